From an optimization exercise on the open Yosys and OpenROAD flow, aimed at small area; shortcuts taken in it are not production practice. Where RTL was checked, it was by simulation tests only, not by an equivalence proof against the original. Runs are listed by start time; runs that overlapped did not see each other's results, and the first one shown may already differ from the original design. Not every run is shown, and edits may drop behaviour that the tests do not exercise. For run 7, only the layout was checked, not whether the RTL still works. Power is estimated from default activity; no workload was simulated.

==> flow/design.v <==
package breakout_pkg;
	typedef enum logic [2:0] {
		CMD_NONE,
		CMD_START,
		CMD_RESTART,
		CMD_LEFT,
		CMD_RIGHT
	} key_cmd_t;
	typedef enum logic [1:0] {
		ST_IDLE,
		ST_PLAY,
		ST_OVER
	} game_state_t;
endpackage
`timescale 1ns/1ps
module inc_bit (
	input logic a,
	input logic ci,
	output logic s,
	output logic co
);
	assign s = a ^ ci;
	assign co = a & ci;
endmodule
`timescale 1ns/1ps
module ud_bit (
	input logic a,
	input logic ci,
	input logic dn,
	output logic s,
	output logic co
);
	assign s = a ^ ci;
	assign co = ci & (a ^ dn);
endmodule
`timescale 1ns/1ps
module add_bit (
	input logic a,
	input logic b,
	input logic ci,
	output logic s,
	output logic co
);
	assign s = a ^ b ^ ci;
	assign co = (a & b) | (ci & (a ^ b));
endmodule
`timescale 1ns/1ps
module breakout_top #(
	parameter int step_period = 2000
) (
	input logic VGA_clk,
	input logic reset,
	input logic [7:0] scan_code,
	input logic key_strobe,
	output logic [10-1:0] VGA_R,
	output logic [10-1:0] VGA_G,
	output logic [10-1:0] VGA_B,
	output logic VGA_hSync,
	output logic VGA_vSync,
	output logic blank_n,
	output logic [1:0] lives,
	output breakout_pkg::game_state_t game_state
);
	localparam int H_TOTAL = 640 + 16 + 96 + 48;  
	localparam int V_TOTAL = 480 + 10 + 2 + 33;  
	localparam int H_SYNC_START = 640 + 16;
	localparam int V_SYNC_START = 480 + 10;
	localparam int X_MIN = 10 + 1;  
	localparam int X_MAX = 640 - 10 - 1 - 80;  
	localparam int X_HOME = (640 / 2) - (80 / 2);  
	localparam int X_LO = 10 + 7;  
	localparam int X_HI = 640 - 10 - 7;  
	localparam int YH_BOTTOM = (480 - 7) / 2;  
	localparam int YH_TOP = (10 + 7) / 2;  
	localparam int YH_PAD = (450 - 7) / 2;  
	localparam int YH_SIDE_LO = 450 / 2;  
	localparam int YH_SIDE_HI = (450 + 10 - 1) / 2;  
	localparam logic [255:0] DISC = 256'h0000000003f807fc0ffe1fff1fff1fff1fff1fff1fff1fff0ffe07fc03f80000;
	breakout_pkg::key_cmd_t cmd;
	logic serve;
	breakout_pkg::game_state_t state;
	logic [9:0] px;
	logic [9:0] py;
	logic [2:0] pm5;  
	logic x_wrap;
	logic [9:0] px_inc;
	logic [9:0] py_inc;
	logic [10:0] cxv;
	logic [10:0] cyv;
	assign x_wrap = (px == 10'(H_TOTAL - 1));
	assign px_inc[0] = !px[0];
	assign cxv[1] = px[0];
	assign cyv[0] = x_wrap;
	inc_bit u_y0 (.a(py[0]), .ci(cyv[0]), .s(py_inc[0]), .co(cyv[1]));
	for (genvar i = 1; i < 9; i++)
	begin : g_raster
		inc_bit u_x (.a(px[i]), .ci(cxv[i]), .s(px_inc[i]), .co(cxv[i + 1]));
		inc_bit u_y (.a(py[i]), .ci(cyv[i]), .s(py_inc[i]), .co(cyv[i + 1]));
	end
	assign px_inc[9] = px[9] ^ cxv[9];
	assign py_inc[9] = py[9] ^ cyv[9];
	always_ff @(posedge VGA_clk)
	begin
		px <= reset ? 10'(H_TOTAL - 1) : x_wrap ? 10'd0 : px_inc;
		py <= reset ? 10'(V_TOTAL - 1) : (x_wrap && py == 10'(V_TOTAL - 1)) ? 10'd0 : py_inc;
		if (reset)
			pm5 <= 3'((V_TOTAL - 1) % 5);
		else if (x_wrap)
			pm5 <= (pm5 == 3'd4) ? 3'd0 : pm5 + 3'd1;
	end
	always_ff @(posedge VGA_clk)
	begin
		if (reset || serve)
			cmd <= breakout_pkg::CMD_NONE;
		else if (key_strobe)
		begin
			case (scan_code)
				8'h5A: cmd <= breakout_pkg::CMD_START;
				8'h66: cmd <= breakout_pkg::CMD_RESTART;
				8'h1C: cmd <= breakout_pkg::CMD_LEFT;
				8'h23: cmd <= breakout_pkg::CMD_RIGHT;
				default: cmd <= cmd;
			endcase
		end
	end
	logic step_wrap;  
	logic play;  
	logic [1:0] mv;  
	logic rsd;  
	generate
		if (step_period == 2000)
		begin : g_step_raster
			assign step_wrap = (pm5 == 3'd2 && px == 10'd399) || (pm5 == 3'd4 && px == 10'd799);
		end
		else
		begin : g_step_count
			localparam int CNT_W = $clog2(step_period + 1);
			logic [CNT_W-1:0] step_cnt;  
			assign step_wrap = (step_cnt == CNT_W'(step_period - 1));
			always_ff @(posedge VGA_clk)
			begin
				if (reset)
					step_cnt <= CNT_W'(step_period - 1);
				else
					step_cnt <= step_wrap ? '0 : step_cnt + 1'b1;
			end
		end
	endgenerate
	always_ff @(posedge VGA_clk)
	begin
		play <= !reset && (state == breakout_pkg::ST_PLAY);
		rsd <= reset || serve;
		if (!(step_wrap && play))
			mv <= 2'd0;
		else if (cmd == breakout_pkg::CMD_LEFT)
			mv <= 2'd2;
		else if (cmd == breakout_pkg::CMD_RIGHT)
			mv <= 2'd3;
		else
			mv <= 2'd1;
	end
	logic miss;
	always_ff @(posedge VGA_clk)
	begin
		if (reset)
		begin
			state <= breakout_pkg::ST_IDLE;
			lives <= 2'(3);
			serve <= 1'b0;
		end
		else
		begin
			serve <= 1'b0;
			if (cmd == breakout_pkg::CMD_RESTART && !serve)
			begin
				state <= breakout_pkg::ST_IDLE;
				lives <= 2'(3);
				serve <= 1'b1;
			end
			else
			begin
				case (state)
					breakout_pkg::ST_IDLE:
						if (cmd == breakout_pkg::CMD_START)
							state <= breakout_pkg::ST_PLAY;
					breakout_pkg::ST_PLAY:
						if (miss)
						begin
							if (lives != 2'd0)
							begin
								lives <= lives - 2'd1;
								serve <= 1'b1;
							end
							else
								state <= breakout_pkg::ST_OVER;
						end
					breakout_pkg::ST_OVER: state <= breakout_pkg::ST_OVER;
					default: state <= breakout_pkg::ST_IDLE;
				endcase
			end
		end
	end
	assign game_state = state;
	logic [9:0] q;
	logic left;
	logic right;
	logic [8:0] q_step;
	logic [9:0] cqv;
	assign left = (mv == 2'd2);
	assign right = (mv == 2'd3);
	assign cqv[0] = left || right;
	for (genvar i = 0; i < 8; i++)
	begin : g_paddle
		ud_bit u_q (.a(q[i + 1]), .ci(cqv[i]), .dn(right), .s(q_step[i]), .co(cqv[i + 1]));
	end
	assign q_step[8] = q[9] ^ cqv[8];
	always_ff @(posedge VGA_clk)
	begin
		if (rsd)
			q <= 10'(1023 - X_HOME);
		else if (left && q > 10'(1023 - X_MIN - 2))
			q <= 10'(1023 - X_MIN);  
		else if (right && q < 10'(1023 - X_MAX + 2))
			q <= 10'(1023 - X_MAX);  
		else
			q <= {q_step, q[0]};
	end
	logic [9:0] bq;
	logic [9:0] yq;
	logic dxp;
	logic dxm;
	logic dyd;
	logic [2:0] cls;  
	logic cap_en;
	logic [2:0] cls_now;
	logic hit_side_wall;
	logic hit_bottom;
	logic hit_top;
	logic hit_pad_top;
	logic hit_pad_side;
	logic take_miss;
	logic step;
	logic move;
	logic ndxp;
	logic ndxm;
	logic ndyd;
	logic [9:0] bq_n;
	logic [9:0] yq_n;
	logic [10:0] cbv;
	logic [10:0] cwv;
	always_comb
	begin
		hit_side_wall = (bq == 10'(6 - X_HI)) || (bq == 10'(6 - X_LO));
		hit_bottom = (yq == 10'(3 - YH_BOTTOM));
		hit_top = (yq == 10'(3 - YH_TOP));
		hit_pad_top = (yq == 10'(3 - YH_PAD)) && cls[2];
		hit_pad_side = (yq >= 10'(3 - YH_SIDE_HI)) && (yq <= 10'(3 - YH_SIDE_LO))
			&& !cls[2] && cls[0];
		take_miss = hit_bottom && !hit_side_wall;
		step = (mv != 2'd0) && !rsd;
		move = step && !take_miss;
		miss = step && take_miss;
		ndxp = dxp;
		ndxm = dxm;
		ndyd = dyd;
		if (hit_side_wall || (!hit_top && !hit_pad_top && hit_pad_side))
		begin
			ndxp = dxm;
			ndxm = dxp;
		end
		else if (hit_top)
			ndyd = !dyd;
		else if (hit_pad_top)
		begin
			ndyd = !dyd;
			case (cls[1:0])
				2'd0: if (!dxp) ndxm = 1'b1;  
				2'd1: begin ndxp = 1'b0; ndxm = 1'b0; end  
				2'd2: if (!dxm) ndxp = 1'b1;  
				default: ;
			endcase
		end
	end
	assign cbv[0] = move && (ndxp || ndxm);
	assign cwv[0] = move;
	for (genvar i = 0; i < 9; i++)
	begin : g_ball
		ud_bit u_b (.a(bq[i]), .ci(cbv[i]), .dn(ndxp), .s(bq_n[i]), .co(cbv[i + 1]));
		ud_bit u_y (.a(yq[i]), .ci(cwv[i]), .dn(ndyd), .s(yq_n[i]), .co(cwv[i + 1]));
	end
	assign bq_n[9] = bq[9] ^ cbv[9];
	assign yq_n[9] = yq[9] ^ cwv[9];
	always_ff @(posedge VGA_clk)
	begin
		if (rsd)
		begin
			bq <= 10'(6 - 640 / 2);
			yq <= 10'(3 - YH_PAD);
			dxp <= 1'b0;
			dxm <= 1'b0;
			dyd <= 1'b1;
			cls <= 3'b101;  
		end
		else
		begin
			bq <= bq_n;
			yq <= yq_n;
			if (move)
			begin
				dxp <= ndxp;
				dxm <= ndxm;
				dyd <= ndyd;
			end
			if (cap_en)
				cls <= cls_now;
		end
	end
	logic [10:0] tx;  
	logic [10:0] ty;  
	logic [10:0] tp;  
	logic vis;
	logic is_border;
	logic is_ball;
	logic is_paddle;
	logic on_top;
	logic [11:0] ctx;
	logic [11:0] cty;
	logic [11:0] ctp;
	assign tx[0] = px[0] ^ bq[0];
	assign ctx[1] = px[0] & bq[0];
	assign tp[0] = px[0] ^ q[0];
	assign ctp[1] = px[0] & q[0];
	assign ty[0] = py[0];
	assign ty[1] = py[1] ^ yq[0];
	assign cty[2] = py[1] & yq[0];
	for (genvar i = 1; i < 10; i++)
	begin : g_render
		add_bit u_tx (.a(px[i]), .b(bq[i]), .ci(ctx[i]), .s(tx[i]), .co(ctx[i + 1]));
		add_bit u_tp (.a(px[i]), .b(q[i]), .ci(ctp[i]), .s(tp[i]), .co(ctp[i + 1]));
		if (i > 1)
		begin : g_y
			add_bit u_ty (.a(py[i]), .b(yq[i - 1]), .ci(cty[i]), .s(ty[i]), .co(cty[i + 1]));
		end
	end
	assign tx[10] = !ctx[10];
	assign tp[10] = !ctp[10];
	assign ty[10] = yq[9] ^ cty[10];
	always_comb
	begin
		vis = (px < 640) && (py < 480);
		is_border = (px <= 10) || (px >= 640 - 10) || (py <= 10);
		is_ball = (tx[10:4] == 7'd0) && (ty[10:4] == 7'd0) && DISC[{ty[3:0], tx[3:0]}];
		is_paddle = (tp <= 11'(80 - 2))
			&& (py >= 450) && (py <= 450 + 10);
		cap_en = (tx == 11'd6);
		on_top = (tp == 11'h7ff) || (tp <= 11'(80 - 1));
		cls_now[2] = on_top;
		if (on_top)
		begin
			if (tp < 11'((3 * 80) / 8 - 1) || tp == 11'h7ff)
				cls_now[1:0] = 2'd0;
			else if (tp < 11'((5 * 80) / 8 - 1))
				cls_now[1:0] = 2'd1;
			else if (tp < 11'(80 - 1))
				cls_now[1:0] = 2'd2;
			else
				cls_now[1:0] = 2'd3;
		end
		else
			cls_now[1:0] = {1'b0, (tp == 11'(-7 - 1)) || (tp == 11'(80 + 7 - 1))};
	end
	assign VGA_R = {10{is_border && vis}};
	assign VGA_G = {10{is_ball && vis}};
	assign VGA_B = {10{is_paddle && vis}};
	assign VGA_hSync = !((px >= H_SYNC_START) && (px < H_SYNC_START + 96));
	assign VGA_vSync = !((py >= V_SYNC_START) && (py < V_SYNC_START + 2));
	assign blank_n = vis;
endmodule
==> flow/flow/run.sh <==
#!/bin/bash
# The standard layout, with two changes: the port buffers are the smallest
# buffer (buf_1) instead of the default, and clock tree synthesis uses
# clkbuf_4 and adds no dummy loads.
set -euo pipefail
export BUFFER_PORTS_ARGS="-buffer_cell sky130_fd_sc_hd__buf_1"
export CTS_ARGS="-sink_clustering_enable -repair_clock_nets -buf_list sky130_fd_sc_hd__clkbuf_4 -dont_use_dummy_load"
bash standard.sh > standard.log 2>&1
==> flow/standard.sh <==
#!/bin/bash
# synth_recipe.tcl (not shown) runs the flow's synth.tcl, then flattens the netlist and writes it again
# the make line also repeats each setting of config.mk as NAME=value (left out here)
make -C /OpenROAD-flow-scripts/flow DESIGN_CONFIG=/design/flow/config.mk WORK_HOME=/design/flow/orfs CLKGATE_MAP_FILE= SYNTH_SCRIPT=/design/flow/synth_recipe.tcl "${@:-finish}"
==> flow/config.mk <==
export PLATFORM = sky130hd
export DESIGN_NAME = breakout_top
export DESIGN_NICKNAME = breakout_top
export VERILOG_FILES = /design/flow/design.v
export SDC_FILE = /design/flow/constraint.sdc
export NUM_CORES = 4
export LEC_CHECK = 0
export CAP_MARGIN = 20
export CORE_MARGIN = 2
export CORE_UTILIZATION = 40
export SLEW_MARGIN = 20
export SYNTH_HIERARCHICAL = 1
export SYNTH_MINIMUM_KEEP_SIZE = 0
==> flow/constraint.sdc <==
create_clock -name core_clock -period 40.0 [get_ports {VGA_clk}]
set_input_delay 8.0000 -clock core_clock [delete_from_list [all_inputs] [get_ports {VGA_clk}]]
set_output_delay 8.0000 -clock core_clock [all_outputs]
set_load 0.01 [all_outputs]
==> results of run 1 <==
[sequential cells by signal, summed over array words and instances, names as in the netlist, 2 cells and up]
signal / cells
bq: 10
cls: 3
cmd: 3
lives: 2
mv: 2
pm5: 3
px: 10
py: 10
q: 10
state: 2
yq: 10
[modules after synthesis (local to each module, per instance)]
module / copies in the design / cells inside / flops+latches / cell area, um^2
add_bit: 26 / 1 / 0 / 20.0
breakout_top: 1 / 414 / 71 / 3670
inc_bit: 17 / 1 / 0 / 12.5
ud_bit: 26 / 3 / 0 / 23.8
[critical path, cell delays in order (launching register included)]
cell      delay [ns]
dfxtp_1         0.38
ha_1            0.23
fa_1            0.39
fa_1            0.39
fa_1            0.38
fa_1            0.39
fa_1            0.38
fa_1            0.40
fa_1            0.39
fa_1            0.40
fa_1            0.44
nor4b_1         0.46
nand2_1         0.13
nor4_1          0.25
nand3_1         0.12
a311oi_1        0.72
buf_1           0.22
[area by class of cell]
class | count | area (um^2) | share of cell area
Timing Repair Buffer | 50 | 199 | 0.0380
Sequential cell | 71 | 1420 | 0.271
Tap cell | 168 | 210 | 0.0401
Multi-Input combinational cell | 406 | 3270 | 0.624
Inverter | 19 | 72.6 | 0.0139
Clock buffer | 9 | 67.6 | 0.0129
[through the flow]
| stage | util | hold WS, ns | power, uW | worst slack (ns) | std cells |
|---|---|---|---|---|---|
| after global routing | 0.432 | 0.521 | 240 | 25.05 | 723 |
| after CTS | 0.432 | 0.490 | 221 | 25.42 | 723 |
| after global placement | 0.427 | 0.463 | 184 | 26.06 | 714 |
| after detailed placement | 0.427 | 0.476 | 187 | 25.92 | 714 |
| final | 0.432 | 0.487 | 220 | 25.50 | 723 |
| after floorplan | - | 0.428 | 164 | 26.07 | 535 |
[routing by layer]
metal / GRT usage / part of all wire / vias up
met1: 0.232 / 0.47 / 1841
met2: 0.273 / 0.47 / 77
li1: - / - / 1888
met3: 0.0382 / 0.045 / 12
met5: 0 / 0 / -
met4: 0.0524 / 0.013 / 0
[worst max-delay path by stage]
stage,from,end,slack (ns),cells past startpoint
floorplan,px[0],VGA_G[1],26.07,16
global placement,px[0],VGA_G[1],26.06,16
detailed placement,px[0],VGA_G[8],25.92,16
CTS,px[0],VGA_G[8],25.42,16
global route,px[0],VGA_G[8],25.05,16
finish,px[0],VGA_G[8],25.50,16
[placed cells by master, fill, tap and decap left out, types with 5 or more instances in the layout]
master	instances
dfxtp_1	71
xor2_1	54
buf_1	47
and2_1	35
ha_1	30
fa_1	26
nor2_1	25
nand3_1	20
a21oi_1	19
inv_1	18
nand2_1	17
nor2b_1	16
a21o_1	15
o21ai_0	14
nor3_1	13
or2_2	11
nand2b_1	10
clkbuf_4	9
or4_1	6
nor3b_1	6
nand4_1	5
nand4b_1	5
xnor2_1	5
[power by group through the flow]
stage,logic (uW),registers (uW),clock network [uW]
2_1_floorplan,74.5,89.4,0
3_3_place_gp,89.5,94.0,0
3_5_place_dp,92.7,93.9,0
4_1_cts,93.0,92.3,35.4
5_1_grt,107,94.8,38.1
6_report,94.0,92.4,33.6
[logic make-up (layout without fill, tap and decap cells)]
family / after synthesis / in the layout / synth area share
AND/OR/NAND/NOR: 198 / 198 / 0.238
AO/OA/AOI/OAI: 90 / 90 / 0.125
XOR/XNOR: 59 / 59 / 0.103
multiplexers: 3 / 3 / 0.00599
adder cells (fa/ha/maj): 56 / 56 / 0.179
buffers and inverters: 58 / 78 / 0.0658
flip-flops: 71 / 71 / 0.283
==> out/results.ini, run 1 <==
[floorplanning]
dieHeight_um = 116
start_util = 0.414
die_w_um = 116
rows = 40
core_mm2 = 0.0121
num_io_pins = 48
dieArea_mm2 = 0.0135

[routing]
wl_per_cell_um = 14.6
drc = 0
ant_nets = 0
drt_iter0_drc = 204
first_pass_iters = 5
vias = 3818
via_per_inst = 5.28
routed_wl_um = 10600

[cts]
cts_resized = 0
cts_tree = done
insertion_delay_ns = 0.45
cts_sinks = 71
cts.path.max_buffers = 2
root_buffer = clkbuf_4
postCtsSetupBuffers = 0
hold_buffers = 0
numCtsBuffers = 9
htreeDepth = 3
clk_pin_slew_ns = 0.10

[yosys]
syn_area_mm2 = 0.00502
synth_area_leaders = dfxtp_1 28%, fa_1 10%, xor2_1 9.4%, ha_1 7.5%, and2_1 4.4%
async_flop_share = 0
yosysWarningCount = 7
yosys.area.top_type_share = 0.283
synth_cell_types = 70
ys_seq_area_frac = 0.283
synth_edf_count = 0
yosysTopAreaCell = dfxtp_1
synth_flop_cell = dfxtp_1
ys_ff_latch = 71
mappedNetlistNets = 602
synth_most_common_cell = dfxtp_1
syn_area_per_cell_um2 = 9.38
syn_inst = 535
synth_common_cells = 71 x dfxtp_1, 54 x xor2_1, 35 x and2_1, 30 x ha_1, 27 x buf_4

[worst_hold_path]
hold_end = pm5[0]
hold_depth = 2
hp-class = reg -> reg
hold_start = pm5[0]

[power]
powerDensity_mw_per_mm2 = 42.0
power_switching_share = 0.409
p_seq_frac = 0.420
p_clk_frac = 0.153
p_int_uw = 130
combPwrFrac = 0.427
switchingPower_uw = 89.9
ir_drop_v = 0.0000231
power_leakage_uw = 0.00215

[setup_path]
startpoint_type = flop
path_class = reg -> out
r2r-start = px[0]
cp.arrival_ns = 6.50
end_kind = primary output
cp.required_ns = 32.00
crit_path_max_fanout = 10
rrSetupSlack_ns = 34.34
r2r_cells = 14
r2r-end = cls[1]

[place]
placed_cell_area_mm2 = 0.00517
io_buffers = 47
place.gp.congestion = 0.832
dp.final_hpwl_um = 8020

[timing]
setup_viol = 0
setup-tns-final_ns = 0
min_period_over_period = 0.362
finalCriticalPeriod_ns = 14.50
hold_violations = 0
slew_viol_final = 0
rsz0062_at_grt = no
fmax_mhz = 69.0
worst_pin_slew_ns = 0.890
maxSlewHeadroom = 0.403
skew_ns = 0.0339

[grt]
grt_max_degree = 36
antenna_found_initial = 0
grt_pass1_wl_um = 17900
grt_pass1_vias = 3629
grt_usage = 0.171
grt_overflow = 0

[run]
maxCapViolCount = 0

[cells_and_area]
finalInstanceArea_mm2 = 0.00524
areaGrowthSynthToFinish_pct = 4.36
nets = 624
num_antenna_cells = 0
post_route_cells_drive_above_1_share = 0.0631
n_fill_cell = 1220

[outcome]
status = timing/DRC/antenna clean

==> run 2, diff against run 1 <==
--- a/flow/design.v
+++ b/flow/design.v
@@ -148,7 +148,7 @@
 	endgenerate
 	always_ff @(posedge VGA_clk)
 	begin
-		play <= !reset && (state == breakout_pkg::ST_PLAY);
+		play <= !reset && !out;
 		rsd <= reset || serve;
 		if (!(step_wrap && play))
 			mv <= 2'd0;
@@ -160,11 +160,12 @@
 			mv <= 2'd1;
 	end
 	logic miss;
+	logic out;
 	always_ff @(posedge VGA_clk)
 	begin
 		if (reset)
 		begin
-			state <= breakout_pkg::ST_IDLE;
+			out <= 1'b1;
 			lives <= 2'(3);
 			serve <= 1'b0;
 		end
@@ -173,33 +174,28 @@
 			serve <= 1'b0;
 			if (cmd == breakout_pkg::CMD_RESTART && !serve)
 			begin
-				state <= breakout_pkg::ST_IDLE;
+				out <= 1'b1;
 				lives <= 2'(3);
 				serve <= 1'b1;
 			end
-			else
+			else if (out)
 			begin
-				case (state)
-					breakout_pkg::ST_IDLE:
-						if (cmd == breakout_pkg::CMD_START)
-							state <= breakout_pkg::ST_PLAY;
-					breakout_pkg::ST_PLAY:
-						if (miss)
-						begin
-							if (lives != 2'd0)
-							begin
-								lives <= lives - 2'd1;
-								serve <= 1'b1;
-							end
-							else
-								state <= breakout_pkg::ST_OVER;
-						end
-					breakout_pkg::ST_OVER: state <= breakout_pkg::ST_OVER;
-					default: state <= breakout_pkg::ST_IDLE;
-				endcase
+				if (lives[0] && cmd == breakout_pkg::CMD_START)
+					out <= 1'b0;
+			end
+			else if (miss)
+			begin
+				if (lives != 2'd0)
+				begin
+					lives <= lives - 2'd1;
+					serve <= 1'b1;
+				end
+				else
+					out <= 1'b1;
 			end
 		end
 	end
+	assign state = out ? (lives[0] ? breakout_pkg::ST_IDLE : breakout_pkg::ST_OVER) : breakout_pkg::ST_PLAY;
 	assign game_state = state;
 	logic [9:0] q;
 	logic left;
==> flow/flow/run.sh (replaced) <==
#!/bin/bash
# The standard layout with three changes:
# - after the standard synthesis, its combinational logic is mapped again by
#   ABC with an area-oriented script (resyn.sh); every flip-flop of the
#   standard synthesis stays as it is, with its name and cell
# - the port buffers are the smallest buffer (buf_1) instead of the default
# - clock tree synthesis uses clkbuf_4 and adds no dummy loads
# Each tool's output goes to a log file of its own in this folder.
set -euo pipefail
export BUFFER_PORTS_ARGS="-buffer_cell sky130_fd_sc_hd__buf_1"
export CTS_ARGS="-sink_clustering_enable -repair_clock_nets -buf_list sky130_fd_sc_hd__clkbuf_8 -dont_use_dummy_load"
bash standard.sh synth > standard_synth.log 2>&1
bash flow/resyn.sh > resyn.log 2>&1
bash standard.sh > standard.log 2>&1
==> flow/flow/resyn.sh (new file) <==
#!/bin/bash
# Map the standard synthesis's combinational logic again, keeping its
# flip-flops (and their names) untouched.
set -euo pipefail
R=orfs/results/${FLOW_PLATFORM}/breakout_top/base
LIB=${FLOW_HOME}/platforms/sky130hd/lib/sky130_fd_sc_hd__tt_025C_1v80.lib
YOSYS=${FLOW_HOME}/../tools/install/yosys/bin/yosys
[[ -x $YOSYS ]] || YOSYS=yosys
cp $R/1_2_yosys.v std_1_2_yosys.v
cat > resyn.ys <<EOS
read_liberty -ignore_miss_func $LIB
read_verilog std_1_2_yosys.v
hierarchy -top ${FLOW_TOP}
setattr -mod -set keep_hierarchy 1 sky130_fd_sc_hd__dfxtp_*
flatten
techmap
opt -purge
abc -liberty $LIB -dont_use sky130_fd_sc_hd__lpflow_bleeder_1 -dont_use sky130_fd_sc_hd__lpflow_clkbufkapwr_1 -dont_use sky130_fd_sc_hd__lpflow_clkbufkapwr_16 -dont_use sky130_fd_sc_hd__lpflow_clkbufkapwr_2 -dont_use sky130_fd_sc_hd__lpflow_clkbufkapwr_4 -dont_use sky130_fd_sc_hd__lpflow_clkbufkapwr_8 -dont_use sky130_fd_sc_hd__lpflow_clkinvkapwr_1 -dont_use sky130_fd_sc_hd__lpflow_clkinvkapwr_16 -dont_use sky130_fd_sc_hd__lpflow_clkinvkapwr_2 -dont_use sky130_fd_sc_hd__lpflow_clkinvkapwr_4 -dont_use sky130_fd_sc_hd__lpflow_clkinvkapwr_8 -dont_use sky130_fd_sc_hd__lpflow_decapkapwr_12 -dont_use sky130_fd_sc_hd__lpflow_decapkapwr_3 -dont_use sky130_fd_sc_hd__lpflow_decapkapwr_4 -dont_use sky130_fd_sc_hd__lpflow_decapkapwr_6 -dont_use sky130_fd_sc_hd__lpflow_decapkapwr_8 -dont_use sky130_fd_sc_hd__lpflow_inputiso0n_1 -dont_use sky130_fd_sc_hd__lpflow_inputiso0p_1 -dont_use sky130_fd_sc_hd__lpflow_inputiso1n_1 -dont_use sky130_fd_sc_hd__lpflow_inputiso1p_1 -dont_use sky130_fd_sc_hd__lpflow_inputisolatch_1 -dont_use sky130_fd_sc_hd__lpflow_isobufsrc_1 -dont_use sky130_fd_sc_hd__lpflow_isobufsrc_16 -dont_use sky130_fd_sc_hd__lpflow_isobufsrc_2 -dont_use sky130_fd_sc_hd__lpflow_isobufsrc_4 -dont_use sky130_fd_sc_hd__lpflow_isobufsrc_8 -dont_use sky130_fd_sc_hd__lpflow_isobufsrckapwr_16 -dont_use sky130_fd_sc_hd__lpflow_lsbuf_lh_hl_isowell_tap_1 -dont_use sky130_fd_sc_hd__lpflow_lsbuf_lh_hl_isowell_tap_2 -dont_use sky130_fd_sc_hd__lpflow_lsbuf_lh_hl_isowell_tap_4 -dont_use sky130_fd_sc_hd__lpflow_lsbuf_lh_isowell_4 -dont_use sky130_fd_sc_hd__lpflow_lsbuf_lh_isowell_tap_1 -dont_use sky130_fd_sc_hd__lpflow_lsbuf_lh_isowell_tap_2 -dont_use sky130_fd_sc_hd__lpflow_lsbuf_lh_isowell_tap_4 -dont_use sky130_fd_sc_hd__probe_p_8 -dont_use sky130_fd_sc_hd__probec_p_8  -script "+strash;&get -n;&deepsyn -T 30;&put;amap"
setundef -zero
splitnets
opt_clean -purge
hilomap -singleton -hicell sky130_fd_sc_hd__conb_1 HI -locell sky130_fd_sc_hd__conb_1 LO
insbuf -buf sky130_fd_sc_hd__buf_4 A X
blackbox sky130_fd_sc_hd__*
stat -liberty $LIB
write_verilog -noattr -nohex -nodec resyn_1_2_yosys.v
EOS
$YOSYS -s resyn.ys > resyn_yosys.log 2>&1
if grep -q "lpflow\|probe" resyn_1_2_yosys.v; then echo "don't-use cell in the netlist"; exit 1; fi
cp resyn_1_2_yosys.v $R/1_2_yosys.v
rm -f $R/1_synth.odb
==> out/results.ini, run 2 <==
[outcome]
status = timing/DRC/antenna clean  ; unchanged

[power]
p_int_uw = 104  ; was 130 uW
p_clk_frac = 0.288  ; was 0.153
ir_drop_v = 0.0000145  ; was 0.0000231 V
combPwrFrac = 0.218  ; was 0.427
power_leakage_uw = 0.00160  ; was 0.00215 uW
p_seq_frac = 0.494  ; was 0.420
power.total_uw = 155  ; was 220 uW
power_switching_share = 0.328  ; was 0.409
powerDensity_mw_per_mm2 = 32.9  ; was 42.0 mW/mm^2
switchingPower_uw = 50.6  ; was 89.9 uW

[setup_path]
cp.required_ns = 32.00  ; about the same
crit_top_cell = o21ai_0  ; was fa_1
cp.arrival_ns = 3.89  ; was 6.50 ns
rrSetupSlack_ns = 35.87  ; was 34.34 ns
r2r-start = yq[2]  ; was px[0]
path_cells = clkinv_1 -> a22oi_1 -> o21ai_0 -> o21bai_1 -> o21a_1 -> nand2_1 -> o21ai_0 -> nand2_1 -> o21ai_0 -> nand2_1 -> o21ai_0 -> nand2_1 -> o21ai_0 -> o21a_1 -> o21ai_0 -> clkinv_1 -> o221ai_1 -> nor4_1 -> buf_4 -> buf_1  ; was ha_1 -> fa_1 -> fa_1 -> fa_1 -> fa_1 -> fa_1 -> fa_1 -> fa_1 -> fa_1 -> fa_1 -> nor4b_1 -> nand2_1 -> nor4_1 -> nand3_1 -> a311oi_1 -> buf_1
crit_path_max_fanout = 10  ; unchanged
r2r-end = bq[9]  ; was cls[1]
critical_path_buf_inv_count = 4  ; was 1
critPathSlowestCell = dfxtp_1  ; was a311oi_1
crit_cells = 20  ; was 16
slowest_delay_ns = 0.41  ; was 0.72 ns
path_class = reg -> out  ; unchanged
startpoint_type = flop  ; unchanged
end_kind = primary output  ; unchanged
crit_end = VGA_B[7]  ; was VGA_G[8]
path_delay_family = compound AO/OA/AOI/OAI gates  ; was adder cells
r2r_cells = 21  ; was 14
crit_path_start = q[2]  ; was px[0]

[yosys]
syn_area_mm2 = 0.00442  ; was 0.00502 mm^2
syn_inst = 653  ; was 535
syn_area_per_cell_um2 = 6.77  ; was 9.38 um^2
mappedNetlistNets = 664  ; was 602
yosysWarningCount = 7  ; unchanged

[cts]
htreeDepth = 3  ; unchanged
cts_resized = 0  ; unchanged
root_buffer = clkbuf_8  ; was clkbuf_4
clk_pin_slew_ns = 0.09  ; was 0.10 ns
numCtsBuffers = 9  ; unchanged
cts.path.max_buffers = 2  ; unchanged
postCtsSetupBuffers = 0  ; unchanged
cts_sinks = 70  ; was 71
insertion_delay_ns = 0.36  ; was 0.45 ns
hold_buffers = 0  ; unchanged
cts_tree = done  ; unchanged

[floorplanning]
dieArea_mm2 = 0.0119  ; was 0.0135 mm^2
num_io_pins = 48  ; unchanged
dieHeight_um = 109  ; was 116 um
rows = 38  ; was 40
core_mm2 = 0.0108  ; was 0.0121 mm^2
start_util = 0.410  ; was 0.414
die_w_um = 109  ; was 116 um

[timing]
setup-tns-final_ns = 0  ; unchanged
slew_viol_final = 0  ; unchanged
hold_violations = 0  ; unchanged
setup_viol = 0  ; unchanged
rsz0062_at_grt = no  ; unchanged
skew_ns = 0.0252  ; was 0.0339 ns
min_period_over_period = 0.297  ; was 0.362
fmax_mhz = 84.1  ; was 69.0 MHz
maxSlewHeadroom = 0.401  ; was 0.403
worst_pin_slew_ns = 0.891  ; was 0.890 ns
finalCriticalPeriod_ns = 11.89  ; was 14.50 ns
hold_ws_ns = 0.463  ; was 0.487 ns

[place]
dp.final_hpwl_um = 9060  ; was 8020 um
placed_cell_area_mm2 = 0.00457  ; was 0.00517 mm^2
place_inst = 813  ; was 714
io_buffers = 47  ; unchanged
place.gp.congestion = 0.918  ; was 0.832

[grt]
grt_pass1_wl_um = 19700  ; was 17900 um
grt_overflow = 0  ; unchanged
grt_pass1_vias = 4162  ; was 3629
grt_max_degree = 19  ; was 36
grt_usage = 0.208  ; was 0.171
antenna_found_initial = 0  ; unchanged

[cells_and_area]
final_cells = 822  ; was 723
num_antenna_cells = 0  ; unchanged
areaGrowthSynthToFinish_pct = 6.17  ; was 4.36%
final_common_cell = nor2_1  ; was dfxtp_1
regArea_mm2 = 0.00140  ; was 0.00142 mm^2
nets = 695  ; was 624
final_cell_mix = 128 x nor2_1, 100 x clkinv_1, 70 x dfxtp_1, 54 x o21ai_0, 49 x nand2_1  ; was 71 x dfxtp_1, 54 x xor2_1, 47 x buf_1, 35 x and2_1, 30 x ha_1
multi_input_area_mm2 = 0.00243  ; was 0.00327 mm^2
post_route_cells_drive_above_1_share = 0.0161  ; was 0.0631
n_fill_cell = 1112  ; was 1220
finalInstanceArea_mm2 = 0.00470  ; was 0.00524 mm^2

[routing]
routed_wl_um = 11700  ; was 10600 um
wl_per_cell_um = 14.2  ; was 14.6 um
ant_nets = 0  ; unchanged
vias = 4661  ; was 3818
drc = 0  ; unchanged
via_per_inst = 5.67  ; was 5.28
first_pass_iters = 5  ; unchanged
drt_iter0_drc = 233  ; was 204

[worst_hold_path]
hold_depth = 1  ; was 2
hp-class = reg -> reg  ; unchanged

[run]
maxCapViolCount = 0  ; unchanged

run 2: cell count changes in the layout (fill, tap and decap cells not counted), moves of 21 or more:
| cell | delta |
|---|---|
| fa_1 | -26 |
| xor2_1 | -54 |
| nor2_1 | +103 |
| ha_1 | -30 |
| nand2_1 | +32 |
| clkinv_1 | +100 |
| nor3_1 | +21 |
| and2_1 | -35 |
| o21ai_0 | +40 |
run 2: through the flow:
stage                      util  setup slack (ns)
after detailed placement  0.424             28.54
after global placement    0.424             28.68
after global routing      0.435             27.55
after floorplan               -             28.21
after CTS                 0.435             28.14
final                     0.435             28.11
run 2: worst min-delay path by stage:
stage | from | to | slack, ns
6_report | out | play | 0.46
3_3_place_gp | out | play | 0.43
2_1_floorplan | out | play | 0.40
3_5_place_dp | out | play | 0.45
4_1_cts | px[0] | px[0] | 0.47
5_1_grt | out | play | 0.49
run 2: area by class of cell:
class	instances	share of cell area
multi-input combinational	454	0.517
sequential	70	0.298
inverter	100	0.0799
timing repair buffer	49	0.0408
tap	140	0.0373
clock buffer	9	0.0264
run 2: power groups by stage:
stage / logic [uW] / registers, uW / clock network, uW
2_1_floorplan: 25.6 / 76.7 / 0
3_3_place_gp: 32.4 / 77.7 / 0
3_5_place_dp: 33.0 / 77.7 / 0
4_1_cts: 33.2 / 76.2 / 45.7
5_1_grt: 38.7 / 76.8 / 48.5
6_report: 33.6 / 76.3 / 44.6
run 2: per-layer routing:
metal	vias up	global-route usage	wire length (um)
met1	2126	0.277	5480
met2	136	0.347	5460
met5	-	0	0
met4	0	0.0641	194
li1	2380	-	-
met3	19	0.0293	575
==> run 3, diff against run 2 <==
--- a/flow/flow/run.sh
+++ b/flow/flow/run.sh
@@ -8,7 +8,7 @@
 # Each tool's output goes to a log file of its own in this folder.
 set -euo pipefail
 export BUFFER_PORTS_ARGS="-buffer_cell sky130_fd_sc_hd__buf_1"
-export CTS_ARGS="-sink_clustering_enable -repair_clock_nets -buf_list sky130_fd_sc_hd__clkbuf_8 -dont_use_dummy_load"
+export CTS_ARGS='-sink_clustering_enable -repair_clock_nets -buf_list "sky130_fd_sc_hd__clkbuf_4 sky130_fd_sc_hd__clkbuf_8" -dont_use_dummy_load'
 bash standard.sh synth > standard_synth.log 2>&1
 bash flow/resyn.sh > resyn.log 2>&1
 bash standard.sh > standard.log 2>&1
==> out/results.ini, run 3 <==
[routing]
ant_nets = 0  ; unchanged
drt_iter0_drc = 233  ; unchanged
first_pass_iters = 5  ; unchanged
routed_wl_um = 11700  ; unchanged
vias = 4661  ; unchanged
wl_per_cell_um = 14.2  ; unchanged
drc = 0  ; unchanged
via_per_inst = 5.67  ; unchanged

[cts]
cts_tree = done  ; unchanged
cts.path.max_buffers = 2  ; unchanged
insertion_delay_ns = 0.36  ; about the same
root_buffer = clkbuf_8  ; unchanged
cts_resized = 0  ; unchanged
htreeDepth = 3  ; unchanged
clk_pin_slew_ns = 0.09  ; about the same
postCtsSetupBuffers = 0  ; unchanged
cts_sinks = 70  ; unchanged
hold_buffers = 0  ; unchanged
numCtsBuffers = 9  ; unchanged

[place]
placed_cell_area_mm2 = 0.00457  ; unchanged
dp.final_hpwl_um = 9060  ; unchanged
place.gp.congestion = 0.918  ; unchanged
io_buffers = 47  ; unchanged

[cells_and_area]
areaGrowthSynthToFinish_pct = 6.17  ; unchanged
finalInstanceArea_mm2 = 0.00470  ; unchanged
num_antenna_cells = 0  ; unchanged
regArea_mm2 = 0.00140  ; unchanged
nets = 695  ; unchanged
final_util = 0.435  ; unchanged
final_cell_mix = 128 x nor2_1, 100 x clkinv_1, 70 x dfxtp_1, 54 x o21ai_0, 49 x nand2_1  ; unchanged
n_fill_cell = 1112  ; unchanged
final_common_cell = nor2_1  ; unchanged
multi_input_area_mm2 = 0.00243  ; unchanged
post_route_cells_drive_above_1_share = 0.0161  ; unchanged

[yosys]
syn_area_mm2 = 0.00442  ; unchanged
syn_area_per_cell_um2 = 6.77  ; unchanged
yosysWarningCount = 7  ; unchanged
mappedNetlistNets = 664  ; unchanged
syn_inst = 653  ; unchanged

[setup_path]
crit_path_max_fanout = 10  ; unchanged
r2r_cells = 21  ; unchanged
crit_path_start = q[2]  ; unchanged
startpoint_type = flop  ; unchanged
path_class = reg -> out  ; unchanged
cp.required_ns = 32.00  ; about the same
r2r-end = bq[9]  ; unchanged
cp.arrival_ns = 3.89  ; about the same
rrSetupSlack_ns = 35.87  ; about the same
end_kind = primary output  ; unchanged
r2r-start = yq[2]  ; unchanged

[power]
power_leakage_uw = 0.00160  ; unchanged
switchingPower_uw = 50.6  ; unchanged
combPwrFrac = 0.218  ; about the same
p_int_uw = 104  ; unchanged
ir_drop_v = 0.0000145  ; unchanged
p_clk_frac = 0.288  ; about the same
powerDensity_mw_per_mm2 = 32.9  ; unchanged
power_switching_share = 0.328  ; unchanged
p_seq_frac = 0.494  ; about the same

[timing]
hold_ws_ns = 0.463  ; unchanged
skew_ns = 0.0252  ; unchanged
worst_pin_slew_ns = 0.891  ; unchanged
min_period_over_period = 0.297  ; unchanged
fmax_mhz = 84.1  ; unchanged
finalCriticalPeriod_ns = 11.89  ; unchanged
rsz0062_at_grt = no  ; unchanged
slew_viol_final = 0  ; unchanged
maxSlewHeadroom = 0.401  ; unchanged
setup_viol = 0  ; unchanged
hold_violations = 0  ; unchanged
setup-tns-final_ns = 0  ; unchanged

[floorplanning]
rows = 38  ; unchanged
dieHeight_um = 109  ; unchanged
core_mm2 = 0.0108  ; unchanged
die_w_um = 109  ; unchanged
num_io_pins = 48  ; unchanged
dieArea_mm2 = 0.0119  ; unchanged
start_util = 0.410  ; unchanged

[grt]
grt_pass1_wl_um = 19700  ; unchanged
met1_usage = 0.277  ; unchanged
met2_usage = 0.347  ; unchanged
use_met3 = 0.0293  ; unchanged
antenna_found_initial = 0  ; unchanged
grt_overflow = 0  ; unchanged
grt_pass1_vias = 4162  ; unchanged
grt_max_degree = 19  ; unchanged
grt_usage = 0.208  ; unchanged
grt.busiest_layer = met2  ; unchanged

[worst_hold_path]
hold_depth = 1  ; unchanged
hold_start = out  ; unchanged
hold_end = play  ; unchanged
hp-class = reg -> reg  ; unchanged

[run]
maxCapViolCount = 0  ; unchanged

[outcome]
status = timing/DRC/antenna clean  ; unchanged

==> run 3: worst max path at each step <==
stage	to	slack [ns]	depth (start not counted)
2_1_floorplan	VGA_B[1]	28.21	18
3_3_place_gp	VGA_B[0]	28.68	20
3_5_place_dp	VGA_B[7]	28.54	20
4_1_cts	VGA_B[7]	28.14	20
5_1_grt	VGA_B[9]	27.55	19
6_report	VGA_B[7]	28.11	20
==> run 3: cell type report <==
type,instances,share of cell area
multi-input cells,454,0.517
inverters,100,0.0799
repair buffers,49,0.0408
well taps,140,0.0373
flip-flops and latches,70,0.298
clock buffers,9,0.0264
==> run 3: metal layers <==
metal / vias to the layer above / part of all wire
met5: - / 0
met4: 0 / 0.017
met3: 19 / 0.049
met2: 136 / 0.47
met1: 2126 / 0.47
li1: 2380 / -
==> run 3: power groups by stage <==
stage / Clock (uW) / Combinational, uW / Sequential [uW]
final: 44.6 / 33.6 / 76.3
after global routing: 48.5 / 38.7 / 76.8
after CTS: 45.7 / 33.2 / 76.2
after detailed placement: 0 / 33.0 / 77.7
after global placement: 0 / 32.4 / 77.7
after floorplan: 0 / 25.6 / 76.7
==> run 3: worst max-delay path, cell delays in order, from the launching register on <==
cell      delay (ns)
dfxtp_1         0.41
clkinv_1        0.16
a22oi_1         0.26
o21ai_0         0.17
o21bai_1        0.22
o21a_1          0.13
nand2_1         0.08
o21ai_0         0.10
nand2_1         0.09
o21ai_0         0.09
nand2_1         0.08
o21ai_0         0.10
nand2_1         0.08
o21ai_0         0.20
o21a_1          0.23
o21ai_0         0.29
clkinv_1        0.15
o221ai_1        0.32
nor4_1          0.08
buf_4           0.17
buf_1           0.13
==> run 3: metrics by stage <==
| stage | instances | setup WS, ns | power, uW |
|---|---|---|---|
| floorplan | 653 | 28.21 | 102 |
| global placement | 813 | 28.68 | 110 |
| detailed placement | 813 | 28.54 | 111 |
| CTS | 822 | 28.14 | 155 |
| global route | 822 | 27.55 | 164 |
| finish | 822 | 28.11 | 155 |
==> run 4, diff against run 3 <==
==> flow/flow/run.sh (replaced) <==
#!/bin/bash
# The standard layout with three changes:
# - after the standard synthesis, its combinational logic is mapped again by
#   ABC with an area-oriented script (resyn.sh); every flip-flop of the
#   standard synthesis stays as it is, with its name and cell
# - the port buffers are the smallest buffer (buf_1) instead of the default
# - clock tree synthesis uses clkbuf_8 and adds no dummy loads
# Each tool's output goes to a log file of its own in this folder.
set -euo pipefail
export BUFFER_PORTS_ARGS="-buffer_cell sky130_fd_sc_hd__buf_1"
export CTS_ARGS="-sink_clustering_enable -repair_clock_nets -buf_list sky130_fd_sc_hd__clkbuf_8 -dont_use_dummy_load"
bash standard.sh synth > standard_synth.log 2>&1
bash flow/resyn.sh > resyn.log 2>&1
bash standard.sh > standard.log 2>&1
==> out/results.ini, run 4 <==
[outcome]
status = timing/DRC/antenna clean  ; unchanged

[timing]
setup_viol = 0  ; unchanged
finalCriticalPeriod_ns = 11.89  ; unchanged
maxSlewHeadroom = 0.401  ; unchanged
worst_pin_slew_ns = 0.891  ; unchanged
skew_ns = 0.0252  ; unchanged
hold_ws_ns = 0.463  ; unchanged
setup-tns-final_ns = 0  ; unchanged
rsz0062_at_grt = no  ; unchanged
hold_violations = 0  ; unchanged
fmax_mhz = 84.1  ; unchanged
slew_viol_final = 0  ; unchanged
min_period_over_period = 0.297  ; unchanged

[floorplanning]
core_mm2 = 0.0108  ; unchanged
num_io_pins = 48  ; unchanged
dieArea_mm2 = 0.0119  ; unchanged
start_util = 0.410  ; unchanged
rows = 38  ; unchanged
die_w_um = 109  ; unchanged
dieHeight_um = 109  ; unchanged

[grt]
grt_overflow = 0  ; unchanged
grt_usage = 0.208  ; unchanged
grt_pass1_vias = 4162  ; unchanged
antenna_found_initial = 0  ; unchanged
grt_max_degree = 19  ; unchanged
grt_pass1_wl_um = 19700  ; unchanged

[cells_and_area]
final_util = 0.435  ; unchanged
num_antenna_cells = 0  ; unchanged
final_common_cell = nor2_1  ; unchanged
n_fill_cell = 1112  ; unchanged
final_cell_mix = 128 x nor2_1, 100 x clkinv_1, 70 x dfxtp_1, 54 x o21ai_0, 49 x nand2_1  ; unchanged
nets = 695  ; unchanged
post_route_cells_drive_above_1_share = 0.0161  ; unchanged
regArea_mm2 = 0.00140  ; unchanged
multi_input_area_mm2 = 0.00243  ; unchanged
areaGrowthSynthToFinish_pct = 6.17  ; unchanged

[cts]
postCtsSetupBuffers = 0  ; unchanged
root_buffer = clkbuf_8  ; unchanged
cts.path.max_buffers = 2  ; unchanged
numCtsBuffers = 9  ; unchanged
htreeDepth = 3  ; unchanged
cts_tree = done  ; unchanged
hold_buffers = 0  ; unchanged
clk_pin_slew_ns = 0.09  ; about the same
insertion_delay_ns = 0.36  ; about the same
cts_resized = 0  ; unchanged
cts_sinks = 70  ; unchanged

[setup_path]
cp.arrival_ns = 3.89  ; about the same
startpoint_type = flop  ; unchanged
end_kind = primary output  ; unchanged
path_class = reg -> out  ; unchanged
crit_path_max_fanout = 10  ; unchanged
cp.required_ns = 32.00  ; about the same

[yosys]
syn_area_per_cell_um2 = 6.77  ; unchanged
yosysWarningCount = 7  ; unchanged
mappedNetlistNets = 664  ; unchanged
syn_inst = 653  ; unchanged
syn_area_mm2 = 0.00442  ; unchanged

[routing]
vias = 4661  ; unchanged
wl_per_cell_um = 14.2  ; unchanged
ant_nets = 0  ; unchanged
drc = 0  ; unchanged
first_pass_iters = 5  ; unchanged
drt_iter0_drc = 233  ; unchanged
via_per_inst = 5.67  ; unchanged
routed_wl_um = 11700  ; unchanged

[place]
place.gp.congestion = 0.918  ; unchanged
dp.final_hpwl_um = 9060  ; unchanged
io_buffers = 47  ; unchanged

[run]
maxCapViolCount = 0  ; unchanged

[power]
ir_drop_v = 0.0000145  ; unchanged
powerDensity_mw_per_mm2 = 32.9  ; unchanged
power.total_uw = 155  ; unchanged
power_leakage_uw = 0.00160  ; unchanged

[worst_hold_path]
hp-class = reg -> reg  ; unchanged

-- run 4: cell counts in the layout (fill, tap and decap cells not counted) --
No cell type changed its count.
-- run 4: critical path, cell delays in order (launching register included) --
cell,delay [ns]
dfxtp_1,0.41
clkinv_1,0.16
a22oi_1,0.26
o21ai_0,0.17
o21bai_1,0.22
o21a_1,0.13
nand2_1,0.08
o21ai_0,0.10
nand2_1,0.09
o21ai_0,0.09
nand2_1,0.08
o21ai_0,0.10
nand2_1,0.08
o21ai_0,0.20
o21a_1,0.23
o21ai_0,0.29
clkinv_1,0.15
o221ai_1,0.32
nor4_1,0.08
buf_4,0.17
buf_1,0.13
-- run 4: power by group --
group	leakage [uW]	internal, uW	switching (uW)
clock network	0.0000647	20.1	24.5
registers	0.000568	72.4	3.95
logic	0.000967	11.5	22.2
-- run 4: per-layer routing --
metal  up-vias  wire length, um  global-route usage
li1       2380                -                   -
met1      2126             5480               0.277
met2       136             5460               0.347
met3        19              575              0.0293
met4         0              194              0.0641
met5         -                0                   0
-- run 4: area by class of cell --
cell class	count	area share
clock buffer	9	0.0264
inverter	100	0.0799
multi-input combinational	454	0.517
sequential	70	0.298
tap	140	0.0373
timing repair buffer	49	0.0408
-- run 4: worst paths after layout --
check        start        to  slack, ns  cells past startpoint
max           q[2]  VGA_B[7]      28.11                     20
min            out      play       0.46                      1
max reg2reg  yq[2]     bq[9]      35.87                     21
min reg2reg    out      play       0.46                      1
-- run 4: stage by stage --
step	cells	area [um^2]	setup WS, ns
finish	822	4700	28.11
detailed placement	813	4570	28.54
CTS	822	4700	28.14
floorplan	653	4420	28.21
global placement	813	4570	28.68
global route	822	4700	27.55
==> run 5, diff against run 4 <==
--- a/flow/flow/run.sh
+++ b/flow/flow/run.sh
@@ -8,7 +8,7 @@
 # Each tool's output goes to a log file of its own in this folder.
 set -euo pipefail
 export BUFFER_PORTS_ARGS="-buffer_cell sky130_fd_sc_hd__buf_1"
-export CTS_ARGS="-sink_clustering_enable -repair_clock_nets -buf_list sky130_fd_sc_hd__clkbuf_8 -dont_use_dummy_load"
+export CTS_ARGS="-sink_clustering_enable -repair_clock_nets -buf_list sky130_fd_sc_hd__clkbuf_4 -root_buf sky130_fd_sc_hd__clkbuf_8 -dont_use_dummy_load"
 bash standard.sh synth > standard_synth.log 2>&1
 bash flow/resyn.sh > resyn.log 2>&1
 bash standard.sh > standard.log 2>&1
==> out/results.ini, run 5 <==
[floorplanning]
dieArea_mm2 = 0.0119  ; unchanged
die_w_um = 109  ; unchanged
dieHeight_um = 109  ; unchanged
start_util = 0.410  ; unchanged
num_io_pins = 48  ; unchanged
core_mm2 = 0.0108  ; unchanged
rows = 38  ; unchanged

[yosys]
yosysWarningCount = 7  ; unchanged
mappedNetlistNets = 664  ; unchanged
syn_inst = 653  ; unchanged
syn_area_mm2 = 0.00442  ; unchanged
syn_area_per_cell_um2 = 6.77  ; unchanged

[grt]
grt_pass1_vias = 4162  ; unchanged
grt_overflow = 0  ; unchanged
grt_pass1_wl_um = 19700  ; unchanged
antenna_found_initial = 0  ; unchanged
grt_usage = 0.208  ; unchanged
grt_max_degree = 19  ; unchanged

[cts]
cts_resized = 0  ; unchanged
cts.path.max_buffers = 2  ; unchanged
root_buffer = clkbuf_8  ; unchanged
cts_sinks = 70  ; unchanged
htreeDepth = 3  ; unchanged
clk_pin_slew_ns = 0.09  ; about the same
cts_tree = done  ; unchanged
postCtsSetupBuffers = 0  ; unchanged
numCtsBuffers = 9  ; unchanged
hold_buffers = 0  ; unchanged
insertion_delay_ns = 0.36  ; about the same

[timing]
maxSlewHeadroom = 0.401  ; unchanged
worst_pin_slew_ns = 0.891  ; unchanged
finalCriticalPeriod_ns = 11.89  ; unchanged
setup-tns-final_ns = 0  ; unchanged
slew_viol_final = 0  ; unchanged
hold_ws_ns = 0.463  ; unchanged
fmax_mhz = 84.1  ; unchanged
setup_viol = 0  ; unchanged
min_period_over_period = 0.297  ; unchanged
rsz0062_at_grt = no  ; unchanged
hold_violations = 0  ; unchanged
skew_ns = 0.0252  ; unchanged

[setup_path]
crit_top_cell = o21ai_0  ; unchanged
crit_cells = 20  ; unchanged
crit_path_start = q[2]  ; unchanged
startpoint_type = flop  ; unchanged
path_class = reg -> out  ; unchanged
crit_path_max_fanout = 10  ; unchanged
critical_path_buf_inv_count = 4  ; unchanged
cp.required_ns = 32.00  ; about the same
cp.arrival_ns = 3.89  ; about the same
end_kind = primary output  ; unchanged
r2r-end = bq[9]  ; unchanged
slowest_delay_ns = 0.41  ; about the same
r2r-start = yq[2]  ; unchanged
critPathSlowestCell = dfxtp_1  ; unchanged
r2r_cells = 21  ; unchanged
crit_end = VGA_B[7]  ; unchanged
path_delay_family = compound AO/OA/AOI/OAI gates  ; unchanged
path_cells = clkinv_1 -> a22oi_1 -> o21ai_0 -> o21bai_1 -> o21a_1 -> nand2_1 -> o21ai_0 -> nand2_1 -> o21ai_0 -> nand2_1 -> o21ai_0 -> nand2_1 -> o21ai_0 -> o21a_1 -> o21ai_0 -> clkinv_1 -> o221ai_1 -> nor4_1 -> buf_4 -> buf_1  ; unchanged
rrSetupSlack_ns = 35.87  ; about the same

[cells_and_area]
areaGrowthSynthToFinish_pct = 6.17  ; unchanged
num_antenna_cells = 0  ; unchanged
final_cells = 822  ; unchanged
post_route_cells_drive_above_1_share = 0.0161  ; unchanged
nets = 695  ; unchanged
finalInstanceArea_mm2 = 0.00470  ; unchanged
final_cell_mix = 128 x nor2_1, 100 x clkinv_1, 70 x dfxtp_1, 54 x o21ai_0, 49 x nand2_1  ; unchanged
final_common_cell = nor2_1  ; unchanged

[routing]
first_pass_iters = 5  ; unchanged
via_per_inst = 5.67  ; unchanged
drc = 0  ; unchanged
wl_per_cell_um = 14.2  ; unchanged
vias = 4661  ; unchanged
routed_wl_um = 11700  ; unchanged
ant_nets = 0  ; unchanged
drt_iter0_drc = 233  ; unchanged

[power]
powerDensity_mw_per_mm2 = 32.9  ; unchanged
ir_drop_v = 0.0000145  ; unchanged
power_leakage_uw = 0.00160  ; unchanged

[worst_hold_path]
hold_depth = 1  ; unchanged
hp-class = reg -> reg  ; unchanged

[run]
maxCapViolCount = 0  ; unchanged

[place]
placed_cell_area_mm2 = 0.00457  ; unchanged
io_buffers = 47  ; unchanged
place.gp.congestion = 0.918  ; unchanged
place_inst = 813  ; unchanged
dp.final_hpwl_um = 9060  ; unchanged

[outcome]
status = timing/DRC/antenna clean  ; unchanged

==> run 5: where the power goes <==
part	internal (uW)	switching [uW]
logic	11.5	22.2
registers	72.4	3.95
clock network	20.1	24.5
==> run 5: worst reg2reg max path, delay by kind of cell (launching register included) <==
kind	cells	cell delay, ns
flip-flops	1	0.50
AND/OR/NAND/NOR	11	1.84
AO/OA/AOI/OAI	7	1.21
buffers and inverters	3	0.46
==> run 5: worst min path at each step <==
stage | start | to | slack [ns]
3_5_place_dp | out | play | 0.45
4_1_cts | px[0] | px[0] | 0.47
5_1_grt | out | play | 0.49
2_1_floorplan | out | play | 0.40
3_3_place_gp | out | play | 0.43
6_report | out | play | 0.46
==> run 5: metal layers <==
| layer | vias up | wire [um] | global-route usage |
|---|---|---|---|
| li1 | 2380 | - | - |
| met1 | 2126 | 5480 | 0.277 |
| met2 | 136 | 5460 | 0.347 |
| met3 | 19 | 575 | 0.0293 |
| met4 | 0 | 194 | 0.0641 |
| met5 | - | 0 | 0 |
==> run 5: metrics by stage <==
step | util | setup slack [ns] | total power, uW
finish | 0.435 | 28.11 | 155
detailed placement | 0.424 | 28.54 | 111
CTS | 0.435 | 28.14 | 155
global route | 0.435 | 27.55 | 164
floorplan | - | 28.21 | 102
global placement | 0.424 | 28.68 | 110
==> run 5: final cells by class <==
| cell class | count | area, um^2 |
|---|---|---|
| Clock buffer | 9 | 124 |
| Multi-Input combinational cell | 454 | 2430 |
| Fill cell | 1112 | 6100 |
| Inverter | 100 | 375 |
| Tap cell | 140 | 175 |
| Timing Repair Buffer | 49 | 191 |
| Sequential cell | 70 | 1400 |
==> run 6, diff against run 5 <==
--- a/flow/flow/run.sh
+++ b/flow/flow/run.sh
@@ -8,7 +8,7 @@
 # Each tool's output goes to a log file of its own in this folder.
 set -euo pipefail
 export BUFFER_PORTS_ARGS="-buffer_cell sky130_fd_sc_hd__buf_1"
-export CTS_ARGS="-sink_clustering_enable -repair_clock_nets -buf_list sky130_fd_sc_hd__clkbuf_4 -root_buf sky130_fd_sc_hd__clkbuf_8 -dont_use_dummy_load"
+export CTS_ARGS="-sink_clustering_enable -repair_clock_nets -buf_list sky130_fd_sc_hd__clkbuf_8 -dont_use_dummy_load"
 bash standard.sh synth > standard_synth.log 2>&1
 bash flow/resyn.sh > resyn.log 2>&1
 bash standard.sh > standard.log 2>&1
==> flow/flow/resyn.sh (replaced) <==
#!/bin/bash
# Map the standard synthesis's combinational logic again, keeping its
# flip-flops (and their names) untouched. ABC's deepsyn runs from several
# random seeds at once; the smallest netlist is kept.
set -euo pipefail
R=orfs/results/${FLOW_PLATFORM}/breakout_top/base
LIB=${FLOW_HOME}/platforms/sky130hd/lib/sky130_fd_sc_hd__tt_025C_1v80.lib
YOSYS=${FLOW_HOME}/../tools/install/yosys/bin/yosys
[[ -x $YOSYS ]] || YOSYS=yosys
cp $R/1_2_yosys.v std_1_2_yosys.v
for s in 1 2 3 4; do
cat > resyn_$s.ys <<EOS
read_liberty -ignore_miss_func $LIB
read_verilog std_1_2_yosys.v
hierarchy -top ${FLOW_TOP}
setattr -mod -set keep_hierarchy 1 sky130_fd_sc_hd__dfxtp_*
flatten
techmap
opt -purge
abc -liberty $LIB -dont_use sky130_fd_sc_hd__lpflow_bleeder_1 -dont_use sky130_fd_sc_hd__lpflow_clkbufkapwr_1 -dont_use sky130_fd_sc_hd__lpflow_clkbufkapwr_16 -dont_use sky130_fd_sc_hd__lpflow_clkbufkapwr_2 -dont_use sky130_fd_sc_hd__lpflow_clkbufkapwr_4 -dont_use sky130_fd_sc_hd__lpflow_clkbufkapwr_8 -dont_use sky130_fd_sc_hd__lpflow_clkinvkapwr_1 -dont_use sky130_fd_sc_hd__lpflow_clkinvkapwr_16 -dont_use sky130_fd_sc_hd__lpflow_clkinvkapwr_2 -dont_use sky130_fd_sc_hd__lpflow_clkinvkapwr_4 -dont_use sky130_fd_sc_hd__lpflow_clkinvkapwr_8 -dont_use sky130_fd_sc_hd__lpflow_decapkapwr_12 -dont_use sky130_fd_sc_hd__lpflow_decapkapwr_3 -dont_use sky130_fd_sc_hd__lpflow_decapkapwr_4 -dont_use sky130_fd_sc_hd__lpflow_decapkapwr_6 -dont_use sky130_fd_sc_hd__lpflow_decapkapwr_8 -dont_use sky130_fd_sc_hd__lpflow_inputiso0n_1 -dont_use sky130_fd_sc_hd__lpflow_inputiso0p_1 -dont_use sky130_fd_sc_hd__lpflow_inputiso1n_1 -dont_use sky130_fd_sc_hd__lpflow_inputiso1p_1 -dont_use sky130_fd_sc_hd__lpflow_inputisolatch_1 -dont_use sky130_fd_sc_hd__lpflow_isobufsrc_1 -dont_use sky130_fd_sc_hd__lpflow_isobufsrc_16 -dont_use sky130_fd_sc_hd__lpflow_isobufsrc_2 -dont_use sky130_fd_sc_hd__lpflow_isobufsrc_4 -dont_use sky130_fd_sc_hd__lpflow_isobufsrc_8 -dont_use sky130_fd_sc_hd__lpflow_isobufsrckapwr_16 -dont_use sky130_fd_sc_hd__lpflow_lsbuf_lh_hl_isowell_tap_1 -dont_use sky130_fd_sc_hd__lpflow_lsbuf_lh_hl_isowell_tap_2 -dont_use sky130_fd_sc_hd__lpflow_lsbuf_lh_hl_isowell_tap_4 -dont_use sky130_fd_sc_hd__lpflow_lsbuf_lh_isowell_4 -dont_use sky130_fd_sc_hd__lpflow_lsbuf_lh_isowell_tap_1 -dont_use sky130_fd_sc_hd__lpflow_lsbuf_lh_isowell_tap_2 -dont_use sky130_fd_sc_hd__lpflow_lsbuf_lh_isowell_tap_4 -dont_use sky130_fd_sc_hd__probe_p_8 -dont_use sky130_fd_sc_hd__probec_p_8  -script "+strash;&get -n;&deepsyn -T 60 -S $s;&put;amap"
setundef -zero
splitnets
opt_clean -purge
hilomap -singleton -hicell sky130_fd_sc_hd__conb_1 HI -locell sky130_fd_sc_hd__conb_1 LO
insbuf -buf sky130_fd_sc_hd__buf_4 A X
blackbox sky130_fd_sc_hd__*
tee -o resyn_$s.stat stat -liberty $LIB
write_verilog -noattr -nohex -nodec resyn_$s.v
EOS
$YOSYS -s resyn_$s.ys > resyn_yosys_$s.log 2>&1 &
done
wait
best=""
for s in 1 2 3 4; do
  [[ -f resyn_$s.v ]] || continue
  a=$(grep "Chip area" resyn_$s.stat | tail -1 | awk '{print $NF}')
  echo "seed $s area $a"
  if [[ -z "$best" ]] || python3 -c "import sys; sys.exit(0 if $a < $best_a else 1)"; then best=$s; best_a=$a; fi
done
[[ -n "$best" ]] || { echo "no netlist"; exit 1; }
echo "kept seed $best"
if grep -q "lpflow\|probe" resyn_$best.v; then echo "don't-use cell in the netlist"; exit 1; fi
cp resyn_$best.v resyn_1_2_yosys.v
cp resyn_1_2_yosys.v $R/1_2_yosys.v
rm -f $R/1_synth.odb
==> out/results.ini, run 6 <==
[grt]
grt_max_degree = 24  ; was 19
grt.busiest_layer = met2  ; unchanged
grt_overflow = 0  ; unchanged
met1_usage = 0.293  ; was 0.277
use_met3 = 0.0323  ; was 0.0293
met2_usage = 0.343  ; was 0.347
grt_pass1_vias = 4180  ; was 4162
grt_pass1_wl_um = 20100  ; was 19700 um
grt_usage = 0.215  ; was 0.208
antenna_found_initial = 0  ; unchanged

[setup_path]
path_cells = clkinv_1 -> a22oi_1 -> o21ai_0 -> o21bai_1 -> o21a_1 -> nand2_1 -> o21a_1 -> nand2_1 -> o21ai_0 -> nand2_1 -> o21ai_0 -> nand2_1 -> o21ai_0 -> nand2_1 -> o22ai_1 -> o211ai_1 -> or2_0 -> nor3_1 -> buf_1  ; was clkinv_1 -> a22oi_1 -> o21ai_0 -> o21bai_1 -> o21a_1 -> nand2_1 -> o21ai_0 -> nand2_1 -> o21ai_0 -> nand2_1 -> o21ai_0 -> nand2_1 -> o21ai_0 -> o21a_1 -> o21ai_0 -> clkinv_1 -> o221ai_1 -> nor4_1 -> buf_4 -> buf_1
path_class = reg -> out  ; unchanged
r2r-end = bq[8]  ; was bq[9]
r2r-start = yq[2]  ; unchanged
slowest_delay_ns = 0.61  ; was 0.41 ns
end_kind = primary output  ; unchanged
rrSetupSlack_ns = 35.67  ; was 35.87 ns
crit_path_max_fanout = 10  ; unchanged
crit_top_cell = nand2_1  ; was o21ai_0
cp.arrival_ns = 4.09  ; was 3.89 ns
cp.required_ns = 32.00  ; about the same
critPathSlowestCell = nor3_1  ; was dfxtp_1
startpoint_type = flop  ; unchanged
r2r_cells = 21  ; unchanged

[routing]
ant_nets = 0  ; unchanged
drt_iter0_drc = 232  ; was 233
vias = 4666  ; was 4661
wl_per_cell_um = 14.8  ; was 14.2 um
via_per_inst = 5.68  ; was 5.67
drc = 0  ; unchanged
first_pass_iters = 5  ; unchanged
routed_wl_um = 12100  ; was 11700 um

[cts]
htreeDepth = 3  ; unchanged
cts_tree = done  ; unchanged
clk_pin_slew_ns = 0.08  ; was 0.09 ns
cts_sinks = 70  ; unchanged
cts_resized = 0  ; unchanged
hold_buffers = 0  ; unchanged
numCtsBuffers = 9  ; unchanged
root_buffer = clkbuf_8  ; unchanged
postCtsSetupBuffers = 0  ; unchanged
cts.path.max_buffers = 2  ; unchanged
insertion_delay_ns = 0.36  ; about the same

[floorplanning]
num_io_pins = 48  ; unchanged
die_w_um = 109  ; about the same
dieArea_mm2 = 0.0119  ; about the same
rows = 38  ; unchanged
dieHeight_um = 109  ; about the same
start_util = 0.410  ; about the same
core_mm2 = 0.0108  ; unchanged

[cells_and_area]
final_common_cell = nor2_1  ; unchanged
nets = 694  ; was 695
multi_input_area_mm2 = 0.00244  ; was 0.00243 mm^2
post_route_cells_drive_above_1_share = 0.0162  ; was 0.0161
n_fill_cell = 1126  ; was 1112
final_cell_mix = 124 x nor2_1, 97 x clkinv_1, 70 x dfxtp_1, 55 x o21ai_0, 51 x nand2_1  ; was 128 x nor2_1, 100 x clkinv_1, 70 x dfxtp_1, 54 x o21ai_0, 49 x nand2_1
areaGrowthSynthToFinish_pct = 6.17  ; about the same
regArea_mm2 = 0.00140  ; unchanged
num_antenna_cells = 0  ; unchanged

[yosys]
syn_area_per_cell_um2 = 6.78  ; was 6.77 um^2
syn_area_mm2 = 0.00442  ; about the same
yosysWarningCount = 7  ; unchanged
syn_inst = 652  ; was 653
mappedNetlistNets = 663  ; was 664

[timing]
min_period_over_period = 0.302  ; was 0.297
rsz0062_at_grt = no  ; unchanged
hold_ws_ns = 0.433  ; was 0.463 ns
finalCriticalPeriod_ns = 12.09  ; was 11.89 ns
setup-tns-final_ns = 0  ; unchanged
hold_violations = 0  ; unchanged
setup_viol = 0  ; unchanged
fmax_mhz = 82.7  ; was 84.1 MHz
skew_ns = 0.0174  ; was 0.0252 ns
worst_pin_slew_ns = 0.952  ; was 0.891 ns
slew_viol_final = 0  ; unchanged
maxSlewHeadroom = 0.360  ; was 0.401

[power]
power_leakage_uw = 0.00157  ; was 0.00160 uW
powerDensity_mw_per_mm2 = 32.1  ; was 32.9 mW/mm^2
ir_drop_v = 0.0000209  ; was 0.0000145 V

[place]
place.gp.congestion = 1.01  ; was 0.918
io_buffers = 47  ; unchanged
dp.final_hpwl_um = 9320  ; was 9060 um

[outcome]
status = timing/DRC/antenna clean  ; unchanged

[worst_hold_path]
hold_start = out  ; unchanged
hp-class = reg -> reg  ; unchanged
hold_end = play  ; unchanged
hold_depth = 1  ; unchanged

[run]
maxCapViolCount = 0  ; unchanged

-- run 6: worst max-delay path by stage --
stage / from / to / slack [ns] / cells after the start
finish: px[2] / VGA_B[4] / 27.91 / 19
global route: px[2] / VGA_B[9] / 27.36 / 19
CTS: px[2] / VGA_B[8] / 27.91 / 19
detailed placement: px[2] / VGA_B[8] / 28.31 / 19
global placement: px[2] / VGA_B[0] / 28.62 / 19
floorplan: px[2] / VGA_B[1] / 28.63 / 19
-- run 6: power breakdown --
part           internal, uW  switching (uW)
Sequential             72.2            3.90
Clock                  20.1            24.9
Combinational          10.4            19.3
Total                   103            48.2
-- run 6: through the flow --
stage	total power, uW	instances	area (um^2)	utilization	worst slack (ns)
after floorplan	99.2	652	4420	-	28.63
after global placement	106	812	4570	0.423	28.62
after detailed placement	107	812	4570	0.423	28.31
after CTS	152	821	4690	0.435	27.91
after global routing	160	821	4690	0.435	27.36
final	151	821	4690	0.435	27.91
-- run 6: final cells by class --
cell class / count / area share
Multi-Input combinational cell: 456 / 0.519
Timing Repair Buffer: 49 / 0.0408
Inverter: 97 / 0.0776
Tap cell: 140 / 0.0373
Sequential cell: 70 / 0.299
Clock buffer: 9 / 0.0264
-- run 6: critical path, delay by kind of cell (launching register included) --
kind	cells	cell delay, ns
flops	1	0.42
compound gates	10	1.63
simple gates	7	1.30
buf+inv	2	0.39
-- run 6: layer usage --
layer,part of all wire,routed length [um],vias up
li1,-,-,2389
met1,0.48,5760,2105
met2,0.44,5350,152
met3,0.062,746,20
met4,0.021,260,0
met5,0,0,-
==> run 7, diff against run 6 <==
--- a/flow/design.v
+++ b/flow/design.v
@@ -104,9 +104,9 @@
 		px <= reset ? 10'(H_TOTAL - 1) : x_wrap ? 10'd0 : px_inc;
 		py <= reset ? 10'(V_TOTAL - 1) : (x_wrap && py == 10'(V_TOTAL - 1)) ? 10'd0 : py_inc;
 		if (reset)
-			pm5 <= 3'((V_TOTAL - 1) % 5);
+			pm5 <= 3'b100;
 		else if (x_wrap)
-			pm5 <= (pm5 == 3'd4) ? 3'd0 : pm5 + 3'd1;
+			pm5 <= {pm5[1:0], !(pm5[2] || pm5[1])};
 	end
 	always_ff @(posedge VGA_clk)
 	begin
@@ -130,7 +130,7 @@
 	generate
 		if (step_period == 2000)
 		begin : g_step_raster
-			assign step_wrap = (pm5 == 3'd2 && px == 10'd399) || (pm5 == 3'd4 && px == 10'd799);
+			assign step_wrap = (pm5 == 3'b011 && px == 10'd399) || (pm5 == 3'b100 && px == 10'd799);
 		end
 		else
 		begin : g_step_count
--- a/flow/flow/run.sh
+++ b/flow/flow/run.sh
@@ -8,7 +8,7 @@
 # Each tool's output goes to a log file of its own in this folder.
 set -euo pipefail
 export BUFFER_PORTS_ARGS="-buffer_cell sky130_fd_sc_hd__buf_1"
-export CTS_ARGS="-sink_clustering_enable -repair_clock_nets -buf_list sky130_fd_sc_hd__clkbuf_8 -dont_use_dummy_load"
+export CTS_ARGS="-sink_clustering_enable -repair_clock_nets -buf_list sky130_fd_sc_hd__clkbuf_4 -sink_clustering_size 5 -dont_use_dummy_load"
 bash standard.sh synth > standard_synth.log 2>&1
 bash flow/resyn.sh > resyn.log 2>&1
 bash standard.sh > standard.log 2>&1
==> out/results.ini, run 7 <==
[routing]
drc = 0  ; unchanged
via_per_inst = 5.67  ; was 5.68
vias = 4635  ; was 4666
ant_nets = 0  ; unchanged
routed_wl_um = 12200  ; was 12100 um
drt_iter0_drc = 285  ; was 232
wl_per_cell_um = 14.9  ; was 14.8 um
first_pass_iters = 5  ; unchanged

[yosys]
mappedNetlistNets = 659  ; was 663
yosysWarningCount = 7  ; unchanged
syn_inst = 648  ; was 652
syn_area_mm2 = 0.00439  ; was 0.00442 mm^2
syn_area_per_cell_um2 = 6.78  ; about the same

[grt]
grt_usage = 0.215  ; about the same
grt_pass1_wl_um = 20000  ; was 20100 um
antenna_found_initial = 0  ; unchanged
grt_pass1_vias = 4260  ; was 4180
grt_max_degree = 20  ; was 24
grt_overflow = 0  ; unchanged

[cts]
postCtsSetupBuffers = 0  ; unchanged
insertion_delay_ns = 0.43  ; was 0.36 ns
numCtsBuffers = 9  ; unchanged
cts.path.max_buffers = 2  ; unchanged
root_buffer = clkbuf_4  ; was clkbuf_8
cts_sinks = 70  ; unchanged
cts_tree = done  ; unchanged
cts_resized = 0  ; unchanged
hold_buffers = 0  ; unchanged
clk_pin_slew_ns = 0.12  ; was 0.08 ns
htreeDepth = 3  ; unchanged

[cells_and_area]
nets = 690  ; was 694
finalInstanceArea_mm2 = 0.00462  ; was 0.00469 mm^2
final_common_cell = nor2_1  ; unchanged
areaGrowthSynthToFinish_pct = 5.07  ; was 6.17%
num_antenna_cells = 0  ; unchanged
post_route_cells_drive_above_1_share = 0.0177  ; was 0.0162
final_cell_mix = 116 x nor2_1, 108 x clkinv_1, 70 x dfxtp_1, 67 x o21ai_0, 49 x nand2_1  ; was 124 x nor2_1, 97 x clkinv_1, 70 x dfxtp_1, 55 x o21ai_0, 51 x nand2_1
final_cells = 817  ; was 821

[power]
combPwrFrac = 0.220  ; was 0.197
p_int_uw = 93.3  ; was 103 uW
p_clk_frac = 0.241  ; was 0.298
switchingPower_uw = 48.1  ; was 48.2 uW
powerDensity_mw_per_mm2 = 30.6  ; was 32.1 mW/mm^2
p_seq_frac = 0.540  ; was 0.504
ir_drop_v = 0.0000169  ; was 0.0000209 V
power_leakage_uw = 0.00156  ; was 0.00157 uW
power_switching_share = 0.340  ; was 0.319

[floorplanning]
dieArea_mm2 = 0.0118  ; was 0.0119 mm^2
dieHeight_um = 109  ; about the same
core_mm2 = 0.0108  ; unchanged
num_io_pins = 48  ; unchanged
start_util = 0.407  ; was 0.410
rows = 38  ; unchanged
die_w_um = 109  ; about the same

[timing]
maxSlewHeadroom = 0.533  ; was 0.360
hold_ws_ns = 0.443  ; was 0.433 ns
setup_viol = 0  ; unchanged
worst_pin_slew_ns = 0.694  ; was 0.952 ns
setup-tns-final_ns = 0  ; unchanged
rsz0062_at_grt = no  ; unchanged
hold_violations = 0  ; unchanged
fmax_mhz = 85.1  ; was 82.7 MHz
min_period_over_period = 0.294  ; was 0.302
finalCriticalPeriod_ns = 11.75  ; was 12.09 ns
slew_viol_final = 0  ; unchanged
setup_slack_ns = 28.25  ; was 27.91 ns
skew_ns = 0.0187  ; was 0.0174 ns

[setup_path]
path_class = reg -> out  ; unchanged
slowest_delay_ns = 0.54  ; was 0.61 ns
rrSetupSlack_ns = 35.40  ; was 35.67 ns
startpoint_type = flop  ; unchanged
crit_cells = 19  ; unchanged
crit_path_max_fanout = 10  ; unchanged
end_kind = primary output  ; unchanged
r2r-end = bq[9]  ; was bq[8]
critical_path_buf_inv_count = 2  ; unchanged
crit_end = VGA_B[1]  ; was VGA_B[4]
cp.arrival_ns = 3.75  ; was 4.09 ns
critPathSlowestCell = nor4_2  ; was nor3_1
crit_top_cell = nor2_1  ; was nand2_1
crit_path_start = px[0]  ; was px[2]
r2r-start = bq[5]  ; was yq[2]
cp.required_ns = 32.00  ; about the same
path_cells = clkinv_1 -> nor2_1 -> a21oi_1 -> nor2_1 -> nor2_1 -> a21oi_1 -> nor2_1 -> nand2_1 -> o21ai_0 -> nand2_1 -> o21ai_0 -> nand2_1 -> o21ai_0 -> o221ai_1 -> o2111ai_1 -> nor2_1 -> o31ai_1 -> nor4_2 -> buf_1  ; was clkinv_1 -> a22oi_1 -> o21ai_0 -> o21bai_1 -> o21a_1 -> nand2_1 -> o21a_1 -> nand2_1 -> o21ai_0 -> nand2_1 -> o21ai_0 -> nand2_1 -> o21ai_0 -> nand2_1 -> o22ai_1 -> o211ai_1 -> or2_0 -> nor3_1 -> buf_1
path_delay_family = simple AND/OR/NAND/NOR gates  ; was compound AO/OA/AOI/OAI gates
r2r_cells = 22  ; was 21

[run]
maxCapViolCount = 0  ; unchanged

[place]
place.gp.congestion = 0.982  ; was 1.01
io_buffers = 47  ; unchanged
placed_cell_area_mm2 = 0.00454  ; was 0.00457 mm^2
dp.final_hpwl_um = 9450  ; was 9320 um
dp_slack_ns = 28.42  ; was 28.31 ns
place_inst = 808  ; was 812

[worst_hold_path]
hp-class = reg -> reg  ; unchanged

[outcome]
status = timing/DRC/antenna clean  ; unchanged

-- run 7: cell count changes in the layout (fill, tap and decap cells not counted), sizes merged, moves of 3 or more --
cell | previous run | this run
o31ai | 5 | 2
or3 | 6 | 0
nor2 | 124 | 116
a31oi | 11 | 8
nor3 | 36 | 28
o221ai | 10 | 14
a22oi | 14 | 7
clkinv | 97 | 108
o21ai | 55 | 67
o2111ai | 5 | 2
o211a | 1 | 5
o21a | 7 | 11
nor4 | 15 | 9
or4 | 0 | 7
-- run 7: power by group through the flow --
| stage | clock network, uW | logic [uW] | registers, uW |
|---|---|---|---|
| 6_report | 34.0 | 31.1 | 76.3 |
| 5_1_grt | 38.4 | 35.0 | 76.8 |
| 4_1_cts | 35.1 | 30.2 | 76.2 |
| 3_5_place_dp | 0 | 30.0 | 77.8 |
| 3_3_place_gp | 0 | 29.8 | 77.7 |
| 2_1_floorplan | 0 | 22.9 | 76.5 |
-- run 7: layout make-up --
type	instances	area (um^2)
clock buffer	9	67.6
fill	1131	6180
inverter	108	405
multi-input combinational	441	2370
sequential	70	1400
tap	140	175
timing repair buffer	49	191
-- run 7: worst min path at each step --
stage / start / end / slack (ns) / depth (start not counted)
floorplan: out / play / 0.40 / 1
global placement: out / play / 0.42 / 1
detailed placement: out / play / 0.44 / 1
CTS: out / play / 0.44 / 1
global route: out / play / 0.47 / 1
finish: out / play / 0.44 / 1
-- run 7: through the flow --
stage | util | total power, uW
finish | 0.428 | 141
global route | 0.428 | 150
CTS | 0.427 | 141
detailed placement | 0.421 | 108
global placement | 0.421 | 108
floorplan | - | 99.4
-- run 7: metal layers --
metal | vias to the layer above | GRT usage | routed length, um
li1 | 2343 | - | -
met1 | 2118 | 0.271 | 5620
met2 | 147 | 0.350 | 5610
met3 | 27 | 0.0580 | 658
met4 | 0 | 0.0806 | 330
met5 | - | 0 | 0
-- run 7: worst reg2reg max path: cells and delay by family (launching register included) --
family          cells  cell delay, ns
buf+inv             4            0.54
simple gates        9            2.31
flops               1            0.37
compound gates      9            1.33
==> run 8, diff against run 7 <==
--- a/flow/design.v
+++ b/flow/design.v
@@ -226,9 +226,9 @@
 	logic dxp;
 	logic dxm;
 	logic dyd;
-	logic [2:0] cls;  
+	logic bounced;  
 	logic cap_en;
-	logic [2:0] cls_now;
+	logic [2:0] cls_now;  
 	logic hit_side_wall;
 	logic hit_bottom;
 	logic hit_top;
@@ -249,9 +249,9 @@
 		hit_side_wall = (bq == 10'(6 - X_HI)) || (bq == 10'(6 - X_LO));
 		hit_bottom = (yq == 10'(3 - YH_BOTTOM));
 		hit_top = (yq == 10'(3 - YH_TOP));
-		hit_pad_top = (yq == 10'(3 - YH_PAD)) && cls[2];
+		hit_pad_top = (yq == 10'(3 - YH_PAD)) && cls_now[2];
 		hit_pad_side = (yq >= 10'(3 - YH_SIDE_HI)) && (yq <= 10'(3 - YH_SIDE_LO))
-			&& !cls[2] && cls[0];
+			&& !cls_now[2] && cls_now[0];
 		take_miss = hit_bottom && !hit_side_wall;
 		step = (mv != 2'd0) && !rsd;
 		move = step && !take_miss;
@@ -269,7 +269,7 @@
 		else if (hit_pad_top)
 		begin
 			ndyd = !dyd;
-			case (cls[1:0])
+			case (cls_now[1:0])
 				2'd0: if (!dxp) ndxm = 1'b1;  
 				2'd1: begin ndxp = 1'b0; ndxm = 1'b0; end  
 				2'd2: if (!dxm) ndxp = 1'b1;  
@@ -277,12 +277,12 @@
 			endcase
 		end
 	end
-	assign cbv[0] = move && (ndxp || ndxm);
+	assign cbv[0] = move && (dxp || dxm);
 	assign cwv[0] = move;
 	for (genvar i = 0; i < 9; i++)
 	begin : g_ball
-		ud_bit u_b (.a(bq[i]), .ci(cbv[i]), .dn(ndxp), .s(bq_n[i]), .co(cbv[i + 1]));
-		ud_bit u_y (.a(yq[i]), .ci(cwv[i]), .dn(ndyd), .s(yq_n[i]), .co(cwv[i + 1]));
+		ud_bit u_b (.a(bq[i]), .ci(cbv[i]), .dn(dxp), .s(bq_n[i]), .co(cbv[i + 1]));
+		ud_bit u_y (.a(yq[i]), .ci(cwv[i]), .dn(dyd), .s(yq_n[i]), .co(cwv[i + 1]));
 	end
 	assign bq_n[9] = bq[9] ^ cbv[9];
 	assign yq_n[9] = yq[9] ^ cwv[9];
@@ -294,21 +294,22 @@
 			yq <= 10'(3 - YH_PAD);
 			dxp <= 1'b0;
 			dxm <= 1'b0;
-			dyd <= 1'b1;
-			cls <= 3'b101;  
+			dyd <= 1'b0;
+			bounced <= 1'b1;
 		end
 		else
 		begin
 			bq <= bq_n;
 			yq <= yq_n;
 			if (move)
+				bounced <= 1'b0;
+			else if (cap_en && !bounced)
 			begin
 				dxp <= ndxp;
 				dxm <= ndxm;
 				dyd <= ndyd;
+				bounced <= 1'b1;
 			end
-			if (cap_en)
-				cls <= cls_now;
 		end
 	end
 	logic [10:0] tx;  
--- a/flow/flow/run.sh
+++ b/flow/flow/run.sh
@@ -8,7 +8,7 @@
 # Each tool's output goes to a log file of its own in this folder.
 set -euo pipefail
 export BUFFER_PORTS_ARGS="-buffer_cell sky130_fd_sc_hd__buf_1"
-export CTS_ARGS="-sink_clustering_enable -repair_clock_nets -buf_list sky130_fd_sc_hd__clkbuf_4 -sink_clustering_size 5 -dont_use_dummy_load"
+export CTS_ARGS="-sink_clustering_enable -repair_clock_nets -buf_list sky130_fd_sc_hd__clkbuf_8 -dont_use_dummy_load"
 bash standard.sh synth > standard_synth.log 2>&1
 bash flow/resyn.sh > resyn.log 2>&1
 bash standard.sh > standard.log 2>&1
==> out/results.ini, run 8 <==
[outcome]
status = timing/DRC/antenna clean  ; unchanged

[yosys]
syn_area_mm2 = 0.00429  ; was 0.00439 mm^2
syn_area_per_cell_um2 = 6.75  ; was 6.78 um^2
yosysWarningCount = 7  ; unchanged
mappedNetlistNets = 647  ; was 659
syn_inst = 636  ; was 648

[cts]
cts_resized = 0  ; unchanged
numCtsBuffers = 9  ; unchanged
hold_buffers = 0  ; unchanged
clk_pin_slew_ns = 0.09  ; was 0.12 ns
cts_sinks = 68  ; was 70
cts.path.max_buffers = 2  ; unchanged
root_buffer = clkbuf_8  ; was clkbuf_4
insertion_delay_ns = 0.36  ; was 0.43 ns
cts_tree = done  ; unchanged
htreeDepth = 3  ; unchanged
postCtsSetupBuffers = 0  ; unchanged

[routing]
ant_nets = 0  ; unchanged
drt_iter0_drc = 235  ; was 285
drc = 0  ; unchanged
wl_per_cell_um = 14.6  ; was 14.9 um
first_pass_iters = 5  ; unchanged
via_per_inst = 5.60  ; was 5.67
routed_wl_um = 11700  ; was 12200 um
vias = 4494  ; was 4635

[timing]
setup-tns-final_ns = 0  ; unchanged
rsz0062_at_grt = no  ; unchanged
hold_ws_ns = 0.436  ; was 0.443 ns
worst_pin_slew_ns = 0.790  ; was 0.694 ns
finalCriticalPeriod_ns = 11.64  ; was 11.75 ns
fmax_mhz = 85.9  ; was 85.1 MHz
slew_viol_final = 0  ; unchanged
maxSlewHeadroom = 0.473  ; was 0.533
min_period_over_period = 0.291  ; was 0.294
hold_violations = 0  ; unchanged
setup_viol = 0  ; unchanged
skew_ns = 0.0269  ; was 0.0187 ns

[floorplanning]
dieArea_mm2 = 0.0116  ; was 0.0118 mm^2
rows = 37  ; was 38
num_io_pins = 48  ; unchanged
core_mm2 = 0.0104  ; was 0.0108 mm^2
die_w_um = 108  ; was 109 um
dieHeight_um = 108  ; was 109 um
start_util = 0.414  ; was 0.407

[setup_path]
startpoint_type = flop  ; unchanged
crit_path_max_fanout = 10  ; unchanged
crit_top_cell = o21ai_0  ; was nor2_1
path_class = reg -> out  ; unchanged
rrSetupSlack_ns = 35.54  ; was 35.40 ns
critical_path_buf_inv_count = 4  ; was 2
cp.arrival_ns = 3.64  ; was 3.75 ns
path_delay_family = compound AO/OA/AOI/OAI gates  ; was simple AND/OR/NAND/NOR gates
path_cells = clkinv_1 -> nor2_1 -> clkinv_1 -> o221ai_1 -> o21ai_0 -> nand2_1 -> o21ai_0 -> o21ai_0 -> nand2_1 -> o21ai_0 -> nand2_1 -> o21ai_0 -> clkinv_1 -> a31oi_1 -> o21ai_0 -> nor2_1 -> and4_1 -> buf_1  ; was clkinv_1 -> nor2_1 -> a21oi_1 -> nor2_1 -> nor2_1 -> a21oi_1 -> nor2_1 -> nand2_1 -> o21ai_0 -> nand2_1 -> o21ai_0 -> nand2_1 -> o21ai_0 -> o221ai_1 -> o2111ai_1 -> nor2_1 -> o31ai_1 -> nor4_2 -> buf_1
slowest_delay_ns = 0.42  ; was 0.54 ns
critPathSlowestCell = dfxtp_1  ; was nor4_2
end_kind = primary output  ; unchanged
cp.required_ns = 32.00  ; about the same

[power]
power_leakage_uw = 0.00161  ; was 0.00156 uW
ir_drop_v = 0.0000180  ; was 0.0000169 V
powerDensity_mw_per_mm2 = 32.5  ; was 30.6 mW/mm^2

[cells_and_area]
areaGrowthSynthToFinish_pct = 6.41  ; was 5.07%
final_cell_mix = 122 x nor2_1, 100 x clkinv_1, 79 x o21ai_0, 68 x dfxtp_1, 47 x buf_1  ; was 116 x nor2_1, 108 x clkinv_1, 70 x dfxtp_1, 67 x o21ai_0, 49 x nand2_1
num_antenna_cells = 0  ; unchanged
n_fill_cell = 1094  ; was 1131
post_route_cells_drive_above_1_share = 0.0180  ; was 0.0177
final_common_cell = nor2_1  ; unchanged
nets = 679  ; was 690

[worst_hold_path]
hp-class = reg -> reg  ; unchanged

[grt]
grt_pass1_vias = 3941  ; was 4260
antenna_found_initial = 0  ; unchanged
grt_max_degree = 18  ; was 20
grt_pass1_wl_um = 19300  ; was 20000 um
grt_overflow = 0  ; unchanged
grt_usage = 0.209  ; was 0.215

[place]
place.gp.congestion = 0.908  ; was 0.982
dp.final_hpwl_um = 9250  ; was 9450 um
io_buffers = 47  ; unchanged

[run]
maxCapViolCount = 0  ; unchanged

run 8: final timing paths:
check | end | cells after the start | from
setup / recovery | VGA_B[6] | 18 | px[0]
hold / removal | play | 1 | out
setup reg to reg | dxp | 23 | px[0]
hold reg to reg | play | 1 | out
run 8: metrics by stage:
step                worst slack (ns)  cells   util  power, uW  cell area, um^2
global placement               28.86    793  0.429        105             4440
detailed placement             28.75    793  0.429        105             4440
floorplan                      29.10    636      -       97.1             4290
global route                   27.91    802  0.441        157             4570
finish                         28.36    802  0.441        149             4570
CTS                            28.36    802  0.441        149             4570
run 8: worst reg2reg max path: stages, from the launching register on:
cell and delay [ns]:
dfxtp_1 0.42, clkinv_1 0.15, nor2_1 0.16, clkinv_1 0.08
o221ai_1 0.28, o21ai_0 0.17, nand2_1 0.11, o21ai_0 0.13
o21ai_0 0.23, nand2_1 0.09, o21ai_0 0.09, nand2_1 0.09
o21ai_0 0.13, clkinv_1 0.16, a31oi_1 0.17, o21ai_0 0.14
nor4_1 0.21, a31oi_1 0.08, o21ai_0 0.38, o21a_1 0.23
o211ai_1 0.14, or2_0 0.28, a222oi_1 0.36, a211oi_1 0.08
run 8: routing by layer:
layer,share of wire,track usage,vias up
li1,-,-,2309
met1,0.48,0.279,2049
met2,0.46,0.337,115
met3,0.045,0.0430,21
met4,0.015,0.0641,0
met5,0,0,-
run 8: cell type report:
class | count | area (um^2) | share of cell area
well taps | 136 | 170 | 0.0373
flip-flops and latches | 68 | 1360 | 0.298
multi-input cells | 439 | 2340 | 0.512
clock buffers | 9 | 124 | 0.0271
repair buffers | 50 | 199 | 0.0435
inverters | 100 | 375 | 0.0822
run 8: report_power, final:
| part | internal [uW] | total, uW | switching, uW |
|---|---|---|---|
| clock network | 20.1 | 44.1 | 24.0 |
| registers | 70.6 | 75.3 | 4.62 |
| logic | 10.0 | 29.2 | 19.2 |
==> run 9, diff against run 8 <==
--- a/flow/design.v
+++ b/flow/design.v
@@ -76,9 +76,13 @@
 	localparam int YH_SIDE_LO = 450 / 2;  
 	localparam int YH_SIDE_HI = (450 + 10 - 1) / 2;  
 	localparam logic [255:0] DISC = 256'h0000000003f807fc0ffe1fff1fff1fff1fff1fff1fff1fff0ffe07fc03f80000;
-	breakout_pkg::key_cmd_t cmd;
 	logic serve;
 	breakout_pkg::game_state_t state;
+	localparam logic [1:0] C_NONE = 2'd0;
+	localparam logic [1:0] C_RESTART = 2'd1;
+	localparam logic [1:0] C_A = 2'd2;
+	localparam logic [1:0] C_B = 2'd3;
+	logic [1:0] cmd;
 	logic [9:0] px;
 	logic [9:0] py;
 	logic [2:0] pm5;  
@@ -108,21 +112,6 @@
 		else if (x_wrap)
 			pm5 <= {pm5[1:0], !(pm5[2] || pm5[1])};
 	end
-	always_ff @(posedge VGA_clk)
-	begin
-		if (reset || serve)
-			cmd <= breakout_pkg::CMD_NONE;
-		else if (key_strobe)
-		begin
-			case (scan_code)
-				8'h5A: cmd <= breakout_pkg::CMD_START;
-				8'h66: cmd <= breakout_pkg::CMD_RESTART;
-				8'h1C: cmd <= breakout_pkg::CMD_LEFT;
-				8'h23: cmd <= breakout_pkg::CMD_RIGHT;
-				default: cmd <= cmd;
-			endcase
-		end
-	end
 	logic step_wrap;  
 	logic play;  
 	logic [1:0] mv;  
@@ -152,15 +141,61 @@
 		rsd <= reset || serve;
 		if (!(step_wrap && play))
 			mv <= 2'd0;
-		else if (cmd == breakout_pkg::CMD_LEFT)
+		else if (cmd == C_A)
 			mv <= 2'd2;
-		else if (cmd == breakout_pkg::CMD_RIGHT)
+		else if (cmd == C_B)
 			mv <= 2'd3;
 		else
 			mv <= 2'd1;
 	end
 	logic miss;
 	logic out;
+	logic out_n;
+	logic [1:0] lives_n;
+	logic serve_n;
+	logic idle_n;
+	logic play_n;
+	logic [1:0] cmd_n;
+	always_comb
+	begin
+		out_n = out;
+		lives_n = lives;
+		serve_n = 1'b0;
+		if (cmd == C_RESTART && !serve)
+		begin
+			out_n = 1'b1;
+			lives_n = 2'(3);
+			serve_n = 1'b1;
+		end
+		else if (out)
+		begin
+			if (lives[0] && cmd == C_A)
+				out_n = 1'b0;
+		end
+		else if (miss)
+		begin
+			if (lives != 2'd0)
+			begin
+				lives_n = lives - 2'd1;
+				serve_n = 1'b1;
+			end
+			else
+				out_n = 1'b1;
+		end
+		idle_n = out_n && lives_n[0];
+		play_n = !out_n;
+		cmd_n = (out && !out_n) ? C_NONE : cmd;  
+		if (key_strobe)
+		begin
+			case (scan_code)
+				8'h5A: cmd_n = idle_n ? C_A : C_NONE;
+				8'h66: cmd_n = C_RESTART;
+				8'h1C: cmd_n = play_n ? C_A : C_NONE;
+				8'h23: cmd_n = play_n ? C_B : C_NONE;
+				default: ;
+			endcase
+		end
+	end
 	always_ff @(posedge VGA_clk)
 	begin
 		if (reset)
@@ -171,29 +206,11 @@
 		end
 		else
 		begin
-			serve <= 1'b0;
-			if (cmd == breakout_pkg::CMD_RESTART && !serve)
-			begin
-				out <= 1'b1;
-				lives <= 2'(3);
-				serve <= 1'b1;
-			end
-			else if (out)
-			begin
-				if (lives[0] && cmd == breakout_pkg::CMD_START)
-					out <= 1'b0;
-			end
-			else if (miss)
-			begin
-				if (lives != 2'd0)
-				begin
-					lives <= lives - 2'd1;
-					serve <= 1'b1;
-				end
-				else
-					out <= 1'b1;
-			end
+			out <= out_n;
+			lives <= lives_n;
+			serve <= serve_n;
 		end
+		cmd <= (reset || serve) ? C_NONE : cmd_n;
 	end
 	assign state = out ? (lives[0] ? breakout_pkg::ST_IDLE : breakout_pkg::ST_OVER) : breakout_pkg::ST_PLAY;
 	assign game_state = state;
--- a/flow/flow/run.sh
+++ b/flow/flow/run.sh
@@ -8,7 +8,7 @@
 # Each tool's output goes to a log file of its own in this folder.
 set -euo pipefail
 export BUFFER_PORTS_ARGS="-buffer_cell sky130_fd_sc_hd__buf_1"
-export CTS_ARGS="-sink_clustering_enable -repair_clock_nets -buf_list sky130_fd_sc_hd__clkbuf_8 -dont_use_dummy_load"
+export CTS_ARGS="-sink_clustering_enable -repair_clock_nets -buf_list sky130_fd_sc_hd__clkbuf_8 -sink_clustering_size 14 -dont_use_dummy_load"
 bash standard.sh synth > standard_synth.log 2>&1
 bash flow/resyn.sh > resyn.log 2>&1
 bash standard.sh > standard.log 2>&1
==> out/results.ini, run 9 <==
[outcome]
status = timing/DRC/antenna clean  ; unchanged

[floorplanning]
dieHeight_um = 107  ; was 108 um
num_io_pins = 48  ; unchanged
start_util = 0.412  ; was 0.414
core_mm2 = 0.0104  ; unchanged
dieArea_mm2 = 0.0115  ; was 0.0116 mm^2
rows = 37  ; unchanged
die_w_um = 107  ; was 108 um

[timing]
skew_ns = 0.0336  ; was 0.0269 ns
maxSlewHeadroom = 0.542  ; was 0.473
rsz0062_at_grt = no  ; unchanged
finalCriticalPeriod_ns = 11.66  ; was 11.64 ns
setup_viol = 0  ; unchanged
hold_violations = 0  ; unchanged
worst_pin_slew_ns = 0.680  ; was 0.790 ns
slew_viol_final = 0  ; unchanged
min_period_over_period = 0.291  ; about the same
setup-tns-final_ns = 0  ; unchanged
fmax_mhz = 85.8  ; was 85.9 MHz

[yosys]
syn_area_mm2 = 0.00427  ; was 0.00429 mm^2
syn_area_per_cell_um2 = 6.76  ; was 6.75 um^2
syn_inst = 632  ; was 636
yosysWarningCount = 7  ; unchanged
mappedNetlistNets = 643  ; was 647

[grt]
grt_pass1_wl_um = 19400  ; was 19300 um
grt_pass1_vias = 4044  ; was 3941
grt_usage = 0.209  ; about the same
grt_max_degree = 18  ; unchanged
grt_overflow = 0  ; unchanged
antenna_found_initial = 0  ; unchanged

[cts]
root_buffer = clkbuf_8  ; unchanged
cts.path.max_buffers = 2  ; unchanged
clk_pin_slew_ns = 0.06  ; was 0.09 ns
cts_tree = done  ; unchanged
cts_resized = 0  ; unchanged
htreeDepth = 3  ; unchanged
cts_sinks = 67  ; was 68
postCtsSetupBuffers = 0  ; unchanged
insertion_delay_ns = 0.35  ; was 0.36 ns
numCtsBuffers = 9  ; unchanged
hold_buffers = 0  ; unchanged

[worst_hold_path]
hp-class = reg -> reg  ; unchanged

[cells_and_area]
multi_input_area_mm2 = 0.00234  ; about the same
final_common_cell = nor2_1  ; unchanged
num_antenna_cells = 0  ; unchanged
nets = 675  ; was 679
regArea_mm2 = 0.00134  ; was 0.00136 mm^2
areaGrowthSynthToFinish_pct = 6.44  ; was 6.41%
post_route_cells_drive_above_1_share = 0.0181  ; was 0.0180
final_cell_mix = 114 x nor2_1, 99 x clkinv_1, 67 x dfxtp_1, 64 x o21ai_0, 49 x nand2_1  ; was 122 x nor2_1, 100 x clkinv_1, 79 x o21ai_0, 68 x dfxtp_1, 47 x buf_1
n_fill_cell = 1125  ; was 1094

[power]
power_switching_share = 0.326  ; was 0.322
power_leakage_uw = 0.00153  ; was 0.00161 uW
switchingPower_uw = 48.7  ; was 47.9 uW
combPwrFrac = 0.216  ; was 0.197
powerDensity_mw_per_mm2 = 32.8  ; was 32.5 mW/mm^2
p_int_uw = 101  ; about the same
p_seq_frac = 0.489  ; was 0.506
p_clk_frac = 0.295  ; was 0.297
ir_drop_v = 0.0000186  ; was 0.0000180 V
power.total_uw = 149  ; about the same

[setup_path]
rrSetupSlack_ns = 36.25  ; was 35.54 ns
crit_path_max_fanout = 10  ; unchanged
startpoint_type = flop  ; unchanged
cp.required_ns = 32.00  ; about the same
critPathSlowestCell = dfxtp_1  ; unchanged
path_class = reg -> out  ; unchanged
end_kind = primary output  ; unchanged
crit_top_cell = o21ai_0  ; unchanged
cp.arrival_ns = 3.66  ; was 3.64 ns
path_cells = clkinv_1 -> a22oi_1 -> o21ai_0 -> or2_0 -> o21ai_0 -> nand2_1 -> o21ai_0 -> nand2_1 -> o21ai_0 -> nand2_1 -> o21ai_0 -> nand2_1 -> o21ai_0 -> clkinv_1 -> nand3_1 -> o221ai_1 -> a21oi_1 -> nor4bb_1 -> buf_4 -> buf_1  ; was clkinv_1 -> nor2_1 -> clkinv_1 -> o221ai_1 -> o21ai_0 -> nand2_1 -> o21ai_0 -> o21ai_0 -> nand2_1 -> o21ai_0 -> nand2_1 -> o21ai_0 -> clkinv_1 -> a31oi_1 -> o21ai_0 -> nor2_1 -> and4_1 -> buf_1
slowest_delay_ns = 0.39  ; was 0.42 ns

[routing]
first_pass_iters = 5  ; unchanged
ant_nets = 0  ; unchanged
drc = 0  ; unchanged
wl_per_cell_um = 14.7  ; was 14.6 um
via_per_inst = 5.68  ; was 5.60
routed_wl_um = 11700  ; about the same
vias = 4530  ; was 4494
drt_iter0_drc = 300  ; was 235

[run]
maxCapViolCount = 0  ; unchanged

[place]
place.gp.congestion = 0.919  ; was 0.908
dp.final_hpwl_um = 9130  ; was 9250 um
io_buffers = 47  ; unchanged

## run 9: final cells by class
class / count / area share
timing repair buffer: 50 / 0.0437
tap: 136 / 0.0374
multi-input combinational: 437 / 0.515
clock buffer: 9 / 0.0272
inverter: 99 / 0.0817
sequential: 67 / 0.295
## run 9: worst max-delay path, delay by kind of cell (launching register included)
family / cells / cell delay (ns)
AOI/OAI and AO/OA: 9 / 1.31
and+or+nand+nor: 7 / 0.96
buffers and inverters: 4 / 0.68
DFF: 1 / 0.39
## run 9: per-stage QoR
| stage | utilization | worst slack, ns | cell area (um^2) | std cells | hold slack (ns) |
|---|---|---|---|---|---|
| floorplan | - | 28.40 | 4270 | 632 | 0.405 |
| global placement | 0.427 | 28.85 | 4430 | 789 | 0.418 |
| detailed placement | 0.427 | 28.71 | 4430 | 789 | 0.449 |
| CTS | 0.439 | 28.35 | 4550 | 798 | 0.464 |
| global route | 0.439 | 27.68 | 4550 | 798 | 0.479 |
| finish | 0.439 | 28.34 | 4550 | 798 | 0.458 |
## run 9: worst paths after layout
kind | from | end | cells past startpoint
worst min-delay path | px[0] | px[0] | 1
worst min register to register | px[0] | px[0] | 1
worst max-delay path | q[2] | VGA_B[4] | 20
worst max register to register | q[2] | dxp | 21
## run 9: power groups by stage
stage,clock network (uW),registers (uW),logic [uW]
global route,48.2,73.5,36.7
floorplan,0,73.5,24.0
CTS,44.9,72.8,32.0
detailed placement,0,74.3,31.9
finish,44.0,73.1,32.3
global placement,0,74.2,31.5
## run 9: per-layer routing
metal | track usage | wire length (um) | part of all wire | up-vias
met1 | 0.282 | 5710 | 0.49 | 2047
met4 | 0.0705 | 287 | 0.024 | 0
met5 | 0 | 0 | 0 | -
met2 | 0.344 | 5240 | 0.45 | 144
met3 | 0.0272 | 484 | 0.041 | 25
li1 | - | - | - | 2314
==> run 10, diff against run 9 <==
--- a/flow/flow/run.sh
+++ b/flow/flow/run.sh
@@ -8,7 +8,7 @@
 # Each tool's output goes to a log file of its own in this folder.
 set -euo pipefail
 export BUFFER_PORTS_ARGS="-buffer_cell sky130_fd_sc_hd__buf_1"
-export CTS_ARGS="-sink_clustering_enable -repair_clock_nets -buf_list sky130_fd_sc_hd__clkbuf_8 -sink_clustering_size 14 -dont_use_dummy_load"
+export CTS_ARGS="-sink_clustering_enable -repair_clock_nets -buf_list sky130_fd_sc_hd__clkbuf_8 -dont_use_dummy_load"
 bash standard.sh synth > standard_synth.log 2>&1
 bash flow/resyn.sh > resyn.log 2>&1
 bash standard.sh > standard.log 2>&1
==> out/results.ini, run 10 <==
[outcome]
status = timing/DRC/antenna clean  ; unchanged

[cells_and_area]
num_antenna_cells = 0  ; unchanged
post_route_cells_drive_above_1_share = 0.0181  ; unchanged
final_cells = 798  ; unchanged
final_common_cell = nor2_1  ; unchanged
areaGrowthSynthToFinish_pct = 6.44  ; unchanged
nets = 675  ; unchanged
final_cell_mix = 114 x nor2_1, 99 x clkinv_1, 67 x dfxtp_1, 64 x o21ai_0, 49 x nand2_1  ; unchanged

[setup_path]
cp.required_ns = 32.00  ; about the same
path_cells = clkinv_1 -> a22oi_1 -> o21ai_0 -> or2_0 -> o21ai_0 -> nand2_1 -> o21ai_0 -> nand2_1 -> o21ai_0 -> nand2_1 -> o21ai_0 -> nand2_1 -> o21ai_0 -> clkinv_1 -> nand3_1 -> o221ai_1 -> a21oi_1 -> nor4bb_1 -> buf_4 -> buf_1  ; unchanged
r2r-start = q[2]  ; unchanged
end_kind = primary output  ; unchanged
crit_path_start = q[2]  ; unchanged
crit_path_max_fanout = 10  ; unchanged
startpoint_type = flop  ; unchanged
critPathSlowestCell = dfxtp_1  ; unchanged
cp.arrival_ns = 3.66  ; about the same
crit_top_cell = o21ai_0  ; unchanged
path_class = reg -> out  ; unchanged
slowest_delay_ns = 0.39  ; about the same
critical_path_buf_inv_count = 4  ; unchanged
path_delay_family = compound AO/OA/AOI/OAI gates  ; unchanged

[cts]
cts.path.max_buffers = 2  ; unchanged
numCtsBuffers = 9  ; unchanged
hold_buffers = 0  ; unchanged
cts_resized = 0  ; unchanged
htreeDepth = 3  ; unchanged
insertion_delay_ns = 0.35  ; about the same
cts_sinks = 67  ; unchanged
postCtsSetupBuffers = 0  ; unchanged
root_buffer = clkbuf_8  ; unchanged
cts_tree = done  ; unchanged
clk_pin_slew_ns = 0.06  ; about the same

[worst_hold_path]
hp-class = reg -> reg  ; unchanged
hold_start = px[0]  ; unchanged

[routing]
drc = 0  ; unchanged
wl_per_cell_um = 14.7  ; unchanged
routed_wl_um = 11700  ; unchanged
via_per_inst = 5.68  ; unchanged
ant_nets = 0  ; unchanged
drt_iter0_drc = 300  ; unchanged
first_pass_iters = 5  ; unchanged
vias = 4530  ; unchanged

[grt]
antenna_found_initial = 0  ; unchanged
grt_pass1_vias = 4044  ; unchanged
met1_usage = 0.282  ; unchanged
use_met3 = 0.0272  ; unchanged
grt_usage = 0.209  ; unchanged
grt_pass1_wl_um = 19400  ; unchanged
met2_usage = 0.344  ; unchanged
grt_overflow = 0  ; unchanged
grt.busiest_layer = met2  ; unchanged
grt_max_degree = 18  ; unchanged

[floorplanning]
start_util = 0.412  ; unchanged
num_io_pins = 48  ; unchanged
core_mm2 = 0.0104  ; unchanged
die_w_um = 107  ; unchanged
rows = 37  ; unchanged
dieHeight_um = 107  ; unchanged
dieArea_mm2 = 0.0115  ; unchanged

[place]
place_inst = 789  ; unchanged
place.gp.congestion = 0.919  ; unchanged
dp_slack_ns = 28.71  ; unchanged
io_buffers = 47  ; unchanged
dp.final_hpwl_um = 9130  ; unchanged

[timing]
min_period_over_period = 0.291  ; unchanged
hold_violations = 0  ; unchanged
maxSlewHeadroom = 0.542  ; unchanged
worst_pin_slew_ns = 0.680  ; unchanged
skew_ns = 0.0336  ; unchanged
rsz0062_at_grt = no  ; unchanged
setup_slack_ns = 28.34  ; unchanged
hold_ws_ns = 0.458  ; unchanged
slew_viol_final = 0  ; unchanged
setup_viol = 0  ; unchanged
finalCriticalPeriod_ns = 11.66  ; unchanged
setup-tns-final_ns = 0  ; unchanged
fmax_mhz = 85.8  ; unchanged

[yosys]
syn_area_mm2 = 0.00427  ; unchanged
mappedNetlistNets = 643  ; unchanged
syn_inst = 632  ; unchanged
syn_area_per_cell_um2 = 6.76  ; unchanged
yosysWarningCount = 7  ; unchanged

[run]
maxCapViolCount = 0  ; unchanged

[power]
powerDensity_mw_per_mm2 = 32.8  ; unchanged
power_leakage_uw = 0.00153  ; unchanged
ir_drop_v = 0.0000186  ; unchanged
power.total_uw = 149  ; unchanged

## run 10: power by group
group	internal (uW)	total, uW	switching, uW
sequential	69.3	73.1	3.80
clock	20.1	44.0	23.9
combinational	11.3	32.3	21.0
total	101	149	48.7
## run 10: area by class of cell
type	count	area, um^2
clock buffer	9	124
fill	1125	5820
inverter	99	372
multi-input combinational	437	2340
sequential	67	1340
tap	136	170
timing repair buffer	50	199
## run 10: routing by layer
layer | vias to the layer above | wire [um]
met5 | - | 0
met2 | 144 | 5240
met3 | 25 | 484
met4 | 0 | 287
met1 | 2047 | 5710
li1 | 2314 | -
## run 10: path summary, 6_finish.rpt
path                                 end  slack [ns]  cells past startpoint
worst max-delay path            VGA_B[4]       28.34                     20
worst min-delay path               px[0]        0.46                      1
worst max register to register       dxp       36.25                     21
worst min register to register     px[0]        0.46                      1
## run 10: per-stage QoR
step / util / area [um^2]
after CTS: 0.439 / 4550
after floorplan: - / 4270
after detailed placement: 0.427 / 4430
after global placement: 0.427 / 4430
after global routing: 0.439 / 4550
final: 0.439 / 4550
## run 10: worst register-to-register path, delay by kind of cell (launching register included)
kind	cells	cell delay (ns)
flip-flops	1	0.39
AO/OA/AOI/OAI	12	2.23
buffers and inverters	2	0.31
AND/OR/NAND/NOR	7	0.77
==> run 11, diff against run 10 <==
--- a/flow/flow/run.sh
+++ b/flow/flow/run.sh
@@ -8,7 +8,7 @@
 # Each tool's output goes to a log file of its own in this folder.
 set -euo pipefail
 export BUFFER_PORTS_ARGS="-buffer_cell sky130_fd_sc_hd__buf_1"
-export CTS_ARGS="-sink_clustering_enable -repair_clock_nets -buf_list sky130_fd_sc_hd__clkbuf_8 -dont_use_dummy_load"
+export CTS_ARGS="-sink_clustering_enable -repair_clock_nets -buf_list sky130_fd_sc_hd__clkbuf_16 -dont_use_dummy_load"
 bash standard.sh synth > standard_synth.log 2>&1
 bash flow/resyn.sh > resyn.log 2>&1
 bash standard.sh > standard.log 2>&1
==> out/results.ini, run 11 <==
[setup_path]
r2r-start = q[2]  ; unchanged
crit_top_cell = o21ai_0  ; unchanged
path_cells = clkinv_1 -> a22oi_1 -> o21ai_0 -> or2_0 -> o21ai_0 -> nand2_1 -> o21ai_0 -> nand2_1 -> o21ai_0 -> nand2_1 -> o21ai_0 -> nand2_1 -> o21ai_0 -> clkinv_1 -> nand3_1 -> o221ai_1 -> a21oi_1 -> nor4bb_1 -> buf_4 -> buf_1  ; unchanged
path_class = reg -> out  ; unchanged
r2r_cells = 21  ; unchanged
r2r-end = dxp  ; unchanged
critical_path_buf_inv_count = 4  ; unchanged
end_kind = primary output  ; unchanged
cp.required_ns = 32.00  ; about the same
cp.arrival_ns = 3.65  ; was 3.66 ns
critPathSlowestCell = dfxtp_1  ; unchanged
startpoint_type = flop  ; unchanged
slowest_delay_ns = 0.39  ; about the same
path_delay_family = compound AO/OA/AOI/OAI gates  ; unchanged
rrSetupSlack_ns = 36.28  ; was 36.25 ns
crit_path_max_fanout = 10  ; unchanged

[floorplanning]
die_w_um = 107  ; unchanged
core_mm2 = 0.0104  ; unchanged
dieArea_mm2 = 0.0115  ; unchanged
rows = 37  ; unchanged
start_util = 0.412  ; unchanged
dieHeight_um = 107  ; unchanged
num_io_pins = 48  ; unchanged

[grt]
antenna_found_initial = 0  ; unchanged
grt_pass1_vias = 4048  ; was 4044
grt_max_degree = 18  ; unchanged
grt_pass1_wl_um = 19400  ; about the same
grt_overflow = 0  ; unchanged
grt_usage = 0.212  ; was 0.209

[routing]
vias = 4513  ; was 4530
via_per_inst = 5.66  ; was 5.68
wl_met2_um = 5260  ; was 5240 um
wl_per_cell_um = 14.7  ; about the same
wirelength_met1_um = 5500  ; was 5710 um
first_pass_iters = 5  ; unchanged
routed_wl_um = 11700  ; about the same
wl_met3_um = 676  ; was 484 um
routed.top_layer = met4  ; unchanged
drc = 0  ; unchanged
ant_nets = 0  ; unchanged
drt_iter0_drc = 268  ; was 300

[cells_and_area]
final_util = 0.448  ; was 0.439
final_cell_mix = 114 x nor2_1, 99 x clkinv_1, 67 x dfxtp_1, 64 x o21ai_0, 49 x nand2_1  ; unchanged
n_fill_cell = 1110  ; was 1125
areaGrowthSynthToFinish_pct = 8.81  ; was 6.44%
finalInstanceArea_mm2 = 0.00465  ; was 0.00455 mm^2
post_route_cells_drive_above_1_share = 0.0181  ; unchanged
nets = 675  ; unchanged
num_antenna_cells = 0  ; unchanged
regArea_mm2 = 0.00134  ; unchanged
final_common_cell = nor2_1  ; unchanged
multi_input_area_mm2 = 0.00234  ; unchanged

[cts]
cts_resized = 0  ; unchanged
clk_pin_slew_ns = 0.05  ; was 0.06 ns
hold_buffers = 0  ; unchanged
postCtsSetupBuffers = 0  ; unchanged
numCtsBuffers = 9  ; unchanged
htreeDepth = 3  ; unchanged
root_buffer = clkbuf_16  ; was clkbuf_8
cts.path.max_buffers = 2  ; unchanged
cts_tree = done  ; unchanged
insertion_delay_ns = 0.34  ; was 0.35 ns
cts_sinks = 67  ; unchanged

[yosys]
mappedNetlistNets = 643  ; unchanged
syn_inst = 632  ; unchanged
syn_area_mm2 = 0.00427  ; unchanged
yosysWarningCount = 7  ; unchanged
syn_area_per_cell_um2 = 6.76  ; unchanged

[timing]
slew_viol_final = 0  ; unchanged
fmax_mhz = 85.8  ; about the same
worst_pin_slew_ns = 0.696  ; was 0.680 ns
hold_violations = 0  ; unchanged
setup-tns-final_ns = 0  ; unchanged
min_period_over_period = 0.291  ; about the same
skew_ns = 0.0202  ; was 0.0336 ns
maxSlewHeadroom = 0.532  ; was 0.542
finalCriticalPeriod_ns = 11.65  ; was 11.66 ns
setup_viol = 0  ; unchanged
rsz0062_at_grt = no  ; unchanged

[place]
io_buffers = 47  ; unchanged
placed_cell_area_mm2 = 0.00443  ; unchanged
place.gp.congestion = 0.919  ; unchanged
dp.final_hpwl_um = 9130  ; unchanged

[power]
power_leakage_uw = 0.00158  ; was 0.00153 uW
ir_drop_v = 0.0000146  ; was 0.0000186 V
powerDensity_mw_per_mm2 = 36.9  ; was 32.8 mW/mm^2

[worst_hold_path]
hold_depth = 1  ; unchanged
hold_end = px[0]  ; unchanged
hp-class = reg -> reg  ; unchanged
hold_start = px[0]  ; unchanged

[outcome]
status = timing/DRC/antenna clean  ; unchanged

[run]
maxCapViolCount = 0  ; unchanged

-- run 11: stage by stage --
step / worst slack, ns / std cells / power (uW) / hold slack [ns]
4_1_cts: 28.35 / 798 / 172 / 0.461
3_3_place_gp: 28.85 / 789 / 106 / 0.418
5_1_grt: 27.69 / 798 / 180 / 0.475
2_1_floorplan: 28.40 / 632 / 97.5 / 0.405
6_report: 28.35 / 798 / 171 / 0.450
3_5_place_dp: 28.71 / 789 / 106 / 0.449
-- run 11: power by group --
group	internal (uW)	total, uW	leakage [uW]	switching, uW
registers	69.4	73.2	0.000544	3.78
logic	11.3	32.2	0.000925	20.9
clock network	39.3	66.1	0.000111	26.8
total	120	171	0.00158	51.4
-- run 11: cell type report --
class / count / share of cell area
Clock buffer: 9 / 0.0484
Sequential cell: 67 / 0.288
Timing Repair Buffer: 50 / 0.0428
Multi-Input combinational cell: 437 / 0.504
Tap cell: 136 / 0.0366
Inverter: 99 / 0.0799
-- run 11: worst max-delay path by stage --
stage / start / to / slack (ns) / cells past startpoint
6_report: q[2] / VGA_B[0] / 28.35 / 20
5_1_grt: q[2] / VGA_B[9] / 27.69 / 20
4_1_cts: q[2] / VGA_B[2] / 28.35 / 20
3_5_place_dp: q[2] / VGA_B[2] / 28.71 / 20
3_3_place_gp: q[2] / VGA_B[1] / 28.85 / 20
2_1_floorplan: q[2] / VGA_B[1] / 28.40 / 19
-- run 11: worst reg2reg max path, stage by stage, from the launching register on --
cell and delay (ns):
dfxtp_1 0.39, clkinv_1 0.20, a22oi_1 0.26, o21ai_0 0.15
or2_0 0.27, o21ai_0 0.12, nand2_1 0.09, o21ai_0 0.10
nand2_1 0.09, o21ai_0 0.10, nand2_1 0.08, o21ai_0 0.10
nand2_1 0.10, o21ai_0 0.12, clkinv_1 0.12, o221ai_1 0.27
o22a_1 0.23, nor3_1 0.05, o21ai_0 0.33, o21ai_0 0.19
o22a_1 0.24, nor2_1 0.08
-- run 11: layer usage --
metal,GRT usage,vias to the layer above
met5,0,-
met1,0.282,2027
li1,-,2313
met2,0.343,150
met4,0.0824,0
met3,0.0351,23
==> run 12, diff against run 11 <==
--- a/flow/flow/run.sh
+++ b/flow/flow/run.sh
@@ -8,7 +8,7 @@
 # Each tool's output goes to a log file of its own in this folder.
 set -euo pipefail
 export BUFFER_PORTS_ARGS="-buffer_cell sky130_fd_sc_hd__buf_1"
-export CTS_ARGS="-sink_clustering_enable -repair_clock_nets -buf_list sky130_fd_sc_hd__clkbuf_16 -dont_use_dummy_load"
+export CTS_ARGS="-repair_clock_nets -buf_list sky130_fd_sc_hd__clkbuf_8 -dont_use_dummy_load"
 bash standard.sh synth > standard_synth.log 2>&1
 bash flow/resyn.sh > resyn.log 2>&1
 bash standard.sh > standard.log 2>&1
==> out/results.ini, run 12 <==
[outcome]
status = timing/DRC/antenna clean  ; unchanged

[setup_path]
crit_top_cell = o21ai_0  ; unchanged
end_kind = primary output  ; unchanged
r2r_cells = 21  ; unchanged
r2r-end = dxp  ; unchanged
critPathSlowestCell = dfxtp_1  ; unchanged
path_cells = clkinv_1 -> a22oi_1 -> o21ai_0 -> or2_0 -> o21ai_0 -> nand2_1 -> o21ai_0 -> nand2_1 -> o21ai_0 -> nand2_1 -> o21ai_0 -> nand2_1 -> o21ai_0 -> clkinv_1 -> nand3_1 -> o221ai_1 -> a21oi_1 -> nor4bb_1 -> buf_4 -> buf_1  ; unchanged
startpoint_type = flop  ; unchanged
path_class = reg -> out  ; unchanged
slowest_delay_ns = 0.39  ; about the same
path_delay_family = compound AO/OA/AOI/OAI gates  ; unchanged
rrSetupSlack_ns = 36.25  ; was 36.28 ns
cp.arrival_ns = 3.66  ; was 3.65 ns
crit_path_max_fanout = 10  ; unchanged
critical_path_buf_inv_count = 4  ; unchanged
r2r-start = q[2]  ; unchanged
cp.required_ns = 32.00  ; about the same

[timing]
skew_ns = 0.0336  ; was 0.0202 ns
min_period_over_period = 0.291  ; about the same
hold_violations = 0  ; unchanged
hold_ws_ns = 0.458  ; was 0.450 ns
fmax_mhz = 85.8  ; about the same
setup_viol = 0  ; unchanged
setup-tns-final_ns = 0  ; unchanged
slew_viol_final = 0  ; unchanged
maxSlewHeadroom = 0.542  ; was 0.532
finalCriticalPeriod_ns = 11.66  ; was 11.65 ns
worst_pin_slew_ns = 0.680  ; was 0.696 ns
rsz0062_at_grt = no  ; unchanged

[yosys]
syn_inst = 632  ; unchanged
yosysWarningCount = 7  ; unchanged
syn_area_per_cell_um2 = 6.76  ; unchanged
mappedNetlistNets = 643  ; unchanged
syn_area_mm2 = 0.00427  ; unchanged

[routing]
vias = 4530  ; was 4513
routed_wl_um = 11700  ; about the same
ant_nets = 0  ; unchanged
first_pass_iters = 5  ; unchanged
drc = 0  ; unchanged
wl_per_cell_um = 14.7  ; about the same
via_per_inst = 5.68  ; was 5.66
drt_iter0_drc = 300  ; was 268

[cts]
postCtsSetupBuffers = 0  ; unchanged
cts_tree = done  ; unchanged
clk_pin_slew_ns = 0.06  ; was 0.05 ns
htreeDepth = 3  ; unchanged
root_buffer = clkbuf_8  ; was clkbuf_16
cts_resized = 0  ; unchanged
insertion_delay_ns = 0.35  ; was 0.34 ns
cts_sinks = 67  ; unchanged
numCtsBuffers = 9  ; unchanged
hold_buffers = 0  ; unchanged
cts.path.max_buffers = 2  ; unchanged

[place]
place.gp.congestion = 0.919  ; unchanged
dp.final_hpwl_um = 9130  ; unchanged
place_inst = 789  ; unchanged
io_buffers = 47  ; unchanged
placed_cell_area_mm2 = 0.00443  ; unchanged

[cells_and_area]
finalInstanceArea_mm2 = 0.00455  ; was 0.00465 mm^2
final_cell_mix = 114 x nor2_1, 99 x clkinv_1, 67 x dfxtp_1, 64 x o21ai_0, 49 x nand2_1  ; unchanged
areaGrowthSynthToFinish_pct = 6.44  ; was 8.81%
post_route_cells_drive_above_1_share = 0.0181  ; unchanged
final_cells = 798  ; unchanged
nets = 675  ; unchanged
final_common_cell = nor2_1  ; unchanged
num_antenna_cells = 0  ; unchanged
final_util = 0.439  ; was 0.448

[floorplanning]
dieArea_mm2 = 0.0115  ; unchanged
start_util = 0.412  ; unchanged
rows = 37  ; unchanged
core_mm2 = 0.0104  ; unchanged
num_io_pins = 48  ; unchanged
die_w_um = 107  ; unchanged
dieHeight_um = 107  ; unchanged

[run]
maxCapViolCount = 0  ; unchanged

[power]
power_switching_share = 0.326  ; was 0.300
p_int_uw = 101  ; was 120 uW
power_leakage_uw = 0.00153  ; was 0.00158 uW
combPwrFrac = 0.216  ; was 0.188
p_seq_frac = 0.489  ; was 0.427
p_clk_frac = 0.295  ; was 0.385
ir_drop_v = 0.0000186  ; was 0.0000146 V
switchingPower_uw = 48.7  ; was 51.4 uW
powerDensity_mw_per_mm2 = 32.8  ; was 36.9 mW/mm^2

[grt]
grt_overflow = 0  ; unchanged
grt_usage = 0.209  ; was 0.212
grt_pass1_vias = 4044  ; was 4048
grt_max_degree = 18  ; unchanged
grt_pass1_wl_um = 19400  ; about the same
antenna_found_initial = 0  ; unchanged

[worst_hold_path]
hp-class = reg -> reg  ; unchanged
hold_start = px[0]  ; unchanged
hold_depth = 1  ; unchanged
hold_end = px[0]  ; unchanged

==> run 12: power groups by stage <==
stage               Clock (uW)  Sequential (uW)  Combinational (uW)
floorplan                    0             73.5                24.0
global placement             0             74.2                31.5
detailed placement           0             74.3                31.9
CTS                       44.9             72.8                32.0
global route              48.2             73.5                36.7
finish                    44.0             73.1                32.3
==> run 12: cell type report <==
type | count | area (um^2)
fill | 1125 | 5820
multi-input combinational | 437 | 2340
sequential | 67 | 1340
inverter | 99 | 372
timing repair buffer | 50 | 199
tap | 136 | 170
clock buffer | 9 | 124
==> run 12: worst max path at each step <==
stage / start / end / cells past startpoint
after global routing: q[2] / VGA_B[9] / 20
after global placement: q[2] / VGA_B[1] / 20
final: q[2] / VGA_B[4] / 20
after detailed placement: q[2] / VGA_B[2] / 20
after CTS: q[2] / VGA_B[2] / 20
after floorplan: q[2] / VGA_B[1] / 19
==> run 12: per-layer routing <==
metal | vias up | routed length, um | track usage
met4 | 0 | 287 | 0.0705
met3 | 25 | 484 | 0.0272
met1 | 2047 | 5710 | 0.282
met5 | - | 0 | 0
met2 | 144 | 5240 | 0.344
li1 | 2314 | - | -
==> run 12: metrics by stage <==
step | power (uW) | worst slack [ns]
after floorplan | 97.5 | 28.40
after global placement | 106 | 28.85
after detailed placement | 106 | 28.71
after CTS | 150 | 28.35
after global routing | 158 | 27.68
final | 149 | 28.34
==> run 13, diff against run 12 <==
--- a/flow/design.v
+++ b/flow/design.v
@@ -340,6 +340,21 @@
 	logic [11:0] ctx;
 	logic [11:0] cty;
 	logic [11:0] ctp;
+	logic [10:0] td;  
+	generate
+		if (step_period == 2000)
+		begin : g_cap_raster
+			assign cap_en = (tx == 11'd6);
+			assign td = tp;
+		end
+		else
+		begin : g_cap_direct
+			logic [9:0] bx;
+			assign bx = 10'(6) - bq;
+			assign cap_en = 1'b1;
+			assign td = {1'b0, bx} + {1'b1, q};
+		end
+	endgenerate
 	assign tx[0] = px[0] ^ bq[0];
 	assign ctx[1] = px[0] & bq[0];
 	assign tp[0] = px[0] ^ q[0];
@@ -366,22 +381,21 @@
 		is_ball = (tx[10:4] == 7'd0) && (ty[10:4] == 7'd0) && DISC[{ty[3:0], tx[3:0]}];
 		is_paddle = (tp <= 11'(80 - 2))
 			&& (py >= 450) && (py <= 450 + 10);
-		cap_en = (tx == 11'd6);
-		on_top = (tp == 11'h7ff) || (tp <= 11'(80 - 1));
+		on_top = (td == 11'h7ff) || (td <= 11'(80 - 1));
 		cls_now[2] = on_top;
 		if (on_top)
 		begin
-			if (tp < 11'((3 * 80) / 8 - 1) || tp == 11'h7ff)
+			if (td < 11'((3 * 80) / 8 - 1) || td == 11'h7ff)
 				cls_now[1:0] = 2'd0;
-			else if (tp < 11'((5 * 80) / 8 - 1))
+			else if (td < 11'((5 * 80) / 8 - 1))
 				cls_now[1:0] = 2'd1;
-			else if (tp < 11'(80 - 1))
+			else if (td < 11'(80 - 1))
 				cls_now[1:0] = 2'd2;
 			else
 				cls_now[1:0] = 2'd3;
 		end
 		else
-			cls_now[1:0] = {1'b0, (tp == 11'(-7 - 1)) || (tp == 11'(80 + 7 - 1))};
+			cls_now[1:0] = {1'b0, (td == 11'(-7 - 1)) || (td == 11'(80 + 7 - 1))};
 	end
 	assign VGA_R = {10{is_border && vis}};
 	assign VGA_G = {10{is_ball && vis}};
--- a/flow/flow/run.sh
+++ b/flow/flow/run.sh
@@ -8,7 +8,7 @@
 # Each tool's output goes to a log file of its own in this folder.
 set -euo pipefail
 export BUFFER_PORTS_ARGS="-buffer_cell sky130_fd_sc_hd__buf_1"
-export CTS_ARGS="-repair_clock_nets -buf_list sky130_fd_sc_hd__clkbuf_8 -dont_use_dummy_load"
+export CTS_ARGS="-sink_clustering_enable -repair_clock_nets -buf_list sky130_fd_sc_hd__clkbuf_8 -dont_use_dummy_load"
 bash standard.sh synth > standard_synth.log 2>&1
 bash flow/resyn.sh > resyn.log 2>&1
 bash standard.sh > standard.log 2>&1
==> out/results.ini, run 13 <==
[outcome]
status = timing/DRC/antenna clean  ; unchanged

[floorplanning]
dieArea_mm2 = 0.0116  ; was 0.0115 mm^2
num_io_pins = 48  ; unchanged
rows = 37  ; unchanged
dieHeight_um = 108  ; was 107 um
die_w_um = 108  ; was 107 um
core_mm2 = 0.0104  ; unchanged
start_util = 0.414  ; was 0.412

[cells_and_area]
final_cell_mix = 102 x nor2_1, 94 x clkinv_1, 67 x dfxtp_1, 63 x o21ai_0, 58 x nand2_1  ; was 114 x nor2_1, 99 x clkinv_1, 67 x dfxtp_1, 64 x o21ai_0, 49 x nand2_1
n_fill_cell = 1115  ; was 1125
num_antenna_cells = 0  ; unchanged
finalInstanceArea_mm2 = 0.00456  ; was 0.00455 mm^2
nets = 669  ; was 675
final_common_cell = nor2_1  ; unchanged
final_cells = 792  ; was 798
post_route_cells_drive_above_1_share = 0.0168  ; was 0.0181
areaGrowthSynthToFinish_pct = 6.21  ; was 6.44%

[routing]
drt_iter0_drc = 226  ; was 300
drc = 0  ; unchanged
wl_per_cell_um = 14.8  ; was 14.7 um
ant_nets = 0  ; unchanged
first_pass_iters = 5  ; unchanged
vias = 4496  ; was 4530
via_per_inst = 5.68  ; about the same
routed_wl_um = 11800  ; was 11700 um

[setup_path]
rrSetupSlack_ns = 35.44  ; was 36.25 ns
r2r_cells = 25  ; was 21
cp.arrival_ns = 4.69  ; was 3.66 ns
crit_end = VGA_B[9]  ; was VGA_B[4]
r2r-start = q[1]  ; was q[2]
startpoint_type = flop  ; unchanged
crit_path_start = q[1]  ; was q[2]
end_kind = primary output  ; unchanged
cp.required_ns = 32.00  ; about the same
path_class = reg -> out  ; unchanged
r2r-end = dxm  ; was dxp
crit_path_max_fanout = 10  ; unchanged

[place]
place.gp.congestion = 0.938  ; was 0.919
place_inst = 783  ; was 789
io_buffers = 47  ; unchanged
dp.final_hpwl_um = 9110  ; was 9130 um
placed_cell_area_mm2 = 0.00443  ; unchanged

[grt]
grt_pass1_wl_um = 19000  ; was 19400 um
grt_usage = 0.207  ; was 0.209
antenna_found_initial = 0  ; unchanged
grt_pass1_vias = 4114  ; was 4044
grt_max_degree = 22  ; was 18
grt_overflow = 0  ; unchanged

[cts]
cts_resized = 0  ; unchanged
hold_buffers = 0  ; unchanged
insertion_delay_ns = 0.35  ; about the same
cts.path.max_buffers = 2  ; unchanged
htreeDepth = 3  ; unchanged
root_buffer = clkbuf_8  ; unchanged
cts_sinks = 67  ; unchanged
clk_pin_slew_ns = 0.06  ; about the same
numCtsBuffers = 9  ; unchanged
postCtsSetupBuffers = 0  ; unchanged
cts_tree = done  ; unchanged

[timing]
finalCriticalPeriod_ns = 12.69  ; was 11.66 ns
hold_violations = 0  ; unchanged
setup-tns-final_ns = 0  ; unchanged
worst_pin_slew_ns = 0.816  ; was 0.680 ns
slew_viol_final = 0  ; unchanged
skew_ns = 0.0248  ; was 0.0336 ns
min_period_over_period = 0.317  ; was 0.291
setup_viol = 0  ; unchanged
maxSlewHeadroom = 0.452  ; was 0.542
rsz0062_at_grt = no  ; unchanged
fmax_mhz = 78.8  ; was 85.8 MHz

[run]
maxCapViolCount = 0  ; unchanged

[worst_hold_path]
hp-class = reg -> reg  ; unchanged

[power]
ir_drop_v = 0.0000174  ; was 0.0000186 V
power.total_uw = 150  ; was 149 uW
powerDensity_mw_per_mm2 = 33.0  ; was 32.8 mW/mm^2
power_leakage_uw = 0.00156  ; was 0.00153 uW

[yosys]
mappedNetlistNets = 639  ; was 643
syn_area_mm2 = 0.00429  ; was 0.00427 mm^2
yosysWarningCount = 7  ; unchanged
syn_inst = 628  ; was 632
syn_area_per_cell_um2 = 6.83  ; was 6.76 um^2

-- run 13: cell count changes in the layout (fill, tap and decap cells not counted), moves of 6 or more --
cell      before  now
nand2_1       49   58
nand4_1        9    3
nor2_1       114  102
o221ai_1      14    8
o22ai_1        7   14
-- run 13: critical path: stages (launching register included) --
cell	delay (ns)
dfxtp_1	0.40
clkinv_1	0.19
nor2_1	0.23
clkinv_1	0.11
o21ai_0	0.11
o31ai_1	0.11
or2_0	0.23
o21a_1	0.12
nand2_1	0.07
o21a_1	0.13
nand2_1	0.07
o21ai_0	0.11
nand2_1	0.09
o21ai_0	0.12
nand2_1	0.10
o21ai_0	0.14
o21ai_0	0.22
o32ai_1	0.29
o221ai_1	0.30
nor2_1	0.17
o21ai_0	0.16
nor3_1	0.65
buf_1	0.22
-- run 13: report_power, final --
part | internal (uW) | total (uW) | switching (uW) | leakage (uW)
Clock | 20.1 | 43.9 | 23.8 | 0.0000647
Combinational | 11.7 | 32.8 | 21.1 | 0.000948
Sequential | 69.4 | 73.7 | 4.22 | 0.000544
-- run 13: metal layers --
metal	vias up	GRT usage	wire length [um]
li1	2298	-	-
met1	2031	0.262	5250
met2	138	0.338	5370
met3	29	0.0424	746
met4	0	0.0925	396
met5	-	0	0
-- run 13: through the flow --
stage	setup WS, ns	util	hold slack, ns
6_report	27.31	0.439	0.453
5_1_grt	26.68	0.439	0.484
4_1_cts	27.32	0.439	0.454
3_5_place_dp	27.70	0.427	0.436
3_3_place_gp	27.96	0.427	0.429
2_1_floorplan	28.13	-	0.408
-- run 13: layout make-up --
type / count / area, um^2 / area share
tap: 136 / 170 / 0.0374
inverter: 94 / 353 / 0.0775
sequential: 67 / 1340 / 0.294
clock buffer: 9 / 124 / 0.0272
multi-input combinational: 438 / 2380 / 0.523
timing repair buffer: 48 / 184 / 0.0404
-- run 13: worst min path at each step --
| stage | from | endpoint | slack, ns | cells after the start |
|---|---|---|---|---|
| finish | px[0] | px[0] | 0.45 | 1 |
| global route | px[0] | px[0] | 0.48 | 1 |
| CTS | px[0] | px[0] | 0.45 | 1 |
| detailed placement | px[0] | px[0] | 0.44 | 1 |
| global placement | px[0] | px[0] | 0.43 | 1 |
| floorplan | px[0] | px[0] | 0.41 | 1 |
==> run 14, diff against run 13 <==
--- a/flow/design.v
+++ b/flow/design.v
@@ -75,7 +75,7 @@
 	localparam int YH_PAD = (450 - 7) / 2;  
 	localparam int YH_SIDE_LO = 450 / 2;  
 	localparam int YH_SIDE_HI = (450 + 10 - 1) / 2;  
-	localparam logic [255:0] DISC = 256'h0000000003f807fc0ffe1fff1fff1fff1fff1fff1fff1fff0ffe07fc03f80000;
+	localparam logic [255:0] DISC = 256'h0fe01ff03ff87ffc7ffc7ffc7ffc7ffc7ffc7ffc3ff81ff00fe0000000000000;
 	logic serve;
 	breakout_pkg::game_state_t state;
 	localparam logic [1:0] C_NONE = 2'd0;
@@ -263,11 +263,11 @@
 	logic [10:0] cwv;
 	always_comb
 	begin
-		hit_side_wall = (bq == 10'(6 - X_HI)) || (bq == 10'(6 - X_LO));
-		hit_bottom = (yq == 10'(3 - YH_BOTTOM));
-		hit_top = (yq == 10'(3 - YH_TOP));
-		hit_pad_top = (yq == 10'(3 - YH_PAD)) && cls_now[2];
-		hit_pad_side = (yq >= 10'(3 - YH_SIDE_HI)) && (yq <= 10'(3 - YH_SIDE_LO))
+		hit_side_wall = (bq == 10'(8 - X_HI)) || (bq == 10'(8 - X_LO));
+		hit_bottom = (yq == 10'(4 - YH_BOTTOM));
+		hit_top = (yq == 10'(4 - YH_TOP));
+		hit_pad_top = (yq == 10'(4 - YH_PAD)) && cls_now[2];
+		hit_pad_side = (yq >= 10'(4 - YH_SIDE_HI)) && (yq <= 10'(4 - YH_SIDE_LO))
 			&& !cls_now[2] && cls_now[0];
 		take_miss = hit_bottom && !hit_side_wall;
 		step = (mv != 2'd0) && !rsd;
@@ -307,8 +307,8 @@
 	begin
 		if (rsd)
 		begin
-			bq <= 10'(6 - 640 / 2);
-			yq <= 10'(3 - YH_PAD);
+			bq <= 10'(8 - 640 / 2);
+			yq <= 10'(4 - YH_PAD);
 			dxp <= 1'b0;
 			dxm <= 1'b0;
 			dyd <= 1'b0;
@@ -344,13 +344,13 @@
 	generate
 		if (step_period == 2000)
 		begin : g_cap_raster
-			assign cap_en = (tx == 11'd6);
+			assign cap_en = (tx == 11'd8);
 			assign td = tp;
 		end
 		else
 		begin : g_cap_direct
 			logic [9:0] bx;
-			assign bx = 10'(6) - bq;
+			assign bx = 10'(8) - bq;
 			assign cap_en = 1'b1;
 			assign td = {1'b0, bx} + {1'b1, q};
 		end
==> out/results.ini, run 14 <==
[cells_and_area]
num_antenna_cells = 0  ; unchanged
nets = 672  ; was 669
final_util = 0.437  ; was 0.439
final_common_cell = nor2_1  ; unchanged
post_route_cells_drive_above_1_share = 0.0182  ; was 0.0168
final_cell_mix = 110 x nor2_1, 97 x clkinv_1, 71 x o21ai_0, 67 x dfxtp_1, 47 x buf_1  ; was 102 x nor2_1, 94 x clkinv_1, 67 x dfxtp_1, 63 x o21ai_0, 58 x nand2_1
areaGrowthSynthToFinish_pct = 6.47  ; was 6.21%
finalInstanceArea_mm2 = 0.00451  ; was 0.00456 mm^2
final_cells = 795  ; was 792

[timing]
skew_ns = 0.0204  ; was 0.0248 ns
setup-tns-final_ns = 0  ; unchanged
rsz0062_at_grt = no  ; unchanged
worst_pin_slew_ns = 0.876  ; was 0.816 ns
maxSlewHeadroom = 0.411  ; was 0.452
hold_ws_ns = 0.472  ; was 0.453 ns
slew_viol_final = 0  ; unchanged
min_period_over_period = 0.296  ; was 0.317
setup_viol = 0  ; unchanged
hold_violations = 0  ; unchanged
fmax_mhz = 84.4  ; was 78.8 MHz
finalCriticalPeriod_ns = 11.85  ; was 12.69 ns

[routing]
drc = 0  ; unchanged
via_per_inst = 5.60  ; was 5.68
wl_per_cell_um = 14.5  ; was 14.8 um
ant_nets = 0  ; unchanged
first_pass_iters = 5  ; unchanged
drt_iter0_drc = 229  ; was 226
routed_wl_um = 11500  ; was 11800 um
vias = 4449  ; was 4496

[cts]
cts.path.max_buffers = 2  ; unchanged
hold_buffers = 0  ; unchanged
htreeDepth = 3  ; unchanged
cts_tree = done  ; unchanged
postCtsSetupBuffers = 0  ; unchanged
cts_sinks = 67  ; unchanged
clk_pin_slew_ns = 0.06  ; about the same
numCtsBuffers = 9  ; unchanged
insertion_delay_ns = 0.36  ; was 0.35 ns
cts_resized = 0  ; unchanged
root_buffer = clkbuf_8  ; unchanged

[floorplanning]
num_io_pins = 48  ; unchanged
core_mm2 = 0.0103  ; was 0.0104 mm^2
rows = 37  ; unchanged
die_w_um = 107  ; was 108 um
dieArea_mm2 = 0.0114  ; was 0.0116 mm^2
start_util = 0.410  ; was 0.414
dieHeight_um = 107  ; was 108 um

[place]
placed_cell_area_mm2 = 0.00438  ; was 0.00443 mm^2
io_buffers = 47  ; unchanged
dp.final_hpwl_um = 8910  ; was 9110 um
place.gp.congestion = 0.928  ; was 0.938
place_inst = 786  ; was 783

[grt]
use_met3 = 0.0426  ; was 0.0424
grt.busiest_layer = met2  ; unchanged
met1_usage = 0.297  ; was 0.262
grt_max_degree = 20  ; was 22
antenna_found_initial = 0  ; unchanged
grt_pass1_wl_um = 19400  ; was 19000 um
grt_pass1_vias = 4045  ; was 4114
met2_usage = 0.323  ; was 0.338
grt_overflow = 0  ; unchanged
grt_usage = 0.213  ; was 0.207

[power]
powerDensity_mw_per_mm2 = 32.7  ; was 33.0 mW/mm^2
power_leakage_uw = 0.00145  ; was 0.00156 uW
ir_drop_v = 0.0000121  ; was 0.0000174 V

[yosys]
syn_inst = 630  ; was 628
yosysWarningCount = 7  ; unchanged
syn_area_mm2 = 0.00423  ; was 0.00429 mm^2
syn_area_per_cell_um2 = 6.72  ; was 6.83 um^2
mappedNetlistNets = 641  ; was 639

[setup_path]
critPathSlowestCell = nor3_1  ; unchanged
crit_top_cell = o21ai_0  ; unchanged
startpoint_type = flop  ; unchanged
path_class = reg -> out  ; unchanged
cp.required_ns = 32.00  ; about the same
r2r-end = dxp  ; was dxm
critical_path_buf_inv_count = 2  ; was 3
slowest_delay_ns = 0.70  ; was 0.65 ns
end_kind = primary output  ; unchanged
path_delay_family = simple AND/OR/NAND/NOR gates  ; was compound AO/OA/AOI/OAI gates
r2r-start = px[0]  ; was q[1]
crit_path_max_fanout = 10  ; unchanged
rrSetupSlack_ns = 35.93  ; was 35.44 ns
r2r_cells = 17  ; was 25
path_cells = clkinv_1 -> nor3_1 -> o22ai_1 -> o21a_1 -> nand2_1 -> o21ai_0 -> nand2_1 -> o21ai_0 -> nand2_1 -> o21ai_0 -> nand2_1 -> o21ai_0 -> a311oi_1 -> o21ai_0 -> nor3_1 -> buf_1  ; was clkinv_1 -> nor2_1 -> clkinv_1 -> o21ai_0 -> o31ai_1 -> or2_0 -> o21a_1 -> nand2_1 -> o21a_1 -> nand2_1 -> o21ai_0 -> nand2_1 -> o21ai_0 -> nand2_1 -> o21ai_0 -> o21ai_0 -> o32ai_1 -> o221ai_1 -> nor2_1 -> o21ai_0 -> nor3_1 -> buf_1
cp.arrival_ns = 3.85  ; was 4.69 ns

[worst_hold_path]
hold_start = px[0]  ; unchanged
hold_depth = 1  ; unchanged
hold_end = px[0]  ; unchanged
hp-class = reg -> reg  ; unchanged

[outcome]
status = timing/DRC/antenna clean  ; unchanged

[run]
maxCapViolCount = 0  ; unchanged

run 14: worst register-to-register path: stages, from the launching register on:
cell,delay [ns]
dfxtp_1,0.42
clkinv_1,0.20
nor3_1,0.30
o22ai_1,0.14
o21a_1,0.13
nand2_1,0.07
o21ai_0,0.10
nand2_1,0.09
o21ai_0,0.09
o21ai_0,0.54
nand3_1,0.20
nor2_1,0.13
o2111ai_1,0.20
o21a_1,0.27
nor4_1,0.57
clkinv_1,0.15
o211ai_1,0.25
o22ai_1,0.12
run 14: worst max path at each step:
| stage | startpoint | end | slack [ns] | cells past startpoint |
|---|---|---|---|---|
| floorplan | px[0] | VGA_B[1] | 28.88 | 16 |
| global placement | px[0] | VGA_B[1] | 28.67 | 16 |
| detailed placement | px[0] | VGA_B[6] | 28.51 | 16 |
| CTS | px[0] | VGA_B[6] | 28.12 | 16 |
| global route | px[0] | VGA_B[2] | 27.56 | 16 |
| finish | px[0] | VGA_B[2] | 28.15 | 16 |
run 14: area by class of cell:
type,instances,area (um^2)
inverters,97,364
multi-input cells,437,2320
fillers,1103,5820
flip-flops and latches,67,1340
repair buffers,49,191
clock buffers,9,124
well taps,136,170
run 14: power breakdown:
group / switching [uW] / internal (uW) / leakage, uW
registers: 3.83 / 69.2 / 0.000544
clock network: 24.7 / 20.1 / 0.0000647
logic: 19.8 / 9.95 / 0.000840
total: 48.3 / 99.2 / 0.00145
run 14: routing by layer:
metal / share of wire / vias to the layer above
met5: 0 / -
met2: 0.44 / 134
li1: - / 2291
met4: 0.019 / 0
met3: 0.050 / 16
met1: 0.49 / 2008
run 14: through the flow:
stage               total power (uW)  worst slack [ns]
floorplan                       95.4             28.88
global placement                 103             28.67
detailed placement               103             28.51
CTS                              147             28.12
global route                     156             27.56
finish                           148             28.15
==> run 15, diff against run 14 <==
--- a/flow/flow/run.sh
+++ b/flow/flow/run.sh
@@ -8,7 +8,7 @@
 # Each tool's output goes to a log file of its own in this folder.
 set -euo pipefail
 export BUFFER_PORTS_ARGS="-buffer_cell sky130_fd_sc_hd__buf_1"
-export CTS_ARGS="-sink_clustering_enable -repair_clock_nets -buf_list sky130_fd_sc_hd__clkbuf_8 -dont_use_dummy_load"
+export CTS_ARGS="-sink_clustering_enable -repair_clock_nets -buf_list sky130_fd_sc_hd__clkbuf_8 -sink_buffer_max_cap_derate 0.6 -dont_use_dummy_load"
 bash standard.sh synth > standard_synth.log 2>&1
 bash flow/resyn.sh > resyn.log 2>&1
 bash standard.sh > standard.log 2>&1
==> out/results.ini, run 15 <==
[outcome]
status = timing/DRC/antenna clean  ; unchanged

[setup_path]
path_delay_family = simple AND/OR/NAND/NOR gates  ; unchanged
path_class = reg -> out  ; unchanged
slowest_delay_ns = 0.70  ; about the same
path_cells = clkinv_1 -> nor3_1 -> o22ai_1 -> o21a_1 -> nand2_1 -> o21ai_0 -> nand2_1 -> o21ai_0 -> nand2_1 -> o21ai_0 -> nand2_1 -> o21ai_0 -> a311oi_1 -> o21ai_0 -> nor3_1 -> buf_1  ; unchanged
end_kind = primary output  ; unchanged
crit_path_max_fanout = 10  ; unchanged
critical_path_buf_inv_count = 2  ; unchanged
cp.arrival_ns = 3.85  ; about the same
rrSetupSlack_ns = 35.93  ; about the same
r2r-start = px[0]  ; unchanged
critPathSlowestCell = nor3_1  ; unchanged
crit_top_cell = o21ai_0  ; unchanged
r2r_cells = 17  ; unchanged
startpoint_type = flop  ; unchanged
cp.required_ns = 32.00  ; about the same
r2r-end = dxp  ; unchanged

[floorplanning]
die_w_um = 107  ; unchanged
start_util = 0.410  ; unchanged
dieArea_mm2 = 0.0114  ; unchanged
dieHeight_um = 107  ; unchanged
num_io_pins = 48  ; unchanged
rows = 37  ; unchanged
core_mm2 = 0.0103  ; unchanged

[routing]
drt_iter0_drc = 229  ; unchanged
wl_per_cell_um = 14.5  ; unchanged
vias = 4449  ; unchanged
routed_wl_um = 11500  ; unchanged
drc = 0  ; unchanged
first_pass_iters = 5  ; unchanged
ant_nets = 0  ; unchanged
via_per_inst = 5.60  ; unchanged

[grt]
grt_usage = 0.213  ; unchanged
grt_overflow = 0  ; unchanged
grt_pass1_wl_um = 19400  ; unchanged
grt_pass1_vias = 4045  ; unchanged
grt_max_degree = 20  ; unchanged
antenna_found_initial = 0  ; unchanged

[cts]
insertion_delay_ns = 0.36  ; about the same
postCtsSetupBuffers = 0  ; unchanged
hold_buffers = 0  ; unchanged
numCtsBuffers = 9  ; unchanged
cts_tree = done  ; unchanged
cts.path.max_buffers = 2  ; unchanged
cts_resized = 0  ; unchanged
clk_pin_slew_ns = 0.06  ; about the same
root_buffer = clkbuf_8  ; unchanged
htreeDepth = 3  ; unchanged
cts_sinks = 67  ; unchanged

[cells_and_area]
final_cell_mix = 110 x nor2_1, 97 x clkinv_1, 71 x o21ai_0, 67 x dfxtp_1, 47 x buf_1  ; unchanged
areaGrowthSynthToFinish_pct = 6.47  ; unchanged
nets = 672  ; unchanged
post_route_cells_drive_above_1_share = 0.0182  ; unchanged
num_antenna_cells = 0  ; unchanged
final_common_cell = nor2_1  ; unchanged

[timing]
finalCriticalPeriod_ns = 11.85  ; unchanged
hold_violations = 0  ; unchanged
min_period_over_period = 0.296  ; unchanged
setup-tns-final_ns = 0  ; unchanged
maxSlewHeadroom = 0.411  ; unchanged
slew_viol_final = 0  ; unchanged
worst_pin_slew_ns = 0.876  ; unchanged
fmax_mhz = 84.4  ; unchanged
skew_ns = 0.0204  ; unchanged
setup_viol = 0  ; unchanged
setup_slack_ns = 28.15  ; unchanged
rsz0062_at_grt = no  ; unchanged

[power]
ir_drop_v = 0.0000121  ; unchanged
power_leakage_uw = 0.00145  ; unchanged
power.total_uw = 148  ; unchanged
powerDensity_mw_per_mm2 = 32.7  ; unchanged

[place]
io_buffers = 47  ; unchanged
dp.final_hpwl_um = 8910  ; unchanged
place.gp.congestion = 0.928  ; unchanged
dp_slack_ns = 28.51  ; unchanged

[run]
maxCapViolCount = 0  ; unchanged

[yosys]
mappedNetlistNets = 641  ; unchanged
syn_inst = 630  ; unchanged
syn_area_mm2 = 0.00423  ; unchanged
syn_area_per_cell_um2 = 6.72  ; unchanged
yosysWarningCount = 7  ; unchanged

[worst_hold_path]
hold_start = px[0]  ; unchanged
hp-class = reg -> reg  ; unchanged
hold_depth = 1  ; unchanged
hold_end = px[0]  ; unchanged

[run 15: metal layers]
layer	global-route usage	vias up	part of all wire
met1	0.297	2008	0.49
li1	-	2291	-
met4	0.0844	0	0.019
met5	0	-	0
met3	0.0426	16	0.050
met2	0.323	134	0.44
[run 15: layout make-up]
type,count,area (um^2)
Fill cell,1103,5820
Multi-Input combinational cell,437,2320
Sequential cell,67,1340
Inverter,97,364
Timing Repair Buffer,49,191
Tap cell,136,170
Clock buffer,9,124
[run 15: how the worst max path moves through the flow]
stage,startpoint,end,slack [ns],depth (start not counted)
after floorplan,px[0],VGA_B[1],28.88,16
after global placement,px[0],VGA_B[1],28.67,16
after detailed placement,px[0],VGA_B[6],28.51,16
after CTS,px[0],VGA_B[6],28.12,16
after global routing,px[0],VGA_B[2],27.56,16
final,px[0],VGA_B[2],28.15,16
[run 15: power by group]
| group | switching [uW] | total [uW] | internal (uW) | leakage [uW] |
|---|---|---|---|---|
| Clock | 24.7 | 44.8 | 20.1 | 0.0000647 |
| Sequential | 3.83 | 73.0 | 69.2 | 0.000544 |
| Combinational | 19.8 | 29.7 | 9.95 | 0.000840 |
| Total | 48.3 | 148 | 99.2 | 0.00145 |
[run 15: through the flow]
stage,util,hold slack [ns],std cells,cell area (um^2)
2_1_floorplan,-,0.421,630,4230
3_3_place_gp,0.424,0.437,786,4380
3_5_place_dp,0.424,0.459,786,4380
4_1_cts,0.436,0.474,795,4500
5_1_grt,0.437,0.502,795,4510
6_report,0.437,0.472,795,4510
==> run 16, diff against run 15 <==
--- a/flow/flow/run.sh
+++ b/flow/flow/run.sh
@@ -8,7 +8,7 @@
 # Each tool's output goes to a log file of its own in this folder.
 set -euo pipefail
 export BUFFER_PORTS_ARGS="-buffer_cell sky130_fd_sc_hd__buf_1"
-export CTS_ARGS="-sink_clustering_enable -repair_clock_nets -buf_list sky130_fd_sc_hd__clkbuf_8 -sink_buffer_max_cap_derate 0.6 -dont_use_dummy_load"
+export CTS_ARGS="-sink_clustering_enable -repair_clock_nets -buf_list sky130_fd_sc_hd__clkbuf_8 -sink_clustering_size 30 -sink_clustering_max_diameter 300 -sink_buffer_max_cap_derate 1.0 -dont_use_dummy_load"
 bash standard.sh synth > standard_synth.log 2>&1
 bash flow/resyn.sh > resyn.log 2>&1
 bash standard.sh > standard.log 2>&1
==> out/results.ini, run 16 <==
[place]
dp.final_hpwl_um = 8910  ; unchanged
io_buffers = 47  ; unchanged
dp_slack_ns = 28.51  ; unchanged
placed_cell_area_mm2 = 0.00438  ; unchanged
place.gp.congestion = 0.928  ; unchanged

[power]
ir_drop_v = 0.0000121  ; unchanged
p_seq_frac = 0.495  ; about the same
power_leakage_uw = 0.00145  ; unchanged
p_int_uw = 99.2  ; unchanged
combPwrFrac = 0.201  ; about the same
switchingPower_uw = 48.3  ; unchanged
power_switching_share = 0.327  ; unchanged
p_clk_frac = 0.303  ; about the same
power.total_uw = 148  ; unchanged
powerDensity_mw_per_mm2 = 32.7  ; unchanged

[setup_path]
rrSetupSlack_ns = 35.93  ; about the same
critical_path_buf_inv_count = 2  ; unchanged
path_cells = clkinv_1 -> nor3_1 -> o22ai_1 -> o21a_1 -> nand2_1 -> o21ai_0 -> nand2_1 -> o21ai_0 -> nand2_1 -> o21ai_0 -> nand2_1 -> o21ai_0 -> a311oi_1 -> o21ai_0 -> nor3_1 -> buf_1  ; unchanged
crit_top_cell = o21ai_0  ; unchanged
crit_path_max_fanout = 10  ; unchanged
cp.required_ns = 32.00  ; about the same
path_class = reg -> out  ; unchanged
slowest_delay_ns = 0.70  ; about the same
startpoint_type = flop  ; unchanged
path_delay_family = simple AND/OR/NAND/NOR gates  ; unchanged
end_kind = primary output  ; unchanged
cp.arrival_ns = 3.85  ; about the same
critPathSlowestCell = nor3_1  ; unchanged

[grt]
grt_overflow = 0  ; unchanged
met2_usage = 0.323  ; unchanged
grt_pass1_vias = 4045  ; unchanged
grt_usage = 0.213  ; unchanged
met1_usage = 0.297  ; unchanged
antenna_found_initial = 0  ; unchanged
grt_max_degree = 20  ; unchanged
grt.busiest_layer = met2  ; unchanged
grt_pass1_wl_um = 19400  ; unchanged
use_met3 = 0.0426  ; unchanged

[cts]
hold_buffers = 0  ; unchanged
postCtsSetupBuffers = 0  ; unchanged
clk_pin_slew_ns = 0.06  ; about the same
numCtsBuffers = 9  ; unchanged
htreeDepth = 3  ; unchanged
root_buffer = clkbuf_8  ; unchanged
cts.path.max_buffers = 2  ; unchanged
insertion_delay_ns = 0.36  ; about the same
cts_tree = done  ; unchanged
cts_sinks = 67  ; unchanged
cts_resized = 0  ; unchanged

[cells_and_area]
n_fill_cell = 1103  ; unchanged
post_route_cells_drive_above_1_share = 0.0182  ; unchanged
nets = 672  ; unchanged
finalInstanceArea_mm2 = 0.00451  ; unchanged
areaGrowthSynthToFinish_pct = 6.47  ; unchanged
final_common_cell = nor2_1  ; unchanged
final_cell_mix = 110 x nor2_1, 97 x clkinv_1, 71 x o21ai_0, 67 x dfxtp_1, 47 x buf_1  ; unchanged
num_antenna_cells = 0  ; unchanged

[timing]
setup_viol = 0  ; unchanged
worst_pin_slew_ns = 0.876  ; unchanged
hold_violations = 0  ; unchanged
setup-tns-final_ns = 0  ; unchanged
slew_viol_final = 0  ; unchanged
finalCriticalPeriod_ns = 11.85  ; unchanged
skew_ns = 0.0204  ; unchanged
setup_slack_ns = 28.15  ; unchanged
fmax_mhz = 84.4  ; unchanged
min_period_over_period = 0.296  ; unchanged
rsz0062_at_grt = no  ; unchanged
maxSlewHeadroom = 0.411  ; unchanged

[routing]
ant_nets = 0  ; unchanged
drt_iter0_drc = 229  ; unchanged
via_per_inst = 5.60  ; unchanged
routed_wl_um = 11500  ; unchanged
first_pass_iters = 5  ; unchanged
wl_per_cell_um = 14.5  ; unchanged
drc = 0  ; unchanged
vias = 4449  ; unchanged

[run]
maxCapViolCount = 0  ; unchanged

[floorplanning]
num_io_pins = 48  ; unchanged
die_w_um = 107  ; unchanged
rows = 37  ; unchanged
dieHeight_um = 107  ; unchanged
core_mm2 = 0.0103  ; unchanged
start_util = 0.410  ; unchanged
dieArea_mm2 = 0.0114  ; unchanged

[yosys]
syn_area_per_cell_um2 = 6.72  ; unchanged
syn_inst = 630  ; unchanged
syn_area_mm2 = 0.00423  ; unchanged
yosysWarningCount = 7  ; unchanged
mappedNetlistNets = 641  ; unchanged

[worst_hold_path]
hp-class = reg -> reg  ; unchanged

[outcome]
status = timing/DRC/antenna clean  ; unchanged

run 16: cell counts in the layout (fill, tap and decap cells not counted):
No cell type changed its count.
run 16: layer usage:
layer,vias to the layer above,routed length [um]
met5,-,0
met4,0,218
met1,2008,5670
li1,2291,-
met2,134,5060
met3,16,571
run 16: worst paths after layout:
check,startpoint,to,cells past startpoint
worst max-delay path,px[0],VGA_B[2],16
worst min-delay path,px[0],px[0],1
worst min register to register,px[0],px[0],1
worst max register to register,px[0],dxp,17
run 16: through the flow:
step,utilization,instances,hold WS (ns)
after floorplan,-,630,0.421
after global placement,0.424,786,0.437
after detailed placement,0.424,786,0.459
after CTS,0.436,795,0.474
after global routing,0.437,795,0.502
final,0.437,795,0.472
run 16: power groups by stage:
stage | clock (uW) | sequential, uW | combinational [uW]
6_report | 44.8 | 73.0 | 29.7
3_3_place_gp | 0 | 74.3 | 28.7
5_1_grt | 48.6 | 73.5 | 33.7
2_1_floorplan | 0 | 73.4 | 22.0
3_5_place_dp | 0 | 74.4 | 29.1
4_1_cts | 45.3 | 72.9 | 29.3
run 16: final cells by class:
class                           instances  area [um^2]  area share
Clock buffer                            9          124      0.0275
Tap cell                              136          170      0.0377
Inverter                               97          364      0.0808
Timing Repair Buffer                   49          191      0.0425
Multi-Input combinational cell        437         2320       0.514
Sequential cell                        67         1340       0.298

-- port drivers added, routing unchanged --
How much do the figures lean on ideal ports? The routed layouts below were timed once more, with nothing changed but the port constraints. Step 1, drivers: a clkbuf_16 drives VGA_clk and a buf_2 each remaining input, both assumed. Step 2 times the ports against the registers' clock, not the clock port: input delays grow and output delays shrink by t, the midpoint of the rising clock arrivals with the driver on. Three values: ideal ports, drivers, drivers and shift; two values: the first two.
run	t, ns	setup WS [ns]	slew at the worst register clock pin (ns)
run 1	0.460	25.502 / 25.471 / 25.931	0.12 / 0.12
run 2	0.377	28.109 / 28.076 / 28.453	0.09 / 0.09
run 3	0.377	28.109 / 28.076 / 28.453	0.09 / 0.09
run 4	0.377	28.109 / 28.076 / 28.453	0.09 / 0.09
run 5	0.377	28.109 / 28.076 / 28.453	0.09 / 0.09
run 6	0.381	27.911 / 27.879 / 28.260	0.08 / 0.08
run 7	0.448	28.248 / 28.217 / 28.665	0.12 / 0.12
run 8	0.383	28.360 / 28.329 / 28.712	0.09 / 0.09
run 9	0.366	28.341 / 28.308 / 28.674	0.09 / 0.09
run 10	0.366	28.341 / 28.308 / 28.674	0.09 / 0.09
run 11	0.369	28.346 / 28.308 / 28.677	0.06 / 0.06
run 12	0.366	28.341 / 28.308 / 28.674	0.09 / 0.09
run 13	0.372	27.313 / 27.280 / 27.653	0.09 / 0.09
run 14	0.382	28.153 / 28.119 / 28.501	0.08 / 0.08
run 15	0.382	28.153 / 28.119 / 28.501	0.08 / 0.08
run 16	0.382	28.153 / 28.119 / 28.501	0.08 / 0.08
After both steps every run listed still meets setup and hold.
